Context: an optimization exercise on an open-source flow, tuned for small area, a short achievable clock period and few clock cycles. The choices shown serve that exercise and are no tape-out recipe. At most, simulation tests tie the RTL to the original design; equivalence was not proved. Order is by start time. A run may have started before the one above it ended, and the first run may already hold edits. The series may have gaps, and a smaller design here may also do less where the tests do not look. Only the layout flow was run in runs 3 to 6, 9, 11, 12 and 22 to 25; the RTL was not checked for function there. Power and IR drop assume default switching activity.

`design/flow/config.mk`:
```
export PLATFORM = sky130hd
export DESIGN_NAME = battleship_top
export DESIGN_NICKNAME = battleship_top
export VERILOG_FILES = /design/flow/design.v
export SDC_FILE = /design/flow/constraint.sdc
export NUM_CORES = 4
export LEC_CHECK = 0
export CAP_MARGIN = 20
export CORE_MARGIN = 2
export CORE_UTILIZATION = 40
export SLEW_MARGIN = 20
```
`design/flow/constraint.sdc`:
```
create_clock -name core_clock -period 9.0 [get_ports {clk}]
set_input_delay 1.8000 -clock core_clock [delete_from_list [all_inputs] [get_ports {clk}]]
set_output_delay 1.8000 -clock core_clock [all_outputs]
set_load 0.01 [all_outputs]
```
`design/flow/design.v`:
```
`default_nettype none
package battleship_pkg;
    localparam int BOARD_ROWS  = 10;
    localparam int BOARD_COLS  = 10;
    localparam int NUM_SHIPS   = 5;
    localparam int FLEET_CELLS = 17;         
    typedef logic [3:0] coord_t;             
    typedef logic [2:0] ship_len_t;          
    typedef logic [2:0] ship_idx_t;          
    typedef logic [4:0] hit_count_t;         
    localparam logic [3*NUM_SHIPS-1:0] SHIP_LENGTHS = {3'd2, 3'd3, 3'd3, 3'd4, 3'd5};
    typedef enum logic [1:0] {
        cell_empty = 2'b00,
        cell_miss  = 2'b01,
        cell_hit   = 2'b10,
        cell_ship  = 2'b11
    } cell_t;
    typedef enum logic [2:0] {
        rk_placed   = 3'd0,
        rk_rejected = 3'd1,
        rk_miss     = 3'd2,
        rk_hit      = 3'd3,
        rk_win      = 3'd4
    } report_kind_t;
    typedef struct packed {
        logic   player;
        logic   horizontal;                  
        coord_t row;
        coord_t col;
    } request_t;
    typedef struct packed {
        report_kind_t kind;
        coord_t       row;
        coord_t       col;
        logic         player;                
    } report_t;
endpackage
`default_nettype wire
`timescale 1ns/1ps
`default_nettype none
module board_mem #(
    parameter int BOARD_ROWS = battleship_pkg::BOARD_ROWS,
    parameter int BOARD_COLS = battleship_pkg::BOARD_COLS
) (
    input  logic                   clk,
    input  logic                   reset,
    input  logic                   we,
    input  battleship_pkg::coord_t row,
    input  battleship_pkg::coord_t col,
    input  battleship_pkg::cell_t  cell_wr,
    output battleship_pkg::cell_t  cell_rd
);
    battleship_pkg::cell_t grid [BOARD_ROWS][BOARD_COLS];   
    logic  on_grid;
    assign on_grid = (int'(row) < BOARD_ROWS) && (int'(col) < BOARD_COLS);
    always_ff @(posedge clk)
    begin
        if (reset)
        begin
            for (int r = 0; r < BOARD_ROWS; r++)
            begin
                for (int c = 0; c < BOARD_COLS; c++)
                begin
                    grid[r][c] <= battleship_pkg::cell_empty;   
                end
            end
        end
        else if (we && on_grid)
        begin
            grid[row][col] <= cell_wr;
        end
    end
    assign cell_rd = on_grid ? grid[row][col] : battleship_pkg::cell_empty;
endmodule
`default_nettype wire
`timescale 1ns/1ps
`default_nettype none
module cell_walker #(
    parameter int BOARD_ROWS = battleship_pkg::BOARD_ROWS,
    parameter int BOARD_COLS = battleship_pkg::BOARD_COLS
) (
    input  logic                      clk,
    input  logic                      reset,
    input  logic                      walk_start,
    input  battleship_pkg::coord_t    walk_row,
    input  battleship_pkg::coord_t    walk_col,
    input  logic                      walk_horizontal,
    input  battleship_pkg::ship_len_t walk_len,
    output battleship_pkg::coord_t    cur_row,
    output battleship_pkg::coord_t    cur_col,
    output logic                      walk_last
);
    battleship_pkg::ship_len_t remain;       
    logic      active;
    logic      horiz;        
    assign walk_last = active && (remain == '0);
    always_ff @(posedge clk)
    begin
        if (reset)
        begin
            active  <= 1'b0;
            horiz   <= 1'b0;
            remain  <= '0;
            cur_row <= '0;
            cur_col <= '0;
        end
        else if (walk_start)
        begin
            active  <= 1'b1;
            horiz   <= walk_horizontal;
            remain  <= walk_len - 1'b1;
            cur_row <= walk_row;
            cur_col <= walk_col;
        end
        else if (walk_last)
            active <= 1'b0;
        else if (active)
        begin
            remain <= remain - 1'b1;
            if (horiz)
            begin
                if (int'(cur_col) < BOARD_COLS - 1)
                    cur_col <= cur_col + 1'b1;
            end
            else if (int'(cur_row) < BOARD_ROWS - 1)
                cur_row <= cur_row + 1'b1;
        end
    end
endmodule
`default_nettype wire
`timescale 1ns/1ps
`default_nettype none
module fleet_tracker (
    input  logic                      clk,
    input  logic                      reset,
    input  logic                      track_player,    
    input  logic                      place_done,
    input  logic                      hit_done,
    output battleship_pkg::ship_len_t next_len,
    output logic                      fleet_placed,
    output logic                      final_hit
);
    battleship_pkg::ship_idx_t  ship_idx [2];    
    battleship_pkg::hit_count_t hit_cnt  [2];    
    battleship_pkg::ship_idx_t  cur_idx;
    assign cur_idx      = ship_idx[track_player];
    assign fleet_placed = (cur_idx == battleship_pkg::ship_idx_t'(battleship_pkg::NUM_SHIPS));
    assign next_len     = fleet_placed ? '0 : battleship_pkg::ship_len_t'(battleship_pkg::SHIP_LENGTHS >> (3 * cur_idx));
    assign final_hit    = (hit_cnt[track_player] == battleship_pkg::hit_count_t'(battleship_pkg::FLEET_CELLS - 1));
    always_ff @(posedge clk)
    begin
        if (reset)
        begin
            ship_idx[0] <= '0;
            ship_idx[1] <= '0;
            hit_cnt[0]  <= '0;
            hit_cnt[1]  <= '0;
        end
        else
        begin
            if (place_done && !fleet_placed)
                ship_idx[track_player] <= cur_idx + 1'b1;
            if (hit_done)
                hit_cnt[track_player] <= hit_cnt[track_player] + 1'b1;
        end
    end
endmodule
`default_nettype wire
`timescale 1ns/1ps
`default_nettype none
module game_ctrl #(
    parameter int BOARD_ROWS = battleship_pkg::BOARD_ROWS,
    parameter int BOARD_COLS = battleship_pkg::BOARD_COLS
) (
    input  logic                      clk,
    input  logic                      reset,
    input  logic                      read,
    input  battleship_pkg::request_t  req,
    input  battleship_pkg::cell_t     cell_rd0,
    input  battleship_pkg::cell_t     cell_rd1,
    input  battleship_pkg::coord_t    cur_row,
    input  battleship_pkg::coord_t    cur_col,
    input  logic                      walk_last,
    input  battleship_pkg::ship_len_t next_len,
    input  logic                      fleet_placed,
    input  logic                      final_hit,
    output logic                      walk_start,
    output battleship_pkg::coord_t    walk_row,
    output battleship_pkg::coord_t    walk_col,
    output logic                      walk_horizontal,
    output battleship_pkg::ship_len_t walk_len,
    output logic                      we0,
    output logic                      we1,
    output battleship_pkg::cell_t     cell_wr,
    output logic                      place_done,
    output logic                      hit_done,
    output logic                      track_player,
    output battleship_pkg::report_t   data_out,
    output logic                      data_ready
);
    typedef enum logic [2:0] {
        st_idle,     
        st_check,    
        st_scan,     
        st_write,    
        st_done,     
        st_shot      
    } state_t;
    typedef enum logic [1:0] {ph_place, ph_shoot, ph_over} phase_t;
    state_t       state, next_state;
    phase_t       phase;
    logic         expected;          
    battleship_pkg::request_t     req_q;             
    logic         req_ok;
    logic         fits;
    logic         wr_en;
    battleship_pkg::cell_t        cell_rd;
    logic         rep_en;
    battleship_pkg::report_kind_t rep_kind;
    battleship_pkg::coord_t       rep_row, rep_col;
    assign track_player    = (phase == ph_place) ? req_q.player : ~req_q.player;
    assign cell_rd         = track_player ? cell_rd1 : cell_rd0;
    assign we0             = wr_en && !track_player;
    assign we1             = wr_en && track_player;
    assign walk_row        = req_q.row;
    assign walk_col        = req_q.col;
    assign walk_horizontal = req_q.horizontal;
    assign walk_len        = (phase == ph_place) ? next_len : battleship_pkg::ship_len_t'(1);   
    always_comb
    begin
        fits = 1'b0;
        case (phase)
            ph_place:
                if (req_q.horizontal)
                    fits = (int'(req_q.row) < BOARD_ROWS)
                        && (int'(req_q.col) + int'(next_len) <= BOARD_COLS);
                else
                    fits = (int'(req_q.col) < BOARD_COLS)
                        && (int'(req_q.row) + int'(next_len) <= BOARD_ROWS);
            ph_shoot:
                fits = (int'(req_q.row) < BOARD_ROWS) && (int'(req_q.col) < BOARD_COLS);
            default:
                fits = 1'b0;                 
        endcase
        req_ok = fits && (req_q.player == expected);
    end
    always_comb
    begin
        next_state = state;
        walk_start = 1'b0;
        wr_en      = 1'b0;
        cell_wr    = battleship_pkg::cell_empty;
        place_done = 1'b0;
        hit_done   = 1'b0;
        rep_en     = 1'b0;
        rep_kind   = battleship_pkg::rk_rejected;            
        rep_row    = req_q.row;
        rep_col    = req_q.col;
        case (state)
            st_idle:
                if (read)
                    next_state = st_check;
            st_check:
                if (req_ok)
                begin
                    walk_start = 1'b1;
                    next_state = (phase == ph_place) ? st_scan : st_shot;
                end
                else
                begin
                    rep_en     = 1'b1;       
                    next_state = st_idle;
                end
            st_scan:
                if (cell_rd != battleship_pkg::cell_empty)
                begin
                    rep_en     = 1'b1;       
                    next_state = st_idle;
                end
                else if (walk_last)
                begin
                    walk_start = 1'b1;       
                    next_state = st_write;
                end
            st_write:
            begin
                wr_en   = 1'b1;
                cell_wr = battleship_pkg::cell_ship;
                if (walk_last)
                begin
                    place_done = 1'b1;
                    next_state = st_done;
                end
            end
            st_done:
            begin
                rep_en     = 1'b1;
                rep_kind   = battleship_pkg::rk_placed;
                next_state = st_idle;
            end
            st_shot:
            begin
                rep_en     = 1'b1;
                rep_row    = cur_row;        
                rep_col    = cur_col;
                next_state = st_idle;
                if (cell_rd == battleship_pkg::cell_empty)
                begin
                    wr_en    = 1'b1;
                    cell_wr  = battleship_pkg::cell_miss;
                    rep_kind = battleship_pkg::rk_miss;
                end
                else if (cell_rd == battleship_pkg::cell_ship)
                begin
                    wr_en    = 1'b1;
                    cell_wr  = battleship_pkg::cell_hit;
                    hit_done = 1'b1;
                    rep_kind = final_hit ? battleship_pkg::rk_win : battleship_pkg::rk_hit;
                end
            end
            default:
                next_state = st_idle;
        endcase
    end
    always_ff @(posedge clk)
    begin
        if (state == st_idle && read)
            req_q <= req;
    end
    always_ff @(posedge clk)
    begin
        if (reset)
        begin
            state      <= st_idle;
            phase      <= ph_place;
            expected   <= 1'b0;              
            data_out   <= '0;
            data_ready <= 1'b0;
        end
        else
        begin
            state      <= next_state;
            data_ready <= rep_en;
            if (rep_en)
                data_out <= {rep_kind, rep_row, rep_col, req_q.player};
            if (state == st_done && fleet_placed)
            begin
                if (req_q.player)
                begin
                    phase    <= ph_shoot;
                    expected <= 1'b0;        
                end
                else
                    expected <= 1'b1;
            end
            if (state == st_shot && wr_en)
            begin
                expected <= ~expected;
                if (hit_done && final_hit)
                    phase <= ph_over;
            end
        end
    end
endmodule
`default_nettype wire
`timescale 1ns/1ps
`default_nettype none
module battleship_top #(
    parameter int BOARD_ROWS = battleship_pkg::BOARD_ROWS,
    parameter int BOARD_COLS = battleship_pkg::BOARD_COLS
) (
    input  logic                      clk,
    input  logic                      reset,
    input  logic                      read,          
    input  logic [9:0]                req,           
    output logic [11:0]               data_out,      
    output logic                      data_ready     
);
    battleship_pkg::request_t  req_s;
    battleship_pkg::report_t   data_out_s;
    assign req_s    = req;
    assign data_out = data_out_s;
    battleship_pkg::coord_t    cur_row, cur_col;
    logic      walk_last;
    logic      walk_start, walk_horizontal;
    battleship_pkg::coord_t    walk_row, walk_col;
    battleship_pkg::ship_len_t walk_len;
    logic      we0, we1;
    battleship_pkg::cell_t     cell_wr;
    battleship_pkg::cell_t     cell_rd0, cell_rd1;
    battleship_pkg::ship_len_t next_len;
    logic      fleet_placed, final_hit;
    logic      place_done, hit_done, track_player;
    game_ctrl #(
        .BOARD_ROWS (BOARD_ROWS),
        .BOARD_COLS (BOARD_COLS)
    ) ctrl_i (
        .clk             (clk),
        .reset           (reset),
        .read            (read),
        .req             (req_s),
        .cell_rd0        (cell_rd0),
        .cell_rd1        (cell_rd1),
        .cur_row         (cur_row),
        .cur_col         (cur_col),
        .walk_last       (walk_last),
        .next_len        (next_len),
        .fleet_placed    (fleet_placed),
        .final_hit       (final_hit),
        .walk_start      (walk_start),
        .walk_row        (walk_row),
        .walk_col        (walk_col),
        .walk_horizontal (walk_horizontal),
        .walk_len        (walk_len),
        .we0             (we0),
        .we1             (we1),
        .cell_wr         (cell_wr),
        .place_done      (place_done),
        .hit_done        (hit_done),
        .track_player    (track_player),
        .data_out        (data_out_s),
        .data_ready      (data_ready)
    );
    cell_walker #(
        .BOARD_ROWS (BOARD_ROWS),
        .BOARD_COLS (BOARD_COLS)
    ) walker_i (
        .clk             (clk),
        .reset           (reset),
        .walk_start      (walk_start),
        .walk_row        (walk_row),
        .walk_col        (walk_col),
        .walk_horizontal (walk_horizontal),
        .walk_len        (walk_len),
        .cur_row         (cur_row),
        .cur_col         (cur_col),
        .walk_last       (walk_last)
    );
    fleet_tracker tracker_i (
        .clk          (clk),
        .reset        (reset),
        .track_player (track_player),
        .place_done   (place_done),
        .hit_done     (hit_done),
        .next_len     (next_len),
        .fleet_placed (fleet_placed),
        .final_hit    (final_hit)
    );
    board_mem #(
        .BOARD_ROWS (BOARD_ROWS),
        .BOARD_COLS (BOARD_COLS)
    ) board0_i (
        .clk     (clk),
        .reset   (reset),
        .we      (we0),
        .row     (cur_row),
        .col     (cur_col),
        .cell_wr (cell_wr),
        .cell_rd (cell_rd0)
    );
    board_mem #(
        .BOARD_ROWS (BOARD_ROWS),
        .BOARD_COLS (BOARD_COLS)
    ) board1_i (
        .clk     (clk),
        .reset   (reset),
        .we      (we1),
        .row     (cur_row),
        .col     (cur_col),
        .cell_wr (cell_wr),
        .cell_rd (cell_rd1)
    );
endmodule
`default_nettype wire
```
`design/flow/run.sh`:
```
#!/bin/bash
# synth_recipe.tcl (not shown) runs the flow's synth.tcl, then flattens the netlist and writes it again
# the make line also repeats each setting of config.mk as NAME=value (left out here)
make -C /OpenROAD-flow-scripts/flow DESIGN_CONFIG=/design/flow/config.mk WORK_HOME=/design/flow/orfs CLKGATE_MAP_FILE= SYNTH_SCRIPT=/design/flow/synth_recipe.tcl finish
```
==> results.cfg, run 1 <==
[power_and_ir_drop]
switchingPower_mw = 1.49
clock_power_share_pct = 40.1
p_comb_share_pct = 9.8
p_leak_nw = 9.66
switching_share_pct = 24.9
fin_total_pwr_mw = 6.00
peakVddDrop_uv = 139
powerDensity_nw_per_um2 = 204
p_int_mw = 4.50
pwr-share-seq_pct = 50.2

[drt]
dr.pass1.iters = 6
vias = 19800
ant_nets = 0
wl_um = 87200
drc = 0
viasPerCell = 6.30
wl_per_cell_um = 27.7
drtIter0Drc = 2684

[clocking]
cts_tree = done
holdBufCountCts = 0
ctsResizeCount = 0
clk_latency_ns = 0.64
postCtsSetupBuffers = 0
cts_buffer_depth = 3
clock_sinks = 570
cts.clk_slew.worst_paths_ns = 0.07
cts_root_buffer = clkbuf_16
htreeDepth = 2
cts_buffers = 57

[logic_synthesis]
synthXorXnorAreaFrac_pct = 0.781
synth_cells = 2335
synth_compound_area_share_pct = 13.3
syn_nets = 2375
ys_seq_area_share_pct = 62.1
synth-simple-area-share_pct = 12.0
syn_avg_cell_area_um2 = 11.6
ys_types = 95
yosys-mux-area-fraction_pct = 5.70
ys_top_cells_by_area = edfxtp_1 60%, nor2_1 7.6%, o21ai_0 4.3%
ys.flop_type = edfxtp_1
async_reset_ff_share_pct = 0
synth_area_um2 = 27100
synth_edf_count = 538
netlist.area_leader.share_pct = 59.7
yosys_warnings = 4
synth_comb_area_leader = compound AO/OA/AOI/OAI gates
yosysTopAreaCell = edfxtp_1
ys_ff_latch = 570
synthAdderAreaFrac_pct = 1.36

[final_layout]
syn_to_final_growth_pct = 8.49
final_area_um2 = 29400
fin_cells = 3145
fillers = 6184
utilization_pct = 43.8
nNetsFinal = 2265
final_layout_size_suffix_gt1_share_pct = 10.7

[place]
place.gp.congestion = 0.879
dpl.cell_count = 3039
port_buffers = 25
hpwl_um = 53600
placed_area_um2 = 27500
dp_worst_setup_slack_ns = 1.75

[timing]
rsz0062_at_grt = no
worst_pin_slew_ns = 1.25
fin_crit_sh_pct = 82.9
setup_tns_ns = 0
fin_ws_ns = 1.54
timing.final.hold_violations = 0
finalSetupViolCount = 0
maxSlewViolCount = 0
skew_ns = 0.0320
hold_ws_ns = 0.512
slew_headroom_pct = 16.5
max_freq_mhz = 134
period_minus_slack_ns = 7.46

[min_path]
hold-path-cell-count = 2
hold_class = flip-flop to flip-flop

[die]
initial_core_util_pct = 40.4
core_area_um2 = 67000
io_pins = 26
dieArea_um2 = 69800
fp-row-count = 95
die_w_um = 264
fp.dieH_um = 264

[global_routing]
grt_pass1_wl_um = 127000
grt_max_degree = 103
antenna_found_initial = 0
grt_usage_pct = 24.5
grt_pass1_vias = 19200
overflow = 0

[worst_setup_path]
crit_type = flip-flop to flip-flop
crit_slowest_cell = fa_4
startpoint_type = flip-flop
worstPathMaxFanout = 53
cp-end-kind = flip-flop
cp_data_arrival_time_ns = 7.74
rr_worst_depth = 16
cp.required_ns = 9.29
critical_path.cell_chain = ha_4, fa_4, or3b_1, buf_4, o221ai_1, a21oi_1, a211oi_1, a211o_1, a32oi_1, a32o_1, ha_1, o21a_1, or3_4, nor2_4, nand3_1, o21ai_0
reg2reg_slack_ns = 1.54
crit_path_max_incr_delay_ns = 1.40

[flow_run]
drv_cap = 0

[outcome]
status = complete, no violations
-- layout make-up --
cell class	instances	area (um2)	share of cell area (%)
well taps	873	1090	3.72
clock buffers	69	1490	5.08
flip-flops and latches	570	16800	57.2
inverters	23	88.8	0.303
repair buffers	63	536	1.82
multi-input cells	1510	9020	30.7
diodes	1	2.50	0.00852
clock inverters	36	335	1.14
-- placed cells by master (no fill, tap or decap), drive strengths merged, types with 16 or more instances in the layout --
| cell type | Yosys | routed |
|---|---|---|
| nor2 | 553 | 553 |
| edfxtp | 538 | 538 |
| o21ai | 248 | 248 |
| nand2 | 99 | 99 |
| o22ai | 96 | 96 |
| clkbuf | 121 | 69 |
| mux2 | 67 | 67 |
| mux2i | 54 | 54 |
| o221ai | 48 | 48 |
| buf | 111 | 38 |
| dfxtp | 32 | 32 |
| a21oi | 28 | 28 |
| a211oi | 26 | 26 |
| clkdlybuf4s50 | 0 | 25 |
| inv | 23 | 25 |
| clkinv | 0 | 25 |
| ha | 23 | 23 |
| nand3 | 16 | 16 |
| nor3 | 16 | 16 |
| o31ai | 16 | 16 |
-- flip-flops by register name, indices dropped and copies added (netlist names) --
register	flops
ctrl_i.data_out	12
walker_i.cur_col	4
board0_i.grid	256
walker_i.active	1
ctrl_i.state	3
tracker_i.hit_cnt	10
ctrl_i.expected	1
ctrl_i.data_ready	1
ctrl_i.phase	2
walker_i.cur_row	4
tracker_i.ship_idx	6
board1_i.grid	256
ctrl_i.req_q	10
walker_i.remain	3
walker_i.horiz	1
-- cell usage after synthesis (25+ instances only) --
cell type  count
nor2_1       550
edfxtp_1     538
o21ai_0      230
clkbuf_1     119
nand2_1       98
o22ai_1       96
buf_2         71
mux2_2        66
mux2i_1       54
o221ai_1      48
dfxtp_1       32
a21oi_1       28
a211oi_1      25
-- routing by layer --
layer  vias to the layer above  track usage (%)  routed length [um]
li1                       8388                -                   -
met1                      9838             33.5               33900
met2                      1318             38.0               39400
met3                       255             5.48               10300
met4                         0             9.75                3660
met5                         -                0                   0
-- power groups by stage --
stage / Sequential (mW) / Combinational (mW) / Clock (mW)
after floorplan: 3.04 / 0.397 / 0
after global placement: 3.06 / 0.558 / 0
after detailed placement: 3.06 / 0.569 / 0
after CTS: 3.01 / 0.571 / 2.42
after global routing: 3.01 / 0.617 / 2.50
final: 3.01 / 0.585 / 2.40
-- cells by family after synthesis --
family / Yosys count
xor+xnor: 22
fa+ha+maj: 27
compound gates: 562
simple gates: 767
buf+inv: 255
mux: 132
flops: 570
-- critical path, delay by kind of cell (launching register included) --
| kind | cells | cell delay, ns |
|---|---|---|
| AO/OA/AOI/OAI | 8 | 2.14 |
| adder cells (fa/ha/maj) | 3 | 1.89 |
| AND/OR/NAND/NOR | 4 | 2.32 |
| buffers and inverters | 1 | 0.34 |
| flip-flops | 1 | 0.39 |
-- worst paths after layout --
kind	start	to
min	ctrl_i.data_out[3]	ctrl_i.data_out[3]
max	walker_i.cur_col[1]	board0_i.grid[67][0]
max reg2reg	walker_i.cur_col[1]	board0_i.grid[67][0]
min reg2reg	ctrl_i.data_out[3]	ctrl_i.data_out[3]
Testbench counts, summed over its fixed seeds: cycles 10,522.
==> run 2, diff against run 1 <==
==> design/flow/design.v (replaced) <==
`default_nettype none
package battleship_pkg;
    localparam int BOARD_ROWS  = 10;
    localparam int BOARD_COLS  = 10;
    localparam int NUM_SHIPS   = 5;
    localparam int FLEET_CELLS = 17;         
    typedef logic [3:0] coord_t;             
    typedef logic [2:0] ship_len_t;          
    typedef logic [2:0] ship_idx_t;          
    typedef logic [4:0] hit_count_t;         
    localparam logic [3*NUM_SHIPS-1:0] SHIP_LENGTHS = {3'd2, 3'd3, 3'd3, 3'd4, 3'd5};
    typedef enum logic [1:0] {
        cell_empty = 2'b00,
        cell_miss  = 2'b01,
        cell_hit   = 2'b10,
        cell_ship  = 2'b11
    } cell_t;
    typedef enum logic [2:0] {
        rk_placed   = 3'd0,
        rk_rejected = 3'd1,
        rk_miss     = 3'd2,
        rk_hit      = 3'd3,
        rk_win      = 3'd4
    } report_kind_t;
    typedef struct packed {
        logic   player;
        logic   horizontal;                  
        coord_t row;
        coord_t col;
    } request_t;
    typedef struct packed {
        report_kind_t kind;
        coord_t       row;
        coord_t       col;
        logic         player;                
    } report_t;
endpackage
`default_nettype wire
`timescale 1ns/1ps
`default_nettype none
module battleship_top (
    input  logic        clk,
    input  logic        reset,
    input  logic        read,
    input  logic [9:0]  req,
    output logic [11:0] data_out,
    output logic        data_ready
);
    localparam logic [2:0] K_PLACED = 3'd0, K_REJ = 3'd1, K_MISS = 3'd2,
                           K_HIT = 3'd3, K_WIN = 3'd4;
    logic        placing;            
    logic        over;               
    logic        turn;               
    logic [4:0]  sidx;               
    logic [4:0]  hits [2];           
    logic [3:0]  srow [10];          
    logic [3:0]  scol [10];
    logic        shor [10];
    logic [99:0] shot [2];           
    logic       p, h;
    logic [3:0] r, c;
    assign p = req[9];
    assign h = req[8];
    assign r = req[7:4];
    assign c = req[3:0];
    logic shooting;
    assign shooting = !placing && !over;
    logic [2:0] lm1;
    always_comb
    begin
        if (sidx[0])      lm1 = 3'd4;
        else if (sidx[1]) lm1 = 3'd3;
        else if (sidx[4]) lm1 = 3'd1;
        else              lm1 = 3'd2;
    end
    logic bsel;
    assign bsel = placing ? turn : !turn;
    function automatic logic [3:0] lm1_of(input int k);
        case (k)
            0:       lm1_of = 4'd4;
            1:       lm1_of = 4'd3;
            4:       lm1_of = 4'd1;
            default: lm1_of = 4'd2;
        endcase
    endfunction
    logic [4:0] valid;
    logic [3:0] r_lo [5], r_hi [5], c_lo [5], c_hi [5];
    logic [3:0] r_lo_v [5], c_lo_h [5];
    always_comb
    begin
        for (int i = 0; i < 5; i++)
        begin
            logic [3:0] sr, sc;
            logic       sh;
            sr = bsel ? srow[5+i] : srow[i];
            sc = bsel ? scol[5+i] : scol[i];
            sh = bsel ? shor[5+i] : shor[i];
            r_lo[i] = sr;
            c_lo[i] = sc;
            r_hi[i] = sh ? sr : sr + lm1_of(i);
            c_hi[i] = sh ? sc + lm1_of(i) : sc;
            r_lo_v[i] = (sr > 4'(lm1)) ? sr - 4'(lm1) : 4'd0;
            c_lo_h[i] = (sc > 4'(lm1)) ? sc - 4'(lm1) : 4'd0;
        end
        valid[0] = !placing || !sidx[0];
        valid[1] = !placing || !(sidx[0] || sidx[1]);
        valid[2] = !placing || sidx[3] || sidx[4];
        valid[3] = !placing || sidx[4];
        valid[4] = !placing;
    end
    logic hz, vt;                    
    assign hz = placing && h;
    assign vt = placing && !h;
    logic overlap;
    always_comb
    begin
        overlap = 1'b0;
        for (int i = 0; i < 5; i++)
        begin
            logic ok_r, ok_c;
            ok_r = (r <= r_hi[i]) && (vt ? (r >= r_lo_v[i]) : (r >= r_lo[i]));
            ok_c = (c <= c_hi[i]) && (hz ? (c >= c_lo_h[i]) : (c >= c_lo[i]));
            overlap = overlap || (valid[i] && ok_r && ok_c);
        end
    end
    logic [9:0] rsel, csel;
    always_comb
    begin
        for (int i = 0; i < 10; i++)
        begin
            rsel[i] = (r == 4'(i));
            csel[i] = (c == 4'(i));
        end
    end
    logic [99:0] tmap;
    logic        was_shot;
    assign tmap     = turn ? shot[0] : shot[1];      
    always_comb
    begin
        was_shot = 1'b0;
        for (int i = 0; i < 10; i++)
            for (int j = 0; j < 10; j++)
                was_shot = was_shot || (rsel[i] && csel[j] && tmap[10*i+j]);
    end
    logic fits, turn_ok, on_board;
    logic [3:0] lim;
    assign lim      = 4'd9 - 4'(lm1);            
    assign on_board = (r < 4'd10) && (c < 4'd10);
    assign fits     = h ? ((r < 4'd10) && (c <= lim)) : ((c < 4'd10) && (r <= lim));
    assign turn_ok  = (p == turn);
    logic place_ok, shot_ok, hit, win;
    assign place_ok = placing && turn_ok && fits && !overlap;
    assign shot_ok  = shooting && turn_ok && on_board && !was_shot;
    assign hit      = shot_ok && overlap;
    assign win      = hit && ((turn ? hits[0] : hits[1]) == 5'd16);
    logic [2:0] kind;
    always_comb
    begin
        if (place_ok)     kind = K_PLACED;
        else if (win)     kind = K_WIN;
        else if (hit)     kind = K_HIT;
        else if (shot_ok) kind = K_MISS;
        else              kind = K_REJ;
    end
    always_ff @(posedge clk)
    begin
        data_out <= {kind, r, c, p};
        if (reset)
        begin
            data_ready <= 1'b0;
            placing    <= 1'b1;
            over       <= 1'b0;
            turn       <= 1'b0;
            sidx       <= 5'b00001;
            hits[0]    <= '0;
            hits[1]    <= '0;
        end
        else
        begin
            data_ready <= read;
            if (read && place_ok)
            begin
                sidx <= {sidx[3:0], sidx[4]};
                if (sidx[4])
                begin
                    turn <= 1'b0;
                    if (turn)
                        placing <= 1'b0;
                    else
                        turn <= 1'b1;
                end
            end
            if (read && shot_ok)
            begin
                turn <= !turn;
                if (hit)
                begin
                    if (turn) hits[0] <= hits[0] + 1'b1;
                    else      hits[1] <= hits[1] + 1'b1;
                end
                if (win)
                    over <= 1'b1;
            end
        end
    end
    always_ff @(posedge clk)
    begin
        for (int k = 0; k < 5; k++)
        begin
            if (placing && sidx[k])
            begin
                if (turn)
                begin
                    srow[5+k] <= r;
                    scol[5+k] <= c;
                    shor[5+k] <= h;
                end
                else
                begin
                    srow[k] <= r;
                    scol[k] <= c;
                    shor[k] <= h;
                end
            end
        end
    end
    always_ff @(posedge clk)
    begin
        for (int i = 0; i < 10; i++)
            for (int j = 0; j < 10; j++)
            begin
                if (reset)
                begin
                    shot[0][10*i+j] <= 1'b0;
                    shot[1][10*i+j] <= 1'b0;
                end
                else if (read && shooting && rsel[i] && csel[j])
                begin
                    if (p && turn)
                        shot[0][10*i+j] <= 1'b1;
                    if (!p && !turn)
                        shot[1][10*i+j] <= 1'b1;
                end
            end
    end
endmodule
`default_nettype wire
==> run 2 against run 1 <==
Compared with the run above:
- critical path type unchanged
- sequential power fell by about 50%
- area after synthesis fell by 39%
- sequential share of layout area fell by 18 points
- combinational power fell by about 60%
- first-iteration DRC count fell by 67%
- core utilization rose by 1.5 points
==> results.cfg, run 2 <==
[outcome]
status = complete, no violations

[logic_synthesis]
netlist.area_leader.share_pct = 27.9
ys.flop_type = dfxtp_1
ys_top_cells_by_area = dfxtp_1 28%, edfxtp_1 16%, ha_1 11%
async_reset_ff_share_pct = 0
syn_avg_cell_area_um2 = 9.64
synth_edf_count = 90
yosysMostFrequentCell = nor2_1
ys_ff_latch = 321
yosys_warnings = 12
ys_types = 71
synth_cells = 1722
synthTopCellsByCount = 270 x nor2_1, 260 x a21oi_1, 231 x dfxtp_1, 148 x ha_1, 136 x mux2i_1
synth_area_um2 = 16600
ys_seq_area_share_pct = 44.1
syn_nets = 1891
yosysTopAreaCell = dfxtp_1

[drt]
wl_um = 43900
viasPerCell = 5.59
wl_per_cell_um = 19.2
drc = 0
dr.pass1.iters = 5
vias = 12800
ant_nets = 0
drtIter0Drc = 886

[timing]
slew_headroom_pct = 28.2
rsz0062_at_grt = no
maxSlewViolCount = 0
setup_tns_ns = 0
timing.final.hold_violations = 0
finalSetupViolCount = 0
max_freq_mhz = 161
worst_pin_slew_ns = 1.05
period_minus_slack_ns = 6.23
hold_ws_ns = 0.461
fin_crit_sh_pct = 69.2
fin_ws_ns = 2.77
skew_ns = 0.0242

[final_layout]
largest_reg_flops = 200
antenna_cells = 0
syn_to_final_growth_pct = 11.7
nNetsFinal = 1895
multi_input_area_um2 = 8680
final_area_um2 = 18500
fin_cells = 2285
utilization_pct = 45.3
register_area_um2 = 7330
regMostFlops = shot
final_cell_mix = 267 x nor2_1, 260 x a21oi_1, 230 x dfxtp_1
fillers = 3846
largestRegisters = shot x200, scol x40, srow x40
final_layout_size_suffix_gt1_share_pct = 7.13
final_common_cell = nor2_1

[worst_setup_path]
worstPathMaxFanout = 32
crit_type = flip-flop to flip-flop
reg2reg_slack_ns = 2.77
cp.required_ns = 9.44
cp-end-kind = flip-flop
rr_worst_depth = 19
startpoint_type = flip-flop
cp_data_arrival_time_ns = 6.67

[global_routing]
grt_pass1_vias = 12600
antenna_found_initial = 0
grt_usage_pct = 20.0
grt_pass1_wl_um = 69600
grt_max_degree = 143
overflow = 0

[clocking]
ctsResizeCount = 0
postCtsSetupBuffers = 0
holdBufCountCts = 0
cts_tree = done
cts_buffer_depth = 3
cts.clk_slew.worst_paths_ns = 0.06
clock_sinks = 321
cts_root_buffer = clkbuf_16
clk_latency_ns = 0.54
htreeDepth = 2
cts_buffers = 37

[place]
dp_worst_setup_slack_ns = 2.79
place.gp.congestion = 0.818
dpl.cell_count = 2219
port_buffers = 25
hpwl_um = 27600
placed_area_um2 = 17300

[power_and_ir_drop]
p_leak_nw = 7.13
peakVddDrop_uv = 133
powerDensity_nw_per_um2 = 173
fin_total_pwr_mw = 3.20

[die]
core_area_um2 = 40900
fp.dieH_um = 208
io_pins = 26
initial_core_util_pct = 40.6
fp-row-count = 74
dieArea_um2 = 43100
die_w_um = 208

[min_path]
hold_class = flip-flop to flip-flop
hold-path-cell-count = 2

[flow_run]
drv_cap = 0
[run 2: worst max-delay path, cell delays in order (launching register included)]
cell and delay [ns]:
dfxtp_4 0.70, xor2_4 0.73, buf_4 0.43, mux2i_1 0.38
inv_1 0.15, fa_1 0.45, a21oi_1 0.15, a31oi_1 0.07
nand2b_1 0.18, nor2b_1 0.17, ha_1 0.26, nand2b_1 0.14
a21o_1 0.17, a2111oi_0 0.47, a2111o_1 0.16, o22ai_1 0.10
nor4_4 0.72, a31oi_1 0.21, or3_1 0.34, a21oi_1 0.14
[run 2: report_power, final]
part / switching (mW) / internal (mW)
Clock: 0.589 / 0.885
Combinational: 0.151 / 0.0856
Sequential: 0.00305 / 1.49
Total: 0.742 / 2.46
[run 2: path summary, 6_finish.rpt]
path | from | to
setup reg to reg | turn | turn
setup / recovery | turn | turn
hold reg to reg | shot[1][34] | shot[1][34]
hold / removal | shot[1][34] | shot[1][34]
[run 2: area by class of cell]
type                    instances  area share, %
repair buffers                 52           2.34
flip-flops and latches        321           39.5
clock buffers                  59           6.04
well taps                     532           3.59
multi-input cells            1253           46.8
clock inverters                 7          0.466
inverters                      61           1.23
[run 2: logic make-up (layout without fill, tap and decap cells)]
| group | Yosys count | count (layout) | synth area share [%] |
|---|---|---|---|
| xor+xnor | 36 | 36 | 1.94 |
| buf+inv | 148 | 179 | 3.84 |
| simple gates | 468 | 468 | 13.3 |
| flops | 321 | 321 | 44.1 |
| compound gates | 431 | 431 | 14.7 |
| fa+ha+maj | 156 | 156 | 12.1 |
| mux | 162 | 162 | 9.99 |
[run 2: per-layer routing]
metal	vias to the layer above	routed length [um]	track usage, %
met5	-	0	0
met4	0	1340	6.87
met3	91	1880	2.97
met2	272	20200	33.1
met1	6233	20500	26.9
li1	6181	-	-
Testbench counts for the RTL of run 2, summed over its fixed seeds: cycles 2,888.
==> run 3, diff against run 2 <==
==> design/flow/design.v (replaced) <==
`default_nettype none
package battleship_pkg;
    localparam int BOARD_ROWS  = 10;
    localparam int BOARD_COLS  = 10;
    localparam int NUM_SHIPS   = 5;
    localparam int FLEET_CELLS = 17;         
    typedef logic [3:0] coord_t;             
    typedef logic [2:0] ship_len_t;          
    typedef logic [2:0] ship_idx_t;          
    typedef logic [4:0] hit_count_t;         
    localparam logic [3*NUM_SHIPS-1:0] SHIP_LENGTHS = {3'd2, 3'd3, 3'd3, 3'd4, 3'd5};
    typedef enum logic [1:0] {
        cell_empty = 2'b00,
        cell_miss  = 2'b01,
        cell_hit   = 2'b10,
        cell_ship  = 2'b11
    } cell_t;
    typedef enum logic [2:0] {
        rk_placed   = 3'd0,
        rk_rejected = 3'd1,
        rk_miss     = 3'd2,
        rk_hit      = 3'd3,
        rk_win      = 3'd4
    } report_kind_t;
    typedef struct packed {
        logic   player;
        logic   horizontal;                  
        coord_t row;
        coord_t col;
    } request_t;
    typedef struct packed {
        report_kind_t kind;
        coord_t       row;
        coord_t       col;
        logic         player;                
    } report_t;
endpackage
`default_nettype wire
`timescale 1ns/1ps
`default_nettype none
module battleship_top (
    input  logic        clk,
    input  logic        reset,
    input  logic        read,
    input  logic [9:0]  req,
    output logic [11:0] data_out,
    output logic        data_ready
);
    localparam logic [2:0] K_PLACED = 3'd0, K_REJ = 3'd1, K_MISS = 3'd2,
                           K_HIT = 3'd3, K_WIN = 3'd4;
    function automatic logic ge4(input logic [3:0] a, input logic [3:0] b);
        logic ge;
        ge = 1'b1;
        for (int k = 0; k < 4; k++)
            ge = (a[k] & !b[k]) | ((a[k] | !b[k]) & ge);
        ge4 = ge;
    endfunction
    function automatic logic ge5(input logic [4:0] a, input logic [3:0] b);
        ge5 = a[4] | ge4(a[3:0], b);
    endfunction
    function automatic int lm1_of(input int k);
        case (k)
            0:       lm1_of = 4;
            1:       lm1_of = 3;
            4:       lm1_of = 1;
            default: lm1_of = 2;
        endcase
    endfunction
    logic        placing;            
    logic        over;               
    logic        turn;               
    logic        bsel;               
    logic [4:0]  sidx;               
    logic [4:0]  hits [2];           
    logic [3:0]  srow [10];          
    logic [3:0]  scol [10];
    logic        shor [10];
    logic [9:0]  shot0 [10];         
    logic [9:0]  shot1 [10];
    logic       p, h;
    logic [3:0] r, c;
    assign p = req[9];
    assign h = req[8];
    assign r = req[7:4];
    assign c = req[3:0];
    logic shooting;
    assign shooting = !placing && !over;
    logic [4:0] valid;
    logic [3:0] r_lo [5], r_hi [5], c_lo [5], c_hi [5];
    always_comb
    begin
        for (int i = 0; i < 5; i++)
        begin
            logic [3:0] sr, sc;
            logic       sh;
            sr = bsel ? srow[5+i] : srow[i];
            sc = bsel ? scol[5+i] : scol[i];
            sh = bsel ? shor[5+i] : shor[i];
            r_lo[i] = sr;
            c_lo[i] = sc;
            r_hi[i] = sh ? sr : sr + 4'(lm1_of(i));
            c_hi[i] = sh ? sc + 4'(lm1_of(i)) : sc;
        end
        valid[0] = !placing || !sidx[0];
        valid[1] = !placing || !(sidx[0] || sidx[1]);
        valid[2] = !placing || sidx[3] || sidx[4];
        valid[3] = !placing || sidx[4];
        valid[4] = !placing;
    end
    logic [2:0] lm1;
    always_comb
    begin
        if (sidx[0])      lm1 = 3'd4;
        else if (sidx[1]) lm1 = 3'd3;
        else if (sidx[4]) lm1 = 3'd1;
        else              lm1 = 3'd2;
    end
    logic [4:0] r_end, c_end;
    assign r_end = {1'b0, r} + ((placing && !h) ? {2'b00, lm1} : 5'd0);
    assign c_end = {1'b0, c} + ((placing && h) ? {2'b00, lm1} : 5'd0);
    logic overlap;
    always_comb
    begin
        overlap = 1'b0;
        for (int i = 0; i < 5; i++)
        begin
            logic ok_r, ok_c;
            ok_r = ge4(r_hi[i], r) && ge5(r_end, r_lo[i]);
            ok_c = ge4(c_hi[i], c) && ge5(c_end, c_lo[i]);
            overlap = overlap || (valid[i] && ok_r && ok_c);
        end
    end
    logic [9:0] rsel, csel;
    always_comb
    begin
        for (int i = 0; i < 10; i++)
        begin
            rsel[i] = (r == 4'(i));
            csel[i] = (c == 4'(i));
        end
    end
    logic was_shot;
    always_comb
    begin
        was_shot = 1'b0;
        for (int j = 0; j < 10; j++)
        begin
            logic colbit;
            colbit = 1'b0;
            for (int i = 0; i < 10; i++)
                colbit = colbit || (rsel[i] && turn && shot0[i][j])
                                || (rsel[i] && !turn && shot1[i][j]);
            was_shot = was_shot || (csel[j] && colbit);
        end
    end
    logic fits, turn_ok, on_board;
    logic [3:0] lim;
    always_comb
    begin
        if (sidx[0])      lim = 4'd5;        
        else if (sidx[1]) lim = 4'd6;
        else if (sidx[4]) lim = 4'd8;
        else              lim = 4'd7;
    end
    assign on_board = (r < 4'd10) && (c < 4'd10);
    assign fits     = h ? ((r < 4'd10) && ge4(lim, c)) : ((c < 4'd10) && ge4(lim, r));
    assign turn_ok  = (p == turn);
    logic place_ok, shot_ok, hit, win, last_hit;
    assign last_hit = bsel ? (hits[1] == 5'd16) : (hits[0] == 5'd16);
    assign place_ok = placing && turn_ok && fits && !overlap;
    assign shot_ok  = shooting && turn_ok && on_board && !was_shot;
    assign hit      = shot_ok && overlap;
    assign win      = hit && last_hit;
    logic [2:0] kind;
    always_comb
    begin
        if (place_ok)     kind = K_PLACED;
        else if (win)     kind = K_WIN;
        else if (hit)     kind = K_HIT;
        else if (shot_ok) kind = K_MISS;
        else              kind = K_REJ;
    end
    logic placing_n, over_n, turn_n;
    always_comb
    begin
        placing_n = placing;
        over_n    = over;
        turn_n    = turn;
        if (read && place_ok && sidx[4])
        begin
            turn_n = !turn;              
            if (turn)
                placing_n = 1'b0;
        end
        if (read && shot_ok)
        begin
            turn_n = !turn;
            if (win)
                over_n = 1'b1;
        end
    end
    always_ff @(posedge clk)
    begin
        data_out <= {kind, r, c, p};
        if (reset)
        begin
            data_ready <= 1'b0;
            placing    <= 1'b1;
            over       <= 1'b0;
            turn       <= 1'b0;
            bsel       <= 1'b0;
            sidx       <= 5'b00001;
            hits[0]    <= '0;
            hits[1]    <= '0;
        end
        else
        begin
            data_ready <= read;
            placing    <= placing_n;
            over       <= over_n;
            turn       <= turn_n;
            bsel       <= placing_n ? turn_n : !turn_n;
            if (read && place_ok)
                sidx <= {sidx[3:0], sidx[4]};
            if (read && hit)
            begin
                if (bsel) hits[1] <= hits[1] + 1'b1;
                else      hits[0] <= hits[0] + 1'b1;
            end
        end
    end
    always_ff @(posedge clk)
    begin
        for (int k = 0; k < 5; k++)
        begin
            if (placing && sidx[k])
            begin
                if (turn)
                begin
                    srow[5+k] <= r;
                    scol[5+k] <= c;
                    shor[5+k] <= h;
                end
                else
                begin
                    srow[k] <= r;
                    scol[k] <= c;
                    shor[k] <= h;
                end
            end
        end
    end
    logic [9:0] mark0, mark1;
    always_comb
    begin
        for (int i = 0; i < 10; i++)
        begin
            mark0[i] = read && shooting && p && turn && rsel[i];
            mark1[i] = read && shooting && !p && !turn && rsel[i];
        end
    end
    always_ff @(posedge clk)
    begin
        for (int i = 0; i < 10; i++)
            for (int j = 0; j < 10; j++)
            begin
                shot0[i][j] <= !reset && (shot0[i][j] || (mark0[i] && csel[j]));
                shot1[i][j] <= !reset && (shot1[i][j] || (mark1[i] && csel[j]));
            end
    end
endmodule
`default_nettype wire
--- a/design/flow/config.mk
+++ b/design/flow/config.mk
@@ -7,5 +7,6 @@
 export LEC_CHECK = 0
 export CAP_MARGIN = 20
 export CORE_MARGIN = 2
-export CORE_UTILIZATION = 40
+export CORE_UTILIZATION = 55
+export SETUP_SLACK_MARGIN = 3.5
 export SLEW_MARGIN = 20
==> run 3 against run 2 <==
Compared with the run above:
- still clean on timing, DRC and antenna
- worst setup slack gained 0.87 ns
- clock power shrank 4%
- maximum frequency grew 16%
- critical path depth shrank 7
- register-to-register slack gained 1.6 ns
- clock skew shrank 0.013 ns
- cell area shrank 10%
- sequential cell count grew 1
- sequential power is essentially flat
- power shrank 4.1%
- cell count shrank 14%
- non-clock buffer count grew 5
- critical path type is now input pin to flip-flop
- largest cell class is now flip-flops and latches
==> results.cfg, run 3 <==
[outcome]
status = complete, no violations

[logic_synthesis]
yosys_warnings = 11
ys_top_cells_by_area = dfxtp_1 31%, edfxtp_1 18%, a21oi_1 7.7%
async_reset_ff_share_pct = 0
synth_cells = 1607
yosysTopAreaCell = dfxtp_1
synthTopCellsByCount = 281 x nor2_1, 232 x a21oi_1, 232 x dfxtp_1, 90 x edfxtp_1, 72 x nand2_1
synth_area_um2 = 15000
ys_seq_area_share_pct = 48.9
ys_ff_latch = 322
yosysMostFrequentCell = nor2_1
ys_types = 86
synth_edf_count = 90
syn_avg_cell_area_um2 = 9.34
netlist.area_leader.share_pct = 30.9
ys.flop_type = dfxtp_1
syn_nets = 1638

[timing]
skew_ns = 0.0113
finalSetupViolCount = 0
slew_headroom_pct = 18.1
timing.final.hold_violations = 0
fin_crit_sh_pct = 59.6
maxSlewViolCount = 0
rsz0062_at_grt = yes
max_freq_mhz = 186
hold_ws_ns = 0.467
setup_tns_ns = 0
worst_pin_slew_ns = 1.22
period_minus_slack_ns = 5.36

[worst_setup_path]
crit_path_max_incr_delay_ns = 0.46
startpoint_type = input pin
crit_slowest_cell = nor4_2
cp_data_arrival_time_ns = 5.75
rr_worst_depth = 14
cp-end-kind = flip-flop
cp.required_ns = 9.39
reg2reg_slack_ns = 4.32
crit_type = input pin to flip-flop
worstPathMaxFanout = 41
critical_path.cell_chain = clkdlybuf4s50_1, buf_6, nand2b_1, nor2_1, a32o_1, a221o_1, o31a_1, nor4_2, nand3_1, nor2_2, and3_4, mux2_1

[power_and_ir_drop]
p_comb_share_pct = 5.3
powerDensity_nw_per_um2 = 185
clock_power_share_pct = 45.8
pwr-share-seq_pct = 48.8
peakVddDrop_uv = 151
p_int_mw = 2.39
switchingPower_uw = 681
switching_share_pct = 22.2
p_leak_nw = 6.06

[final_layout]
largestRegisters = shot0 x100, shot1 x100
final_layout_size_suffix_gt1_share_pct = 9.50
final_area_um2 = 16600
nNetsFinal = 1630
antenna_cells = 0
final_common_cell = nor2_1
utilization_pct = 61.9
final_cell_mix = 281 x nor2_1, 232 x a21oi_1, 231 x dfxtp_1
syn_to_final_growth_pct = 10.8

[clocking]
clk_latency_ns = 0.51
cts_buffers = 35
ctsResizeCount = 2
htreeDepth = 2
cts_root_buffer = clkbuf_16
cts.clk_slew.worst_paths_ns = 0.06
cts_buffer_depth = 3
holdBufCountCts = 0
clock_sinks = 322
cts_tree = done
postCtsSetupBuffers = 0

[die]
initial_core_util_pct = 55.9
io_pins = 26
die_w_um = 169
core_area_um2 = 26900
fp-row-count = 60
fp.dieH_um = 169
dieArea_um2 = 28600

[global_routing]
overflow = 0
grt_max_degree = 121
grt_usage_pct = 31.1
grt_pass1_wl_um = 68600
grt_pass1_vias = 11600
antenna_found_initial = 0

[drt]
viasPerCell = 6.30
vias = 12400
wl_per_cell_um = 22.9
wl_um = 44900
drc = 0
drtIter0Drc = 1118
ant_nets = 0
dr.pass1.iters = 7

[place]
place.gp.congestion = 0.938
hpwl_um = 30000
placed_area_um2 = 15500
port_buffers = 25

[min_path]
hold_class = flip-flop to flip-flop
hold-path-cell-count = 2

[flow_run]
drv_cap = 0
run 3: changes by cell type after synthesis, sizes merged, moves of 19 or more:
cell / previous run / this run
o21ai: 54 / 28
nor2: 270 / 289
ha: 148 / 16
inv: 61 / 30
a22oi: 2 / 59
nor3: 11 / 35
o22ai: 38 / 4
a21oi: 260 / 232
mux2i: 136 / 69
nand3: 9 / 31
run 3: worst max-delay path: cells and delay by family:
| family | cells | cell delay, ns |
|---|---|---|
| mux | 1 | 0.32 |
| buf+inv | 2 | 0.65 |
| compound gates | 3 | 0.99 |
| simple gates | 6 | 1.98 |
run 3: metal layers:
metal / GRT usage, % / part of all wire, % / vias up
li1: - / - / 5799
met1: 38.2 / 40 / 5967
met2: 53.9 / 49 / 476
met3: 4.71 / 6.5 / 123
met4: 14.6 / 4.8 / 0
met5: 0 / 0 / -
run 3: layout make-up:
type                            count  area (um2)
Fill cell                        2358       10200
Timing Repair Buffer               57         498
Tap cell                          341         427
Multi-Input combinational cell   1153        7130
Clock buffer                       52        1070
Clock inverter                      7        60.1
Sequential cell                   322        7350
Inverter                           30         116
run 3: cell families (layout without fill, tap and decap cells):
logic type,after synthesis,in the layout,synth area share (%)
simple gates,557,557,17.6
compound gates,444,444,18.8
flops,322,322,48.9
buf+inv,132,146,4.19
mux,90,90,6.20
xor+xnor,35,35,2.04
fa+ha+maj,27,27,2.22
run 3: path summary, 6_finish.rpt:
kind	to	from
setup / recovery	hits[1][0]	req[4]
hold / removal	shot0[7][5]	shot0[7][5]
setup reg to reg	hits[1][4]	bsel
hold reg to reg	shot0[7][5]	shot0[7][5]
run 3: per-stage QoR:
stage / power [mW] / worst slack (ns) / cells
CTS: 3.09 / 3.57 / 1961
detailed placement: 1.69 / 2.61 / 1902
global route: 3.16 / 3.48 / 1962
finish: 3.07 / 3.64 / 1962
floorplan: 1.64 / 4.25 / 1607
global placement: 1.69 / 2.73 / 1902
run 3: power by group through the flow:
stage | registers [mW] | clock network (mW) | logic [mW]
6_report | 1.50 | 1.41 | 0.164
4_1_cts | 1.50 | 1.43 | 0.161
3_3_place_gp | 1.53 | 0 | 0.159
2_1_floorplan | 1.53 | 0 | 0.104
5_1_grt | 1.50 | 1.48 | 0.177
3_5_place_dp | 1.53 | 0 | 0.160
==> run 4, diff against run 3 <==
--- a/design/flow/config.mk
+++ b/design/flow/config.mk
@@ -8,5 +8,5 @@
 export CAP_MARGIN = 20
 export CORE_MARGIN = 2
 export CORE_UTILIZATION = 55
-export SETUP_SLACK_MARGIN = 3.5
+export SETUP_SLACK_MARGIN = 5
 export SLEW_MARGIN = 20
==> run 4 against run 3 <==
Compared with the run above:
- sequential power about the same
- global-route usage rose by 2.2 points
- clock skew increased by 0.0063 ns
- sequential cell count unchanged
- critical path type unchanged
- largest power group is now clock
==> results.cfg, run 4 <==
[logic_synthesis]
syn_nets = 1638
syn_avg_cell_area_um2 = 9.34
async_reset_ff_share_pct = 0
synth_cells = 1607
ys_top_cells_by_area = dfxtp_1 31%, edfxtp_1 18%, a21oi_1 7.7%
ys_ff_latch = 322
ys_types = 86
ys.flop_type = dfxtp_1
yosysMostFrequentCell = nor2_1
synth_area_um2 = 15000
ys_seq_area_share_pct = 48.9
yosysTopAreaCell = dfxtp_1
netlist.area_leader.share_pct = 30.9
yosys_warnings = 11
synthTopCellsByCount = 281 x nor2_1, 232 x a21oi_1, 232 x dfxtp_1, 90 x edfxtp_1, 72 x nand2_1
synth_edf_count = 90

[timing]
fin_ws_ns = 4.27
rsz0062_at_grt = yes
worst_pin_slew_ns = 1.01
maxSlewViolCount = 0
skew_ns = 0.0175
setup_tns_ns = 0
timing.final.hold_violations = 0
period_minus_slack_ns = 4.73
finalSetupViolCount = 0
max_freq_mhz = 211
hold_ws_ns = 0.466
slew_headroom_pct = 32.9
fin_crit_sh_pct = 52.6

[place]
hpwl_um = 29900
placed_area_um2 = 15600
port_buffers = 25
dp_worst_setup_slack_ns = 2.72
dpl.cell_count = 1904
place.gp.congestion = 0.927

[outcome]
status = complete, no violations

[worst_setup_path]
cp_num_buf_inv = 4
critPathTopFamily = adder cells
startpoint_type = input pin
worstPathMaxFanout = 5
crit_path_max_incr_delay_ns = 0.66
cp.required_ns = 9.40
crit_type = input pin to flip-flop
cp_data_arrival_time_ns = 5.14
cp-end-kind = flip-flop
crit_slowest_cell = fa_2
critical_path.cell_chain = buf_6, buf_12, inv_12, nor2_4, ha_4, fa_2, a221oi_2, nor2_1, maj3_2, a21oi_2, or4_4, o211ai_4, buf_4, nor2_2, nor3_4, mux2_2

[drt]
drc = 0
ant_nets = 0
drtIter0Drc = 1222
dr.pass1.iters = 6
wl_um = 49200
wl_per_cell_um = 24.3
viasPerCell = 6.40
vias = 12900

[global_routing]
grt_pass1_wl_um = 73000
grt_max_degree = 137
grt_usage_pct = 33.3
grt_pass1_vias = 12200
overflow = 0
antenna_found_initial = 0

[final_layout]
final_common_cell = nor2_1
final_area_um2 = 18000
register_area_um2 = 7350
multi_input_area_um2 = 7620
final_layout_size_suffix_gt1_share_pct = 16.8
syn_to_final_growth_pct = 19.9
antenna_cells = 0
nNetsFinal = 1686
final_cell_mix = 264 x nor2_1, 231 x dfxtp_1, 228 x a21oi_1
fin_cells = 2023
largestRegisters = shot0 x100, shot1 x100
fillers = 2198

[power_and_ir_drop]
p_comb_share_pct = 6.7
p_int_mw = 2.55
pwr-share-seq_pct = 45.7
p_leak_nw = 6.66
switching_share_pct = 22.4
switchingPower_uw = 736
powerDensity_nw_per_um2 = 182
clock_power_share_pct = 47.6
peakVddDrop_uv = 177

[die]
fp.dieH_um = 169
core_area_um2 = 26900
dieArea_um2 = 28600
fp-row-count = 60
initial_core_util_pct = 55.9
die_w_um = 169
io_pins = 26

[clocking]
cts_tree = done
holdBufCountCts = 0
cts_root_buffer = clkbuf_16
clock_sinks = 322
cts.clk_slew.worst_paths_ns = 0.06
cts_buffers = 36
clk_latency_ns = 0.52
htreeDepth = 2
cts_buffer_depth = 3

[min_path]
hold_class = flip-flop to flip-flop

[flow_run]
drv_cap = 0
-- run 4: cell counts after synthesis --
No cell type changed its count.
-- run 4: timing repair --
item                                    in CTS  in global routing
setup buffers                               28                 17
gates resized for setup                    115                 41
endpoints found under the setup margin     173                 96
hold endpoints to repair                     0                  0
gates cloned                                 6                  3
pin swaps                                   27                 17
-- run 4: tightest hold or removal path, stage by stage, from the launching register on --
cell and delay [ns]:
dfxtp_1 0.32, a21oi_1 0.04, nor2_1 0.07
-- run 4: final cells by class --
type / count / area share [%]
repair buffers: 110 / 6.60
well taps: 341 / 2.37
flip-flops and latches: 322 / 40.8
clock buffers: 55 / 6.20
multi-input cells: 1155 / 42.4
clock inverters: 10 / 0.897
inverters: 30 / 0.737
-- run 4: layer usage --
layer	global-route usage, %	vias up	wire (um)
met1	40.4	6248	18600
met5	0	-	0
met4	17.8	0	2850
met2	57.3	591	24200
li1	-	5942	-
met3	4.83	157	3660
-- run 4: power by group through the flow --
stage          clock network, mW  logic (mW)  registers (mW)
6_report                    1.56       0.221            1.50
2_1_floorplan                  0       0.106            1.53
3_3_place_gp                   0       0.165            1.53
4_1_cts                     1.57       0.203            1.50
3_5_place_dp                   0       0.166            1.53
5_1_grt                     1.64       0.231            1.50
-- run 4: cells by family after synthesis --
group,after synthesis,share of synthesized area [%]
simple gates,557,17.6
compound gates,444,18.8
flops,322,48.9
buf+inv,132,4.19
mux,90,6.20
xor+xnor,35,2.04
fa+ha+maj,27,2.22
-- run 4: worst paths after layout --
check	startpoint	to	slack, ns	cells after the start
setup / recovery	req[8]	hits[0][0]	4.27	16
hold / removal	shot1[9][0]	shot1[9][0]	0.47	2
setup reg to reg	bsel	hits[0][0]	4.59	14
hold reg to reg	shot1[9][0]	shot1[9][0]	0.47	2
-- run 4: stage by stage --
stage	util [%]	power, mW
finish	67.0	3.28
global route	67.0	3.37
CTS	65.6	3.28
detailed placement	57.9	1.70
global placement	57.9	1.70
floorplan	-	1.64
==> run 5, diff against run 4 <==
--- a/design/flow/config.mk
+++ b/design/flow/config.mk
@@ -7,6 +7,6 @@
 export LEC_CHECK = 0
 export CAP_MARGIN = 20
 export CORE_MARGIN = 2
-export CORE_UTILIZATION = 55
+export CORE_UTILIZATION = 70
 export SETUP_SLACK_MARGIN = 5
 export SLEW_MARGIN = 20
==> run 5 against run 4 <==
Compared with the run above:
- cell count shrank 3.2%
- maximum frequency rose by 1.4%
- area after synthesis did not move
- largest power group is now sequential cells
- clock power fell by 9%
- non-clock buffer count up 7
- still clean on timing, DRC and antenna
- core utilization rose by 18 points
- sequential power is essentially flat
==> results.cfg, run 5 <==
[logic_synthesis]
ys_seq_area_share_pct = 48.9
yosysTopAreaCell = dfxtp_1
async_reset_ff_share_pct = 0
yosysMostFrequentCell = nor2_1
ys_types = 86
synthTopCellsByCount = 281 x nor2_1, 232 x a21oi_1, 232 x dfxtp_1, 90 x edfxtp_1, 72 x nand2_1
ys_ff_latch = 322
synth_cells = 1607
syn_avg_cell_area_um2 = 9.34
netlist.area_leader.share_pct = 30.9
yosys_warnings = 11
syn_nets = 1638
ys_top_cells_by_area = dfxtp_1 31%, edfxtp_1 18%, a21oi_1 7.7%
ys.flop_type = dfxtp_1
synth_area_um2 = 15000
synth_edf_count = 90

[timing]
fin_crit_sh_pct = 51.9
setup_tns_ns = 0
worst_pin_slew_ns = 1.20
period_minus_slack_ns = 4.67
timing.final.hold_violations = 0
rsz0062_at_grt = yes
slew_headroom_pct = 19.3
finalSetupViolCount = 0
skew_ns = 0.0161
maxSlewViolCount = 0
fin_ws_ns = 4.33
max_freq_mhz = 214

[final_layout]
register_area_um2 = 7350
multi_input_area_um2 = 7530
syn_to_final_growth_pct = 18.9
largestRegisters = shot0 x100, shot1 x100
fillers = 1150
antenna_cells = 0
nNetsFinal = 1689
final_common_cell = nor2_1
final_cell_mix = 264 x nor2_1, 231 x dfxtp_1, 229 x a21oi_1
final_layout_size_suffix_gt1_share_pct = 16.8

[place]
place.gp.congestion = 0.926
dp_worst_setup_slack_ns = 2.59
port_buffers = 25
hpwl_um = 27700

[clocking]
clk_latency_ns = 0.53
clock_sinks = 322
htreeDepth = 2
cts.clk_slew.worst_paths_ns = 0.06
cts_root_buffer = clkbuf_16
cts_tree = done
cts_buffers = 34
cts_buffer_depth = 3

[global_routing]
grt_max_degree = 127
antenna_found_initial = 0
grt_pass1_wl_um = 73100
overflow = 0
grt_pass1_vias = 13200
grt_usage_pct = 42.8

[worst_setup_path]
startpoint_type = input pin
cp.required_ns = 9.41
cp-end-kind = flip-flop
worstPathMaxFanout = 7
cp_data_arrival_time_ns = 5.07
crit_path_max_incr_delay_ns = 0.51
crit_slowest_cell = fa_2
crit_type = input pin to flip-flop
critical_path.cell_chain = buf_16, inv_12, nor2_4, ha_4, fa_2, a221oi_2, nor2_1, maj3_2, or3b_1, o211ai_1, o211ai_4, buf_6, or2_4, and3_4, mux2_4

[drt]
wl_per_cell_um = 25.5
drc = 0
drtIter0Drc = 1725
ant_nets = 0
vias = 13800
dr.pass1.iters = 9
viasPerCell = 7.03
wl_um = 49900

[die]
fp-row-count = 53
initial_core_util_pct = 71.4
die_w_um = 150
dieArea_um2 = 22600
core_area_um2 = 21000
io_pins = 26
fp.dieH_um = 150

[power_and_ir_drop]
p_leak_nw = 6.64
p_comb_share_pct = 7.6
peakVddDrop_uv = 185
switching_share_pct = 23.1
switchingPower_uw = 729
pwr-share-seq_pct = 47.5
clock_power_share_pct = 44.9
p_int_mw = 2.43
powerDensity_nw_per_um2 = 177

[flow_run]
drv_cap = 0

[min_path]
hold_class = flip-flop to flip-flop

[outcome]
status = complete, no violations
==> run 5: what timing repair did <==
action / 4_1_cts / 5_1_grt
gates resized for setup: 123 / 36
hold buffers: 0 / 0
gates cloned: 10 / 0
setup buffers: 44 / 14
hold endpoints to repair: 0 / 0
pin swaps: 31 / 14
setup endpoints to repair: 190 / 218
==> run 5: worst paths after layout <==
kind	start	to	slack [ns]	cells past startpoint
setup / recovery	req[8]	hits[1][0]	4.33	15
hold / removal	shot0[3][4]	shot0[3][4]	0.47	2
setup reg to reg	placing	hits[1][0]	4.58	17
hold reg to reg	shot0[3][4]	shot0[3][4]	0.47	2
==> run 5: worst max-delay path, delay by kind of cell <==
family,cells,cell delay [ns]
fa+ha+maj,3,1.07
simple gates,5,0.97
buf+inv,3,0.34
compound gates,3,0.60
mux,1,0.29
==> run 5: area by class of cell <==
| type | instances | area share [%] |
|---|---|---|
| clock buffer | 46 | 5.36 |
| timing repair buffer | 117 | 7.65 |
| multi-input combinational | 1153 | 42.2 |
| clock inverter | 15 | 0.953 |
| tap | 275 | 1.93 |
| inverter | 30 | 0.743 |
| sequential | 322 | 41.2 |
==> run 5: cells by family after synthesis <==
| family | after synthesis | synth area share [%] |
|---|---|---|
| compound gates | 444 | 18.8 |
| xor+xnor | 35 | 2.04 |
| fa+ha+maj | 27 | 2.22 |
| buf+inv | 132 | 4.19 |
| flops | 322 | 48.9 |
| mux | 90 | 6.20 |
| simple gates | 557 | 17.6 |
==> run 5: power by group through the flow <==
stage	logic (mW)	registers (mW)	clock network, mW
finish	0.239	1.50	1.42
global placement	0.157	1.53	0
detailed placement	0.159	1.53	0
CTS	0.214	1.50	1.41
global route	0.247	1.50	1.47
floorplan	0.106	1.53	0
==> run 5: per-layer routing <==
layer / global-route usage, % / share of wire [%]
met1: 49.0 / 34
met2: 69.6 / 46
met3: 9.82 / 11
met4: 33.1 / 8.8
met5: 0 / 0
==> run 5: metrics by stage <==
| stage | instances | cell area (um2) | util [%] | power (mW) | hold WS (ns) |
|---|---|---|---|---|---|
| 6_report | 1958 | 17900 | 84.9 | 3.16 | 0.465 |
| 5_1_grt | 1958 | 17900 | 84.9 | 3.22 | 0.484 |
| 4_1_cts | 1944 | 17600 | 83.7 | 3.13 | 0.465 |
| 3_5_place_dp | 1829 | 15400 | 73.3 | 1.69 | 0.453 |
| 3_3_place_gp | 1829 | 15400 | 73.3 | 1.69 | 0.440 |
| 2_1_floorplan | 1607 | 15100 | - | 1.64 | 0.429 |
==> run 6, diff against run 5 <==
--- a/design/flow/design.v
+++ b/design/flow/design.v
@@ -55,8 +55,8 @@
             ge = (a[k] & !b[k]) | ((a[k] | !b[k]) & ge);
         ge4 = ge;
     endfunction
-    function automatic logic ge5(input logic [4:0] a, input logic [3:0] b);
-        ge5 = a[4] | ge4(a[3:0], b);
+    function automatic logic [3:0] sub_sat(input logic [3:0] a, input int k);
+        sub_sat = (int'(a) >= k) ? a - 4'(k) : 4'd0;
     endfunction
     function automatic int lm1_of(input int k);
         case (k)
@@ -87,6 +87,7 @@
     assign shooting = !placing && !over;
     logic [4:0] valid;
     logic [3:0] r_lo [5], r_hi [5], c_lo [5], c_hi [5];
+    logic [3:0] r_lo_v [5], c_lo_h [5];
     always_comb
     begin
         for (int i = 0; i < 5; i++)
@@ -100,6 +101,21 @@
             c_lo[i] = sc;
             r_hi[i] = sh ? sr : sr + 4'(lm1_of(i));
             c_hi[i] = sh ? sc + 4'(lm1_of(i)) : sc;
+            if (i == 0 && sidx[1])
+            begin
+                r_lo_v[i] = sub_sat(sr, 3);
+                c_lo_h[i] = sub_sat(sc, 3);
+            end
+            else if (sidx[4])
+            begin
+                r_lo_v[i] = sub_sat(sr, 1);
+                c_lo_h[i] = sub_sat(sc, 1);
+            end
+            else
+            begin
+                r_lo_v[i] = sub_sat(sr, 2);
+                c_lo_h[i] = sub_sat(sc, 2);
+            end
         end
         valid[0] = !placing || !sidx[0];
         valid[1] = !placing || !(sidx[0] || sidx[1]);
@@ -107,17 +123,9 @@
         valid[3] = !placing || sidx[4];
         valid[4] = !placing;
     end
-    logic [2:0] lm1;
-    always_comb
-    begin
-        if (sidx[0])      lm1 = 3'd4;
-        else if (sidx[1]) lm1 = 3'd3;
-        else if (sidx[4]) lm1 = 3'd1;
-        else              lm1 = 3'd2;
-    end
-    logic [4:0] r_end, c_end;
-    assign r_end = {1'b0, r} + ((placing && !h) ? {2'b00, lm1} : 5'd0);
-    assign c_end = {1'b0, c} + ((placing && h) ? {2'b00, lm1} : 5'd0);
+    logic hz, vt;                    
+    assign hz = placing && h;
+    assign vt = placing && !h;
     logic overlap;
     always_comb
     begin
@@ -125,8 +133,8 @@
         for (int i = 0; i < 5; i++)
         begin
             logic ok_r, ok_c;
-            ok_r = ge4(r_hi[i], r) && ge5(r_end, r_lo[i]);
-            ok_c = ge4(c_hi[i], c) && ge5(c_end, c_lo[i]);
+            ok_r = ge4(r_hi[i], r) && (vt ? ge4(r, r_lo_v[i]) : ge4(r, r_lo[i]));
+            ok_c = ge4(c_hi[i], c) && (hz ? ge4(c, c_lo_h[i]) : ge4(c, c_lo[i]));
             overlap = overlap || (valid[i] && ok_r && ok_c);
         end
     end
--- a/design/flow/config.mk
+++ b/design/flow/config.mk
@@ -7,6 +7,6 @@
 export LEC_CHECK = 0
 export CAP_MARGIN = 20
 export CORE_MARGIN = 2
-export CORE_UTILIZATION = 70
+export CORE_UTILIZATION = 55
 export SETUP_SLACK_MARGIN = 5
 export SLEW_MARGIN = 20
==> run 6 against run 5 <==
Compared with the run above:
- routed wire length is 15% higher
- count of clock-buffer cells in the layout grew 8
- worst setup slack gained 0.27 ns
- worst hold slack got worse by 0.0051 ns
- sequential power about the same
- die area grew 40%
==> results.cfg, run 6 <==
[outcome]
status = complete, no violations

[worst_setup_path]
critical_path.cell_chain = buf_12, buf_12, clkinvlp_4, nor2_2, maj3_2, maj3_2, maj3_2, or4_4, a211oi_4, nor4_4, buf_6, or4_1, a21oi_1
rr_worst_depth = 15
cp_num_buf_inv = 4
crit_path_max_incr_delay_ns = 0.50
cp-end-kind = flip-flop
critPathTopFamily = simple AND/OR/NAND/NOR gates
cp.required_ns = 9.43
cp_data_arrival_time_ns = 4.82
worstPathMaxFanout = 5
cp.depth = 13
crit_type = input pin to flip-flop
crit_top_cell = maj3_2
crit_slowest_cell = or4_1
startpoint_type = input pin

[logic_synthesis]
ys.flop_type = dfxtp_1
synthTopCellsByCount = 282 x nor2_1, 243 x a21oi_1, 232 x dfxtp_1, 117 x clkbuf_1, 101 x nand3_1
yosysMostFrequentCell = nor2_1
synth_area_um2 = 16700
synth_comb_area_leader = simple AND/OR/NAND/NOR gates
ys_types = 80
synthAdderAreaFrac_pct = 6.37
yosys-mux-area-fraction_pct = 5.32
syn_avg_cell_area_um2 = 8.90
ys_top_cells_by_area = dfxtp_1 28%, edfxtp_1 16%, a21oi_1 7.3%
yosys_warnings = 13
ys_seq_area_share_pct = 44.1
synth_edf_count = 90
synth_compound_area_share_pct = 18.3
async_reset_ff_share_pct = 0
netlist.area_leader.share_pct = 27.9
yosysTopAreaCell = dfxtp_1
synth-simple-area-share_pct = 19.3
syn_nets = 1948
synth_cells = 1873
synthXorXnorAreaFrac_pct = 1.79
ys_ff_latch = 322

[drt]
wl_um = 57300
drc = 0
dr.pass1.iters = 8
drtIter0Drc = 1693
ant_nets = 0
vias = 15300
wl_per_cell_um = 24.4
viasPerCell = 6.52

[clocking]
cts_root_buffer = clkbuf_16
clk_latency_ns = 0.53
htreeDepth = 2
clock_sinks = 322
cts_buffers = 35
holdBufCountCts = 0
cts_buffer_depth = 3
cts_tree = done
cts.clk_slew.worst_paths_ns = 0.06

[place]
place.gp.congestion = 0.903
hpwl_um = 32200
placed_area_um2 = 17200
dp_worst_setup_slack_ns = 3.06
port_buffers = 25

[power_and_ir_drop]
peakVddDrop_uv = 173
p_leak_nw = 7.57
powerDensity_nw_per_um2 = 158
fin_total_pwr_mw = 3.20

[timing]
setup_tns_ns = 0
fin_ws_ns = 4.61
timing.final.hold_violations = 0
worst_pin_slew_ns = 1.18
rsz0062_at_grt = yes
skew_ns = 0.0294
fin_crit_sh_pct = 48.8
period_minus_slack_ns = 4.39
slew_headroom_pct = 20.8
finalSetupViolCount = 0
maxSlewViolCount = 0
max_freq_mhz = 228

[global_routing]
grt_usage_pct = 34.9
use_met1_pct = 43.0
overflow = 0
met2_usage_pct = 59.0
busiest_layer = met2
grt_pass1_vias = 14500
grt_max_degree = 135
antenna_found_initial = 0
grtUsageMet3_pct = 4.73
grt_pass1_wl_um = 84900

[final_layout]
final_common_cell = nor2_1
final_cell_mix = 276 x nor2_1, 237 x a21oi_1, 231 x dfxtp_1
syn_to_final_growth_pct = 21.9
multi_input_area_um2 = 9170
antenna_cells = 0
nNetsFinal = 2008
final_layout_size_suffix_gt1_share_pct = 17.9
fillers = 2347
register_area_um2 = 7350
final_area_um2 = 20300
largestRegisters = shot0 x100, shot1 x100

[die]
initial_core_util_pct = 56.1
fp-row-count = 63
die_w_um = 178
fp.dieH_um = 178
dieArea_um2 = 31700
io_pins = 26
core_area_um2 = 29700

[min_path]
hold-path-cell-count = 2
hold_class = flip-flop to flip-flop

[flow_run]
drv_cap = 0
==> run 6: path summary, 6_finish.rpt <==
kind                            slack, ns        start          end
worst max-delay path                 4.61       req[4]   hits[1][3]
worst min-delay path                 0.46  shot0[4][4]  shot0[4][4]
worst max register to register       4.66         bsel   hits[1][3]
worst min register to register       0.46  shot0[4][4]  shot0[4][4]
==> run 6: worst min-delay path: stages, from the launching register on <==
cell and delay [ns]:
dfxtp_1 0.32, a21oi_1 0.04, nor2_1 0.07
==> run 6: cell families (layout without fill, tap and decap cells) <==
family / Yosys count / in the layout
simple gates: 670 / 673
compound gates: 483 / 483
flops: 322 / 322
buf+inv: 195 / 278
fa+ha+maj: 90 / 90
mux: 79 / 79
xor+xnor: 34 / 34
==> run 6: repair_timing <==
item	CTS	global route
gates resized for setup	181	62
setup buffers	54	25
gates cloned	17	6
endpoints found under the hold margin	0	0
pin swaps	41	31
endpoints found under the setup margin	73	22
==> run 6: area by class of cell <==
| class | instances | share of cell area [%] |
|---|---|---|
| clock buffer | 54 | 5.16 |
| clock inverter | 9 | 0.363 |
| inverter | 51 | 1.03 |
| multi-input combinational | 1359 | 45.2 |
| sequential | 322 | 36.2 |
| tap | 390 | 2.40 |
| timing repair buffer | 164 | 9.68 |
==> run 6: layer usage <==
metal / vias to the layer above / part of all wire [%]
li1: 6962 / -
met1: 7425 / 39
met2: 723 / 48
met3: 212 / 6.8
met4: 0 / 6.3
met5: - / 0
==> run 6: power breakdown <==
group / internal (mW) / leakage [nW] / switching [mW]
Sequential: 1.50 / 2.70 / 0.00629
Clock: 0.808 / 0.551 / 0.596
Combinational: 0.123 / 4.32 / 0.174
Total: 2.43 / 7.57 / 0.776
==> run 6: through the flow <==
stage / utilization [%] / std cells / hold WS (ns)
floorplan: - / 1873 / 0.429
global placement: 57.8 / 2184 / 0.440
detailed placement: 57.8 / 2184 / 0.448
CTS: 66.5 / 2318 / 0.463
global route: 68.4 / 2349 / 0.487
finish: 68.4 / 2349 / 0.460
==> run 7, diff against run 6 <==
--- a/design/flow/design.v
+++ b/design/flow/design.v
@@ -49,14 +49,29 @@
     localparam logic [2:0] K_PLACED = 3'd0, K_REJ = 3'd1, K_MISS = 3'd2,
                            K_HIT = 3'd3, K_WIN = 3'd4;
     function automatic logic ge4(input logic [3:0] a, input logic [3:0] b);
-        logic ge;
-        ge = 1'b1;
-        for (int k = 0; k < 4; k++)
-            ge = (a[k] & !b[k]) | ((a[k] | !b[k]) & ge);
-        ge4 = ge;
+        logic [3:0] g, p;
+        g = a & ~b;
+        p = a | ~b;
+        ge4 = g[3]
+            | (p[3] & g[2])
+            | (p[3] & p[2] & g[1])
+            | (p[3] & p[2] & p[1] & p[0]);
     endfunction
     function automatic logic [3:0] sub_sat(input logic [3:0] a, input int k);
-        sub_sat = (int'(a) >= k) ? a - 4'(k) : 4'd0;
+        sub_sat = 4'd0;
+        for (int v = 0; v < 16; v++)
+            if (a == 4'(v))
+                sub_sat = (v >= k) ? 4'(v - k) : 4'd0;
+    endfunction
+    function automatic logic [3:0] add_k(input logic [3:0] a, input int k);
+        add_k = 4'd0;
+        for (int v = 0; v < 16; v++)
+            if (a == 4'(v))
+                add_k = 4'(v + k);
+    endfunction
+    localparam logic [4:0] HITS_16 = 5'b10111;
+    function automatic logic [4:0] lfsr_next(input logic [4:0] v);
+        lfsr_next = {v[3:0], !(v[4] ^ v[2])};
     endfunction
     function automatic int lm1_of(input int k);
         case (k)
@@ -99,8 +114,8 @@
             sh = bsel ? shor[5+i] : shor[i];
             r_lo[i] = sr;
             c_lo[i] = sc;
-            r_hi[i] = sh ? sr : sr + 4'(lm1_of(i));
-            c_hi[i] = sh ? sc + 4'(lm1_of(i)) : sc;
+            r_hi[i] = sh ? sr : add_k(sr, lm1_of(i));
+            c_hi[i] = sh ? add_k(sc, lm1_of(i)) : sc;
             if (i == 0 && sidx[1])
             begin
                 r_lo_v[i] = sub_sat(sr, 3);
@@ -174,7 +189,7 @@
     assign fits     = h ? ((r < 4'd10) && ge4(lim, c)) : ((c < 4'd10) && ge4(lim, r));
     assign turn_ok  = (p == turn);
     logic place_ok, shot_ok, hit, win, last_hit;
-    assign last_hit = bsel ? (hits[1] == 5'd16) : (hits[0] == 5'd16);
+    assign last_hit = bsel ? (hits[1] == HITS_16) : (hits[0] == HITS_16);
     assign place_ok = placing && turn_ok && fits && !overlap;
     assign shot_ok  = shooting && turn_ok && on_board && !was_shot;
     assign hit      = shot_ok && overlap;
@@ -232,8 +247,8 @@
                 sidx <= {sidx[3:0], sidx[4]};
             if (read && hit)
             begin
-                if (bsel) hits[1] <= hits[1] + 1'b1;
-                else      hits[0] <= hits[0] + 1'b1;
+                if (bsel) hits[1] <= lfsr_next(hits[1]);
+                else      hits[0] <= lfsr_next(hits[0]);
             end
         end
     end
--- a/design/flow/config.mk
+++ b/design/flow/config.mk
@@ -10,3 +10,4 @@
 export CORE_UTILIZATION = 55
 export SETUP_SLACK_MARGIN = 5
 export SLEW_MARGIN = 20
+export TNS_END_PERCENT = 0
==> run 7 against run 6 <==
Compared with the run above:
- synthesized cell count is 8.0% lower
- combinational power down 27%
- sequential share of layout area grew 3.9 points
- sequential cell count unchanged
- via count down 7.7%
- non-clock buffer count is 54 lower
- area after synthesis shrank 5.6%
- routed wire length down 8.8%
- register-to-register slack gained 0.37 ns
- count of clock-buffer cells in the layout decreased by 1
- clock skew down 0.0019 ns
- worst hold slack worse by 0.0074 ns
==> results.cfg, run 7 <==
[outcome]
status = complete, no violations

[drt]
wl_per_cell_um = 24.3
vias = 14100
viasPerCell = 6.59
drc = 0
ant_nets = 0
wl_um = 52300
drtIter0Drc = 1649
dr.pass1.iters = 6

[logic_synthesis]
netlist.area_leader.share_pct = 29.5
syn_avg_cell_area_um2 = 9.12
ys_seq_area_share_pct = 46.7
async_reset_ff_share_pct = 0
syn_nets = 1745
ys_ff_latch = 322
synth_area_um2 = 15700
yosysTopAreaCell = dfxtp_1
ys_types = 95
synth_cells = 1724
yosysMostFrequentCell = nor2_1
ys.flop_type = dfxtp_1
ys_top_cells_by_area = dfxtp_1 30%, edfxtp_1 17%, a21oi_1 7.7%
yosys_warnings = 13
synth_edf_count = 90
synthTopCellsByCount = 263 x nor2_1, 243 x a21oi_1, 232 x dfxtp_1, 99 x clkbuf_1, 90 x edfxtp_1

[timing]
fin_ws_ns = 4.80
hold_ws_ns = 0.453
rsz0062_at_grt = yes
fin_crit_sh_pct = 46.7
setup_tns_ns = 0
timing.final.hold_violations = 0
max_freq_mhz = 238
finalSetupViolCount = 0
period_minus_slack_ns = 4.20
skew_ns = 0.0276
slew_headroom_pct = 20.1
worst_pin_slew_ns = 1.19
maxSlewViolCount = 0

[min_path]
hold_class = flip-flop to flip-flop

[global_routing]
busiest_layer = met2
use_met1_pct = 42.9
grt_usage_pct = 34.0
grt_pass1_wl_um = 79900
overflow = 0
antenna_found_initial = 0
grt_pass1_vias = 13400
grtUsageMet3_pct = 4.77
met2_usage_pct = 56.7
grt_max_degree = 130

[flow_run]
drv_cap = 0

[die]
fp.dieH_um = 173
io_pins = 26
initial_core_util_pct = 56.3
fp-row-count = 61
dieArea_um2 = 29900
die_w_um = 173
core_area_um2 = 27900

[final_layout]
final_area_um2 = 18400
syn_to_final_growth_pct = 16.8
fillers = 2352
fin_cells = 2147
register_area_um2 = 7350
antenna_cells = 0
final_cell_mix = 260 x nor2_1, 242 x a21oi_1, 231 x dfxtp_1
final_common_cell = nor2_1
nNetsFinal = 1763
utilization_pct = 65.7
largestRegisters = shot0 x100, shot1 x100
final_layout_size_suffix_gt1_share_pct = 14.1
multi_input_area_um2 = 7980

[power_and_ir_drop]
clock_power_share_pct = 46.5
p_int_mw = 2.47
fin_total_pwr_mw = 3.21
powerDensity_nw_per_um2 = 175
p_leak_nw = 6.56
pwr-share-seq_pct = 46.7
peakVddDrop_uv = 147
switching_share_pct = 23.2
switchingPower_uw = 746
p_comb_share_pct = 6.7

[worst_setup_path]
startpoint_type = input pin
cp-end-kind = flip-flop
cp_data_arrival_time_ns = 4.65
cp.required_ns = 9.45
crit_type = input pin to flip-flop
worstPathMaxFanout = 14

[clocking]
clk_latency_ns = 0.53
cts_root_buffer = clkbuf_16
cts_buffers = 36
cts_buffer_depth = 3
clock_sinks = 322
htreeDepth = 2
cts_tree = done
cts.clk_slew.worst_paths_ns = 0.06

[place]
hpwl_um = 31000
placed_area_um2 = 16200
port_buffers = 25
dpl.cell_count = 2033
dp_worst_setup_slack_ns = 3.33
place.gp.congestion = 0.917
-- run 7: cell count changes in the layout (fill, tap and decap cells not counted), sizes merged, moves of 14 or more --
cell / change
buf: -45
and3: +16
nor2: -18
maj3: -14
nand3: -52
inv: -26
ha: -54
-- run 7: repair_timing --
action / in CTS / in global routing
setup buffers: 35 / 3
resized for setup: 87 / 23
endpoints found under the setup margin: 100 / 24
cloned: 9 / 2
pin swaps: 11 / 14
hold buffers: 0 / 0
-- run 7: worst paths after layout --
path	from	endpoint	slack, ns	depth (start not counted)
worst max-delay path	req[7]	hits[1][0]	4.80	14
worst min-delay path	over	over	0.45	2
worst max register to register	bsel	sidx[4]	5.03	13
worst min register to register	over	over	0.45	2
-- run 7: area by class of cell --
type                    count  share of cell area [%]
multi-input cells        1248                    43.5
flip-flops and latches    322                    40.0
repair buffers            110                    6.82
clock buffers              53                    5.66
well taps                 378                    2.58
clock inverters            12                   0.859
inverters                  24                   0.545
-- run 7: worst max-delay path: stages --
cell,delay [ns]
buf_4,0.15
buf_12,0.15
nor3b_2,0.19
buf_6,0.17
and2_2,0.26
a32oi_1,0.23
nand4_1,0.12
o31a_1,0.32
a2111oi_4,0.31
buf_4,0.21
buf_4,0.12
nand4_1,0.13
a21oi_4,0.26
mux2i_1,0.20
-- run 7: kinds of logic after synthesis --
kind of cell	after synthesis	synth area share, %
AOI/OAI and AO/OA	508	21.0
and+or+nand+nor	596	18.3
adders and majority gates	22	1.54
DFF	322	46.7
buffers and inverters	156	4.47
xor gates and xnor gates	34	1.89
muxes	86	6.06
-- run 7: power groups by stage --
stage	clock network [mW]	registers [mW]	logic, mW
after floorplan	0	1.53	0.115
after detailed placement	0	1.53	0.174
after global placement	0	1.53	0.172
after global routing	1.57	1.50	0.228
final	1.50	1.50	0.216
after CTS	1.50	1.50	0.210
-- run 7: metal layers --
metal  share of wire (%)  routed length, um
met2                  47              24500
met1                  39              20600
met4                 5.8               3010
met3                 7.9               4110
met5                   0                  0
Testbench counts for the RTL of run 7, summed over its fixed seeds: cycles 2,888.
==> run 8, diff against run 7 <==
--- a/design/flow/config.mk
+++ b/design/flow/config.mk
@@ -10,4 +10,3 @@
 export CORE_UTILIZATION = 55
 export SETUP_SLACK_MARGIN = 5
 export SLEW_MARGIN = 20
-export TNS_END_PERCENT = 0
==> run 8 against run 7 <==
Compared with the run above:
- still clean on timing, DRC and antenna
- sequential share of layout area is 1.0 points lower
- power increased by 1.5%
- global-route usage increased by 0.32 points
- combinational power up 9.3%
- largest cell class unchanged
- worst hold slack improved by 0.014 ns
- core utilization rose by 1.7 points
- critical path depth stayed put
- critical path type unchanged
- clock skew decreased by 0.0081 ns
- synthesized cell count unchanged
- maximum frequency increased by 2.3%
- highest routed layer unchanged
- non-clock buffer count grew 19
==> results.cfg, run 8 <==
[logic_synthesis]
yosys_warnings = 13
synth_edf_count = 90
synth_area_um2 = 15700
ys_top_cells_by_area = dfxtp_1 30%, edfxtp_1 17%, a21oi_1 7.7%
netlist.area_leader.share_pct = 29.5
ys_ff_latch = 322
synth_cells = 1724
syn_nets = 1745
ys.flop_type = dfxtp_1
ys_types = 95
yosysTopAreaCell = dfxtp_1
async_reset_ff_share_pct = 0
synthTopCellsByCount = 263 x nor2_1, 243 x a21oi_1, 232 x dfxtp_1, 99 x clkbuf_1, 90 x edfxtp_1
syn_avg_cell_area_um2 = 9.12
ys_seq_area_share_pct = 46.7
yosysMostFrequentCell = nor2_1

[global_routing]
met2_usage_pct = 57.4
grt_pass1_wl_um = 80200
grt_max_degree = 128
overflow = 0
grt_pass1_vias = 13500
grtUsageMet3_pct = 4.42
grt_usage_pct = 34.3
use_met1_pct = 43.5
busiest_layer = met2
antenna_found_initial = 0

[outcome]
status = complete, no violations

[timing]
hold_ws_ns = 0.467
period_minus_slack_ns = 4.11
timing.final.hold_violations = 0
worst_pin_slew_ns = 1.22
skew_ns = 0.0195
max_freq_mhz = 243
fin_crit_sh_pct = 45.7
slew_headroom_pct = 18.7
setup_tns_ns = 0
finalSetupViolCount = 0
rsz0062_at_grt = yes
maxSlewViolCount = 0

[drt]
vias = 14300
ant_nets = 0
viasPerCell = 6.60
drtIter0Drc = 1492
drc = 0
wl_per_cell_um = 24.6
wl_um = 53300
dr.pass1.iters = 6

[flow_run]
drv_cap = 0

[final_layout]
largestRegisters = shot0 x100, shot1 x100
final_cell_mix = 261 x nor2_1, 240 x a21oi_1, 231 x dfxtp_1
syn_to_final_growth_pct = 19.8
antenna_cells = 0
final_layout_size_suffix_gt1_share_pct = 16.2
final_area_um2 = 18800
final_common_cell = nor2_1
nNetsFinal = 1781

[die]
core_area_um2 = 27900
initial_core_util_pct = 56.3
fp.dieH_um = 173
io_pins = 26
die_w_um = 173
dieArea_um2 = 29900
fp-row-count = 61

[worst_setup_path]
crit_type = input pin to flip-flop
crit_path_max_incr_delay_ns = 0.37
critPathTopFamily = simple AND/OR/NAND/NOR gates
critical_path.cell_chain = buf_12, buf_12, nor3b_4, buf_6, and2_4, buf_4, a21oi_1, nand3_1, o31a_1, nor4_4, nand3_4, a211oi_4, buf_6, mux2i_1
worstPathMaxFanout = 7
crit_slowest_cell = o31a_1
cp-end-kind = flip-flop
cp_data_arrival_time_ns = 4.56
cp_num_buf_inv = 5
startpoint_type = input pin
cp.required_ns = 9.45

[clocking]
cts_buffers = 36
htreeDepth = 2
cts.clk_slew.worst_paths_ns = 0.06
cts_root_buffer = clkbuf_16
clk_latency_ns = 0.55
cts_buffer_depth = 3
cts_tree = done
clock_sinks = 322
holdBufCountCts = 0

[power_and_ir_drop]
powerDensity_nw_per_um2 = 173
peakVddDrop_uv = 186
p_leak_nw = 6.80

[place]
place.gp.congestion = 0.920
placed_area_um2 = 16200
hpwl_um = 31000
port_buffers = 25

[min_path]
hold_class = flip-flop to flip-flop
-- run 8: cell counts after synthesis --
Identical to the previous run, type by type.
-- run 8: where the power goes --
part | internal [mW] | total (mW) | switching [mW]
combinational | 0.0939 | 0.236 | 0.142
clock | 0.907 | 1.53 | 0.618
sequential | 1.50 | 1.50 | 0.00590
total | 2.50 | 3.26 | 0.766
-- run 8: timing repair --
item	CTS	global route
setup endpoints to repair	52	22
gates resized for setup	103	47
pin swaps	18	19
cloned	11	3
setup buffers	41	13
-- run 8: through the flow --
stage	setup WS, ns	total power, mW	util, %	std cells
floorplan	4.75	1.65	-	1724
global placement	3.40	1.70	57.9	2031
detailed placement	3.28	1.71	57.9	2031
global route	4.83	3.34	67.4	2163
CTS	4.88	3.26	65.9	2146
finish	4.89	3.26	67.4	2163
-- run 8: worst paths after layout --
kind / from / endpoint / slack (ns) / cells after the start
setup / recovery: req[7] / hits[0][1] / 4.89 / 14
hold / removal: shot1[7][6] / shot1[7][6] / 0.47 / 2
setup reg to reg: bsel / hits[0][1] / 5.13 / 13
hold reg to reg: shot1[7][6] / shot1[7][6] / 0.47 / 2
-- run 8: area by class of cell --
cell class                 count  area [um2]
clock buffer                  48        1040
clock inverter                15         191
fill                        2286        9100
inverter                      24         104
multi-input combinational   1247        8090
sequential                   322        7350
tap                          378         473
timing repair buffer         129        1590
-- run 8: worst register-to-register path, cell delays in order (launching register included) --
cell	delay [ns]
dfxtp_4	0.61
mux2i_2	0.39
inv_1	0.11
ha_1	0.30
nor3_1	0.42
a21oi_1	0.16
nor2_1	0.16
nor3b_1	0.07
a2111oi_1	0.32
nand4_1	0.29
o32a_4	0.34
a211oi_4	0.26
buf_6	0.16
mux2i_1	0.20
-- run 8: cells by family (layout without fill, tap and decap cells) --
kind of cell / after synthesis / count (layout) / share of synthesized area [%]
simple gates: 596 / 597 / 18.3
compound gates: 508 / 508 / 21.0
flops: 322 / 322 / 46.7
buf+inv: 156 / 216 / 4.47
mux: 86 / 86 / 6.06
xor+xnor: 34 / 34 / 1.89
fa+ha+maj: 22 / 22 / 1.54
-- run 8: layer usage --
metal	vias up	wire (um)
li1	6439	-
met1	6888	21100
met2	759	25300
met3	193	3860
met4	0	3090
met5	-	0
==> run 9, diff against run 8 <==
--- a/design/flow/design.v
+++ b/design/flow/design.v
@@ -81,17 +81,30 @@
             default: lm1_of = 2;
         endcase
     endfunction
-    logic        placing;            
-    logic        over;               
-    logic        turn;               
-    logic        bsel;               
-    logic [4:0]  sidx;               
+    logic        placing_q;          
+    logic        over_q;             
+    logic        turn_q;             
+    logic        bsel_q;             
+    logic [4:0]  sidx_q;             
     logic [4:0]  hits [2];           
+    logic        f_place;            
+    logic        f_end;              
+    logic        f_tflip;            
+    logic        f_bflip;            
+    logic        f_hit;              
+    logic        f_win;              
     logic [3:0]  srow [10];          
     logic [3:0]  scol [10];
     logic        shor [10];
     logic [9:0]  shot0 [10];         
     logic [9:0]  shot1 [10];
+    logic        placing, over, turn, bsel;
+    logic [4:0]  sidx;
+    assign placing = placing_q && !f_end;
+    assign over    = over_q || f_win;
+    assign turn    = turn_q ^ f_tflip;
+    assign bsel    = bsel_q ^ f_bflip;
+    assign sidx    = f_place ? {sidx_q[3:0], sidx_q[4]} : sidx_q;
     logic       p, h;
     logic [3:0] r, c;
     assign p = req[9];
@@ -203,53 +216,45 @@
         else if (shot_ok) kind = K_MISS;
         else              kind = K_REJ;
     end
-    logic placing_n, over_n, turn_n;
-    always_comb
-    begin
-        placing_n = placing;
-        over_n    = over;
-        turn_n    = turn;
-        if (read && place_ok && sidx[4])
-        begin
-            turn_n = !turn;              
-            if (turn)
-                placing_n = 1'b0;
-        end
-        if (read && shot_ok)
-        begin
-            turn_n = !turn;
-            if (win)
-                over_n = 1'b1;
-        end
-    end
     always_ff @(posedge clk)
     begin
         data_out <= {kind, r, c, p};
         if (reset)
         begin
             data_ready <= 1'b0;
-            placing    <= 1'b1;
-            over       <= 1'b0;
-            turn       <= 1'b0;
-            bsel       <= 1'b0;
-            sidx       <= 5'b00001;
+            placing_q  <= 1'b1;
+            over_q     <= 1'b0;
+            turn_q     <= 1'b0;
+            bsel_q     <= 1'b0;
+            sidx_q     <= 5'b00001;
             hits[0]    <= '0;
             hits[1]    <= '0;
+            f_place    <= 1'b0;
+            f_end      <= 1'b0;
+            f_tflip    <= 1'b0;
+            f_bflip    <= 1'b0;
+            f_hit      <= 1'b0;
+            f_win      <= 1'b0;
         end
         else
         begin
             data_ready <= read;
-            placing    <= placing_n;
-            over       <= over_n;
-            turn       <= turn_n;
-            bsel       <= placing_n ? turn_n : !turn_n;
-            if (read && place_ok)
-                sidx <= {sidx[3:0], sidx[4]};
-            if (read && hit)
-            begin
-                if (bsel) hits[1] <= lfsr_next(hits[1]);
-                else      hits[0] <= lfsr_next(hits[0]);
-            end
+            placing_q  <= placing;
+            over_q     <= over;
+            turn_q     <= turn;
+            bsel_q     <= bsel;
+            sidx_q     <= sidx;
+            if (f_hit)
+            begin
+                if (bsel_q) hits[1] <= lfsr_next(hits[1]);
+                else        hits[0] <= lfsr_next(hits[0]);
+            end
+            f_place    <= read && place_ok;
+            f_end      <= read && place_ok && sidx[4] && turn;
+            f_tflip    <= read && (shot_ok || (place_ok && sidx[4]));
+            f_bflip    <= read && (shot_ok || (place_ok && sidx[4] && !turn));
+            f_hit      <= read && hit;
+            f_win      <= read && win;
         end
     end
     always_ff @(posedge clk)
==> run 9 against run 8 <==
Compared with the run above:
- still clean
- core utilization is 2.4 points lower
- maximum frequency is 3.5% higher
- power is 0.57% lower
- combinational power is 8.5% lower
- critical endpoint is now data_out[9]
==> results.cfg, run 9 <==
[worst_setup_path]
crit_type = input pin to flip-flop
cp-end-kind = flip-flop
startpoint_type = input pin
cp_data_arrival_time_ns = 4.38
worstPathMaxFanout = 15
cp.required_ns = 9.41

[timing]
slew_headroom_pct = 22.3
hold_ws_ns = 0.466
timing.final.hold_violations = 0
period_minus_slack_ns = 3.97
rsz0062_at_grt = yes
worst_pin_slew_ns = 1.16
finalSetupViolCount = 0
setup_tns_ns = 0
max_freq_mhz = 252
skew_ns = 0.0108
fin_crit_sh_pct = 44.1
fin_ws_ns = 5.03
maxSlewViolCount = 0

[die]
core_area_um2 = 28800
io_pins = 26
fp-row-count = 62
fp.dieH_um = 175
dieArea_um2 = 30700
initial_core_util_pct = 56.0
die_w_um = 175

[global_routing]
antenna_found_initial = 0
grt_pass1_wl_um = 78600
grt_pass1_vias = 13500
overflow = 0
grt_max_degree = 132
grt_usage_pct = 32.6

[flow_run]
drv_cap = 0

[place]
port_buffers = 25
placed_area_um2 = 16600
dpl.cell_count = 2144
place.gp.congestion = 0.919
dp_worst_setup_slack_ns = 3.69
hpwl_um = 31700

[logic_synthesis]
synth_area_um2 = 16100
ys_ff_latch = 328
ys_seq_area_share_pct = 46.3
synthTopCellsByCount = 296 x nor2_1, 275 x a21oi_1, 238 x dfxtp_1, 114 x nand2_1, 90 x edfxtp_1
ys.flop_type = dfxtp_1
yosysTopAreaCell = dfxtp_1
syn_nets = 1849
async_reset_ff_share_pct = 0
yosys_warnings = 13
ys_top_cells_by_area = dfxtp_1 30%, edfxtp_1 17%, a21oi_1 8.5%
synth_cells = 1828
yosysMostFrequentCell = nor2_1
synth_edf_count = 90
netlist.area_leader.share_pct = 29.6
ys_types = 94
syn_avg_cell_area_um2 = 8.82

[final_layout]
final_common_cell = nor2_1
syn_to_final_growth_pct = 16.2
largestRegisters = shot0 x100, shot1 x100
final_cell_mix = 277 x nor2_1, 273 x a21oi_1, 236 x dfxtp_1
fin_cells = 2240
antenna_cells = 0
nNetsFinal = 1851
final_area_um2 = 18700
final_layout_size_suffix_gt1_share_pct = 13.5

[power_and_ir_drop]
peakVddDrop_uv = 178
powerDensity_nw_per_um2 = 173
p_leak_nw = 6.75

[clocking]
htreeDepth = 2
cts.clk_slew.worst_paths_ns = 0.06
clk_latency_ns = 0.52
cts_tree = done
holdBufCountCts = 0
clock_sinks = 328
cts_root_buffer = clkbuf_16
cts_buffers = 36
cts_buffer_depth = 3

[drt]
wl_per_cell_um = 23.0
wl_um = 51500
viasPerCell = 6.62
vias = 14800
drc = 0
ant_nets = 0
dr.pass1.iters = 6
drtIter0Drc = 2069

[outcome]
status = complete, no violations

[min_path]
hold_class = flip-flop to flip-flop
run 9: power breakdown:
part           total [mW]  switching, mW  internal (mW)
clock                1.50          0.604          0.896
sequential           1.53        0.00579           1.52
combinational       0.216          0.141         0.0748
total                3.24          0.751           2.49
run 9: cell families (layout without fill, tap and decap cells):
family / count (synthesis) / after routing / synth area share, %
multiplexers: 81 / 81 / 5.29
flip-flops: 328 / 328 / 46.3
AND/OR/NAND/NOR: 636 / 637 / 18.2
AO/OA/AOI/OAI: 577 / 577 / 22.5
adder cells (fa/ha/maj): 40 / 40 / 2.64
buffers and inverters: 148 / 175 / 3.97
XOR/XNOR: 18 / 18 / 1.12
run 9: repair_timing:
| item | in CTS | in global routing |
|---|---|---|
| pin swaps | 8 | 22 |
| setup buffers | 9 | 14 |
| endpoints found under the setup margin | 9 | 9 |
| cloned | 6 | 3 |
| gates resized for setup | 84 | 53 |
run 9: final cells by class:
| class | count | area (um2) |
|---|---|---|
| fill | 2412 | 10100 |
| multi-input combinational | 1353 | 8460 |
| sequential | 328 | 7470 |
| clock buffer | 51 | 1040 |
| timing repair buffer | 88 | 1000 |
| tap | 384 | 480 |
| clock inverter | 13 | 160 |
| inverter | 23 | 110 |
run 9: worst max-delay path, cell delays in order:
cell and delay, ns:
buf_6 0.12, bufbuf_16 0.30, nand2_4 0.07, nor3_2 0.04, buf_6 0.15, buf_4 0.14
a32o_1 0.28, a221oi_2 0.24, o2111ai_1 0.16, o21ai_1 0.14, nand2_1 0.10, nand4b_1 0.32
nand2b_4 0.24, a22o_1 0.27
run 9: worst paths after layout:
| path | from | endpoint | slack (ns) | depth (start not counted) |
|---|---|---|---|---|
| worst max-delay path | req[5] | data_out[9] | 5.03 | 14 |
| worst min-delay path | shot1[7][9] | shot1[7][9] | 0.47 | 2 |
| worst max register to register | bsel_q | f_tflip | 5.21 | 12 |
| worst min register to register | shot1[7][9] | shot1[7][9] | 0.47 | 2 |
run 9: metal layers:
layer / track usage, % / share of wire (%) / up-vias
li1: - / - / 6750
met1: 50.0 / 45 / 7204
met2: 48.1 / 43 / 792
met3: 5.22 / 10 / 76
met4: 7.29 / 1.7 / 0
met5: 0 / 0 / -
run 9: through the flow:
| step | power (mW) | util, % |
|---|---|---|
| global route | 3.34 | 65.1 |
| finish | 3.24 | 65.1 |
| detailed placement | 1.74 | 57.8 |
| floorplan | 1.68 | - |
| global placement | 1.74 | 57.8 |
| CTS | 3.25 | 63.9 |
==> run 10, diff against run 9 <==
==> design/flow/design.v: back to that of run 7 <==
--- a/design/flow/config.mk
+++ b/design/flow/config.mk
@@ -5,6 +5,7 @@
 export SDC_FILE = /design/flow/constraint.sdc
 export NUM_CORES = 4
 export LEC_CHECK = 0
+export ABC_AREA = 1
 export CAP_MARGIN = 20
 export CORE_MARGIN = 2
 export CORE_UTILIZATION = 55
==> run 10 against run 9 <==
Compared with the run above:
- power shrank 3.0%
- area after synthesis shrank 5.1%
- worst hold slack lost 0.012 ns
- worst setup slack lost 0.054 ns
- count of clock-buffer cells in the layout shrank 2
- routed wire length grew 3.8%
- sequential share of layout area shrank 0.59 points
- critical endpoint is now bsel
==> results.cfg, run 10 <==
[outcome]
status = complete, no violations

[final_layout]
nNetsFinal = 2171
register_area_um2 = 7350
final_common_cell = nand2_1
largestRegisters = shot0 x100, shot1 x100
fillers = 2320
final_cell_mix = 486 x nand2_1, 247 x inv_1, 247 x a21oi_1
final_layout_size_suffix_gt1_share_pct = 15.5
syn_to_final_growth_pct = 22.3
multi_input_area_um2 = 7210
antenna_cells = 0

[worst_setup_path]
worstPathMaxFanout = 8
cp.required_ns = 9.40
rr_startpoint = bsel
crit_start = req[4]
cp_data_arrival_time_ns = 4.42
cp-end-kind = flip-flop
crit_type = input pin to flip-flop
startpoint_type = input pin

[min_path]
hold_class = flip-flop to flip-flop
worstHoldStart = shot0[6][9]

[logic_synthesis]
ys_types = 53
synth_cells = 2052
netlist.area_leader.share_pct = 30.4
ys_seq_area_share_pct = 48.1
syn_nets = 2073
ys.flop_type = dfxtp_1
yosys_warnings = 13
synth_area_um2 = 15300
syn_avg_cell_area_um2 = 7.45
yosysMostFrequentCell = nand2_1
ys_top_cells_by_area = dfxtp_1 30%, edfxtp_1 18%, nand2_1 13%
synth_edf_count = 90
ys_ff_latch = 322
synthTopCellsByCount = 513 x nand2_1, 257 x inv_1, 254 x a21oi_1, 232 x dfxtp_1, 179 x nor2_1
async_reset_ff_share_pct = 0
yosysTopAreaCell = dfxtp_1

[die]
io_pins = 26
fp-row-count = 61
die_w_um = 171
core_area_um2 = 27600
dieArea_um2 = 29100
fp.dieH_um = 171
initial_core_util_pct = 55.5

[place]
hpwl_um = 34000
place.gp.congestion = 1.03
port_buffers = 25

[global_routing]
grt_pass1_vias = 14100
overflow = 0
grt_usage_pct = 36.3
grt_pass1_wl_um = 80300
grt_max_degree = 121
antenna_found_initial = 0

[clocking]
cts_buffers = 34
cts_buffer_depth = 3
clk_latency_ns = 0.53
htreeDepth = 2
holdBufCountCts = 0
clock_sinks = 322
cts.clk_slew.worst_paths_ns = 0.06
cts_tree = done
cts_root_buffer = clkbuf_16

[timing]
slew_headroom_pct = 27.8
period_minus_slack_ns = 4.02
rsz0062_at_grt = yes
fin_crit_sh_pct = 44.7
timing.final.hold_violations = 0
skew_ns = 0.0233
max_freq_mhz = 248
finalSetupViolCount = 0
maxSlewViolCount = 0
setup_tns_ns = 0
worst_pin_slew_ns = 1.08

[power_and_ir_drop]
pwr-share-seq_pct = 48.0
p_leak_nw = 7.05
peakVddDrop_uv = 141
p_int_mw = 2.35
p_comb_share_pct = 10.2
fin_total_pwr_mw = 3.15
switching_share_pct = 25.2
switchingPower_uw = 794
clock_power_share_pct = 41.8
powerDensity_nw_per_um2 = 168

[drt]
viasPerCell = 5.89
dr.pass1.iters = 12
wl_um = 53500
wl_per_cell_um = 21.0
ant_nets = 0
drc = 0
drtIter0Drc = 1508
vias = 15000

[flow_run]
drv_cap = 0
-- run 10: kinds of logic after synthesis --
logic type / after synthesis / synth area share [%]
AO/OA/AOI/OAI: 532 / 19.9
XOR/XNOR: 11 / 0.630
AND/OR/NAND/NOR: 811 / 21.3
buffers and inverters: 366 / 9.26
flip-flops: 322 / 48.1
adder cells (fa/ha/maj): 10 / 0.794
-- run 10: layout make-up --
type                       instances  area share (%)
inverter                         281            6.26
tap                              378            2.53
clock inverter                    11           0.442
multi-input combinational       1366            38.5
timing repair buffer             141            7.67
sequential                       322            39.3
timing repair inverter             4           0.187
clock buffer                      49            5.07
-- run 10: power groups by stage --
stage                     combinational, mW  clock [mW]  sequential (mW)
after detailed placement              0.248           0             1.54
after floorplan                       0.168           0             1.54
after global placement                0.245           0             1.54
after global routing                  0.345        1.38             1.51
after CTS                             0.290        1.32             1.51
final                                 0.321        1.31             1.51
-- run 10: path summary, 6_finish.rpt --
kind	endpoint	cells past startpoint	slack, ns
max	bsel	21	4.98
min	shot0[6][9]	2	0.45
max reg2reg	bsel	20	5.20
min reg2reg	shot0[6][9]	2	0.45
-- run 10: what timing repair did --
action	4_1_cts	5_1_grt
cloned	8	4
pin swaps	15	39
endpoints found under the setup margin	138	30
setup buffers	47	32
resized for setup	156	113
-- run 10: routing by layer --
layer,vias up,global-route usage (%),share of wire [%]
li1,7021,-,-
met1,7040,42.9,38
met2,737,62.1,48
met3,234,5.18,7.1
met4,0,23.3,7.4
met5,-,0,0
-- run 10: stage by stage --
stage	cell area [um2]	hold slack, ns	util, %	instances	worst slack [ns]
2_1_floorplan	15300	0.430	-	2052	5.01
3_3_place_gp	15900	0.442	57.8	2401	2.92
3_5_place_dp	15900	0.443	57.8	2401	2.92
4_1_cts	18000	0.454	65.4	2516	5.01
5_1_grt	18700	0.465	67.9	2552	4.90
6_report	18700	0.454	67.9	2552	4.98
-- run 10: worst max-delay path, stage by stage --
cell,delay [ns]
buf_2,0.10
buf_12,0.15
buf_6,0.12
clkinvlp_4,0.20
buf_4,0.21
nand2_1,0.05
a21oi_1,0.04
o22ai_1,0.13
a31oi_1,0.13
nor2_1,0.13
nand3_1,0.07
nor2_1,0.23
nand3_1,0.18
nor2_4,0.18
nand2_2,0.10
nand4_4,0.14
o21bai_1,0.10
nand2_1,0.12
nand3_2,0.08
nand2_1,0.08
nor2_1,0.04
Testbench counts for the RTL of run 10, summed over its fixed seeds: cycles 2,888.
==> run 11, diff against run 10 <==
==> design/flow/design.v: back to that of run 9 <==
--- a/design/flow/config.mk
+++ b/design/flow/config.mk
@@ -9,5 +9,6 @@
 export CAP_MARGIN = 20
 export CORE_MARGIN = 2
 export CORE_UTILIZATION = 55
+export CTS_BUF_LIST = sky130_fd_sc_hd__clkbuf_4 sky130_fd_sc_hd__clkbuf_8
 export SETUP_SLACK_MARGIN = 5
 export SLEW_MARGIN = 20
==> run 11 against run 10 <==
Compared with the run above:
- worst setup slack gained 0.12 ns
- clock power rose by 12%
- non-clock buffer count down 46
- still clean on timing, DRC and antenna
- largest cell class unchanged
- maximum frequency is 3.2% higher
- count of clock-buffer cells in the layout increased by 32
- cell area down 1.6%
- worst hold slack got worse by 0.0024 ns
- sequential share of layout area increased by 1.3 points
- area after synthesis grew 3.2%
- largest power group unchanged
- global-route usage fell by 3.8 points
==> results.cfg, run 11 <==
[outcome]
status = complete, no violations

[place]
place.gp.congestion = 0.952
port_buffers = 25
hpwl_um = 32500

[final_layout]
nNetsFinal = 2211
syn_to_final_growth_pct = 16.6
antenna_cells = 0
largestRegisters = shot0 x100, shot1 x100
final_cell_mix = 536 x nand2_1, 314 x inv_1, 245 x a21oi_1
final_layout_size_suffix_gt1_share_pct = 13.4
fillers = 2499
utilization_pct = 65.7
final_common_cell = nand2_1

[timing]
finalSetupViolCount = 0
max_freq_mhz = 256
worst_pin_slew_ns = 1.13
fin_crit_sh_pct = 43.3
period_minus_slack_ns = 3.90
slew_headroom_pct = 24.6
setup_tns_ns = 0
rsz0062_at_grt = no
skew_ns = 0.0217
maxSlewViolCount = 0
timing.final.hold_violations = 0

[drt]
wl_um = 49700
drc = 0
wl_per_cell_um = 19.0
vias = 14800
dr.pass1.iters = 6
ant_nets = 0
viasPerCell = 5.68
drtIter0Drc = 1522

[worst_setup_path]
crit_path_max_incr_delay_ns = 0.38
reg2reg_slack_ns = 5.48
cp.required_ns = 9.47
rr_startpoint = f_bflip
worstPathMaxFanout = 19
critPathTopFamily = buffers and inverters
cp-end-kind = flip-flop
critical_path.cell_chain = clkdlybuf4s15_1, buf_12, inv_4, nand2_4, nor2_1, inv_2, nor2_2, inv_2, o22ai_1, nor4_2, nand3_1, o21ai_1, nand2_1, nor2_2, nand3_2, buf_4, nand2_1, inv_1, a21oi_1
cp_data_arrival_time_ns = 4.37
cp_num_buf_inv = 7
r2r_end = data_out[10]
startpoint_type = input pin
crit_type = input pin to flip-flop
rr_worst_depth = 24
cp.depth = 19
crit_slowest_cell = o22ai_1

[logic_synthesis]
synthAdderAreaFrac_pct = 0.777
ys_top_cells_by_area = dfxtp_1 30%, edfxtp_1 17%, nand2_1 13%
synthXorXnorAreaFrac_pct = 0.444
syn_avg_cell_area_um2 = 7.45
ys_types = 56
ys_ff_latch = 328
yosys-mux-area-fraction_pct = 0.254
synth_edf_count = 90
synthTopCellsByCount = 548 x nand2_1, 321 x inv_1, 245 x a21oi_1, 238 x dfxtp_1, 142 x nor2_1
synth_comb_area_leader = simple AND/OR/NAND/NOR gates
syn_nets = 2139
synth-simple-area-share_pct = 21.2
ys.flop_type = dfxtp_1
netlist.area_leader.share_pct = 30.2
async_reset_ff_share_pct = 0
synth_cells = 2118
synth_compound_area_share_pct = 19.5
yosysMostFrequentCell = nand2_1
ys_seq_area_share_pct = 47.3
synth_area_um2 = 15800
yosys_warnings = 13
yosysTopAreaCell = dfxtp_1

[clocking]
clock_sinks = 328
clk_latency_ns = 0.60
holdBufCountCts = 0
cts.clk_slew.worst_paths_ns = 0.06
htreeDepth = 2
cts_buffer_depth = 3
cts_root_buffer = clkbuf_8
cts_buffers = 55
cts_tree = done

[global_routing]
grt_usage_pct = 32.5
overflow = 0
grt_pass1_wl_um = 76900
antenna_found_initial = 0
grt_max_degree = 130
met2_usage_pct = 48.4
use_met1_pct = 47.6
grt_pass1_vias = 13700
grtUsageMet3_pct = 7.63
busiest_layer = met2

[min_path]
worstHoldStart = shot0[5][8]
hold-path-cell-count = 2
hold_class = flip-flop to flip-flop
holdPathEnd = shot0[5][8]

[power_and_ir_drop]
p_leak_nw = 6.94
p_comb_share_pct = 8.2
peakVddDrop_uv = 187
powerDensity_nw_per_um2 = 177
switching_share_pct = 24.7
p_int_mw = 2.46
clock_power_share_pct = 44.9
switchingPower_uw = 807
pwr-share-seq_pct = 46.9

[die]
io_pins = 26
core_area_um2 = 28000
initial_core_util_pct = 56.3
dieArea_um2 = 30000
die_w_um = 173
fp.dieH_um = 173
fp-row-count = 61

[flow_run]
drv_cap = 0
run 11: cell count changes after synthesis, sizes merged, moves of 6 or more:
cell,before,now
a21oi,255,245
inv,278,339
nand2,519,566
buf,28,34
clkbuf,57,46
a221oi,24,15
nor2,182,146
dfxtp,232,238
run 11: kinds of logic after synthesis:
group / after synthesis
xor gates and xnor gates: 8
and+or+nand+nor: 823
AOI/OAI and AO/OA: 525
adders and majority gates: 10
muxes: 4
buffers and inverters: 420
DFF: 328
run 11: power groups by stage:
stage / clock [mW] / sequential (mW) / combinational, mW
3_3_place_gp: 0 / 1.56 / 0.235
4_1_cts: 1.48 / 1.53 / 0.256
5_1_grt: 1.55 / 1.53 / 0.293
6_report: 1.47 / 1.53 / 0.269
3_5_place_dp: 0 / 1.56 / 0.237
2_1_floorplan: 0 / 1.56 / 0.161
run 11: per-layer routing:
layer  routed length, um  up-vias  part of all wire [%]
met2               20800      739                    42
met5                   0        -                     0
met1               22600     6893                    45
met4                1110        0                   2.2
li1                    -     7109                     -
met3                5160      100                    10
run 11: layout make-up:
type	count	area, um2	share of cell area, %
clock buffer	81	1010	5.52
clock inverter	23	231	1.26
inverter	340	1310	7.11
multi-input combinational	1370	6910	37.6
sequential	328	7470	40.6
tap	378	473	2.57
timing repair buffer	95	987	5.37
run 11: worst max path at each step:
stage	start	to	slack (ns)
floorplan	req[4]	data_out[10]	5.22
global placement	req[5]	data_out[10]	3.50
detailed placement	req[5]	data_out[10]	3.38
CTS	req[4]	data_out[9]	5.00
global route	req[7]	f_bflip	4.92
finish	req[7]	f_bflip	5.10
run 11: worst register-to-register path, cell delays in order, from the launching register on:
cell	delay, ns
dfxtp_1	0.41
inv_1	0.09
nand2_1	0.10
nand2_2	0.06
buf_6	0.19
or2_2	0.35
o21ai_2	0.13
inv_1	0.14
ha_1	0.26
inv_1	0.13
nor2_1	0.08
nor2_1	0.10
inv_1	0.05
nor3_1	0.21
o31ai_1	0.14
o21ai_0	0.14
nor2_1	0.08
nor2_1	0.11
nand3_1	0.09
nor2_1	0.11
nand2_1	0.13
nand2_1	0.12
nand2_2	0.07
nand2_1	0.08
nor2_1	0.06
run 11: timing repair:
action                                  in CTS  in global routing
resized for setup                           60                 50
endpoints found under the setup margin      45                 16
pin swaps                                    4                 13
gates cloned                                 4                  0
setup buffers                               21                 15
run 11: stage by stage:
step / area, um2 / worst slack [ns] / power, mW / instances / hold WS [ns]
finish: 18400 / 5.10 / 3.27 / 2615 / 0.452
global route: 18400 / 4.92 / 3.37 / 2615 / 0.470
CTS: 18100 / 5.00 / 3.27 / 2600 / 0.451
detailed placement: 16400 / 3.38 / 1.80 / 2471 / 0.442
global placement: 16400 / 3.50 / 1.80 / 2471 / 0.437
floorplan: 15800 / 5.22 / 1.72 / 2118 / 0.428
==> run 12, diff against run 11 <==
--- a/design/flow/design.v
+++ b/design/flow/design.v
@@ -283,8 +283,8 @@
     begin
         for (int i = 0; i < 10; i++)
         begin
-            mark0[i] = read && shooting && p && turn && rsel[i];
-            mark1[i] = read && shooting && !p && !turn && rsel[i];
+            mark0[i] = !reset && read && shooting && p && turn && rsel[i];
+            mark1[i] = !reset && read && shooting && !p && !turn && rsel[i];
         end
     end
     always_ff @(posedge clk)
@@ -292,8 +292,8 @@
         for (int i = 0; i < 10; i++)
             for (int j = 0; j < 10; j++)
             begin
-                shot0[i][j] <= !reset && (shot0[i][j] || (mark0[i] && csel[j]));
-                shot1[i][j] <= !reset && (shot1[i][j] || (mark1[i] && csel[j]));
+                shot0[i][j] <= (shot0[i][j] && !reset) || (mark0[i] && csel[j]);
+                shot1[i][j] <= (shot1[i][j] && !reset) || (mark1[i] && csel[j]);
             end
     end
 endmodule
--- a/design/flow/config.mk
+++ b/design/flow/config.mk
@@ -12,3 +12,4 @@
 export CTS_BUF_LIST = sky130_fd_sc_hd__clkbuf_4 sky130_fd_sc_hd__clkbuf_8
 export SETUP_SLACK_MARGIN = 5
 export SLEW_MARGIN = 20
+export TNS_END_PERCENT = 0
==> run 12 against run 11 <==
Compared with the run above:
- via count shrank 6.5%
- maximum frequency decreased by 5.3%
- still clean
- core utilization is 1.7 points lower
- cell area fell by 6.3%
==> results.cfg, run 12 <==
[logic_synthesis]
yosysTopAreaCell = dfxtp_1
ys_ff_latch = 328
ys.flop_type = dfxtp_1
ys_seq_area_share_pct = 49.6
synth_edf_count = 90
synth_cells = 1885
syn_nets = 1906
synthTopCellsByCount = 421 x nand2_1, 238 x dfxtp_1, 234 x inv_1, 186 x o21ai_0, 151 x o22ai_1
yosysMostFrequentCell = nand2_1
yosys_warnings = 13
synth_area_um2 = 15100
syn_avg_cell_area_um2 = 7.99
ys_top_cells_by_area = dfxtp_1 32%, edfxtp_1 18%, nand2_1 10%
ys_types = 60
netlist.area_leader.share_pct = 31.6
async_reset_ff_share_pct = 0

[timing]
slew_headroom_pct = 29.7
setup_tns_ns = 0
finalSetupViolCount = 0
rsz0062_at_grt = yes
timing.final.hold_violations = 0
worst_pin_slew_ns = 1.05
maxSlewViolCount = 0
fin_crit_sh_pct = 45.8
skew_ns = 0.0216
max_freq_mhz = 243
period_minus_slack_ns = 4.12
fin_ws_ns = 4.88

[die]
fp-row-count = 60
core_area_um2 = 27000
initial_core_util_pct = 55.9
io_pins = 26
dieArea_um2 = 28700
die_w_um = 170
fp.dieH_um = 170

[final_layout]
nNetsFinal = 1945
largestRegisters = shot0 x100, shot1 x100
final_cell_mix = 405 x nand2_1, 238 x dfxtp_1, 226 x inv_1
syn_to_final_growth_pct = 14.4
final_layout_size_suffix_gt1_share_pct = 13.7
final_area_um2 = 17200
antenna_cells = 0
final_common_cell = nand2_1

[global_routing]
overflow = 0
grt_pass1_vias = 13100
grt_max_degree = 80
antenna_found_initial = 0
grt_pass1_wl_um = 74300
grt_usage_pct = 33.6

[drt]
ant_nets = 0
dr.pass1.iters = 7
wl_um = 48400
wl_per_cell_um = 21.0
drtIter0Drc = 1552
drc = 0
viasPerCell = 6.01
vias = 13900

[clocking]
cts_buffers = 53
cts_buffer_depth = 3
cts_tree = done
clock_sinks = 328
htreeDepth = 2
clk_latency_ns = 0.61
cts.clk_slew.worst_paths_ns = 0.06
cts_root_buffer = clkbuf_8

[outcome]
status = complete, no violations

[worst_setup_path]
cp-end-kind = flip-flop
crit_start = req[5]
startpoint_type = input pin
crit_type = input pin to flip-flop
worstPathMaxFanout = 16
cp_data_arrival_time_ns = 4.61
rr_startpoint = bsel_q
cp.required_ns = 9.49
reg2reg_slack_ns = 5.36
r2r_end = data_out[9]
rr_worst_depth = 19
crit_end = data_out[9]

[min_path]
hold_class = flip-flop to flip-flop

[power_and_ir_drop]
powerDensity_nw_per_um2 = 187
p_leak_nw = 6.59
peakVddDrop_uv = 181

[place]
place.gp.congestion = 1.02
port_buffers = 25
placed_area_um2 = 15500
hpwl_um = 31500
dp_worst_setup_slack_ns = 3.39

[flow_run]
drv_cap = 0
## run 12: cell count changes in the layout (fill, tap and decap cells not counted), moves of 9 or more
cell       delta
a21oi_1     -205
nand2_1     -131
o21ai_0     +105
o22ai_1     +101
inv_1        -88
buf_4        -24
nor2_1       -18
o21ai_1      -14
nand3_1      -12
o2111ai_1    -11
nand4_1       +9
## run 12: worst max-delay path, cell delays in order
cell           delay [ns]
dlygate4sd2_1        0.32
buf_12               0.18
inv_4                0.10
nand2_2              0.14
nor2_2               0.12
nand2_2              0.19
inv_1                0.12
nand2_1              0.07
o21ai_0              0.07
nor2_1               0.20
nand3_1              0.15
nor4_1               0.26
o21ai_0              0.12
nor2_1               0.26
nand3_4              0.15
nor2_2               0.12
nand2_2              0.08
nand2_1              0.08
nor2_1               0.04
## run 12: where the power goes
| part | switching (mW) | total, mW | internal, mW | leakage (nW) |
|---|---|---|---|---|
| logic | 0.177 | 0.256 | 0.0793 | 3.20 |
| registers | 0.00328 | 1.53 | 1.53 | 2.74 |
| clock network | 0.608 | 1.44 | 0.833 | 0.646 |
## run 12: cells by family (layout without fill, tap and decap cells)
family | Yosys count | in the layout | share of synthesized area [%]
AO/OA/AOI/OAI | 513 | 513 | 20.8
XOR/XNOR | 12 | 12 | 0.747
adder cells (fa/ha/maj) | 11 | 11 | 0.880
buffers and inverters | 337 | 419 | 8.82
flip-flops | 328 | 328 | 49.6
multiplexers | 2 | 2 | 0.133
AND/OR/NAND/NOR | 682 | 682 | 19.1
## run 12: what timing repair did
action / 4_1_cts / 5_1_grt
setup buffers: 16 / 2
resized for setup: 68 / 10
gates cloned: 5 / 1
hold buffers: 0 / 0
pin swaps: 9 / 8
setup endpoints to repair: 29 / 117
## run 12: how the worst min path moves through the flow
stage	from	endpoint	slack, ns	cells after the start
2_1_floorplan	shot0[2][1]	shot0[2][1]	0.43	2
3_3_place_gp	shot1[5][1]	shot1[5][1]	0.44	2
3_5_place_dp	shot1[1][3]	shot1[1][3]	0.44	2
4_1_cts	shot0[4][9]	shot0[4][9]	0.46	2
5_1_grt	shot0[5][4]	shot0[5][4]	0.48	2
6_report	shot0[4][9]	shot0[4][9]	0.46	2
## run 12: per-stage QoR
step	power (mW)	util [%]	instances	hold slack, ns
finish	3.23	63.9	2308	0.459
global placement	1.79	57.5	2186	0.440
floorplan	1.72	-	1885	0.428
CTS	3.23	63.7	2305	0.462
detailed placement	1.80	57.5	2186	0.445
global route	3.32	63.9	2308	0.484
## run 12: cell type report
| class | count | area, um2 |
|---|---|---|
| Timing Repair Buffer | 61 | 657 |
| Inverter | 258 | 996 |
| Tap cell | 341 | 427 |
| Timing Repair inverter | 2 | 15.0 |
| Clock inverter | 14 | 153 |
| Sequential cell | 328 | 7470 |
| Multi-Input combinational cell | 1220 | 6460 |
| Clock buffer | 84 | 1060 |
| Fill cell | 2461 | 9720 |
## run 12: routing by layer
metal / GRT usage (%) / up-vias / wire length [um]
met1: 41.9 / 6572 / 19200
met3: 5.85 / 169 / 3870
met4: 15.3 / 0 / 2390
met2: 57.2 / 611 / 23000
li1: - / 6529 / -
met5: 0 / - / 0
==> run 13, diff against run 12 <==
--- a/design/flow/design.v
+++ b/design/flow/design.v
@@ -88,9 +88,7 @@
     logic [4:0]  sidx_q;             
     logic [4:0]  hits [2];           
     logic        f_place;            
-    logic        f_end;              
-    logic        f_tflip;            
-    logic        f_bflip;            
+    logic        f_shot;             
     logic        f_hit;              
     logic        f_win;              
     logic [3:0]  srow [10];          
@@ -100,10 +98,12 @@
     logic [9:0]  shot1 [10];
     logic        placing, over, turn, bsel;
     logic [4:0]  sidx;
-    assign placing = placing_q && !f_end;
+    logic        last_ship;          
+    assign last_ship = f_place && sidx_q[4];
+    assign placing = placing_q && !(last_ship && turn_q);
     assign over    = over_q || f_win;
-    assign turn    = turn_q ^ f_tflip;
-    assign bsel    = bsel_q ^ f_bflip;
+    assign turn    = turn_q ^ (f_shot || last_ship);
+    assign bsel    = bsel_q ^ (f_shot || (last_ship && !turn_q));
     assign sidx    = f_place ? {sidx_q[3:0], sidx_q[4]} : sidx_q;
     logic       p, h;
     logic [3:0] r, c;
@@ -207,18 +207,12 @@
     assign shot_ok  = shooting && turn_ok && on_board && !was_shot;
     assign hit      = shot_ok && overlap;
     assign win      = hit && last_hit;
-    logic [2:0] kind;
-    always_comb
-    begin
-        if (place_ok)     kind = K_PLACED;
-        else if (win)     kind = K_WIN;
-        else if (hit)     kind = K_HIT;
-        else if (shot_ok) kind = K_MISS;
-        else              kind = K_REJ;
-    end
+    assign data_out[11] = f_win;
+    assign data_out[10] = f_shot && !f_win;
+    assign data_out[9]  = (!f_place && !f_shot) || (f_hit && !f_win);
     always_ff @(posedge clk)
     begin
-        data_out <= {kind, r, c, p};
+        data_out[8:0] <= {r, c, p};
         if (reset)
         begin
             data_ready <= 1'b0;
@@ -230,9 +224,7 @@
             hits[0]    <= '0;
             hits[1]    <= '0;
             f_place    <= 1'b0;
-            f_end      <= 1'b0;
-            f_tflip    <= 1'b0;
-            f_bflip    <= 1'b0;
+            f_shot     <= 1'b0;
             f_hit      <= 1'b0;
             f_win      <= 1'b0;
         end
@@ -250,9 +242,7 @@
                 else        hits[0] <= lfsr_next(hits[0]);
             end
             f_place    <= read && place_ok;
-            f_end      <= read && place_ok && sidx[4] && turn;
-            f_tflip    <= read && (shot_ok || (place_ok && sidx[4]));
-            f_bflip    <= read && (shot_ok || (place_ok && sidx[4] && !turn));
+            f_shot     <= read && shot_ok;
             f_hit      <= read && hit;
             f_win      <= read && win;
         end
==> design/flow/flow/run.sh (new file) <==
#!/bin/bash
set -euo pipefail
bash standard.sh SETUP_SLACK_MARGIN=6 finish > flow_standard.log 2>&1
==> design/flow/standard.sh (new file) <==
#!/bin/bash
# synth_recipe.tcl (not shown) runs the flow's synth.tcl, then flattens the netlist and writes it again
# the make line also repeats each setting of config.mk as NAME=value (left out here)
make -C /OpenROAD-flow-scripts/flow DESIGN_CONFIG=/design/flow/config.mk WORK_HOME=/design/flow/orfs CLKGATE_MAP_FILE= SYNTH_SCRIPT=/design/flow/synth_recipe.tcl "${@:-finish}"
--- a/design/flow/config.mk
+++ b/design/flow/config.mk
@@ -10,6 +10,4 @@
 export CORE_MARGIN = 2
 export CORE_UTILIZATION = 55
 export CTS_BUF_LIST = sky130_fd_sc_hd__clkbuf_4 sky130_fd_sc_hd__clkbuf_8
-export SETUP_SLACK_MARGIN = 5
 export SLEW_MARGIN = 20
-export TNS_END_PERCENT = 0
removed: design/flow/run.sh
==> run 13 against run 12 <==
Compared with the run above:
- count of clock-buffer cells in the layout decreased by 7
- cell count increased by 4.5%
- power increased by 0.79%
- register-to-register slack improved by 0.49 ns
- non-clock buffer count increased by 116
- first-iteration DRC count increased by 19%
- worst hold slack got worse by 0.0017 ns
- combinational power increased by 23%
- critical path depth decreased by 1
- area after synthesis decreased by 1.0%
- critical path type unchanged
==> results.cfg, run 13 <==
[timing]
worst_pin_slew_ns = 1.00
fin_crit_sh_pct = 39.6
slew_headroom_pct = 33.0
skew_ns = 0.0424
period_minus_slack_ns = 3.57
maxSlewViolCount = 0
max_freq_mhz = 280
rsz0062_at_grt = yes
timing.final.hold_violations = 0
finalSetupViolCount = 0
setup_tns_ns = 0

[final_layout]
fin_cells = 2413
nNetsFinal = 2051
largestRegisters = shot0 x100, shot1 x100
syn_to_final_growth_pct = 30.9
final_layout_size_suffix_gt1_share_pct = 26.5
final_common_cell = nand2_1
final_cell_mix = 310 x nand2_1, 232 x inv_1, 229 x dfxtp_1
antenna_cells = 0

[logic_synthesis]
ys_seq_area_share_pct = 49.4
syn_nets = 1886
ys_top_cells_by_area = dfxtp_1 31%, edfxtp_1 18%, nand2_1 8.5%
yosys_warnings = 13
synthTopCellsByCount = 338 x nand2_1, 277 x inv_1, 233 x dfxtp_1, 184 x o22ai_1, 168 x o21ai_0
ys.flop_type = dfxtp_1
async_reset_ff_share_pct = 0
yosysTopAreaCell = dfxtp_1
synth_area_um2 = 14900
netlist.area_leader.share_pct = 31.3
synth_edf_count = 90
ys_types = 59
ys_ff_latch = 323
synth_cells = 1865
syn_avg_cell_area_um2 = 8.00
yosysMostFrequentCell = nand2_1

[drt]
ant_nets = 0
viasPerCell = 6.30
wl_um = 59100
wl_per_cell_um = 24.5
drc = 0
vias = 15200
drtIter0Drc = 1845
dr.pass1.iters = 6

[global_routing]
grt_max_degree = 70
grt_pass1_vias = 14400
grt_usage_pct = 40.4
antenna_found_initial = 0
overflow = 0
grt_pass1_wl_um = 86300

[die]
core_area_um2 = 26800
dieArea_um2 = 28400
die_w_um = 169
initial_core_util_pct = 55.6
fp-row-count = 60
fp.dieH_um = 169
io_pins = 26

[clocking]
cts.clk_slew.worst_paths_ns = 0.07
clock_sinks = 323
htreeDepth = 2
cts_root_buffer = clkbuf_8
clk_latency_ns = 0.63
cts_tree = done
cts_buffer_depth = 3
holdBufCountCts = 0
cts_buffers = 53

[worst_setup_path]
worstPathMaxFanout = 6
cp.required_ns = 9.53
cp_data_arrival_time_ns = 4.10
startpoint_type = input pin
crit_type = input pin to flip-flop
cp-end-kind = flip-flop

[outcome]
status = complete, no violations

[power_and_ir_drop]
peakVddDrop_uv = 237
powerDensity_nw_per_um2 = 167
p_leak_nw = 7.56

[place]
place.gp.congestion = 0.948
hpwl_um = 32600
dpl.cell_count = 2167
port_buffers = 25

[flow_run]
drv_cap = 0

[min_path]
hold_class = flip-flop to flip-flop
==> run 13: changes by cell type after synthesis, sizes merged, moves of 7 or more <==
cell    change
o22ai      +33
o21ai      -21
nor3        -9
a221oi     +14
a31oi       -8
a21oi       +7
nor2       +20
nand3      +19
nand2      -94
nand4       -8
inv        +32
o221ai     -10
or2         +7
==> run 13: through the flow <==
| stage | total power, mW | utilization, % | worst slack [ns] | hold slack (ns) | instance area [um2] |
|---|---|---|---|---|---|
| after floorplan | 1.69 | - | 5.53 | 0.422 | 15000 |
| after global placement | 1.75 | 57.4 | 3.66 | 0.439 | 15400 |
| final | 3.25 | 72.8 | 5.43 | 0.458 | 19500 |
| after global routing | 3.33 | 72.8 | 5.34 | 0.474 | 19500 |
| after CTS | 3.23 | 70.5 | 5.62 | 0.460 | 18900 |
| after detailed placement | 1.76 | 57.4 | 3.59 | 0.445 | 15400 |
==> run 13: metal layers <==
| layer | share of wire [%] | global-route usage (%) | vias to the layer above |
|---|---|---|---|
| met5 | 0 | 0 | - |
| met1 | 36 | 46.9 | 7077 |
| met3 | 10 | 8.84 | 354 |
| met4 | 8.8 | 28.5 | 0 |
| li1 | - | - | 6734 |
| met2 | 46 | 66.6 | 1026 |
==> run 13: report_power, final <==
part           leakage [nW]  internal, mW  switching, mW  total (mW)
logic                  4.23         0.114          0.201       0.315
clock network         0.618         0.806          0.624        1.43
registers              2.71          1.50        0.00391        1.51
total                  7.56          2.42          0.829        3.25
==> run 13: what timing repair did <==
| action | CTS | global route |
|---|---|---|
| cloned | 23 | 2 |
| endpoints found under the setup margin | 244 | 197 |
| resized for setup | 354 | 110 |
| setup buffers | 95 | 29 |
| pin swaps | 45 | 44 |
| hold endpoints to repair | 0 | 0 |
==> run 13: logic make-up (layout without fill, tap and decap cells) <==
kind of cell	after synthesis	in the layout	synth area share [%]
AOI/OAI and AO/OA	526	526	21.6
xor gates and xnor gates	10	10	0.713
adders and majority gates	12	12	0.957
buffers and inverters	373	578	9.82
DFF	323	323	49.4
muxes	1	1	0.0671
and+or+nand+nor	620	622	17.5
==> run 13: critical path, cell delays in order <==
cell      delay (ns)
buf_6           0.09
buf_12          0.13
nor2_1          0.05
inv_2           0.12
buf_12          0.13
nor2_2          0.06
inv_2           0.11
nor2_4          0.07
inv_4           0.14
buf_4           0.12
o22ai_1         0.10
a221oi_4        0.37
nand3_1         0.14
nand2_1         0.08
nand4_1         0.14
nor3_4          0.21
nand2_1         0.11
nor2_1          0.10
==> run 13: worst paths after layout <==
path                from     endpoint  slack (ns)  depth (start not counted)
max               req[4]        f_win        5.43                         18
min          shot0[3][7]  shot0[3][7]        0.46                          2
max reg2reg       turn_q        f_win        5.85                         20
min reg2reg  shot0[3][7]  shot0[3][7]        0.46                          2
==> run 13: cell type report <==
type,instances,area [um2]
clock inverters,20,221
multi-input cells,1171,7240
fillers,1983,7280
inverters,294,1240
repair buffers,177,1980
clock buffers,77,960
flip-flops and latches,323,7380
well taps,341,427
repair inverters,10,75.1
Testbench counts for the RTL of run 13, summed over its fixed seeds: cycles 2,888.
==> run 14, diff against run 13 <==
==> design/flow/run.sh (new file) <==
#!/bin/bash
# synth_recipe.tcl (not shown) runs the flow's synth.tcl, then flattens the netlist and writes it again
# the make line also repeats each setting of config.mk as NAME=value (left out here)
make -C /OpenROAD-flow-scripts/flow DESIGN_CONFIG=/design/flow/config.mk WORK_HOME=/design/flow/orfs CLKGATE_MAP_FILE= SYNTH_SCRIPT=/design/flow/synth_recipe.tcl finish
--- a/design/flow/config.mk
+++ b/design/flow/config.mk
@@ -10,4 +10,5 @@
 export CORE_MARGIN = 2
 export CORE_UTILIZATION = 55
 export CTS_BUF_LIST = sky130_fd_sc_hd__clkbuf_4 sky130_fd_sc_hd__clkbuf_8
+export SETUP_SLACK_MARGIN = 5
 export SLEW_MARGIN = 20
removed: design/flow/flow/run.sh
removed: design/flow/standard.sh
==> run 14 against run 13 <==
Compared with the run above:
- sequential power about the same
- clock power increased by 6%
- cell area decreased by 12%
- synthesized cell count unchanged
- highest routed layer unchanged
- clock skew decreased by 0.0033 ns
- sequential share of layout area increased by 5.0 points
- area after synthesis unchanged
- count of clock-buffer cells in the layout increased by 8
- combinational power decreased by 25%
- still clean on timing, DRC and antenna
- cell count decreased by 5.5%
- first-iteration DRC count decreased by 29%
==> results.cfg, run 14 <==
[logic_synthesis]
ys_ff_latch = 323
synthAdderAreaFrac_pct = 0.957
synth_edf_count = 90
yosys-mux-area-fraction_pct = 0.0671
ys_types = 59
ys_top_cells_by_area = dfxtp_1 31%, edfxtp_1 18%, nand2_1 8.5%
yosysTopAreaCell = dfxtp_1
synthTopCellsByCount = 338 x nand2_1, 277 x inv_1, 233 x dfxtp_1, 184 x o22ai_1, 168 x o21ai_0
synthXorXnorAreaFrac_pct = 0.713
synth_cells = 1865
synth_compound_area_share_pct = 21.6
ys.flop_type = dfxtp_1
async_reset_ff_share_pct = 0
yosys_warnings = 13
synth-simple-area-share_pct = 17.5
netlist.area_leader.share_pct = 31.3
yosysMostFrequentCell = nand2_1
syn_nets = 1886
synth_area_um2 = 14900
syn_avg_cell_area_um2 = 8.00
ys_seq_area_share_pct = 49.4
synth_comb_area_leader = compound AO/OA/AOI/OAI gates

[final_layout]
largestRegisters = shot0 x100, shot1 x100
final_layout_size_suffix_gt1_share_pct = 13.7
nNetsFinal = 1917
final_common_cell = nand2_1
fillers = 2344
syn_to_final_growth_pct = 15.4
final_cell_mix = 336 x nand2_1, 259 x inv_1, 232 x dfxtp_1
antenna_cells = 0

[die]
initial_core_util_pct = 55.6
core_area_um2 = 26800
die_w_um = 169
io_pins = 26
fp-row-count = 60
fp.dieH_um = 169
dieArea_um2 = 28400

[min_path]
worstHoldStart = over_q
holdPathEnd = over_q
hold-path-cell-count = 2
hold_class = flip-flop to flip-flop

[drt]
wl_met2_um = 24100
vias = 13700
top_layer = met4
dr.pass1.iters = 7
ant_nets = 0
route.met3.wl_um = 3380
drtIter0Drc = 1303
met1_length_um = 19500
wl_um = 49700
drc = 0
viasPerCell = 6.02
wl_per_cell_um = 21.8

[timing]
timing.final.hold_violations = 0
finalSetupViolCount = 0
slew_headroom_pct = 29.4
rsz0062_at_grt = yes
period_minus_slack_ns = 4.01
maxSlewViolCount = 0
setup_tns_ns = 0
skew_ns = 0.0391
hold_ws_ns = 0.454
max_freq_mhz = 249
fin_crit_sh_pct = 44.6
worst_pin_slew_ns = 1.06

[clocking]
cts_buffers = 52
cts_root_buffer = clkbuf_8
cts_buffer_depth = 3
cts_tree = done
clk_latency_ns = 0.60
clock_sinks = 323
cts.clk_slew.worst_paths_ns = 0.06
htreeDepth = 2

[worst_setup_path]
startpoint_type = input pin
rr_startpoint = f_place
rr_worst_depth = 18
crit_type = input pin to flip-flop
worstPathMaxFanout = 31
cp-end-kind = flip-flop
crit_start = req[2]
cp.required_ns = 9.49
r2r_end = f_win
cp_data_arrival_time_ns = 4.50
reg2reg_slack_ns = 5.41

[global_routing]
grt_pass1_vias = 12800
grt_pass1_wl_um = 73300
grt_max_degree = 94
grt_usage_pct = 33.5
overflow = 0
antenna_found_initial = 0

[place]
place.gp.congestion = 0.946
hpwl_um = 32600
port_buffers = 25

[outcome]
status = complete, no violations

[power_and_ir_drop]
powerDensity_nw_per_um2 = 190
p_leak_nw = 6.34
peakVddDrop_uv = 171

[flow_run]
drv_cap = 0
run 14: cell counts after synthesis:
No cell type changed its count.
run 14: power breakdown:
part / internal [mW] / leakage (nW) / switching [mW] / total (mW)
logic: 0.0726 / 2.96 / 0.164 / 0.237
clock network: 0.929 / 0.677 / 0.589 / 1.52
registers: 1.50 / 2.70 / 0.00389 / 1.51
total: 2.51 / 6.34 / 0.757 / 3.26
run 14: final cells by class:
type / count / area [um2] / area share, %
Clock inverter: 12 / 216 / 1.26
Timing Repair Buffer: 55 / 598 / 3.48
Clock buffer: 85 / 1080 / 6.25
Multi-Input combinational cell: 1169 / 6380 / 37.1
Inverter: 294 / 1140 / 6.61
Sequential cell: 323 / 7370 / 42.8
Timing Repair inverter: 1 / 7.51 / 0.0436
Tap cell: 341 / 427 / 2.48
run 14: layer usage:
metal / GRT usage (%) / up-vias
met5: 0 / -
met4: 16.4 / 0
met3: 4.49 / 172
met2: 58.4 / 651
met1: 40.9 / 6465
li1: - / 6448
run 14: how the worst max path moves through the flow:
stage               depth (start not counted)           to
finish                                      9  shot1[1][6]
global route                                9  shot1[1][6]
CTS                                        17        f_win
detailed placement                         17        f_win
global placement                           17        f_win
floorplan                                  16        f_win
run 14: what timing repair did:
item / 4_1_cts / 5_1_grt
pin swaps: 5 / 6
setup endpoints to repair: 41 / 22
setup buffers: 7 / 5
hold buffers: 0 / 0
gates resized for setup: 82 / 25
cloned: 0 / 5
run 14: per-stage QoR:
| step | power [mW] | instances | util [%] | worst slack [ns] | instance area (um2) |
|---|---|---|---|---|---|
| 6_report | 3.26 | 2280 | 64.2 | 4.99 | 17200 |
| 5_1_grt | 3.36 | 2280 | 64.2 | 4.97 | 17200 |
| 3_3_place_gp | 1.75 | 2166 | 57.2 | 3.56 | 15300 |
| 2_1_floorplan | 1.69 | 1865 | - | 5.44 | 14900 |
| 3_5_place_dp | 1.76 | 2166 | 57.2 | 3.56 | 15300 |
| 4_1_cts | 3.27 | 2270 | 63.4 | 5.00 | 17000 |
run 14: kinds of logic (layout without fill, tap and decap cells):
family                   count (synthesis)  in the layout
AO/OA/AOI/OAI                          526            526
XOR/XNOR                                10             10
adder cells (fa/ha/maj)                 12             12
buffers and inverters                  373            447
flip-flops                             323            323
multiplexers                             1              1
AND/OR/NAND/NOR                        620            620
run 14: worst max-delay path: stages:
cell and delay, ns:
clkdlybuf4s50_1 0.45, buf_4 0.34, clkinv_1 0.44, nor2_1 0.22, inv_1 0.11, nor3_2 0.48, clkinvlp_4 0.22, buf_4 0.21
o21ai_0 0.19
==> run 15, diff against run 14 <==
==> design/flow/flow/run.sh (new file) <==
#!/bin/bash
set -euo pipefail
bash standard.sh SETUP_SLACK_MARGIN=6 "BUFFER_PORTS_ARGS=-buffer_cell sky130_fd_sc_hd__buf_4" finish > flow_standard.log 2>&1
==> design/flow/standard.sh (new file) <==
#!/bin/bash
# synth_recipe.tcl (not shown) runs the flow's synth.tcl, then flattens the netlist and writes it again
# the make line also repeats each setting of config.mk as NAME=value (left out here)
make -C /OpenROAD-flow-scripts/flow DESIGN_CONFIG=/design/flow/config.mk WORK_HOME=/design/flow/orfs CLKGATE_MAP_FILE= SYNTH_SCRIPT=/design/flow/synth_recipe.tcl "${@:-finish}"
--- a/design/flow/config.mk
+++ b/design/flow/config.mk
@@ -10,5 +10,4 @@
 export CORE_MARGIN = 2
 export CORE_UTILIZATION = 55
 export CTS_BUF_LIST = sky130_fd_sc_hd__clkbuf_4 sky130_fd_sc_hd__clkbuf_8
-export SETUP_SLACK_MARGIN = 5
 export SLEW_MARGIN = 20
removed: design/flow/run.sh
==> run 15 against run 14 <==
Compared with the run above:
- core utilization up 6.7 points
- sequential power hardly changed
- worst setup slack improved by 0.64 ns
- sequential cell count unchanged
- area after synthesis did not move
- still clean
- cell count is 4.8% higher
- critical endpoint is now f_win
- worst hold slack better by 0.0094 ns
- first-iteration DRC count grew 34%
- global-route usage rose by 3.4 points
- routed wire length grew 10%
- largest power group is now sequential cells
==> results.cfg, run 15 <==
[outcome]
status = complete, no violations

[die]
initial_core_util_pct = 55.6
dieArea_um2 = 28400
fp.dieH_um = 169
die_w_um = 169
core_area_um2 = 26800
io_pins = 26
fp-row-count = 60

[logic_synthesis]
ys_seq_area_share_pct = 49.4
synth_area_um2 = 14900
syn_avg_cell_area_um2 = 8.00
yosysTopAreaCell = dfxtp_1
yosysMostFrequentCell = nand2_1
ys_top_cells_by_area = dfxtp_1 31%, edfxtp_1 18%, nand2_1 8.5%
synth_edf_count = 90
netlist.area_leader.share_pct = 31.3
ys_ff_latch = 323
yosys_warnings = 13
syn_nets = 1886
synthTopCellsByCount = 338 x nand2_1, 277 x inv_1, 233 x dfxtp_1, 184 x o22ai_1, 168 x o21ai_0
async_reset_ff_share_pct = 0
synth_cells = 1865
ys_types = 59
ys.flop_type = dfxtp_1

[final_layout]
syn_to_final_growth_pct = 27.5
fin_cells = 2390
nNetsFinal = 2027
final_common_cell = nand2_1
final_layout_size_suffix_gt1_share_pct = 25.4
largestRegisters = shot0 x100, shot1 x100
antenna_cells = 0
final_cell_mix = 318 x nand2_1, 234 x inv_1, 229 x dfxtp_1

[global_routing]
grt_pass1_vias = 13800
grt_usage_pct = 36.9
overflow = 0
grt_max_degree = 89
grt_pass1_wl_um = 80200
antenna_found_initial = 0

[power_and_ir_drop]
powerDensity_nw_per_um2 = 171
peakVddDrop_uv = 158
p_comb_share_pct = 8.6
clock_power_share_pct = 45.0
switching_share_pct = 24.6
fin_total_pwr_mw = 3.25
switchingPower_uw = 800
p_leak_nw = 7.10
p_int_mw = 2.45
pwr-share-seq_pct = 46.4

[timing]
rsz0062_at_grt = yes
maxSlewViolCount = 0
slew_headroom_pct = 28.6
max_freq_mhz = 296
worst_pin_slew_ns = 1.07
setup_tns_ns = 0
skew_ns = 0.0236
fin_crit_sh_pct = 37.5
timing.final.hold_violations = 0
fin_ws_ns = 5.63
period_minus_slack_ns = 3.37
hold_ws_ns = 0.463
finalSetupViolCount = 0

[worst_setup_path]
cp-end-kind = flip-flop
crit_type = input pin to flip-flop
rr_worst_depth = 15
crit_path_max_incr_delay_ns = 0.32
r2r_end = f_win
crit_slowest_cell = a221oi_2
startpoint_type = input pin
cp_data_arrival_time_ns = 3.90
cp.required_ns = 9.53
critPathTopFamily = simple AND/OR/NAND/NOR gates
reg2reg_slack_ns = 5.85
critical_path.cell_chain = buf_16, inv_12, nor2_2, inv_2, nor2_2, inv_2, nor2_4, clkinv_4, o22ai_2, a221oi_2, nand4_1, o21ai_1, nand4_1, nor3_2, nand2_1, nor2_1
cp_num_buf_inv = 5
worstPathMaxFanout = 7
rr_startpoint = f_place

[clocking]
clk_latency_ns = 0.61
htreeDepth = 2
cts_buffers = 51
cts_buffer_depth = 3
cts.clk_slew.worst_paths_ns = 0.07
clock_sinks = 323
cts_tree = done
cts_root_buffer = clkbuf_8

[min_path]
hold_class = flip-flop to flip-flop
holdPathEnd = hits[0][4]
hold-path-cell-count = 2
worstHoldStart = hits[0][3]

[drt]
drtIter0Drc = 1740
viasPerCell = 6.11
dr.pass1.iters = 6
ant_nets = 0
wl_um = 54600
vias = 14600
wl_per_cell_um = 22.9
drc = 0

[place]
dp_worst_setup_slack_ns = 4.07
port_buffers = 25
place.gp.congestion = 0.942
dpl.cell_count = 2160
hpwl_um = 32100

[flow_run]
drv_cap = 0
[run 15: cell counts after synthesis]
No cell type changed its count.
[run 15: worst max path at each step]
stage           start  endpoint  cells after the start
2_1_floorplan  req[6]     f_win                     16
3_3_place_gp   req[5]     f_win                     14
3_5_place_dp   req[5]     f_win                     14
4_1_cts        req[7]     f_win                     16
5_1_grt        req[6]     f_win                     17
6_report       req[6]     f_win                     16
[run 15: timing repair]
item,CTS,global route
hold buffers,0,0
cloned,12,4
endpoints found under the setup margin,204,189
resized for setup,214,113
setup buffers,82,36
pin swaps,38,46
[run 15: final cells by class]
class	count	area, um2
Inverter	294	1250
Multi-Input combinational cell	1171	7120
Fill cell	2059	7790
Clock inverter	16	195
Timing Repair inverter	9	67.6
Tap cell	341	427
Clock buffer	80	1030
Timing Repair Buffer	156	1540
Sequential cell	323	7380
[run 15: metal layers]
metal  routed length [um]  up-vias  track usage (%)
met4                 4040        0             21.9
met1                21000     6833             44.7
met2                25200      829             62.2
met3                 4390      254             5.99
li1                     -     6678                -
met5                    0        -                0
[run 15: kinds of logic (layout without fill, tap and decap cells)]
| logic type | after synthesis | after routing | share of synthesized area, % |
|---|---|---|---|
| buffers and inverters | 373 | 555 | 9.82 |
| adders and majority gates | 12 | 12 | 0.957 |
| and+or+nand+nor | 620 | 622 | 17.5 |
| DFF | 323 | 323 | 49.4 |
| muxes | 1 | 1 | 0.0671 |
| xor gates and xnor gates | 10 | 10 | 0.713 |
| AOI/OAI and AO/OA | 526 | 526 | 21.6 |
[run 15: stage by stage]
step | area, um2 | utilization (%)
finish | 19000 | 70.9
global route | 19000 | 70.9
CTS | 18200 | 67.9
detailed placement | 15300 | 57.0
global placement | 15300 | 57.0
floorplan | 15000 | -
[run 15: worst reg2reg max path, delay by kind of cell (launching register included)]
family	cells	cell delay, ns
AO/OA/AOI/OAI	2	0.46
XOR/XNOR	1	0.15
buffers and inverters	4	0.93
flip-flops	1	0.38
AND/OR/NAND/NOR	8	1.15
[run 15: power by group through the flow]
stage | clock, mW | combinational [mW] | sequential, mW
floorplan | 0 | 0.148 | 1.54
global placement | 0 | 0.211 | 1.54
detailed placement | 0 | 0.213 | 1.54
CTS | 1.47 | 0.253 | 1.51
global route | 1.53 | 0.298 | 1.51
finish | 1.46 | 0.279 | 1.51
==> run 16, diff against run 15 <==
==> design/flow/flow/run.sh (replaced) <==
#!/bin/bash
set -euo pipefail
bash standard.sh SETUP_SLACK_MARGIN=5 "BUFFER_PORTS_ARGS=-buffer_cell sky130_fd_sc_hd__buf_4" finish > flow_standard.log 2>&1
==> run 16 against run 15 <==
Compared with the run above:
- still clean on timing, DRC and antenna
- worst hold slack lost 0.0062 ns
- count of clock-buffer cells in the layout fell by 2
- combinational power decreased by 22%
- global-route usage is 3.3 points lower
- critical endpoint unchanged
- largest power group unchanged
- highest routed layer unchanged
==> results.cfg, run 16 <==
[drt]
wl_per_cell_um = 21.4
wl_um = 48100
drtIter0Drc = 1119
vias = 13400
drc = 0
viasPerCell = 5.96
dr.pass1.iters = 6
ant_nets = 0

[place]
port_buffers = 25
dpl.cell_count = 2159
place.gp.congestion = 0.977
hpwl_um = 32800
dp_worst_setup_slack_ns = 3.98

[global_routing]
overflow = 0
grt_pass1_wl_um = 73700
use_met1_pct = 41.8
grt_max_degree = 89
grt_pass1_vias = 12600
grtUsageMet3_pct = 5.00
busiest_layer = met2
grt_usage_pct = 33.6
met2_usage_pct = 57.5
antenna_found_initial = 0

[power_and_ir_drop]
powerDensity_nw_per_um2 = 182
p_leak_nw = 6.02
peakVddDrop_uv = 154

[logic_synthesis]
synthTopCellsByCount = 338 x nand2_1, 277 x inv_1, 233 x dfxtp_1, 184 x o22ai_1, 168 x o21ai_0
synth_cells = 1865
yosysTopAreaCell = dfxtp_1
async_reset_ff_share_pct = 0
netlist.area_leader.share_pct = 31.3
syn_nets = 1886
synth_area_um2 = 14900
yosysMostFrequentCell = nand2_1
ys_ff_latch = 323
yosys_warnings = 13
synth_edf_count = 90
syn_avg_cell_area_um2 = 8.00
ys_types = 59
ys_seq_area_share_pct = 49.4
ys.flop_type = dfxtp_1
ys_top_cells_by_area = dfxtp_1 31%, edfxtp_1 18%, nand2_1 8.5%

[clocking]
cts_tree = done
cts_root_buffer = clkbuf_8
clk_latency_ns = 0.59
htreeDepth = 2
cts_buffer_depth = 3
clock_sinks = 323
cts.clk_slew.worst_paths_ns = 0.07
cts_buffers = 50

[final_layout]
nNetsFinal = 1894
antenna_cells = 0
final_layout_size_suffix_gt1_share_pct = 11.3
largestRegisters = shot0 x100, shot1 x100
syn_to_final_growth_pct = 9.84
fin_cells = 2252
final_common_cell = nand2_1
fillers = 2436
utilization_pct = 61.1
final_cell_mix = 337 x nand2_1, 273 x inv_1, 232 x dfxtp_1

[die]
initial_core_util_pct = 55.6
io_pins = 26
die_w_um = 169
dieArea_um2 = 28400
core_area_um2 = 26800
fp-row-count = 60
fp.dieH_um = 169

[worst_setup_path]
worstPathMaxFanout = 23
cp.required_ns = 9.45
crit_slowest_cell = nor2_1
crit_path_max_incr_delay_ns = 0.66
critical_path.cell_chain = buf_4, clkinv_2, nor2_1, inv_1, nor2_1, inv_1, nor2_1, inv_1, o22ai_1, a221oi_1, nand3_1, o21ai_0, nand4_1, nor3_2, nand2_1, nor2_1
crit_top_cell = nor2_1
cp-end-kind = flip-flop
startpoint_type = input pin
cp_data_arrival_time_ns = 4.41
crit_type = input pin to flip-flop

[outcome]
status = complete, no violations

[timing]
maxSlewViolCount = 0
finalSetupViolCount = 0
worst_pin_slew_ns = 1.08
timing.final.hold_violations = 0
max_freq_mhz = 252
rsz0062_at_grt = yes
fin_crit_sh_pct = 44.0
period_minus_slack_ns = 3.96
fin_ws_ns = 5.04
slew_headroom_pct = 28.2
setup_tns_ns = 0
hold_ws_ns = 0.457
skew_ns = 0.0216

[min_path]
hold_class = flip-flop to flip-flop

[flow_run]
drv_cap = 0
-- run 16: timing repair --
item | 4_1_cts | 5_1_grt
endpoints found under the setup margin | 3 | 14
hold buffers | 0 | 0
resized for setup | 16 | 18
setup buffers | 3 | 0
-- run 16: cell type report --
cell class / count / area (um2) / share of cell area, %
tap: 341 / 427 / 2.60
clock buffer: 78 / 948 / 5.79
sequential: 323 / 7370 / 45.0
inverter: 294 / 1120 / 6.81
multi-input combinational: 1169 / 6170 / 37.7
clock inverter: 12 / 78.8 / 0.481
timing repair buffer: 35 / 270 / 1.65
-- run 16: per-stage QoR --
stage               area (um2)  power [mW]
finish                   16400        2.98
global route             16400        3.07
CTS                      16300        2.99
detailed placement       15200        1.75
global placement         15200        1.75
floorplan                14900        1.69
-- run 16: worst max-delay path, delay by kind of cell --
| family | cells | cell delay [ns] |
|---|---|---|
| AO/OA/AOI/OAI | 3 | 0.34 |
| buffers and inverters | 5 | 0.87 |
| AND/OR/NAND/NOR | 8 | 1.38 |
-- run 16: routing by layer --
| layer | vias up | part of all wire (%) |
|---|---|---|
| met5 | - | 0 |
| met4 | 0 | 4.9 |
| met3 | 134 | 6.1 |
| met2 | 572 | 48 |
| met1 | 6321 | 41 |
| li1 | 6398 | - |
-- run 16: kinds of logic after synthesis --
family                     count (synthesis)  share of synthesized area [%]
muxes                                      1                         0.0671
xor gates and xnor gates                  10                          0.713
DFF                                      323                           49.4
and+or+nand+nor                          620                           17.5
AOI/OAI and AO/OA                        526                           21.6
buffers and inverters                    373                           9.82
adders and majority gates                 12                          0.957
-- run 16: where the power goes --
part / leakage (nW) / internal (mW) / switching (mW) / total (mW)
clock network: 0.547 / 0.673 / 0.577 / 1.25
registers: 2.70 / 1.50 / 0.00404 / 1.51
logic: 2.77 / 0.0613 / 0.158 / 0.219
-- run 16: worst paths after layout --
| check | startpoint | endpoint | slack, ns | cells past startpoint |
|---|---|---|---|---|
| worst min register to register | over_q | over_q | 0.46 | 2 |
| worst max register to register | f_place | f_win | 5.38 | 23 |
| worst min-delay path | over_q | over_q | 0.46 | 2 |
| worst max-delay path | req[4] | f_win | 5.04 | 16 |
==> run 17, diff against run 16 <==
==> design/flow/run.sh (new file) <==
#!/bin/bash
# synth_recipe.tcl (not shown) runs the flow's synth.tcl, then flattens the netlist and writes it again
# the make line also repeats each setting of config.mk as NAME=value (left out here)
make -C /OpenROAD-flow-scripts/flow DESIGN_CONFIG=/design/flow/config.mk WORK_HOME=/design/flow/orfs CLKGATE_MAP_FILE= SYNTH_SCRIPT=/design/flow/synth_recipe.tcl finish
--- a/design/flow/config.mk
+++ b/design/flow/config.mk
@@ -9,5 +9,8 @@
 export CAP_MARGIN = 20
 export CORE_MARGIN = 2
 export CORE_UTILIZATION = 55
-export CTS_BUF_LIST = sky130_fd_sc_hd__clkbuf_4 sky130_fd_sc_hd__clkbuf_8
+export CTS_BUF_LIST = sky130_fd_sc_hd__clkbuf_8 sky130_fd_sc_hd__clkbuf_16
+export CTS_CLUSTER_DIAMETER = 100
+export CTS_CLUSTER_SIZE = 30
+export SETUP_SLACK_MARGIN = 5
 export SLEW_MARGIN = 20
removed: design/flow/flow/run.sh
removed: design/flow/standard.sh
==> run 17 against run 16 <==
Compared with the run above:
- cell count decreased by 1.7%
- count of clock-buffer cells in the layout down 62
- sequential share of layout area shrank 0.29 points
- sequential power about the same
- core utilization grew 0.39 points
- worst setup slack worse by 0.048 ns
==> results.cfg, run 17 <==
[logic_synthesis]
syn_nets = 1886
netlist.area_leader.share_pct = 31.3
synth_edf_count = 90
ys_ff_latch = 323
ys.flop_type = dfxtp_1
ys_seq_area_share_pct = 49.4
ys_types = 59
synth_cells = 1865
ys_top_cells_by_area = dfxtp_1 31%, edfxtp_1 18%, nand2_1 8.5%
yosys_warnings = 13
synthTopCellsByCount = 338 x nand2_1, 277 x inv_1, 233 x dfxtp_1, 184 x o22ai_1, 168 x o21ai_0
yosysMostFrequentCell = nand2_1
async_reset_ff_share_pct = 0
synth_area_um2 = 14900
yosysTopAreaCell = dfxtp_1
syn_avg_cell_area_um2 = 8.00

[drt]
ant_nets = 0
wl_per_cell_um = 22.1
wl_um = 49000
vias = 13500
drtIter0Drc = 1193
dr.pass1.iters = 5
viasPerCell = 6.12
drc = 0

[clocking]
cts.clk_slew.worst_paths_ns = 0.11
cts_root_buffer = clkbuf_16
htreeDepth = 1
cts_buffers = 15
cts_tree = done
clock_sinks = 323
holdBufCountCts = 0
cts_buffer_depth = 3
clk_latency_ns = 0.53

[timing]
maxSlewViolCount = 0
rsz0062_at_grt = yes
skew_ns = 0.0210
worst_pin_slew_ns = 1.04
fin_crit_sh_pct = 44.6
max_freq_mhz = 249
finalSetupViolCount = 0
timing.final.hold_violations = 0
setup_tns_ns = 0
slew_headroom_pct = 30.4
period_minus_slack_ns = 4.01

[flow_run]
drv_cap = 0

[worst_setup_path]
cp_data_arrival_time_ns = 4.43
worstPathMaxFanout = 31
cp-end-kind = flip-flop
startpoint_type = input pin
crit_type = input pin to flip-flop
cp.required_ns = 9.42

[min_path]
hold_class = flip-flop to flip-flop

[global_routing]
overflow = 0
grt_max_degree = 94
antenna_found_initial = 0
grt_pass1_vias = 12500
grt_pass1_wl_um = 73300
grt_usage_pct = 33.4

[final_layout]
final_cell_mix = 335 x nand2_1, 261 x inv_1, 232 x dfxtp_1
final_common_cell = nand2_1
nNetsFinal = 1887
final_area_um2 = 16500
largestRegisters = shot0 x100, shot1 x100
antenna_cells = 0
final_layout_size_suffix_gt1_share_pct = 10.8
syn_to_final_growth_pct = 10.5

[die]
io_pins = 26
initial_core_util_pct = 55.6
core_area_um2 = 26800
die_w_um = 169
dieArea_um2 = 28400
fp-row-count = 60
fp.dieH_um = 169

[power_and_ir_drop]
p_leak_nw = 5.93
peakVddDrop_uv = 212
powerDensity_nw_per_um2 = 155

[place]
port_buffers = 25
place.gp.congestion = 0.946
placed_area_um2 = 15300
hpwl_um = 32600

[outcome]
status = complete, no violations
## run 17: repair_timing
action	CTS	global route
pin swaps	6	7
gates resized for setup	100	25
cloned	4	1
setup endpoints to repair	60	26
setup buffers	7	12
## run 17: per-stage QoR
step | cells | hold WS (ns) | utilization [%] | setup slack [ns] | power [mW]
after CTS | 2201 | 0.468 | 60.9 | 5.01 | 2.55
after global routing | 2214 | 0.494 | 61.5 | 4.93 | 2.62
after floorplan | 1865 | 0.422 | - | 5.44 | 1.69
after global placement | 2166 | 0.437 | 57.2 | 3.56 | 1.75
after detailed placement | 2166 | 0.441 | 57.2 | 3.56 | 1.76
final | 2214 | 0.464 | 61.5 | 4.99 | 2.55
## run 17: cells by family after synthesis
| family | Yosys count | synth area share (%) |
|---|---|---|
| and+or+nand+nor | 620 | 17.5 |
| AOI/OAI and AO/OA | 526 | 21.6 |
| buffers and inverters | 373 | 9.82 |
| DFF | 323 | 49.4 |
| adders and majority gates | 12 | 0.957 |
| xor gates and xnor gates | 10 | 0.713 |
| muxes | 1 | 0.0671 |
## run 17: worst paths after layout
check	end	cells past startpoint	from	slack, ns
worst max register to register	f_win	18	f_place	5.43
worst min-delay path	over_q	2	over_q	0.46
worst min register to register	over_q	2	over_q	0.46
worst max-delay path	shot1[8][5]	8	req[2]	4.99
## run 17: final cells by class
type,instances,area [um2]
multi-input cells,1169,6410
repair buffers,62,673
well taps,341,427
clock buffers,16,389
clock inverters,8,57.6
inverters,294,1150
repair inverters,1,7.51
fillers,2389,10300
flip-flops and latches,323,7370
## run 17: critical path, cell delays in order
cell,delay [ns]
clkdlybuf4s50_1,0.45
buf_4,0.35
clkinv_1,0.44
nor2_1,0.23
inv_1,0.11
nor2_1,0.19
inv_1,0.46
o21ai_0,0.36
## run 17: report_power, final
part           internal [mW]  switching (mW)
logic                 0.0769           0.164
registers               1.50         0.00392
clock network          0.327           0.477
total                   1.91           0.644
## run 17: per-layer routing
metal / up-vias / part of all wire (%) / track usage [%]
li1: 6374 / - / -
met1: 6447 / 40 / 41.0
met2: 590 / 49 / 60.0
met3: 133 / 6.1 / 3.25
met4: 0 / 5.0 / 14.4
met5: - / 0 / 0
==> run 18, diff against run 17 <==
--- a/design/flow/design.v
+++ b/design/flow/design.v
@@ -115,7 +115,6 @@
     assign shooting = !placing && !over;
     logic [4:0] valid;
     logic [3:0] r_lo [5], r_hi [5], c_lo [5], c_hi [5];
-    logic [3:0] r_lo_v [5], c_lo_h [5];
     always_comb
     begin
         for (int i = 0; i < 5; i++)
@@ -129,21 +128,6 @@
             c_lo[i] = sc;
             r_hi[i] = sh ? sr : add_k(sr, lm1_of(i));
             c_hi[i] = sh ? add_k(sc, lm1_of(i)) : sc;
-            if (i == 0 && sidx[1])
-            begin
-                r_lo_v[i] = sub_sat(sr, 3);
-                c_lo_h[i] = sub_sat(sc, 3);
-            end
-            else if (sidx[4])
-            begin
-                r_lo_v[i] = sub_sat(sr, 1);
-                c_lo_h[i] = sub_sat(sc, 1);
-            end
-            else
-            begin
-                r_lo_v[i] = sub_sat(sr, 2);
-                c_lo_h[i] = sub_sat(sc, 2);
-            end
         end
         valid[0] = !placing || !sidx[0];
         valid[1] = !placing || !(sidx[0] || sidx[1]);
@@ -154,6 +138,33 @@
     logic hz, vt;                    
     assign hz = placing && h;
     assign vt = placing && !h;
+    logic [3:0] r_end, c_end;
+    always_comb
+    begin
+        logic [3:0] r_k, c_k;
+        if (sidx[0])
+        begin
+            r_k = add_k(r, 4);
+            c_k = add_k(c, 4);
+        end
+        else if (sidx[1])
+        begin
+            r_k = add_k(r, 3);
+            c_k = add_k(c, 3);
+        end
+        else if (sidx[4])
+        begin
+            r_k = add_k(r, 1);
+            c_k = add_k(c, 1);
+        end
+        else
+        begin
+            r_k = add_k(r, 2);
+            c_k = add_k(c, 2);
+        end
+        r_end = vt ? r_k : r;
+        c_end = hz ? c_k : c;
+    end
     logic overlap;
     always_comb
     begin
@@ -161,8 +172,8 @@
         for (int i = 0; i < 5; i++)
         begin
             logic ok_r, ok_c;
-            ok_r = ge4(r_hi[i], r) && (vt ? ge4(r, r_lo_v[i]) : ge4(r, r_lo[i]));
-            ok_c = ge4(c_hi[i], c) && (hz ? ge4(c, c_lo_h[i]) : ge4(c, c_lo[i]));
+            ok_r = ge4(r_hi[i], r) && ge4(r_end, r_lo[i]);
+            ok_c = ge4(c_hi[i], c) && ge4(c_end, c_lo[i]);
             overlap = overlap || (valid[i] && ok_r && ok_c);
         end
     end
==> design/flow/flow/run.sh (new file) <==
#!/bin/bash
set -euo pipefail
bash standard.sh SETUP_SLACK_MARGIN=5.5 "BUFFER_PORTS_ARGS=-buffer_cell sky130_fd_sc_hd__buf_4" finish > flow_standard.log 2>&1
==> design/flow/standard.sh (new file) <==
#!/bin/bash
# synth_recipe.tcl (not shown) runs the flow's synth.tcl, then flattens the netlist and writes it again
# the make line also repeats each setting of config.mk as NAME=value (left out here)
make -C /OpenROAD-flow-scripts/flow DESIGN_CONFIG=/design/flow/config.mk WORK_HOME=/design/flow/orfs CLKGATE_MAP_FILE= SYNTH_SCRIPT=/design/flow/synth_recipe.tcl "${@:-finish}"
--- a/design/flow/config.mk
+++ b/design/flow/config.mk
@@ -10,7 +10,6 @@
 export CORE_MARGIN = 2
 export CORE_UTILIZATION = 55
 export CTS_BUF_LIST = sky130_fd_sc_hd__clkbuf_8 sky130_fd_sc_hd__clkbuf_16
-export CTS_CLUSTER_DIAMETER = 100
-export CTS_CLUSTER_SIZE = 30
-export SETUP_SLACK_MARGIN = 5
+export CTS_CLUSTER_DIAMETER = 80
+export CTS_CLUSTER_SIZE = 24
 export SLEW_MARGIN = 20
removed: design/flow/run.sh
==> run 18 against run 17 <==
Compared with the run above:
- count of clock-buffer cells in the layout increased by 5
- sequential cell count did not move
- core utilization down 0.37 points
- via count up 0.88%
- die area shrank 0.30%
- routed wire length down 1.3%
- critical path type unchanged
- critical endpoint is now f_win
==> results.cfg, run 18 <==
[logic_synthesis]
synthTopCellsByCount = 641 x nand2_1, 284 x inv_1, 233 x dfxtp_1, 161 x o22ai_1, 156 x nor2_1
syn_avg_cell_area_um2 = 7.40
syn_nets = 2030
ys_top_cells_by_area = dfxtp_1 31%, edfxtp_1 18%, nand2_1 16%
async_reset_ff_share_pct = 0
netlist.area_leader.share_pct = 31.4
yosys_warnings = 11
synth_edf_count = 90
ys_ff_latch = 323
ys_types = 36
yosysMostFrequentCell = nand2_1
synth_area_um2 = 14900
ys_seq_area_share_pct = 49.6
yosysTopAreaCell = dfxtp_1
ys.flop_type = dfxtp_1
synth_cells = 2009

[place]
placed_area_um2 = 15200
hpwl_um = 32600
place.gp.congestion = 0.969
port_buffers = 25

[drt]
vias = 13700
drc = 0
wl_um = 48300
wl_per_cell_um = 20.4
viasPerCell = 5.76
drtIter0Drc = 1334
dr.pass1.iters = 6
ant_nets = 0

[flow_run]
drv_cap = 0

[timing]
slew_headroom_pct = 22.0
period_minus_slack_ns = 3.54
max_freq_mhz = 282
fin_crit_sh_pct = 39.4
finalSetupViolCount = 0
maxSlewViolCount = 0
worst_pin_slew_ns = 1.17
timing.final.hold_violations = 0
rsz0062_at_grt = yes
hold_ws_ns = 0.465
setup_tns_ns = 0
skew_ns = 0.0145

[power_and_ir_drop]
powerDensity_nw_per_um2 = 164
switching_share_pct = 24.8
p_int_mw = 2.02
p_comb_share_pct = 8.7
p_leak_nw = 6.82
switchingPower_uw = 664
peakVddDrop_uv = 142
clock_power_share_pct = 35.0
fin_total_pwr_mw = 2.68
pwr-share-seq_pct = 56.3

[min_path]
hold_class = flip-flop to flip-flop

[die]
fp-row-count = 60
core_area_um2 = 26700
die_w_um = 168
dieArea_um2 = 28400
io_pins = 26
initial_core_util_pct = 55.6
fp.dieH_um = 168

[worst_setup_path]
crit_type = input pin to flip-flop
cp_data_arrival_time_ns = 3.95
cp-end-kind = flip-flop
worstPathMaxFanout = 23
cp.required_ns = 9.41
startpoint_type = input pin

[clocking]
cts_buffers = 18
clk_latency_ns = 0.52
htreeDepth = 1
holdBufCountCts = 0
clock_sinks = 323
cts_root_buffer = clkbuf_16
cts.clk_slew.worst_paths_ns = 0.09
cts_tree = done
cts_buffer_depth = 3

[global_routing]
grt_pass1_vias = 12700
overflow = 0
grt_max_degree = 107
antenna_found_initial = 0
grt_usage_pct = 33.5
grt_pass1_wl_um = 72700

[final_layout]
final_area_um2 = 16300
final_cell_mix = 615 x nand2_1, 273 x inv_1, 232 x dfxtp_1
final_common_cell = nand2_1
syn_to_final_growth_pct = 9.91
antenna_cells = 0
nNetsFinal = 2044
final_layout_size_suffix_gt1_share_pct = 9.16
largestRegisters = shot0 x100, shot1 x100

[outcome]
status = complete, no violations
==> run 18: critical path: stages <==
cell and delay [ns]:
buf_8 0.18, clkinvlp_4 0.18, buf_4 0.17, nand2_2 0.11, nand3_1 0.09, nand2_1 0.10, nand2_1 0.24, nand2_2 0.24
nand2_1 0.07, nand3_1 0.10, nand2_1 0.06, nand2_1 0.06, nor2_1 0.04, nand3_1 0.08, nand2_1 0.05, nor2_1 0.08
nand2_1 0.13, nand2_1 0.11, nor2_1 0.04
==> run 18: layout make-up <==
| type | instances | area [um2] |
|---|---|---|
| well taps | 341 | 427 |
| clock inverters | 7 | 76.3 |
| fillers | 2495 | 10400 |
| inverters | 292 | 1130 |
| repair buffers | 64 | 563 |
| multi-input cells | 1324 | 6270 |
| flip-flops and latches | 323 | 7370 |
| clock buffers | 21 | 514 |
==> run 18: what timing repair did <==
action / CTS / global route
endpoints found under the setup margin: 131 / 89
cloned: 1 / 0
setup buffers: 12 / 18
pin swaps: 5 / 6
resized for setup: 53 / 43
==> run 18: cells by family after synthesis <==
group / share of synthesized area [%]
XOR/XNOR: 0.354
AND/OR/NAND/NOR: 25.8
AO/OA/AOI/OAI: 13.9
buffers and inverters: 9.72
adder cells (fa/ha/maj): 0.673
flip-flops: 49.6
==> run 18: per-stage QoR <==
| stage | utilization, % | std cells | setup slack, ns |
|---|---|---|---|
| finish | 61.1 | 2372 | 5.46 |
| global route | 61.1 | 2372 | 5.30 |
| CTS | 60.0 | 2353 | 5.47 |
| detailed placement | 56.9 | 2312 | 4.17 |
| global placement | 56.8 | 2312 | 4.19 |
| floorplan | - | 2009 | 5.55 |
==> run 18: worst paths after layout <==
path	endpoint	from	cells after the start	slack [ns]
setup / recovery	f_win	req[1]	19	5.46
hold / removal	shot0[9][1]	shot0[9][1]	2	0.46
setup reg to reg	f_win	f_place	22	5.78
hold reg to reg	shot0[9][1]	shot0[9][1]	2	0.46
==> run 18: layer usage <==
metal | vias up | wire length [um] | track usage (%)
met4 | 0 | 2720 | 17.8
met5 | - | 0 | 0
met1 | 6457 | 19400 | 40.7
li1 | 6520 | - | -
met2 | 534 | 23200 | 58.5
met3 | 152 | 3010 | 3.71
==> run 18: power by group through the flow <==
stage	Combinational, mW	Sequential, mW	Clock, mW
final	0.234	1.51	0.938
after global routing	0.255	1.51	0.988
after CTS	0.220	1.51	0.945
after detailed placement	0.209	1.54	0
after global placement	0.208	1.54	0
after floorplan	0.137	1.54	0
Testbench counts for the RTL of run 18, summed over its fixed seeds: cycles 2,888.
==> run 19, diff against run 18 <==
==> design/flow/flow/run.sh (replaced) <==
#!/bin/bash
set -euo pipefail
bash standard.sh SETUP_SLACK_MARGIN=6 "BUFFER_PORTS_ARGS=-buffer_cell sky130_fd_sc_hd__buf_4" finish > flow_standard.log 2>&1
--- a/design/flow/config.mk
+++ b/design/flow/config.mk
@@ -8,8 +8,9 @@
 export ABC_AREA = 1
 export CAP_MARGIN = 20
 export CORE_MARGIN = 2
-export CORE_UTILIZATION = 55
+export CORE_UTILIZATION = 62
 export CTS_BUF_LIST = sky130_fd_sc_hd__clkbuf_8 sky130_fd_sc_hd__clkbuf_16
 export CTS_CLUSTER_DIAMETER = 80
 export CTS_CLUSTER_SIZE = 24
+export PLACE_DENSITY = 0.72
 export SLEW_MARGIN = 20
==> run 19 against run 18 <==
Compared with the run above:
- largest power group unchanged
- power down 0.34%
- maximum frequency up 5.3%
- worst hold slack better by 0.00060 ns
- core utilization up 13 points
- clock skew up 0.0065 ns
- routed wire length up 4.1%
- sequential share of layout area down 2.8 points
- global-route usage up 4.7 points
- critical path depth down 5
- area after synthesis unchanged
- register-to-register slack better by 0.08 ns
- critical path type unchanged
==> results.cfg, run 19 <==
[worst_setup_path]
critPathTopFamily = simple AND/OR/NAND/NOR gates
critical_path.cell_chain = buf_16, clkinvlp_4, nand2_4, nor2_4, nand2_4, buf_4, o22ai_1, nor2_1, nand3b_1, o21ai_0, o211ai_1, nor2_4, nand2_2, nor2_1
rr_worst_depth = 23
crit_slowest_cell = nor2_1
startpoint_type = input pin
worstPathMaxFanout = 6
cp.required_ns = 9.46
crit_type = input pin to flip-flop
cp_data_arrival_time_ns = 3.82
cp-end-kind = flip-flop
cp_num_buf_inv = 3
crit_path_max_incr_delay_ns = 0.30
cp.depth = 14

[logic_synthesis]
yosysMostFrequentCell = nand2_1
ys_top_cells_by_area = dfxtp_1 31%, edfxtp_1 18%, nand2_1 16%
syn_avg_cell_area_um2 = 7.40
async_reset_ff_share_pct = 0
synth_cells = 2009
syn_nets = 2030
synth_edf_count = 90
ys_seq_area_share_pct = 49.6
ys_types = 36
yosys_warnings = 11
ys_ff_latch = 323
synth_area_um2 = 14900
yosysTopAreaCell = dfxtp_1
ys.flop_type = dfxtp_1
synthTopCellsByCount = 641 x nand2_1, 284 x inv_1, 233 x dfxtp_1, 161 x o22ai_1, 156 x nor2_1
netlist.area_leader.share_pct = 31.4

[power_and_ir_drop]
p_leak_nw = 7.30
powerDensity_nw_per_um2 = 153
fin_total_pwr_mw = 2.67
peakVddDrop_uv = 189

[place]
place.gp.congestion = 0.986
dp_worst_setup_slack_ns = 4.21
hpwl_um = 31000
port_buffers = 25

[clocking]
cts_buffer_depth = 3
htreeDepth = 1
cts.clk_slew.worst_paths_ns = 0.09
cts_root_buffer = clkbuf_16
cts_tree = done
holdBufCountCts = 0
clock_sinks = 323
cts_buffers = 18
clk_latency_ns = 0.53

[die]
fp.dieH_um = 159
io_pins = 26
core_area_um2 = 23500
initial_core_util_pct = 63.3
dieArea_um2 = 25200
fp-row-count = 56
die_w_um = 159

[final_layout]
nNetsFinal = 2099
syn_to_final_growth_pct = 17.3
final_layout_size_suffix_gt1_share_pct = 16.0
fillers = 1808
antenna_cells = 0
largestRegisters = shot0 x100, shot1 x100
utilization_pct = 74.3
final_common_cell = nand2_1
final_cell_mix = 575 x nand2_1, 259 x inv_1, 228 x dfxtp_1

[min_path]
hold_class = flip-flop to flip-flop
hold-path-cell-count = 2

[drt]
drtIter0Drc = 2320
dr.pass1.iters = 8
wl_um = 50300
wl_per_cell_um = 20.9
ant_nets = 0
viasPerCell = 6.06
drc = 0
vias = 14600

[global_routing]
grt_usage_pct = 38.2
grt_pass1_wl_um = 75100
antenna_found_initial = 1
grt_max_degree = 75
overflow = 0
grt_pass1_vias = 13000

[flow_run]
drv_cap = 0

[timing]
timing.final.hold_violations = 0
max_freq_mhz = 297
setup_tns_ns = 0
maxSlewViolCount = 0
fin_ws_ns = 5.64
slew_headroom_pct = 31.8
finalSetupViolCount = 0
skew_ns = 0.0210
rsz0062_at_grt = yes
fin_crit_sh_pct = 37.4
period_minus_slack_ns = 3.36
worst_pin_slew_ns = 1.02

[outcome]
status = complete, no violations
## run 19: changes by cell type in the layout (fill, tap and decap cells not counted), sizes merged, moves of 2 or more
cell	change
buf	+45
bufbuf	+3
clkinvlp	+6
nand2	+2
## run 19: worst reg2reg max path: stages (launching register included)
cell and delay [ns]:
dfxtp_4 0.42, nand2_1 0.15, nand2_4 0.16, nand3_4 0.22
nand2_8 0.16, nand2_1 0.08, o21ai_2 0.14, inv_1 0.12
ha_1 0.23, nor3_2 0.19, inv_1 0.08, nor2_1 0.09
nor2_1 0.05, nand2_1 0.09, nand2_1 0.07, nand3_1 0.07
nand4_1 0.08, nor2_1 0.19, nand3_1 0.12, nand2_1 0.08
inv_1 0.04, nand2_2 0.11, nand2_2 0.06, nor2_1 0.07
## run 19: what timing repair did
| item | CTS | global route |
|---|---|---|
| gates cloned | 7 | 4 |
| setup buffers | 53 | 23 |
| gates resized for setup | 158 | 59 |
| endpoints found under the setup margin | 218 | 117 |
| pin swaps | 44 | 24 |
## run 19: per-stage QoR
step | cell area [um2] | cells | hold slack [ns]
floorplan | 15100 | 2009 | 0.422
global placement | 15300 | 2290 | 0.437
detailed placement | 15300 | 2290 | 0.445
CTS | 17100 | 2377 | 0.468
global route | 17400 | 2404 | 0.489
finish | 17400 | 2404 | 0.466
## run 19: path summary, 6_finish.rpt
path / start / end / slack [ns]
max: req[5] / f_win / 5.64
min: shot0[2][7] / shot0[2][7] / 0.47
max reg2reg: f_place / f_win / 5.86
min reg2reg: shot0[2][7] / shot0[2][7] / 0.47
## run 19: final cells by class
| class | count | area (um2) | share of cell area, % |
|---|---|---|---|
| inverter | 292 | 1200 | 6.87 |
| clock buffer | 19 | 475 | 2.73 |
| timing repair buffer | 113 | 1160 | 6.66 |
| tap | 319 | 399 | 2.29 |
| sequential | 323 | 7380 | 42.3 |
| timing repair inverter | 4 | 31.3 | 0.179 |
| multi-input combinational | 1326 | 6730 | 38.6 |
| clock inverter | 8 | 68.8 | 0.394 |
## run 19: routing by layer
| layer | part of all wire, % | GRT usage, % | vias to the layer above |
|---|---|---|---|
| met5 | 0 | 0 | - |
| met2 | 41 | 54.1 | 1043 |
| met3 | 15 | 8.39 | 164 |
| met1 | 40 | 57.7 | 6690 |
| li1 | - | - | 6670 |
| met4 | 4.0 | 12.7 | 0 |
## run 19: cells by family after synthesis
kind of cell | count (synthesis) | synth area share, %
and+or+nand+nor | 947 | 25.8
AOI/OAI and AO/OA | 365 | 13.9
buffers and inverters | 363 | 9.72
DFF | 323 | 49.6
adders and majority gates | 8 | 0.673
xor gates and xnor gates | 3 | 0.354
## run 19: power by group
part | leakage [nW] | internal (mW) | switching, mW
Sequential | 2.71 | 1.51 | 0.00479
Combinational | 4.31 | 0.0883 | 0.189
Clock | 0.282 | 0.393 | 0.493
==> run 20, diff against run 19 <==
--- a/design/flow/config.mk
+++ b/design/flow/config.mk
@@ -8,9 +8,8 @@
 export ABC_AREA = 1
 export CAP_MARGIN = 20
 export CORE_MARGIN = 2
-export CORE_UTILIZATION = 62
+export CORE_UTILIZATION = 55
 export CTS_BUF_LIST = sky130_fd_sc_hd__clkbuf_8 sky130_fd_sc_hd__clkbuf_16
 export CTS_CLUSTER_DIAMETER = 80
 export CTS_CLUSTER_SIZE = 24
-export PLACE_DENSITY = 0.72
 export SLEW_MARGIN = 20
==> run 20 against run 19 <==
Compared with the run above:
- clock power is 2.7% higher
- register-to-register slack better by 0.07 ns
- synthesized cell count stayed put
- area after synthesis stayed put
- routed wire length is 5.2% higher
- worst hold slack worse by 0.0024 ns
- maximum frequency is 5.7% higher
==> results.cfg, run 20 <==
[logic_synthesis]
synth_area_um2 = 14900
syn_avg_cell_area_um2 = 7.40
yosysTopAreaCell = dfxtp_1
ys_seq_area_share_pct = 49.6
yosys_warnings = 11
netlist.area_leader.share_pct = 31.4
yosysMostFrequentCell = nand2_1
ys_ff_latch = 323
syn_nets = 2030
ys.flop_type = dfxtp_1
ys_types = 36
synth_cells = 2009
async_reset_ff_share_pct = 0
synthTopCellsByCount = 641 x nand2_1, 284 x inv_1, 233 x dfxtp_1, 161 x o22ai_1, 156 x nor2_1
ys_top_cells_by_area = dfxtp_1 31%, edfxtp_1 18%, nand2_1 16%
synth_edf_count = 90

[timing]
max_freq_mhz = 314
rsz0062_at_grt = yes
finalSetupViolCount = 0
period_minus_slack_ns = 3.18
skew_ns = 0.0451
maxSlewViolCount = 0
slew_headroom_pct = 25.6
timing.final.hold_violations = 0
setup_tns_ns = 0
fin_crit_sh_pct = 35.4
worst_pin_slew_ns = 1.12

[clocking]
cts_buffers = 18
cts_tree = done
cts.clk_slew.worst_paths_ns = 0.09
clk_latency_ns = 0.56
cts_root_buffer = clkbuf_16
htreeDepth = 1
holdBufCountCts = 0
cts_buffer_depth = 3
clock_sinks = 323

[worst_setup_path]
cp_data_arrival_time_ns = 3.62
crit_type = input pin to flip-flop
startpoint_type = input pin
worstPathMaxFanout = 7
cp-end-kind = flip-flop
cp.required_ns = 9.44
reg2reg_slack_ns = 5.93

[min_path]
hold_class = flip-flop to flip-flop

[power_and_ir_drop]
powerDensity_nw_per_um2 = 153
peakVddDrop_uv = 137
p_leak_nw = 7.38

[final_layout]
final_cell_mix = 574 x nand2_1, 250 x inv_1, 227 x dfxtp_1
final_area_um2 = 17600
fillers = 2342
final_layout_size_suffix_gt1_share_pct = 17.0
antenna_cells = 0
largestRegisters = shot0 x100, shot1 x100
syn_to_final_growth_pct = 18.7
nNetsFinal = 2101
final_common_cell = nand2_1

[die]
core_area_um2 = 26700
io_pins = 26
dieArea_um2 = 28400
fp.dieH_um = 168
initial_core_util_pct = 55.6
fp-row-count = 60
die_w_um = 168

[drt]
viasPerCell = 5.84
wl_per_cell_um = 21.8
vias = 14200
dr.pass1.iters = 6
drtIter0Drc = 1618
ant_nets = 0
drc = 0
wl_um = 52900

[place]
place.gp.congestion = 0.975
placed_area_um2 = 15400
hpwl_um = 32900
port_buffers = 25

[flow_run]
drv_cap = 0

[outcome]
status = complete, no violations

[global_routing]
grt_pass1_wl_um = 77400
overflow = 0
grt_max_degree = 102
grt_usage_pct = 36.1
antenna_found_initial = 0
grt_pass1_vias = 13100
[run 20: repair_timing]
action                                  in CTS  in global routing
cloned                                      11                  4
setup buffers                               40                 33
pin swaps                                   38                 40
endpoints found under the setup margin     206                120
gates resized for setup                    166                 71
[run 20: per-layer routing]
layer	track usage [%]	wire length (um)	vias to the layer above
li1	-	-	6652
met1	43.2	20100	6601
met5	0	0	-
met2	62.3	24900	723
met4	21.8	3990	0
met3	4.44	3920	207
[run 20: cells by family (layout without fill, tap and decap cells)]
logic type	count (synthesis)	after routing	share of synthesized area [%]
buffers and inverters	363	435	9.72
AO/OA/AOI/OAI	365	365	13.9
XOR/XNOR	3	3	0.354
adder cells (fa/ha/maj)	8	8	0.673
AND/OR/NAND/NOR	947	952	25.8
flip-flops	323	323	49.6
[run 20: path summary, 6_finish.rpt]
kind / start / endpoint / cells after the start
worst min register to register: shot0[8][1] / shot0[8][1] / 2
worst max-delay path: req[1] / f_win / 21
worst max register to register: turn_q / f_win / 16
worst min-delay path: shot0[8][1] / shot0[8][1] / 2
[run 20: worst max-delay path, stage by stage]
cell and delay (ns):
buf_16 0.11, clkinvlp_4 0.16, nor2_4 0.18, nand2_1 0.06
nor2_1 0.11, nor2_1 0.06, nand2_1 0.05, nand2_1 0.06
nand2_2 0.11, nand2_4 0.10, buf_6 0.13, nand2_1 0.04
nand2_1 0.05, inv_1 0.04, nand2_1 0.05, nand4_1 0.06
nor2_1 0.06, nor2_2 0.15, nand2_2 0.11, nand2_2 0.07
nor2_1 0.04
[run 20: area by class of cell]
class / instances / area (um2) / share of cell area (%)
Sequential cell: 323 / 7380 / 41.8
Multi-Input combinational cell: 1328 / 6820 / 38.7
Timing Repair Buffer: 114 / 1250 / 7.06
Timing Repair inverter: 3 / 22.5 / 0.128
Inverter: 292 / 1190 / 6.74
Clock buffer: 18 / 450 / 2.55
Clock inverter: 8 / 104 / 0.589
Tap cell: 341 / 427 / 2.42
[run 20: metrics by stage]
step / power [mW] / hold WS, ns / setup slack [ns] / cells / utilization, %
floorplan: 1.69 / 0.422 / 5.74 / 2009 / -
global placement: 1.76 / 0.431 / 4.35 / 2313 / 57.5
detailed placement: 1.76 / 0.445 / 4.31 / 2313 / 57.5
CTS: 2.68 / 0.467 / 5.86 / 2390 / 64.1
global route: 2.78 / 0.482 / 5.66 / 2427 / 66.0
finish: 2.70 / 0.463 / 5.82 / 2427 / 66.0
[run 20: report_power, final]
group	internal (mW)	switching [mW]
clock	0.405	0.504
combinational	0.0958	0.190
sequential	1.51	0.00479
total	2.01	0.698
==> run 21, diff against run 20 <==
==> design/flow/flow/run.sh (replaced) <==
#!/bin/bash
set -euo pipefail
bash standard.sh SETUP_SLACK_MARGIN=7 "BUFFER_PORTS_ARGS=-buffer_cell sky130_fd_sc_hd__buf_4" finish > flow_standard.log 2>&1
==> run 21 against run 20 <==
Compared with the run above:
- synthesized cell count stayed put
- clock power is 5.5% higher
- combinational power up 25%
- clock skew decreased by 0.023 ns
- core utilization is 12 points higher
- cell area increased by 19%
- cell count grew 4.8%
- still clean on timing, DRC and antenna
- critical path depth decreased by 4
==> results.cfg, run 21 <==
[global_routing]
grt_pass1_vias = 14300
grt_max_degree = 54
grt_usage_pct = 40.7
grt_pass1_wl_um = 86100
antenna_found_initial = 1
overflow = 0

[die]
dieArea_um2 = 28400
core_area_um2 = 26700
fp-row-count = 60
die_w_um = 168
io_pins = 26
initial_core_util_pct = 55.6
fp.dieH_um = 168

[drt]
wl_met2_um = 29400
viasPerCell = 6.35
wl_um = 66700
dr.pass1.iters = 8
drtIter0Drc = 2163
ant_nets = 0
wl_per_cell_um = 26.2
vias = 16100
drc = 0
route.met3.wl_um = 8230
met1_length_um = 21700
top_layer = met4

[power_and_ir_drop]
p_leak_nw = 8.30
peakVddDrop_uv = 183
fin_total_pwr_mw = 2.83
powerDensity_nw_per_um2 = 135

[place]
dpl.cell_count = 2313
hpwl_um = 31800
place.gp.congestion = 0.984
port_buffers = 25
dp_worst_setup_slack_ns = 4.45

[final_layout]
register_area_um2 = 7390
fin_cells = 2544
largestRegisters = shot0 x100, shot1 x100
multi_input_area_um2 = 8500
nNetsFinal = 2216
utilization_pct = 78.4
fillers = 1714
final_layout_size_suffix_gt1_share_pct = 30.2
final_cell_mix = 566 x nand2_1, 245 x inv_1, 218 x dfxtp_1
syn_to_final_growth_pct = 40.9
final_common_cell = nand2_1

[logic_synthesis]
ys_ff_latch = 323
netlist.area_leader.share_pct = 31.4
synth_edf_count = 90
synth_area_um2 = 14900
synthTopCellsByCount = 641 x nand2_1, 284 x inv_1, 233 x dfxtp_1, 161 x o22ai_1, 156 x nor2_1
yosys_warnings = 11
synth_cells = 2009
ys_top_cells_by_area = dfxtp_1 31%, edfxtp_1 18%, nand2_1 16%
yosysMostFrequentCell = nand2_1
yosysTopAreaCell = dfxtp_1
ys_types = 36
async_reset_ff_share_pct = 0
syn_avg_cell_area_um2 = 7.40
ys.flop_type = dfxtp_1
syn_nets = 2030
ys_seq_area_share_pct = 49.6

[worst_setup_path]
cp_data_arrival_time_ns = 4.34
startpoint_type = input pin
worstPathMaxFanout = 7
rr_worst_depth = 17
crit_type = input pin to flip-flop
cp-end-kind = flip-flop
cp.required_ns = 9.48

[min_path]
hold_class = flip-flop to flip-flop
hold-path-cell-count = 2

[outcome]
status = complete, no violations

[timing]
skew_ns = 0.0221
finalSetupViolCount = 0
maxSlewViolCount = 0
max_freq_mhz = 260
fin_ws_ns = 5.15
timing.final.hold_violations = 0
worst_pin_slew_ns = 0.784
slew_headroom_pct = 47.2
setup_tns_ns = 0
period_minus_slack_ns = 3.85
fin_crit_sh_pct = 42.8
rsz0062_at_grt = yes

[clocking]
cts.clk_slew.worst_paths_ns = 0.11
cts_root_buffer = clkbuf_16
cts_buffer_depth = 3
clk_latency_ns = 0.54
htreeDepth = 1
holdBufCountCts = 0
cts_buffers = 18
cts_tree = done
clock_sinks = 323

[flow_run]
drv_cap = 0
run 21: final cells by class:
class	count	area share, %
Timing Repair Buffer	202	12.6
Tap cell	341	2.04
Inverter	292	6.13
Timing Repair inverter	10	0.549
Sequential cell	323	35.3
Clock inverter	5	0.191
Antenna cell	1	0.0119
Clock buffer	22	2.63
Multi-Input combinational cell	1348	40.5
run 21: power breakdown:
group	internal, mW	leakage, nW	switching (mW)
clock network	0.443	0.301	0.516
registers	1.51	2.71	0.00501
logic	0.130	5.29	0.227
total	2.08	8.30	0.748
run 21: logic make-up after synthesis:
logic type	count (synthesis)	share of synthesized area (%)
AND/OR/NAND/NOR	947	25.8
flip-flops	323	49.6
buffers and inverters	363	9.72
XOR/XNOR	3	0.354
adder cells (fa/ha/maj)	8	0.673
AO/OA/AOI/OAI	365	13.9
run 21: worst paths after layout:
check / from / endpoint / slack [ns]
worst max-delay path: req[5] / f_win / 5.15
worst min-delay path: shot1[5][3] / shot1[5][3] / 0.46
worst max register to register: f_shot / f_win / 5.85
worst min register to register: shot1[5][3] / shot1[5][3] / 0.46
run 21: metrics by stage:
step / area, um2 / hold WS (ns)
4_1_cts: 19500 / 0.460
6_report: 21000 / 0.460
2_1_floorplan: 15600 / 0.429
5_1_grt: 20900 / 0.469
3_5_place_dp: 15700 / 0.446
3_3_place_gp: 15700 / 0.438
run 21: critical path, stage by stage:
cell	delay, ns
buf_16	0.13
buf_4	0.15
nand3_4	0.09
nor2_4	0.05
nand2_4	0.14
inv_2	0.15
nand2_1	0.11
o21ai_0	0.10
nor2_1	0.50
nand3_1	0.24
o21ai_2	0.20
nand2_1	0.09
nor2_1	0.15
nand2_1	0.12
nor2_4	0.13
nand2_2	0.08
nor2_1	0.10
run 21: layer usage:
layer  track usage [%]  vias up
met5                 0        -
met4              30.8        0
met3              9.57      507
met2              66.6     1238
met1              46.3     7463
li1                  -     6940
run 21: what timing repair did:
item,in CTS,in global routing
cloned,42,11
resized for setup,324,196
pin swaps,72,73
setup buffers,106,44
setup endpoints to repair,317,286
==> run 22, diff against run 21 <==
--- a/design/flow/design.v
+++ b/design/flow/design.v
@@ -94,8 +94,8 @@
     logic [3:0]  srow [10];          
     logic [3:0]  scol [10];
     logic        shor [10];
-    logic [9:0]  shot0 [10];         
-    logic [9:0]  shot1 [10];
+    logic [9:0]  fresh0 [10];        
+    logic [9:0]  fresh1 [10];
     logic        placing, over, turn, bsel;
     logic [4:0]  sidx;
     logic        last_ship;          
@@ -195,8 +195,8 @@
             logic colbit;
             colbit = 1'b0;
             for (int i = 0; i < 10; i++)
-                colbit = colbit || (rsel[i] && turn && shot0[i][j])
-                                || (rsel[i] && !turn && shot1[i][j]);
+                colbit = colbit || (rsel[i] && turn && !fresh0[i][j])
+                                || (rsel[i] && !turn && !fresh1[i][j]);
             was_shot = was_shot || (csel[j] && colbit);
         end
     end
@@ -293,8 +293,8 @@
         for (int i = 0; i < 10; i++)
             for (int j = 0; j < 10; j++)
             begin
-                shot0[i][j] <= (shot0[i][j] && !reset) || (mark0[i] && csel[j]);
-                shot1[i][j] <= (shot1[i][j] && !reset) || (mark1[i] && csel[j]);
+                fresh0[i][j] <= !((!fresh0[i][j] && !reset) || (mark0[i] && csel[j]));
+                fresh1[i][j] <= !((!fresh1[i][j] && !reset) || (mark1[i] && csel[j]));
             end
     end
 endmodule
==> design/flow/flow/run.sh (replaced) <==
#!/bin/bash
set -euo pipefail
bash standard.sh SETUP_SLACK_MARGIN=6 "BUFFER_PORTS_ARGS=-buffer_cell sky130_fd_sc_hd__buf_4" finish > flow_standard.log 2>&1
==> run 22 against run 21 <==
Compared with the run above:
- synthesized cell count shrank 4.9%
- die area shrank 1.5%
- routed wire length shrank 27%
- combinational power shrank 25%
- non-clock buffer count shrank 85
- worst setup slack gained 0.62 ns
- cell area shrank 17%
- sequential cell count is the same
==> results.cfg, run 22 <==
[place]
hpwl_um = 30600
place.gp.congestion = 0.942
port_buffers = 25

[outcome]
status = complete, no violations

[timing]
fin_crit_sh_pct = 36.0
period_minus_slack_ns = 3.24
skew_ns = 0.0245
maxSlewViolCount = 0
setup_tns_ns = 0
rsz0062_at_grt = yes
timing.final.hold_violations = 0
max_freq_mhz = 309
slew_headroom_pct = 22.2
worst_pin_slew_ns = 1.16
finalSetupViolCount = 0

[global_routing]
grt_max_degree = 80
antenna_found_initial = 0
overflow = 0
grt_pass1_vias = 12300
grt_usage_pct = 34.2
grt_pass1_wl_um = 73400

[final_layout]
utilization_pct = 66.5
final_common_cell = nand2_1
fillers = 2190
syn_to_final_growth_pct = 18.6
final_cell_mix = 374 x nand2_1, 280 x nor2_1, 229 x dfxtp_1
antenna_cells = 0
largestRegisters = fresh0 x100, fresh1 x100
final_layout_size_suffix_gt1_share_pct = 17.5
nNetsFinal = 1982

[power_and_ir_drop]
p_comb_share_pct = 10.0
switchingPower_uw = 684
pwr-share-seq_pct = 56.2
powerDensity_nw_per_um2 = 155
clock_power_share_pct = 33.8
switching_share_pct = 25.5
p_int_mw = 2.00
peakVddDrop_uv = 225
p_leak_nw = 7.39

[die]
initial_core_util_pct = 56.0
die_w_um = 167
dieArea_um2 = 27900
fp.dieH_um = 167
fp-row-count = 59
core_area_um2 = 26100
io_pins = 26

[logic_synthesis]
ys_types = 39
synth_area_um2 = 14600
syn_avg_cell_area_um2 = 7.67
ys_seq_area_share_pct = 50.3
yosysTopAreaCell = dfxtp_1
synthAdderAreaFrac_pct = 0.684
syn_nets = 1931
ys_ff_latch = 323
ys.flop_type = dfxtp_1
netlist.area_leader.share_pct = 31.9
yosys_warnings = 11
ys_top_cells_by_area = dfxtp_1 32%, edfxtp_1 18%, nand2_1 11%
synthTopCellsByCount = 412 x nand2_1, 328 x nor2_1, 233 x dfxtp_1, 171 x inv_1, 167 x a21oi_1
yosys-mux-area-fraction_pct = 0
synthXorXnorAreaFrac_pct = 0.359
synth_compound_area_share_pct = 15.9
async_reset_ff_share_pct = 0
synth_edf_count = 90
synth-simple-area-share_pct = 24.4
synth_comb_area_leader = simple AND/OR/NAND/NOR gates
synth_cells = 1910
yosysMostFrequentCell = nand2_1

[worst_setup_path]
worstPathMaxFanout = 5
crit_slowest_cell = buf_8
cp-end-kind = flip-flop
critical_path.cell_chain = buf_16, clkinvlp_4, buf_8, nand2_4, nand2_2, nor2_1, nor2_1, nand2_1, nand2_4, nand2_8, buf_6, nand2_2, nand2_1, inv_1, a21oi_2, nand3_1, nor2_2, nor2_4, nand2_4, nand2_4, nor2_2
cp_data_arrival_time_ns = 3.72
cp.required_ns = 9.48
crit_top_cell = nand2_4
cp_num_buf_inv = 5
startpoint_type = input pin
critPathTopFamily = simple AND/OR/NAND/NOR gates
crit_path_max_incr_delay_ns = 0.17
crit_type = input pin to flip-flop

[clocking]
htreeDepth = 1
cts_root_buffer = clkbuf_16
cts_buffers = 18
cts_buffer_depth = 3
cts.clk_slew.worst_paths_ns = 0.10
cts_tree = done
clock_sinks = 323
clk_latency_ns = 0.55
holdBufCountCts = 0

[min_path]
hold_class = flip-flop to flip-flop

[drt]
wl_per_cell_um = 21.2
wl_um = 48800
vias = 13700
viasPerCell = 5.94
ant_nets = 0
dr.pass1.iters = 17
drc = 0
drtIter0Drc = 1822

[flow_run]
drv_cap = 0
run 22: changes by cell type in the layout (fill, tap and decap cells not counted), sizes merged, moves of 78 or more:
| cell | delta |
|---|---|
| nand2 | -246 |
| o21ai | -86 |
| a21oi | +143 |
| buf | -78 |
| inv | -90 |
| nor2 | +170 |
run 22: final timing paths:
path,startpoint,to,slack [ns],cells past startpoint
worst max-delay path,req[3],f_win,5.76,21
worst min-delay path,fresh1[7][9],fresh1[7][9],0.48,2
worst max register to register,f_place,f_win,5.95,15
worst min register to register,fresh1[7][9],fresh1[7][9],0.48,2
run 22: cell families (layout without fill, tap and decap cells):
logic type,count (synthesis),count (layout)
simple gates,887,890
compound gates,404,404
flops,323,323
buf+inv,285,340
fa+ha+maj,8,8
xor+xnor,3,3
run 22: repair_timing:
item,4_1_cts,5_1_grt
gates resized for setup,185,29
gates cloned,7,2
endpoints found under the setup margin,206,125
pin swaps,29,21
setup buffers,45,25
run 22: power groups by stage:
stage | clock (mW) | sequential [mW] | combinational, mW
finish | 0.909 | 1.51 | 0.268
global route | 0.968 | 1.51 | 0.288
CTS | 0.914 | 1.51 | 0.252
detailed placement | 0 | 1.54 | 0.208
global placement | 0 | 1.54 | 0.207
floorplan | 0 | 1.54 | 0.142
run 22: metrics by stage:
step / power, mW / setup WS, ns / hold slack, ns / instance area (um2) / instances
after floorplan: 1.69 / 5.72 / 0.432 / 14800 / 1910
after CTS: 2.68 / 5.89 / 0.473 / 17000 / 2276
after global routing: 2.77 / 5.66 / 0.496 / 17400 / 2303
final: 2.69 / 5.76 / 0.475 / 17400 / 2303
after global placement: 1.75 / 4.51 / 0.442 / 15000 / 2197
after detailed placement: 1.75 / 4.47 / 0.460 / 15000 / 2197
run 22: per-layer routing:
| layer | track usage, % | share of wire, % | up-vias |
|---|---|---|---|
| li1 | - | - | 6409 |
| met1 | 51.0 | 44 | 6435 |
| met2 | 50.7 | 42 | 742 |
| met3 | 7.73 | 12 | 104 |
| met4 | 7.67 | 2.5 | 0 |
| met5 | 0 | 0 | - |
run 22: final cells by class:
| class | instances | area [um2] | share of cell area [%] |
|---|---|---|---|
| sequential | 323 | 7380 | 42.5 |
| tap | 335 | 419 | 2.41 |
| multi-input combinational | 1305 | 6850 | 39.4 |
| timing repair buffer | 117 | 1360 | 7.83 |
| clock buffer | 20 | 500 | 2.88 |
| clock inverter | 7 | 51.3 | 0.295 |
| inverter | 196 | 815 | 4.69 |
run 22: worst min-delay path, stage by stage (launching register included):
cell and delay [ns]:
dfxtp_1 0.32, inv_1 0.05, a22oi_1 0.06
==> run 23, diff against run 22 <==
--- a/design/flow/config.mk
+++ b/design/flow/config.mk
@@ -13,3 +13,4 @@
 export CTS_CLUSTER_DIAMETER = 80
 export CTS_CLUSTER_SIZE = 24
 export SLEW_MARGIN = 20
+export TNS_END_PERCENT = 10
==> run 23 against run 22 <==
Compared with the run above:
- non-clock buffer count increased by 14
- area after synthesis did not move
- synthesized cell count unchanged
- critical endpoint is now data_out[10]
- combinational power up 6%
- register-to-register slack got worse by 0.06 ns
- largest cell class unchanged
- still clean
- global-route usage up 1.4 points
- worst hold slack worse by 0.00056 ns
- first-iteration DRC count is 1.5% higher
- critical path type is now flip-flop to output pin
- via count up 2.1%
==> results.cfg, run 23 <==
[drt]
viasPerCell = 6.01
dr.pass1.iters = 7
drc = 0
vias = 14000
wl_um = 51200
wl_per_cell_um = 22.0
drtIter0Drc = 1849
ant_nets = 0

[min_path]
hold_class = flip-flop to flip-flop

[logic_synthesis]
yosys_warnings = 11
ys_ff_latch = 323
syn_avg_cell_area_um2 = 7.67
yosysTopAreaCell = dfxtp_1
async_reset_ff_share_pct = 0
netlist.area_leader.share_pct = 31.9
ys_types = 39
synth_area_um2 = 14600
synthTopCellsByCount = 412 x nand2_1, 328 x nor2_1, 233 x dfxtp_1, 171 x inv_1, 167 x a21oi_1
ys.flop_type = dfxtp_1
synth_edf_count = 90
ys_top_cells_by_area = dfxtp_1 32%, edfxtp_1 18%, nand2_1 11%
ys_seq_area_share_pct = 50.3
yosysMostFrequentCell = nand2_1
synth_cells = 1910
syn_nets = 1931

[timing]
timing.final.hold_violations = 0
fin_crit_sh_pct = 36.4
max_freq_mhz = 305
slew_headroom_pct = 41.6
period_minus_slack_ns = 3.28
finalSetupViolCount = 0
setup_tns_ns = 0
worst_pin_slew_ns = 0.873
maxSlewViolCount = 0
skew_ns = 0.0255
rsz0062_at_grt = yes

[clocking]
cts.clk_slew.worst_paths_ns = 0.10
clk_latency_ns = 0.54
cts_root_buffer = clkbuf_16
cts_tree = done
cts_buffers = 18
htreeDepth = 1
cts_buffer_depth = 3
clock_sinks = 323

[final_layout]
fin_cells = 2324
largestRegisters = fresh0 x100, fresh1 x100
fillers = 2205
utilization_pct = 67.6
final_common_cell = nand2_1
antenna_cells = 0
final_cell_mix = 371 x nand2_1, 282 x nor2_1, 228 x dfxtp_1
syn_to_final_growth_pct = 20.7
final_layout_size_suffix_gt1_share_pct = 18.4
nNetsFinal = 2003

[die]
core_area_um2 = 26100
fp-row-count = 59
dieArea_um2 = 27900
initial_core_util_pct = 56.0
die_w_um = 167
fp.dieH_um = 167
io_pins = 26

[worst_setup_path]
cp_data_arrival_time_ns = 1.48
startpoint_type = flip-flop
cp-end-kind = output pin
worstPathMaxFanout = 5
cp.required_ns = 7.20
crit_type = flip-flop to output pin

[power_and_ir_drop]
p_int_mw = 2.01
switching_share_pct = 25.4
p_comb_share_pct = 10.6
switchingPower_uw = 685
p_leak_nw = 7.55
clock_power_share_pct = 33.3
pwr-share-seq_pct = 56.1
peakVddDrop_uv = 189
powerDensity_nw_per_um2 = 152

[global_routing]
grt_pass1_vias = 12800
grt_max_degree = 109
overflow = 0
grt_pass1_wl_um = 76400
antenna_found_initial = 1
grt_usage_pct = 35.6

[flow_run]
drv_cap = 0

[place]
hpwl_um = 30200
dpl.cell_count = 2198
place.gp.congestion = 0.928
port_buffers = 25

[outcome]
status = complete, no violations
run 23: cell counts after synthesis:
No cell type changed its count.
run 23: worst max-delay path, cell delays in order, from the launching register on:
cell	delay, ns
dfxtp_4	0.40
clkinvlp_4	0.16
buf_4	0.17
nor2_1	0.09
buf_4	0.13
run 23: cell families (layout without fill, tap and decap cells):
family	after synthesis	in the layout	share of synthesized area [%]
DFF	323	323	50.3
AOI/OAI and AO/OA	404	404	15.9
adders and majority gates	8	8	0.684
buffers and inverters	285	354	8.28
xor gates and xnor gates	3	3	0.359
and+or+nand+nor	887	897	24.4
run 23: repair_timing:
action / CTS / global route
hold endpoints to repair: 0 / 0
pin swaps: 48 / 31
hold buffers: 0 / 0
setup buffers: 59 / 22
gates cloned: 15 / 2
resized for setup: 221 / 38
setup endpoints to repair: 206 / 172
run 23: worst paths after layout:
path | endpoint | depth (start not counted) | from | slack [ns]
hold reg to reg | fresh1[4][2] | 2 | fresh1[4][2] | 0.47
setup reg to reg | f_win | 23 | f_shot | 5.89
hold / removal | fresh1[4][2] | 2 | fresh1[4][2] | 0.47
setup / recovery | data_out[10] | 4 | f_shot | 5.72
run 23: power by group through the flow:
stage                     logic (mW)  registers [mW]  clock network, mW
final                          0.285            1.51              0.898
after global routing           0.304            1.51              0.958
after CTS                      0.264            1.51              0.907
after detailed placement       0.211            1.54                  0
after global placement         0.211            1.54                  0
after floorplan                0.141            1.54                  0
run 23: per-layer routing:
metal,vias up,track usage [%],wire length [um]
met5,-,0,19
met4,2,11.1,1870
met3,137,9.50,6660
met2,802,51.0,21000
met1,6575,52.5,21600
li1,6456,-,-
run 23: metrics by stage:
stage | hold WS [ns] | total power, mW | setup slack, ns | instance area [um2]
3_3_place_gp | 0.448 | 1.75 | 4.28 | 15000
4_1_cts | 0.476 | 2.68 | 5.90 | 17300
2_1_floorplan | 0.432 | 1.69 | 5.72 | 14800
5_1_grt | 0.495 | 2.77 | 5.68 | 17700
3_5_place_dp | 0.454 | 1.76 | 4.17 | 15000
6_report | 0.475 | 2.69 | 5.72 | 17700
run 23: area by class of cell:
type | instances | area [um2] | share of cell area, %
Sequential cell | 323 | 7380 | 41.8
Multi-Input combinational cell | 1312 | 6960 | 39.4
Clock inverter | 7 | 52.6 | 0.297
Inverter | 196 | 826 | 4.67
Clock buffer | 20 | 500 | 2.83
Timing Repair Buffer | 131 | 1540 | 8.69
Tap cell | 335 | 419 | 2.37
==> run 24, diff against run 23 <==
==> design/flow/flow/run.sh (replaced) <==
#!/bin/bash
set -euo pipefail
bash standard.sh SETUP_SLACK_MARGIN=6.3 "BUFFER_PORTS_ARGS=-buffer_cell sky130_fd_sc_hd__buf_4" finish > flow_standard.log 2>&1
--- a/design/flow/config.mk
+++ b/design/flow/config.mk
@@ -13,4 +13,3 @@
 export CTS_CLUSTER_DIAMETER = 80
 export CTS_CLUSTER_SIZE = 24
 export SLEW_MARGIN = 20
-export TNS_END_PERCENT = 10
==> run 24 against run 23 <==
Compared with the run above:
- critical path depth rose by 12
- register-to-register slack improved by 0.13 ns
- routed wire length rose by 1.2%
- maximum frequency rose by 1.6%
- critical path type is now input pin to flip-flop
- critical endpoint is now f_win
==> results.cfg, run 24 <==
[drt]
ant_nets = 0
vias = 14400
wl_um = 51800
drc = 0
drtIter0Drc = 2048
wl_per_cell_um = 21.9
viasPerCell = 6.07
dr.pass1.iters = 17

[timing]
timing.final.hold_violations = 0
setup_tns_ns = 0
fin_crit_sh_pct = 35.8
worst_pin_slew_ns = 0.862
maxSlewViolCount = 0
max_freq_mhz = 310
finalSetupViolCount = 0
skew_ns = 0.0232
slew_headroom_pct = 42.5
period_minus_slack_ns = 3.23
fin_ws_ns = 5.77
rsz0062_at_grt = yes

[logic_synthesis]
yosysTopAreaCell = dfxtp_1
synth_area_um2 = 14600
synth_cells = 1910
async_reset_ff_share_pct = 0
ys_types = 39
ys_top_cells_by_area = dfxtp_1 32%, edfxtp_1 18%, nand2_1 11%
ys_seq_area_share_pct = 50.3
synth_edf_count = 90
synthTopCellsByCount = 412 x nand2_1, 328 x nor2_1, 233 x dfxtp_1, 171 x inv_1, 167 x a21oi_1
yosys_warnings = 11
syn_avg_cell_area_um2 = 7.67
syn_nets = 1931
netlist.area_leader.share_pct = 31.9
yosysMostFrequentCell = nand2_1
ys_ff_latch = 323
ys.flop_type = dfxtp_1

[outcome]
status = complete, no violations

[final_layout]
multi_input_area_um2 = 7120
register_area_um2 = 7390
largestRegisters = fresh0 x100, fresh1 x100
fillers = 2078
final_common_cell = nand2_1
syn_to_final_growth_pct = 26.4
nNetsFinal = 2044
final_area_um2 = 18500
antenna_cells = 0
final_cell_mix = 364 x nand2_1, 276 x nor2_1, 219 x dfxtp_1
utilization_pct = 70.8
final_layout_size_suffix_gt1_share_pct = 21.8

[global_routing]
antenna_found_initial = 0
grt_pass1_vias = 12900
grt_pass1_wl_um = 76800
grt_usage_pct = 35.7
overflow = 0
grt_max_degree = 102

[clocking]
htreeDepth = 1
clock_sinks = 323
cts_root_buffer = clkbuf_16
cts_buffers = 18
cts_buffer_depth = 3
clk_latency_ns = 0.54
cts.clk_slew.worst_paths_ns = 0.10
cts_tree = done

[die]
fp.dieH_um = 167
core_area_um2 = 26100
die_w_um = 167
initial_core_util_pct = 56.0
dieArea_um2 = 27900
fp-row-count = 59
io_pins = 26

[min_path]
hold-path-cell-count = 2
worstHoldStart = fresh0[7][7]
holdPathEnd = fresh0[7][7]
hold_class = flip-flop to flip-flop

[worst_setup_path]
cp.required_ns = 9.49
rr_startpoint = turn_q
startpoint_type = input pin
cp-end-kind = flip-flop
rr_worst_depth = 23
worstPathMaxFanout = 6
crit_type = input pin to flip-flop
r2r_end = f_win
reg2reg_slack_ns = 6.02
cp_data_arrival_time_ns = 3.71

[flow_run]
drv_cap = 0

[place]
place.gp.congestion = 0.948
placed_area_um2 = 15200
dp_worst_setup_slack_ns = 4.37
hpwl_um = 29800
port_buffers = 25

[power_and_ir_drop]
p_leak_nw = 7.89
peakVddDrop_uv = 190
powerDensity_nw_per_um2 = 150
-- run 24: per-stage QoR --
step	hold slack [ns]	power, mW	instances
final	0.475	2.78	2364
after global routing	0.492	2.86	2364
after CTS	0.474	2.76	2338
after detailed placement	0.459	1.76	2198
after global placement	0.455	1.75	2198
after floorplan	0.441	1.69	1910
-- run 24: metal layers --
layer	part of all wire, %	routed length (um)	GRT usage [%]	vias to the layer above
li1	-	-	-	6544
met1	42	21900	53.6	6770
met2	42	22000	53.3	868
met3	12	6100	5.72	168
met4	3.6	1840	10.6	0
met5	0	0	0	-
-- run 24: timing repair --
action / in CTS / in global routing
gates resized for setup: 217 / 69
endpoints found under the setup margin: 224 / 216
gates cloned: 19 / 3
hold buffers: 0 / 0
pin swaps: 63 / 50
setup buffers: 95 / 22
-- run 24: where the power goes --
group | switching (mW) | internal (mW) | leakage [nW]
logic | 0.197 | 0.109 | 4.87
registers | 0.00517 | 1.51 | 2.72
clock network | 0.500 | 0.465 | 0.300
total | 0.702 | 2.08 | 7.89
-- run 24: kinds of logic (layout without fill, tap and decap cells) --
logic type	count (synthesis)	in the layout	synth area share [%]
fa+ha+maj	8	8	0.684
flops	323	323	50.3
compound gates	404	404	15.9
buf+inv	285	394	8.28
xor+xnor	3	3	0.359
simple gates	887	897	24.4
-- run 24: area by class of cell --
type | instances | share of cell area [%]
clock buffer | 20 | 2.70
multi-input combinational | 1312 | 38.5
timing repair inverter | 2 | 0.0947
clock inverter | 6 | 0.554
inverter | 196 | 4.64
timing repair buffer | 170 | 11.4
sequential | 323 | 39.9
tap | 335 | 2.26
-- run 24: worst max-delay path by stage --
| stage | startpoint | end | slack [ns] | cells past startpoint |
|---|---|---|---|---|
| after detailed placement | req[3] | f_win | 4.37 | 22 |
| final | req[4] | f_win | 5.77 | 16 |
| after floorplan | req[4] | f_hit | 5.72 | 19 |
| after global routing | req[6] | f_hit | 5.73 | 18 |
| after CTS | req[4] | f_win | 5.93 | 16 |
| after global placement | req[3] | f_win | 4.44 | 22 |
-- run 24: critical path, cell delays in order --
cell and delay (ns):
buf_16 0.13, nand2_4 0.09, inv_4 0.07, nand2_2 0.08
inv_4 0.07, nand2_8 0.10, buf_6 0.14, buf_4 0.14
o22ai_1 0.11, nor2_1 0.18, nand4_1 0.10, o21ai_1 0.15
nand4_1 0.16, nor2_4 0.19, nand2_2 0.09, nor2_2 0.10
==> run 25, diff against run 24 <==
==> design/flow/flow/run.sh (replaced) <==
#!/bin/bash
set -euo pipefail
bash standard.sh SETUP_SLACK_MARGIN=6 "BUFFER_PORTS_ARGS=-buffer_cell sky130_fd_sc_hd__buf_4" finish > flow_standard.log 2>&1
--- a/design/flow/config.mk
+++ b/design/flow/config.mk
@@ -5,7 +5,7 @@
 export SDC_FILE = /design/flow/constraint.sdc
 export NUM_CORES = 4
 export LEC_CHECK = 0
-export ABC_AREA = 1
+export ABC_AREA = 0
 export CAP_MARGIN = 20
 export CORE_MARGIN = 2
 export CORE_UTILIZATION = 55
==> run 25 against run 24 <==
Compared with the run above:
- still clean
- sequential power barely moved
- maximum frequency fell by 12%
- clock power fell by 2.6%
- first-iteration DRC count fell by 0.34%
- worst setup slack got worse by 0.44 ns
- register-to-register slack got worse by 0.50 ns
- count of clock-buffer cells in the layout did not move
- core utilization fell by 3.7 points
- clock skew fell by 0.0028 ns
- worst hold slack improved by 0.0035 ns
- via count rose by 4.6%
- critical path type unchanged
==> results.cfg, run 25 <==
[outcome]
status = complete, no violations

[logic_synthesis]
yosys-mux-area-fraction_pct = 6.40
ys_seq_area_share_pct = 45.6
synth_cells = 1746
synth_comb_area_leader = compound AO/OA/AOI/OAI gates
netlist.area_leader.share_pct = 28.9
ys.flop_type = dfxtp_1
yosys_warnings = 11
synth_edf_count = 90
yosysTopAreaCell = dfxtp_1
yosysMostFrequentCell = dfxtp_1
ys_types = 92
synth_compound_area_share_pct = 22.3
async_reset_ff_share_pct = 0
ys_ff_latch = 323
synthXorXnorAreaFrac_pct = 2.22
syn_nets = 1767
ys_top_cells_by_area = dfxtp_1 29%, edfxtp_1 17%, o22a_1 5.2%
synthTopCellsByCount = 233 x dfxtp_1, 222 x nor2_1, 158 x a21oi_1, 124 x nand2_1, 96 x o22a_1
synth-simple-area-share_pct = 17.6
synth_area_um2 = 16200
syn_avg_cell_area_um2 = 9.25
synthAdderAreaFrac_pct = 1.67

[clocking]
cts_buffers = 19
cts_tree = done
cts_root_buffer = clkbuf_16
cts.clk_slew.worst_paths_ns = 0.08
htreeDepth = 1
cts_buffer_depth = 3
clk_latency_ns = 0.53
clock_sinks = 323
holdBufCountCts = 0

[global_routing]
grt_usage_pct = 37.4
grt_pass1_vias = 13900
grt_max_degree = 104
overflow = 0
antenna_found_initial = 1
grt_pass1_wl_um = 87400

[timing]
fin_crit_sh_pct = 40.8
setup_tns_ns = 0
hold_ws_ns = 0.478
skew_ns = 0.0204
slew_headroom_pct = 28.8
period_minus_slack_ns = 3.67
max_freq_mhz = 272
worst_pin_slew_ns = 1.07
finalSetupViolCount = 0
timing.final.hold_violations = 0
maxSlewViolCount = 0
rsz0062_at_grt = yes

[worst_setup_path]
worstPathMaxFanout = 8
startpoint_type = input pin
critical_path.cell_chain = buf_16, buf_16, buf_4, buf_4, nor2_1, a2bb2oi_1, nor4_1, a41oi_2, o2111ai_2, o31ai_2, o2111a_2, nand4b_1, a31oi_1
crit_type = input pin to flip-flop
crit_path_max_incr_delay_ns = 0.29
critPathTopFamily = compound AO/OA/AOI/OAI gates
cp-end-kind = flip-flop
cp_data_arrival_time_ns = 4.11
crit_slowest_cell = o2111a_2
cp_num_buf_inv = 4
reg2reg_slack_ns = 5.52
cp.required_ns = 9.44

[final_layout]
final_common_cell = dfxtp_1
syn_to_final_growth_pct = 19.6
nNetsFinal = 1807
fin_cells = 2178
antenna_cells = 0
final_layout_size_suffix_gt1_share_pct = 19.5
final_cell_mix = 228 x dfxtp_1, 203 x nor2_1, 154 x a21oi_1
largestRegisters = fresh0 x100, fresh1 x100

[place]
place.gp.congestion = 0.984
port_buffers = 25
hpwl_um = 35000
dpl.cell_count = 2045

[drt]
drc = 0
ant_nets = 0
wl_um = 59300
drtIter0Drc = 2041
viasPerCell = 6.89
wl_per_cell_um = 27.2
dr.pass1.iters = 6
vias = 15000

[flow_run]
drv_cap = 0

[power_and_ir_drop]
switchingPower_uw = 706
peakVddDrop_uv = 131
powerDensity_nw_per_um2 = 142
p_int_mw = 2.03
switching_share_pct = 25.8
p_comb_share_pct = 10.7
pwr-share-seq_pct = 54.9
p_leak_nw = 6.92
clock_power_share_pct = 34.4

[die]
io_pins = 26
core_area_um2 = 28800
initial_core_util_pct = 56.1
die_w_um = 175
fp.dieH_um = 175
dieArea_um2 = 30800
fp-row-count = 62

[min_path]
hold_class = flip-flop to flip-flop
## run 25: cell types whose count changed after synthesis, sizes merged, moves of 31 or more
cell and delta:
mux2i +74, nand2 -299, inv -170, a22oi -48
o22ai -62, o21ai -35, o22a +96, nor3 +50
nor2b +31, nand3 -60, nor2 -109
## run 25: kinds of logic after synthesis
logic type,count (synthesis)
AOI/OAI and AO/OA,513
xor gates and xnor gates,41
adders and majority gates,24
buffers and inverters,151
DFF,323
muxes,96
and+or+nand+nor,598
## run 25: final timing paths
check | startpoint | end | depth (start not counted)
worst min-delay path | hits[1][1] | hits[1][1] | 2
worst max-delay path | req[5] | f_win | 13
worst min register to register | hits[1][1] | hits[1][1] | 2
worst max register to register | f_place | f_place | 16
## run 25: routing by layer
layer / vias up / share of wire, % / global-route usage [%]
met5: - / 0.022 / 0
met1: 7310 / 42 / 54.7
met2: 981 / 42 / 53.6
li1: 6567 / - / -
met3: 148 / 13 / 10.8
met4: 2 / 3.0 / 10.7
## run 25: worst register-to-register path: stages (launching register included)
cell and delay (ns):
dfxtp_1 0.33, buf_12 0.17, and3b_2 0.26, o211a_4 0.30
buf_12 0.15, mux2_4 0.34, inv_1 0.09, ha_1 0.14
nor3_1 0.05, nor2_1 0.19, o21ai_0 0.11, o21ai_0 0.17
a31oi_1 0.11, a2111oi_2 0.43, o221a_1 0.27, a2bb2oi_2 0.08
and4_1 0.18
## run 25: final cells by class
class	count	area, um2
fill	2260	9460
clock inverter	9	85.1
sequential	323	7380
inverter	22	108
tap	384	480
timing repair buffer	147	1880
multi-input combinational	1273	8890
clock buffer	20	500
## run 25: power by group through the flow
stage	Clock [mW]	Sequential [mW]	Combinational, mW
CTS	0.946	1.50	0.269
floorplan	0	1.54	0.136
finish	0.940	1.50	0.294
detailed placement	0	1.54	0.199
global placement	0	1.54	0.198
global route	0.991	1.50	0.304
## run 25: repair_timing
action,CTS,global route
gates cloned,13,3
setup buffers,63,25
gates resized for setup,171,64
pin swaps,43,28
endpoints found under the setup margin,252,189
## run 25: stage by stage
stage	instance area (um2)	total power [mW]	utilization [%]	setup slack (ns)
floorplan	16400	1.67	-	5.14
global placement	16500	1.73	57.5	3.74
detailed placement	16500	1.74	57.5	3.67
CTS	18800	2.72	65.3	5.45
global route	19300	2.80	67.1	5.32
finish	19300	2.74	67.1	5.33
==> run 26, diff against run 25 <==
--- a/design/flow/design.v
+++ b/design/flow/design.v
@@ -87,10 +87,14 @@
     logic        bsel_q;             
     logic [4:0]  sidx_q;             
     logic [4:0]  hits [2];           
-    logic        f_place;            
+    logic        f_pchk;             
     logic        f_shot;             
-    logic        f_hit;              
-    logic        f_win;              
+    logic        f_ovl;              
+    logic        f_last;             
+    logic        f_place, f_hit, f_win;
+    assign f_place = f_pchk && !f_ovl;   
+    assign f_hit   = f_shot && f_ovl;    
+    assign f_win   = f_hit && f_last;    
     logic [3:0]  srow [10];          
     logic [3:0]  scol [10];
     logic        shor [10];
@@ -212,18 +216,17 @@
     assign on_board = (r < 4'd10) && (c < 4'd10);
     assign fits     = h ? ((r < 4'd10) && ge4(lim, c)) : ((c < 4'd10) && ge4(lim, r));
     assign turn_ok  = (p == turn);
-    logic place_ok, shot_ok, hit, win, last_hit;
+    logic shot_ok, last_hit;
     assign last_hit = bsel ? (hits[1] == HITS_16) : (hits[0] == HITS_16);
-    assign place_ok = placing && turn_ok && fits && !overlap;
     assign shot_ok  = shooting && turn_ok && on_board && !was_shot;
-    assign hit      = shot_ok && overlap;
-    assign win      = hit && last_hit;
     assign data_out[11] = f_win;
     assign data_out[10] = f_shot && !f_win;
     assign data_out[9]  = (!f_place && !f_shot) || (f_hit && !f_win);
     always_ff @(posedge clk)
     begin
         data_out[8:0] <= {r, c, p};
+        f_ovl         <= overlap;
+        f_last        <= last_hit;
         if (reset)
         begin
             data_ready <= 1'b0;
@@ -234,10 +237,8 @@
             sidx_q     <= 5'b00001;
             hits[0]    <= '0;
             hits[1]    <= '0;
-            f_place    <= 1'b0;
+            f_pchk     <= 1'b0;
             f_shot     <= 1'b0;
-            f_hit      <= 1'b0;
-            f_win      <= 1'b0;
         end
         else
         begin
@@ -252,10 +253,8 @@
                 if (bsel_q) hits[1] <= lfsr_next(hits[1]);
                 else        hits[0] <= lfsr_next(hits[0]);
             end
-            f_place    <= read && place_ok;
+            f_pchk     <= read && placing && turn_ok && fits;
             f_shot     <= read && shot_ok;
-            f_hit      <= read && hit;
-            f_win      <= read && win;
         end
     end
     always_ff @(posedge clk)
==> design/flow/flow/run.sh (replaced) <==
#!/bin/bash
set -euo pipefail
bash standard.sh SETUP_SLACK_MARGIN=5.8 "BUFFER_PORTS_ARGS=-buffer_cell sky130_fd_sc_hd__buf_4" finish > flow_standard.log 2>&1
--- a/design/flow/config.mk
+++ b/design/flow/config.mk
@@ -5,7 +5,7 @@
 export SDC_FILE = /design/flow/constraint.sdc
 export NUM_CORES = 4
 export LEC_CHECK = 0
-export ABC_AREA = 0
+export ABC_AREA = 1
 export CAP_MARGIN = 20
 export CORE_MARGIN = 2
 export CORE_UTILIZATION = 55
==> run 26 against run 25 <==
Compared with the run above:
- still clean on timing, DRC and antenna
- cell count is 1.6% higher
- first-iteration DRC count is 17% lower
- die area is 10% lower
- sequential share of layout area is 7.7 points higher
- worst hold slack worse by 0.0057 ns
- routed wire length is 21% lower
- sequential power hardly changed
==> results.cfg, run 26 <==
[worst_setup_path]
crit_path_max_incr_delay_ns = 0.34
startpoint_type = input pin
critical_path.cell_chain = buf_12, clkinv_4, nand2_1, nor2_1, nand2_2, o22ai_1, nor2_1, nand2_1, o21ai_0, nand3_1, nor3_1
crit_type = input pin to flip-flop
worstPathMaxFanout = 22
crit_slowest_cell = nand2_2
cp.required_ns = 9.44
cp_data_arrival_time_ns = 3.71
critPathTopFamily = simple AND/OR/NAND/NOR gates
cp_num_buf_inv = 2
cp-end-kind = flip-flop

[timing]
setup_tns_ns = 0
maxSlewViolCount = 0
slew_headroom_pct = 30.2
fin_ws_ns = 5.73
fin_crit_sh_pct = 36.3
timing.final.hold_violations = 0
period_minus_slack_ns = 3.27
finalSetupViolCount = 0
hold_ws_ns = 0.473
rsz0062_at_grt = yes
max_freq_mhz = 306
skew_ns = 0.0225
worst_pin_slew_ns = 1.04

[logic_synthesis]
ys_ff_latch = 323
syn_nets = 1902
yosysMostFrequentCell = nand2_1
syn_avg_cell_area_um2 = 7.71
synth_cells = 1881
yosys_warnings = 11
synth_edf_count = 90
yosysTopAreaCell = dfxtp_1
synthTopCellsByCount = 385 x nand2_1, 350 x nor2_1, 233 x dfxtp_1, 205 x a21oi_1, 134 x inv_1
synth_area_um2 = 14500
ys_types = 43
async_reset_ff_share_pct = 0
ys_seq_area_share_pct = 50.8
netlist.area_leader.share_pct = 32.2
ys_top_cells_by_area = dfxtp_1 32%, edfxtp_1 19%, nand2_1 10%
ys.flop_type = dfxtp_1

[die]
dieArea_um2 = 27700
fp-row-count = 59
core_area_um2 = 26000
die_w_um = 166
initial_core_util_pct = 55.8
io_pins = 26
fp.dieH_um = 166

[flow_run]
drv_cap = 0

[global_routing]
grt_pass1_vias = 11700
grt_pass1_wl_um = 69600
overflow = 0
grt_max_degree = 109
antenna_found_initial = 0
grt_usage_pct = 32.2

[drt]
vias = 13200
drc = 0
wl_um = 46700
dr.pass1.iters = 6
ant_nets = 0
viasPerCell = 5.98
wl_per_cell_um = 21.1
drtIter0Drc = 1687

[final_layout]
final_cell_mix = 357 x nand2_1, 316 x nor2_1, 230 x dfxtp_1
nNetsFinal = 1892
fin_cells = 2212
largestRegisters = fresh0 x100, fresh1 x100
final_layout_size_suffix_gt1_share_pct = 11.6
register_area_um2 = 7380
final_common_cell = nand2_1
syn_to_final_growth_pct = 11.0
utilization_pct = 61.9
antenna_cells = 0
multi_input_area_um2 = 6670
final_area_um2 = 16100
fillers = 2437

[power_and_ir_drop]
p_leak_nw = 6.41
powerDensity_nw_per_um2 = 162
fin_total_pwr_mw = 2.61
peakVddDrop_uv = 192

[clocking]
clock_sinks = 323
cts_buffer_depth = 3
htreeDepth = 1
clk_latency_ns = 0.53
cts.clk_slew.worst_paths_ns = 0.10
holdBufCountCts = 0
cts_buffers = 18
cts_tree = done
cts_root_buffer = clkbuf_16

[place]
place.gp.congestion = 0.934
port_buffers = 25
dp_worst_setup_slack_ns = 4.31
placed_area_um2 = 14800
dpl.cell_count = 2168
hpwl_um = 29900

[min_path]
hold_class = flip-flop to flip-flop

[outcome]
status = complete, no violations
## run 26: changes by cell type after synthesis, moves of 25 or more
cell      change
nand2_1     +261
nor2_1      +128
inv_1       +114
o22a_1       -96
mux2i_1      -72
o22ai_1      +70
nand3_1      +59
a21oi_1      +47
nor3_1       -45
nor2b_1      -31
clkbuf_1     -27
nand2b_1     -26
xnor2_1      -25
## run 26: tightest hold or removal path: cells and delay by family (launching register included)
kind / cells / cell delay, ns
buf+inv: 1 / 0.06
compound gates: 1 / 0.06
flops: 1 / 0.32
## run 26: cells by family (layout without fill, tap and decap cells)
group | Yosys count | after routing | share of synthesized area [%]
and+or+nand+nor | 894 | 898 | 25.3
AOI/OAI and AO/OA | 421 | 421 | 16.1
DFF | 323 | 323 | 50.8
buffers and inverters | 229 | 221 | 6.69
adders and majority gates | 8 | 8 | 0.691
xor gates and xnor gates | 5 | 5 | 0.302
muxes | 1 | 1 | 0.0691
## run 26: final cells by class
type | instances | area share (%)
flip-flops and latches | 323 | 45.8
multi-input cells | 1333 | 41.4
inverters | 143 | 3.65
clock buffers | 20 | 3.11
repair buffers | 49 | 2.78
well taps | 335 | 2.60
clock inverters | 6 | 0.490
repair inverters | 3 | 0.0933
## run 26: power by group
part | internal (mW) | switching (mW)
Sequential | 1.50 | 0.00306
Clock | 0.437 | 0.494
Combinational | 0.0489 | 0.130
## run 26: final timing paths
| kind | start | to | slack [ns] | depth (start not counted) |
|---|---|---|---|---|
| worst max-delay path | req[5] | f_shot | 5.73 | 11 |
| worst max register to register | f_shot | f_ovl | 5.99 | 16 |
| worst min-delay path | hits[1][0] | hits[1][0] | 0.47 | 2 |
| worst min register to register | hits[1][0] | hits[1][0] | 0.47 | 2 |
## run 26: per-layer routing
metal  track usage, %  up-vias  routed length (um)
met2             46.0      652               19200
met4             7.76        0                1110
met3             6.01       78                5240
met1             50.2     6233               21100
li1                 -     6257                   -
met5                0        -                   0
## run 26: what timing repair did
action | CTS | global route
endpoints found under the hold margin | 0 | 0
endpoints found under the setup margin | 205 | 147
setup buffers | 5 | 6
cloned | 2 | 5
pin swaps | 0 | 5
resized for setup | 82 | 70
Testbench counts for the RTL of run 26, summed over its fixed seeds: cycles 2,888.
==> run 27, diff against run 26 <==
==> design/flow/flow/run.sh (replaced) <==
#!/bin/bash
set -euo pipefail
bash standard.sh SETUP_SLACK_MARGIN=6 "BUFFER_PORTS_ARGS=-buffer_cell sky130_fd_sc_hd__buf_4" finish > flow_standard.log 2>&1
==> run 27 against run 26 <==
Compared with the run above:
- still clean
- clock skew down 0.0055 ns
- register-to-register slack better by 0.06 ns
- area after synthesis unchanged
- core utilization up 4.7 points
- non-clock buffer count up 61
- critical path type is now flip-flop to output pin
- critical endpoint is now data_out[9]
- largest power group unchanged
==> results.cfg, run 27 <==
[global_routing]
grt_max_degree = 104
grt_pass1_vias = 12300
grt_usage_pct = 34.6
antenna_found_initial = 0
overflow = 0
grt_pass1_wl_um = 74600

[logic_synthesis]
ys.flop_type = dfxtp_1
synth_edf_count = 90
synth_cells = 1881
yosysTopAreaCell = dfxtp_1
synthTopCellsByCount = 385 x nand2_1, 350 x nor2_1, 233 x dfxtp_1, 205 x a21oi_1, 134 x inv_1
syn_nets = 1902
synth_area_um2 = 14500
ys_seq_area_share_pct = 50.8
async_reset_ff_share_pct = 0
ys_types = 43
yosysMostFrequentCell = nand2_1
netlist.area_leader.share_pct = 32.2
syn_avg_cell_area_um2 = 7.71
ys_top_cells_by_area = dfxtp_1 32%, edfxtp_1 19%, nand2_1 10%
yosys_warnings = 11
ys_ff_latch = 323

[worst_setup_path]
cp.required_ns = 7.20
worstPathMaxFanout = 7
crit_path_max_incr_delay_ns = 0.41
cp_data_arrival_time_ns = 1.29
crit_slowest_cell = dfxtp_4
cp_num_buf_inv = 2
cp-end-kind = output pin
critical_path.cell_chain = inv_4, o22ai_1, buf_4
startpoint_type = flip-flop
critPathTopFamily = flip-flops
crit_type = flip-flop to output pin

[final_layout]
utilization_pct = 66.7
final_common_cell = nand2_1
nNetsFinal = 1951
final_cell_mix = 341 x nand2_1, 307 x nor2_1, 229 x dfxtp_1
syn_to_final_growth_pct = 19.5
final_layout_size_suffix_gt1_share_pct = 16.1
final_area_um2 = 17300
largestRegisters = fresh0 x100, fresh1 x100
antenna_cells = 0

[timing]
finalSetupViolCount = 0
skew_ns = 0.0170
timing.final.hold_violations = 0
worst_pin_slew_ns = 1.03
fin_crit_sh_pct = 34.3
period_minus_slack_ns = 3.09
maxSlewViolCount = 0
setup_tns_ns = 0
rsz0062_at_grt = yes
slew_headroom_pct = 31.1
max_freq_mhz = 324

[clocking]
cts_root_buffer = clkbuf_16
cts.clk_slew.worst_paths_ns = 0.09
holdBufCountCts = 0
cts_buffer_depth = 3
cts_buffers = 18
cts_tree = done
clk_latency_ns = 0.53
htreeDepth = 1
clock_sinks = 323

[drt]
ant_nets = 0
wl_um = 49500
drtIter0Drc = 2008
dr.pass1.iters = 7
wl_met2_um = 19700
drc = 0
top_layer = met4
met1_length_um = 21100
route.met3.wl_um = 7510
viasPerCell = 6.06
vias = 13800
wl_per_cell_um = 21.8

[power_and_ir_drop]
powerDensity_nw_per_um2 = 152
peakVddDrop_uv = 222
p_leak_nw = 6.98
fin_total_pwr_mw = 2.64

[die]
fp.dieH_um = 166
initial_core_util_pct = 55.8
dieArea_um2 = 27700
fp-row-count = 59
die_w_um = 166
io_pins = 26
core_area_um2 = 26000

[place]
port_buffers = 25
place.gp.congestion = 0.972
placed_area_um2 = 15000
hpwl_um = 30400

[outcome]
status = complete, no violations

[min_path]
hold_class = flip-flop to flip-flop

[flow_run]
drv_cap = 0
==> run 27: cell counts after synthesis <==
No cell type changed its count.
==> run 27: layout make-up <==
cell class              count  area, um2
fillers                  2220       8660
flip-flops and latches    323       7380
multi-input cells        1333       6900
repair buffers            110       1420
inverters                 143        633
clock buffers              21        514
well taps                 335        419
clock inverters             8       55.1
repair inverters            1       7.51
==> run 27: timing repair <==
action / 4_1_cts / 5_1_grt
pin swaps: 38 / 19
setup buffers: 47 / 16
endpoints found under the setup margin: 205 / 205
gates resized for setup: 129 / 67
gates cloned: 12 / 2
==> run 27: path summary, 6_finish.rpt <==
| path | start | endpoint | slack (ns) | cells past startpoint |
|---|---|---|---|---|
| hold / removal | hits[0][3] | f_last | 0.47 | 1 |
| hold reg to reg | hits[0][3] | f_last | 0.47 | 1 |
| setup reg to reg | f_shot | f_ovl | 6.05 | 21 |
| setup / recovery | f_ovl | data_out[9] | 5.91 | 3 |
==> run 27: per-stage QoR <==
| stage | std cells | setup slack, ns | hold slack, ns |
|---|---|---|---|
| 3_5_place_dp | 2168 | 4.78 | 0.464 |
| 2_1_floorplan | 1881 | 5.85 | 0.431 |
| 4_1_cts | 2256 | 5.88 | 0.477 |
| 3_3_place_gp | 2168 | 4.50 | 0.458 |
| 5_1_grt | 2274 | 5.88 | 0.487 |
| 6_report | 2274 | 5.91 | 0.471 |
==> run 27: kinds of logic (layout without fill, tap and decap cells) <==
family                   count (synthesis)  after routing  synth area share (%)
adder cells (fa/ha/maj)                  8              8                 0.691
AO/OA/AOI/OAI                          421            421                  16.1
AND/OR/NAND/NOR                        894            898                  25.3
multiplexers                             1              1                0.0691
XOR/XNOR                                 5              5                 0.302
buffers and inverters                  229            283                  6.69
flip-flops                             323            323                  50.8
==> run 27: power breakdown <==
part | total [mW] | switching [mW] | internal, mW
clock network | 0.915 | 0.497 | 0.417
logic | 0.222 | 0.144 | 0.0777
registers | 1.50 | 0.00294 | 1.50
==> run 27: metal layers <==
metal	global-route usage (%)	up-vias
met3	9.18	122
met2	48.0	918
li1	-	6391
met4	7.35	0
met1	53.9	6354
met5	0	-
==> run 28, diff against run 27 <==
--- a/design/flow/config.mk
+++ b/design/flow/config.mk
@@ -8,7 +8,7 @@
 export ABC_AREA = 1
 export CAP_MARGIN = 20
 export CORE_MARGIN = 2
-export CORE_UTILIZATION = 55
+export CORE_UTILIZATION = 50
 export CTS_BUF_LIST = sky130_fd_sc_hd__clkbuf_8 sky130_fd_sc_hd__clkbuf_16
 export CTS_CLUSTER_DIAMETER = 80
 export CTS_CLUSTER_SIZE = 24
==> run 28 against run 27 <==
Compared with the run above:
- combinational power fell by 5%
- clock skew is 0.0037 ns higher
- worst setup slack got worse by 0.067 ns
- clock power is 3.6% lower
- critical path depth is the same
- via count fell by 2.8%
- register-to-register slack improved by 0.03 ns
- cell area shrank 0.84%
- non-clock buffer count shrank 6
- power decreased by 1.7%
==> results.cfg, run 28 <==
[worst_setup_path]
cp_data_arrival_time_ns = 1.36
crit_path_max_incr_delay_ns = 0.41
critical_path.cell_chain = clkinvlp_4, nor2_1, buf_4
crit_start = f_shot
cp-end-kind = output pin
cp_num_buf_inv = 2
crit_slowest_cell = dfxtp_4
worstPathMaxFanout = 5
startpoint_type = flip-flop
crit_type = flip-flop to output pin
rr_startpoint = f_pchk
reg2reg_slack_ns = 6.08
critPathTopFamily = flip-flops
cp.required_ns = 7.20

[min_path]
hold_class = flip-flop to flip-flop
worstHoldStart = fresh0[3][5]

[final_layout]
nNetsFinal = 1949
final_cell_mix = 342 x nand2_1, 306 x nor2_1, 230 x dfxtp_1
final_common_cell = nand2_1
largestRegisters = fresh0 x100, fresh1 x100
syn_to_final_growth_pct = 18.5
antenna_cells = 0
register_area_um2 = 7380
final_layout_size_suffix_gt1_share_pct = 16.2
multi_input_area_um2 = 7040
fillers = 2581

[clocking]
clk_latency_ns = 0.52
cts_buffer_depth = 3
htreeDepth = 1
cts.clk_slew.worst_paths_ns = 0.10
clock_sinks = 323
cts_tree = done
cts_buffers = 18
cts_root_buffer = clkbuf_16

[drt]
viasPerCell = 5.78
vias = 13400
ant_nets = 0
wl_per_cell_um = 21.1
drc = 0
dr.pass1.iters = 6
wl_um = 49000
drtIter0Drc = 1285

[global_routing]
grt_max_degree = 114
grt_usage_pct = 31.4
overflow = 0
antenna_found_initial = 0
grt_pass1_wl_um = 73600
grt_pass1_vias = 12500

[power_and_ir_drop]
powerDensity_nw_per_um2 = 151
switchingPower_uw = 633
p_comb_share_pct = 8.1
peakVddDrop_uv = 136
clock_power_share_pct = 34.0
fin_total_pwr_mw = 2.59
p_int_mw = 1.96
switching_share_pct = 24.4
p_leak_nw = 6.90
pwr-share-seq_pct = 57.9

[logic_synthesis]
ys.flop_type = dfxtp_1
synthTopCellsByCount = 385 x nand2_1, 350 x nor2_1, 233 x dfxtp_1, 205 x a21oi_1, 134 x inv_1
ys_seq_area_share_pct = 50.8
async_reset_ff_share_pct = 0
synth_cells = 1881
yosysMostFrequentCell = nand2_1
netlist.area_leader.share_pct = 32.2
syn_nets = 1902
yosys_warnings = 11
ys_ff_latch = 323
synth_edf_count = 90
ys_top_cells_by_area = dfxtp_1 32%, edfxtp_1 19%, nand2_1 10%
synth_area_um2 = 14500
syn_avg_cell_area_um2 = 7.71
ys_types = 43
yosysTopAreaCell = dfxtp_1

[place]
hpwl_um = 29800
place.gp.congestion = 0.885
port_buffers = 25

[die]
dieArea_um2 = 30400
io_pins = 26
fp-row-count = 62
fp.dieH_um = 174
core_area_um2 = 28600
die_w_um = 174
initial_core_util_pct = 50.6

[timing]
maxSlewViolCount = 0
fin_crit_sh_pct = 35.1
setup_tns_ns = 0
finalSetupViolCount = 0
skew_ns = 0.0207
timing.final.hold_violations = 0
rsz0062_at_grt = yes
max_freq_mhz = 317
period_minus_slack_ns = 3.16
worst_pin_slew_ns = 0.914
hold_ws_ns = 0.474
slew_headroom_pct = 39.0

[flow_run]
drv_cap = 0

[outcome]
status = complete, no violations
## run 28: changes by cell type in the layout (fill, tap and decap cells not counted), sizes merged
cell,change
clkinv,-2
clkbuf,-3
nor2,+3
bufbuf,-4
inv,+5
clkinvlp,-1
buf,-1
## run 28: cell families (layout without fill, tap and decap cells)
group	after synthesis	count (layout)	share of synthesized area [%]
AND/OR/NAND/NOR	894	901	25.3
AO/OA/AOI/OAI	421	421	16.1
flip-flops	323	323	50.8
buffers and inverters	229	277	6.69
adder cells (fa/ha/maj)	8	8	0.691
XOR/XNOR	5	5	0.302
multiplexers	1	1	0.0691
## run 28: power by group through the flow
stage	sequential [mW]	combinational [mW]	clock, mW
after floorplan	1.54	0.108	0
after global placement	1.54	0.162	0
after detailed placement	1.54	0.163	0
after CTS	1.50	0.197	0.897
after global routing	1.50	0.225	0.947
final	1.50	0.210	0.882
## run 28: repair_timing
item                                   in CTS  in global routing
cloned                                     10                  3
setup buffers                              32                 31
gates resized for setup                   150                 53
setup endpoints to repair                 210                123
hold buffers                                0                  0
endpoints found under the hold margin       0                  0
pin swaps                                  20                 21
## run 28: layout make-up
class	count	share of cell area, %
Clock buffer	19	2.77
Clock inverter	9	0.364
Inverter	143	3.59
Multi-Input combinational cell	1336	41.0
Sequential cell	323	42.9
Tap cell	384	2.80
Timing Repair Buffer	104	6.51
Timing Repair inverter	2	0.0728
## run 28: per-stage QoR
stage	setup slack, ns	instances	utilization, %	cell area (um2)
after detailed placement	4.20	2216	52.6	15000
final	5.84	2320	60.0	17200
after CTS	5.89	2286	58.0	16600
after global placement	4.21	2216	52.6	15000
after floorplan	5.85	1881	-	14800
after global routing	5.76	2320	60.0	17200
## run 28: path summary, 6_finish.rpt
path,to,cells after the start
hold reg to reg,fresh0[3][5],2
setup / recovery,data_out[10],3
setup reg to reg,f_ovl,18
hold / removal,fresh0[3][5],2
## run 28: routing by layer
| layer | up-vias | GRT usage, % | routed length, um |
|---|---|---|---|
| met5 | - | 0 | 0 |
| met4 | 0 | 15.9 | 2620 |
| met2 | 570 | 54.3 | 24200 |
| met1 | 6304 | 39.0 | 18700 |
| met3 | 145 | 3.26 | 3450 |
| li1 | 6386 | - | - |
## run 28: tightest hold or removal path, delay by kind of cell (launching register included)
family,cells,cell delay [ns]
flops,1,0.32
compound gates,1,0.06
buf+inv,1,0.05
==> run 29, diff against run 28 <==
--- a/design/flow/config.mk
+++ b/design/flow/config.mk
@@ -8,8 +8,8 @@
 export ABC_AREA = 1
 export CAP_MARGIN = 20
 export CORE_MARGIN = 2
-export CORE_UTILIZATION = 50
+export CORE_UTILIZATION = 55
 export CTS_BUF_LIST = sky130_fd_sc_hd__clkbuf_8 sky130_fd_sc_hd__clkbuf_16
-export CTS_CLUSTER_DIAMETER = 80
-export CTS_CLUSTER_SIZE = 24
+export CTS_CLUSTER_DIAMETER = 70
+export CTS_CLUSTER_SIZE = 20
 export SLEW_MARGIN = 20
==> run 29 against run 28 <==
Compared with the run above:
- first-iteration DRC count increased by 50%
- maximum frequency up 2.4%
- area after synthesis did not move
- worst setup slack improved by 0.074 ns
- sequential cell count stayed put
==> results.cfg, run 29 <==
[outcome]
status = complete, no violations

[logic_synthesis]
yosysMostFrequentCell = nand2_1
ys_seq_area_share_pct = 50.8
yosys-mux-area-fraction_pct = 0.0691
syn_nets = 1902
netlist.area_leader.share_pct = 32.2
async_reset_ff_share_pct = 0
ys_types = 43
synth_comb_area_leader = simple AND/OR/NAND/NOR gates
synth_edf_count = 90
synth_cells = 1881
yosysTopAreaCell = dfxtp_1
yosys_warnings = 11
synth-simple-area-share_pct = 25.3
synth_compound_area_share_pct = 16.1
synthTopCellsByCount = 385 x nand2_1, 350 x nor2_1, 233 x dfxtp_1, 205 x a21oi_1, 134 x inv_1
ys.flop_type = dfxtp_1
synthAdderAreaFrac_pct = 0.691
synth_area_um2 = 14500
synthXorXnorAreaFrac_pct = 0.302
ys_ff_latch = 323
ys_top_cells_by_area = dfxtp_1 32%, edfxtp_1 19%, nand2_1 10%
syn_avg_cell_area_um2 = 7.71

[final_layout]
final_common_cell = nand2_1
final_layout_size_suffix_gt1_share_pct = 15.6
fillers = 2202
largestRegisters = fresh0 x100, fresh1 x100
antenna_cells = 0
syn_to_final_growth_pct = 19.4
final_cell_mix = 345 x nand2_1, 315 x nor2_1, 229 x dfxtp_1
nNetsFinal = 1955

[worst_setup_path]
crit_type = flip-flop to output pin
rr_worst_depth = 21
worstPathMaxFanout = 3
r2r_end = f_ovl
reg2reg_slack_ns = 6.09
cp_data_arrival_time_ns = 1.28
cp-end-kind = output pin
cp.required_ns = 7.20
startpoint_type = flip-flop
rr_startpoint = f_shot

[die]
fp-row-count = 59
core_area_um2 = 26000
fp.dieH_um = 166
die_w_um = 166
initial_core_util_pct = 55.8
io_pins = 26
dieArea_um2 = 27700

[drt]
viasPerCell = 6.06
wl_per_cell_um = 21.6
drtIter0Drc = 1926
ant_nets = 0
drc = 0
dr.pass1.iters = 6
vias = 13800
wl_um = 49300

[global_routing]
grt_pass1_vias = 12400
antenna_found_initial = 0
grt_usage_pct = 34.7
grt_max_degree = 104
overflow = 0
grt_pass1_wl_um = 74600

[timing]
max_freq_mhz = 324
maxSlewViolCount = 0
fin_crit_sh_pct = 34.2
skew_ns = 0.0180
timing.final.hold_violations = 0
period_minus_slack_ns = 3.08
rsz0062_at_grt = yes
slew_headroom_pct = 30.2
setup_tns_ns = 0
worst_pin_slew_ns = 1.05
finalSetupViolCount = 0

[min_path]
worstHoldStart = hits[0][3]
holdPathEnd = f_last
hold-path-cell-count = 1
hold_class = flip-flop to flip-flop

[place]
port_buffers = 25
hpwl_um = 30400
place.gp.congestion = 0.972

[clocking]
cts_buffer_depth = 3
clock_sinks = 323
cts_root_buffer = clkbuf_16
clk_latency_ns = 0.54
htreeDepth = 1
cts_tree = done
cts_buffers = 22
cts.clk_slew.worst_paths_ns = 0.08

[power_and_ir_drop]
powerDensity_nw_per_um2 = 161
peakVddDrop_uv = 172
fin_total_pwr_mw = 2.78
p_leak_nw = 6.99

[flow_run]
drv_cap = 0
-- run 29: final cells by class --
cell class | instances | area (um2) | area share [%]
Sequential cell | 323 | 7380 | 42.6
Multi-Input combinational cell | 1333 | 6780 | 39.2
Timing Repair Buffer | 111 | 1370 | 7.89
Inverter | 143 | 623 | 3.60
Clock buffer | 23 | 576 | 3.33
Tap cell | 335 | 419 | 2.42
Clock inverter | 13 | 158 | 0.911
-- run 29: what timing repair did --
item	4_1_cts	5_1_grt
setup buffers	52	13
gates resized for setup	120	38
cloned	11	1
hold buffers	0	0
setup endpoints to repair	205	203
pin swaps	38	19
-- run 29: worst max path at each step --
stage	from	end	slack, ns
6_report	f_shot	data_out[10]	5.92
5_1_grt	req[4]	f_ovl	5.85
4_1_cts	f_shot	data_out[10]	5.89
3_5_place_dp	reset	f_shot	4.78
3_3_place_gp	reset	f_shot	4.50
2_1_floorplan	req[4]	f_ovl	5.85
-- run 29: power breakdown --
group          leakage [nW]  internal [mW]  total [mW]  switching (mW)
clock network         0.380          0.546        1.07           0.520
registers              2.72           1.50        1.50         0.00294
logic                  3.89         0.0745       0.215           0.141
-- run 29: critical path, stage by stage (launching register included) --
cell and delay [ns]:
dfxtp_4 0.42, nand2_4 0.07, nor2_4 0.08, nor2_1 0.05, buf_4 0.13
-- run 29: per-stage QoR --
| step | hold slack (ns) | utilization [%] | instance area [um2] | setup slack (ns) | std cells |
|---|---|---|---|---|---|
| 6_report | 0.469 | 66.6 | 17300 | 5.92 | 2281 |
| 5_1_grt | 0.486 | 66.6 | 17300 | 5.85 | 2281 |
| 4_1_cts | 0.475 | 65.5 | 17000 | 5.89 | 2267 |
| 3_5_place_dp | 0.464 | 57.7 | 15000 | 4.78 | 2168 |
| 3_3_place_gp | 0.458 | 57.7 | 15000 | 4.50 | 2168 |
| 2_1_floorplan | 0.431 | - | 14800 | 5.85 | 1881 |
-- run 29: kinds of logic after synthesis --
group                    count (synthesis)
adder cells (fa/ha/maj)                  8
XOR/XNOR                                 5
multiplexers                             1
buffers and inverters                  229
AO/OA/AOI/OAI                          421
AND/OR/NAND/NOR                        894
flip-flops                             323
-- run 29: metal layers --
layer	global-route usage (%)	up-vias	routed length, um
met3	9.10	104	6660
li1	-	6412	-
met2	48.1	868	19900
met4	8.62	0	1290
met1	53.8	6431	21500
met5	0	-	0
==> run 30, diff against run 29 <==
==> design/flow/flow/run.sh (replaced) <==
#!/bin/bash
set -euo pipefail
bash standard.sh SETUP_SLACK_MARGIN=6.1 "BUFFER_PORTS_ARGS=-buffer_cell sky130_fd_sc_hd__buf_4" finish > flow_standard.log 2>&1
--- a/design/flow/config.mk
+++ b/design/flow/config.mk
@@ -10,6 +10,6 @@
 export CORE_MARGIN = 2
 export CORE_UTILIZATION = 55
 export CTS_BUF_LIST = sky130_fd_sc_hd__clkbuf_8 sky130_fd_sc_hd__clkbuf_16
-export CTS_CLUSTER_DIAMETER = 70
-export CTS_CLUSTER_SIZE = 20
+export CTS_CLUSTER_DIAMETER = 80
+export CTS_CLUSTER_SIZE = 24
 export SLEW_MARGIN = 20
==> run 30 against run 29 <==
Compared with the run above:
- still clean on timing, DRC and antenna
- sequential power hardly changed
- cell area decreased by 3.3%
- register-to-register slack got worse by 0.06 ns
- via count decreased by 1.6%
- synthesized cell count unchanged
- worst setup slack got worse by 0.062 ns
- first-iteration DRC count is 2.5% lower
- combinational power is 9% lower
- die area is the same
- cell count is 1.9% lower
- largest cell class unchanged
- highest routed layer unchanged
==> results.cfg, run 30 <==
[drt]
ant_nets = 0
wl_per_cell_um = 21.5
drc = 0
drtIter0Drc = 1878
dr.pass1.iters = 6
viasPerCell = 6.08
wl_um = 48000
vias = 13600

[logic_synthesis]
synth_comb_area_leader = simple AND/OR/NAND/NOR gates
synth_edf_count = 90
synthAdderAreaFrac_pct = 0.691
yosysMostFrequentCell = nand2_1
synth_compound_area_share_pct = 16.1
synth-simple-area-share_pct = 25.3
synthXorXnorAreaFrac_pct = 0.302
netlist.area_leader.share_pct = 32.2
ys_ff_latch = 323
yosys_warnings = 11
synth_area_um2 = 14500
yosys-mux-area-fraction_pct = 0.0691
synth_cells = 1881
synthTopCellsByCount = 385 x nand2_1, 350 x nor2_1, 233 x dfxtp_1, 205 x a21oi_1, 134 x inv_1
async_reset_ff_share_pct = 0
syn_avg_cell_area_um2 = 7.71
yosysTopAreaCell = dfxtp_1
ys_seq_area_share_pct = 50.8
ys_top_cells_by_area = dfxtp_1 32%, edfxtp_1 19%, nand2_1 10%
syn_nets = 1902
ys_types = 43
ys.flop_type = dfxtp_1

[place]
port_buffers = 25
place.gp.congestion = 0.951
hpwl_um = 30100

[timing]
setup_tns_ns = 0
max_freq_mhz = 318
rsz0062_at_grt = yes
hold_ws_ns = 0.478
period_minus_slack_ns = 3.14
finalSetupViolCount = 0
timing.final.hold_violations = 0
fin_crit_sh_pct = 34.9
maxSlewViolCount = 0
skew_ns = 0.0189
worst_pin_slew_ns = 0.977
slew_headroom_pct = 34.6

[clocking]
cts_buffers = 18
holdBufCountCts = 0
clock_sinks = 323
htreeDepth = 1
cts_tree = done
clk_latency_ns = 0.53
cts_buffer_depth = 3
cts.clk_slew.worst_paths_ns = 0.10
cts_root_buffer = clkbuf_16

[outcome]
status = complete, no violations

[final_layout]
register_area_um2 = 7380
final_layout_size_suffix_gt1_share_pct = 14.7
largestRegisters = fresh0 x100, fresh1 x100
multi_input_area_um2 = 6980
antenna_cells = 0
fillers = 2295
nNetsFinal = 1917
final_cell_mix = 346 x nand2_1, 306 x nor2_1, 230 x dfxtp_1
syn_to_final_growth_pct = 15.4
final_common_cell = nand2_1

[worst_setup_path]
worstPathMaxFanout = 4
cp-end-kind = output pin
reg2reg_slack_ns = 6.03
startpoint_type = flip-flop
r2r_end = f_ovl
rr_startpoint = f_shot
rr_worst_depth = 17
crit_type = flip-flop to output pin
cp.required_ns = 7.20
cp_data_arrival_time_ns = 1.34

[die]
initial_core_util_pct = 55.8
core_area_um2 = 26000
fp.dieH_um = 166
die_w_um = 166
fp-row-count = 59
io_pins = 26
dieArea_um2 = 27700

[power_and_ir_drop]
pwr-share-seq_pct = 58.1
p_int_mw = 1.95
switching_share_pct = 24.7
switchingPower_uw = 639
peakVddDrop_uv = 199
powerDensity_nw_per_um2 = 155
clock_power_share_pct = 34.3
p_comb_share_pct = 7.6
p_leak_nw = 6.65

[min_path]
hold_class = flip-flop to flip-flop
worstHoldStart = hits[1][0]
hold-path-cell-count = 2
holdPathEnd = hits[1][0]

[global_routing]
grt_pass1_vias = 12100
grt_usage_pct = 32.6
grt_pass1_wl_um = 70600
grt_max_degree = 112
antenna_found_initial = 0
overflow = 0

[flow_run]
drv_cap = 0
==> run 30: cell counts after synthesis <==
No cell type changed its count.
==> run 30: worst max-delay path by stage <==
stage / endpoint / slack, ns / startpoint
6_report: data_out[10] / 5.86 / f_shot
5_1_grt: f_ovl / 5.77 / req[4]
4_1_cts: data_out[10] / 5.87 / f_shot
3_5_place_dp: f_shot / 4.89 / req[5]
3_3_place_gp: f_shot / 4.57 / reset
2_1_floorplan: f_ovl / 5.85 / req[4]
==> run 30: cells by family after synthesis <==
logic type	after synthesis
AOI/OAI and AO/OA	421
xor gates and xnor gates	5
adders and majority gates	8
buffers and inverters	229
DFF	323
muxes	1
and+or+nand+nor	894
==> run 30: per-stage QoR <==
stage	power (mW)	util [%]	cells	cell area, um2	worst slack, ns
after global routing	2.66	64.4	2237	16700	5.77
after global placement	1.70	57.8	2165	15000	4.57
after detailed placement	1.70	57.8	2166	15000	4.89
after CTS	2.58	62.2	2206	16200	5.87
final	2.59	64.4	2237	16700	5.86
after floorplan	1.65	-	1881	14800	5.85
==> run 30: power by group through the flow <==
stage	clock, mW	combinational (mW)	sequential [mW]
after global routing	0.942	0.211	1.50
final	0.888	0.196	1.50
after floorplan	0	0.109	1.54
after global placement	0	0.161	1.54
after CTS	0.895	0.178	1.50
after detailed placement	0	0.162	1.54
==> run 30: worst max-delay path: stages, from the launching register on <==
cell and delay [ns]:
dfxtp_4 0.42, clkinvlp_4 0.17, nor2_2 0.11, buf_4 0.12
==> run 30: what timing repair did <==
| action | 4_1_cts | 5_1_grt |
|---|---|---|
| pin swaps | 7 | 19 |
| gates cloned | 7 | 5 |
| endpoints found under the hold margin | 0 | 0 |
| setup endpoints to repair | 205 | 170 |
| setup buffers | 7 | 26 |
| gates resized for setup | 128 | 57 |
==> run 30: routing by layer <==
layer / vias up / share of wire (%) / global-route usage (%)
li1: 6327 / - / -
met1: 6427 / 44 / 49.6
met2: 764 / 41 / 46.7
met3: 72 / 12 / 7.65
met4: 0 / 2.0 / 8.13
met5: - / 0 / 0
==> run 30: area by class of cell <==
type | instances | share of cell area (%)
Clock buffer | 19 | 2.84
Clock inverter | 7 | 0.322
Inverter | 143 | 3.80
Multi-Input combinational cell | 1337 | 41.7
Sequential cell | 323 | 44.1
Tap cell | 335 | 2.51
Timing Repair Buffer | 70 | 4.56
Timing Repair inverter | 3 | 0.150

re-timing with driven ports:
No port has a modelled driver above. Below, the same layouts with a new extraction and two added sets of constraints.
Step 1 assumes that a clkbuf_16 drives the clock port and a buf_2 every other input.
Step 2 moves the port delays by t, midway between the first and last clock arrival at a register: inputs arrive t later, outputs are due t later. That takes back most of the time a late clock gives input paths.
Three values: ideal ports, drivers, drivers and shift; two values: the first two.
| run | shift t [ns] | slack for setup (ns) | worst hold slack (ns) |
|---|---|---|---|
| run 1 | 0.679 | 1.542 / 1.542 / 1.542 | 0.512 / 0.512 / 0.512 |
| run 2 | 0.577 | 2.770 / 2.769 / 2.769 | 0.461 / 0.461 / 0.461 |
| run 3 | 0.559 | 3.638 / 3.666 / 3.107 | 0.467 / 0.467 / 0.467 |
| run 4 | 0.566 | 4.267 / 4.285 / 3.719 | 0.466 / 0.466 / 0.466 |
| run 5 | 0.564 | 4.333 / 4.308 / 3.745 | 0.465 / 0.465 / 0.465 |
| run 6 | 0.571 | 4.608 / 4.612 / 4.041 | 0.460 / 0.460 / 0.460 |
| run 7 | 0.568 | 4.797 / 4.774 / 4.207 | 0.453 / 0.453 / 0.453 |
| run 8 | 0.587 | 4.890 / 4.824 / 4.237 | 0.467 / 0.467 / 0.467 |
| run 9 | 0.571 | 5.030 / 5.048 / 4.476 | 0.466 / 0.466 / 0.466 |
| run 10 | 0.562 | 4.976 / 4.997 / 4.435 | 0.454 / 0.454 / 0.454 |
| run 11 | 0.641 | 5.099 / 5.131 / 4.490 | 0.452 / 0.452 / 0.452 |
| run 12 | 0.643 | 4.880 / 4.906 / 4.263 | 0.459 / 0.459 / 0.459 |
| run 13 | 0.655 | 5.434 / 5.446 / 4.791 | 0.458 / 0.458 / 0.458 |
| run 14 | 0.627 | 4.987 / 5.012 / 4.384 | 0.454 / 0.454 / 0.454 |
| run 15 | 0.644 | 5.627 / 5.533 / 4.889 | 0.463 / 0.463 / 0.463 |
| run 16 | 0.624 | 5.036 / 5.061 / 4.437 | 0.457 / 0.457 / 0.457 |
| run 17 | 0.562 | 4.988 / 5.015 / 4.453 | 0.464 / 0.464 / 0.464 |
| run 18 | 0.571 | 5.457 / 5.461 / 4.890 | 0.465 / 0.465 / 0.465 |
| run 19 | 0.575 | 5.635 / 5.587 / 5.012 | 0.466 / 0.466 / 0.466 |
| run 20 | 0.586 | 5.816 / 5.702 / 5.116 | 0.463 / 0.463 / 0.463 |
| run 21 | 0.588 | 5.147 / 5.091 / 4.503 | 0.460 / 0.460 / 0.460 |
| run 22 | 0.582 | 5.763 / 5.654 / 5.072 | 0.475 / 0.475 / 0.475 |
| run 23 | 0.574 | 5.725 / 5.592 / 5.019 | 0.475 / 0.475 / 0.475 |
| run 24 | 0.581 | 5.775 / 5.737 / 5.157 | 0.475 / 0.475 / 0.475 |
| run 25 | 0.576 | 5.330 / 5.178 / 4.602 | 0.478 / 0.478 / 0.478 |
| run 26 | 0.569 | 5.730 / 5.720 / 5.152 | 0.473 / 0.473 / 0.473 |
| run 27 | 0.571 | 5.911 / 5.861 / 5.322 | 0.471 / 0.471 / 0.471 |
| run 28 | 0.567 | 5.844 / 5.792 / 5.287 | 0.474 / 0.474 / 0.474 |
| run 29 | 0.580 | 5.918 / 5.866 / 5.321 | 0.469 / 0.469 / 0.469 |
| run 30 | 0.573 | 5.856 / 5.805 / 5.308 | 0.478 / 0.478 / 0.478 |
After both steps every run listed still meets setup and hold. For run 15, which loses most, drivers alone change the setup slack by -0.094 ns; drivers and shift together by -0.738 ns.
